What follows belongs to an exercise in optimizing a design on an open flow for small area, a short achievable clock period and few clock cycles; a production flow would make more cautious choices. Where RTL was checked, it was by simulation tests only, not by an equivalence proof against the original. The runs stand in the order in which they began. Some may have run side by side, so a run need not build on the results above it, and the first need not be the original design. Not every run is shown, and edits may drop behaviour that the tests do not exercise. No functional check of the RTL was part of runs 1 to 4, 6 to 8 and 12 to 18. No activity file was given, so power comes from the tool's default toggle rates.

==> flow/run.sh <==
#!/bin/bash
# synth_recipe.tcl (not shown) runs the flow's synth.tcl, then flattens the netlist and writes it again
# the make line also repeats each setting of config.mk as NAME=value (left out here)
make -C /OpenROAD-flow-scripts/flow DESIGN_CONFIG=/design/flow/config.mk WORK_HOME=/design/flow/orfs CLKGATE_MAP_FILE= SYNTH_SCRIPT=/design/flow/synth_recipe.tcl finish
==> flow/config.mk <==
export PLATFORM = sky130hd
export DESIGN_NAME = snn_frame_controller
export DESIGN_NICKNAME = snn_frame_controller
export VERILOG_FILES = /design/flow/design.v
export SDC_FILE = /design/flow/constraint.sdc
export NUM_CORES = 4
export LEC_CHECK = 0
export CAP_MARGIN = 20
export CORE_MARGIN = 2
export CORE_UTILIZATION = 40
export SLEW_MARGIN = 20
==> flow/constraint.sdc <==
create_clock -name core_clock -period 5.0 [get_ports {clk}]
set_input_delay 1.0000 -clock core_clock [delete_from_list [all_inputs] [get_ports {clk}]]
set_output_delay 1.0000 -clock core_clock [all_outputs]
set_load 0.01 [all_outputs]
==> flow/design.v <==
package snn_pkg;
  localparam int unsigned DefaultOutN  = 10;
  localparam int unsigned DefaultDepth = 128;
  localparam int unsigned IDX_W        = $clog2(DefaultOutN);
  localparam int unsigned ADDR_W       = $clog2(DefaultDepth);
endpackage
module spike_count_bank #(
  parameter int unsigned OUT_N = 10,
  parameter int unsigned CNT_W = 7,
  parameter int unsigned IDX_W = $clog2(OUT_N)
) (
  input  logic                 clk,
  input  logic                 enable,
  input  logic                 first,
  input  logic [OUT_N-1:0]     spikes,
  output logic [CNT_W-1:0]     max_o,
  output logic [IDX_W-1:0]     idx_o
);
  localparam logic [CNT_W-1:0] CntMax = '1;
  logic [OUT_N-1:0][CNT_W-1:0] cnt_q;
  logic [CNT_W-1:0]            max_q;
  logic [IDX_W-1:0]            idx_q;
  logic [OUT_N-1:0][CNT_W-1:0] cnt_b, cnt_d;
  logic [CNT_W-1:0]            max_b, max_d;
  logic [IDX_W-1:0]            idx_b, idx_d;
  logic [OUT_N-1:0]            up, tie;
  logic [IDX_W-1:0]            up_idx, tie_idx;
  logic                        tie_any;
  always_comb begin
    for (int k = 0; k < int'(OUT_N); k++) begin
      cnt_b[k] = first ? '0 : cnt_q[k];
    end
    max_b = first ? '0 : max_q;
    idx_b = first ? '0 : idx_q;
    for (int k = 0; k < int'(OUT_N); k++) begin
      up[k]  = spikes[k] && (cnt_b[k] == max_b) && (max_b != CntMax);
      tie[k] = spikes[k] && (cnt_b[k] == max_b - CNT_W'(1)) && (max_b != '0);
      cnt_d[k] = cnt_b[k];
      if (spikes[k] && (cnt_b[k] != CntMax)) cnt_d[k] = cnt_b[k] + CNT_W'(1);
    end
    up_idx  = '0;
    tie_idx = '0;
    tie_any = 1'b0;
    for (int k = int'(OUT_N) - 1; k >= 0; k--) begin
      if (up[k])  up_idx = IDX_W'(k);
      if (tie[k]) begin
        tie_idx = IDX_W'(k);
        tie_any = 1'b1;
      end
    end
    if (|up) begin
      max_d = max_b + CNT_W'(1);
      idx_d = up_idx;
    end else begin
      max_d = max_b;
      idx_d = (tie_any && (tie_idx < idx_b)) ? tie_idx : idx_b;
    end
  end
  always_ff @(posedge clk) begin
    if (enable) begin
      cnt_q <= cnt_d;
      max_q <= max_d;
      idx_q <= idx_d;
    end
  end
  assign max_o = max_q;
  assign idx_o = idx_q;
endmodule
import snn_pkg::*;
module snn_frame_controller #(
  parameter int unsigned IN_W    = 19,
  parameter int unsigned DEPTH   = snn_pkg::DefaultDepth,
  parameter int unsigned OUT_N   = snn_pkg::DefaultOutN,
  parameter int unsigned CNT_W   = 7,
  parameter int unsigned REPEAT  = 4,
  parameter int unsigned NET_LAT = 2
) (
  input  logic                       clk,
  input  logic                       rstn,
  input  logic                       in_valid_i,
  output logic                       in_ready_o,
  input  logic [IN_W-1:0]            in_data_i,
  input  logic                       in_last_i,
  input  logic                       abort_i,
  output logic                       net_valid_o,
  output logic [IN_W-1:0]            net_data_o,
  input  logic [OUT_N-1:0]           spike_i,
  output logic                       result_valid_o,
  input  logic                       result_ready_i,
  output logic [$clog2(OUT_N)-1:0]   result_idx_o,
  output logic [CNT_W-1:0]           result_cnt_o
);
  localparam int unsigned AddrW = $clog2(DEPTH);
  localparam int unsigned IdxW  = $clog2(OUT_N);
  localparam int unsigned PassW = (REPEAT > 1) ? $clog2(REPEAT) : 1;
  localparam logic [AddrW-1:0] LastPtr  = AddrW'(DEPTH - 1);
  localparam logic [PassW-1:0] LastPass = PassW'(REPEAT - 1);
  logic              load_q, load_d;       
  logic [AddrW-1:0]  addr_q, addr_d;       
  logic [AddrW-1:0]  last_q, last_d;       
  logic [PassW-1:0]  pass_q, pass_d;
  logic              nv_q, nv_d;           
  logic              nf_q, nf_d;           
  logic              nl_q, nl_d;           
  logic [IN_W-1:0]   nd_q, nd_d;
  logic [NET_LAT:1]  v_q, f_q, l_q;        
  logic              cv_q, cf_q, cl_q;     
  logic [OUT_N-1:0]  sp_q;
  logic              fin_q;                
  logic              rv_q;
  logic [IdxW-1:0]   ri_q;
  logic [CNT_W-1:0]  rc_q;
  logic [IN_W-1:0]   mem [DEPTH];
  logic [IN_W-1:0]   rd_data;
  logic              acc, frame_end, at_last, pend, take;
  logic [CNT_W-1:0]  max_w;
  logic [IdxW-1:0]   idx_w;
  assign acc       = load_q && in_valid_i && !abort_i;
  assign frame_end = in_last_i || (addr_q == LastPtr);
  assign at_last   = (addr_q == last_q);
  assign take      = rv_q && result_ready_i && !abort_i;
  assign pend      = (nv_q && nl_q) || (|(v_q & l_q)) || (cv_q && cl_q) || fin_q;
  assign rd_data   = mem[addr_q];
  always_comb begin
    load_d = load_q;
    addr_d = addr_q;
    last_d = last_q;
    pass_d = pass_q;
    nv_d   = 1'b0;
    nf_d   = 1'b0;
    nl_d   = 1'b0;
    nd_d   = rd_data;
    if (load_q) begin
      nd_d = in_data_i;
      if (acc) begin
        nv_d = 1'b1;
        nf_d = (addr_q == '0);
        if (frame_end) begin
          last_d = addr_q;
          addr_d = '0;
          pass_d = '0;
          load_d = (REPEAT == 1);
          nl_d   = (REPEAT == 1);
        end else begin
          addr_d = addr_q + AddrW'(1);
        end
      end
    end else begin
      if (at_last && (pass_q == LastPass - PassW'(1) || REPEAT == 1)) begin
        if (!pend && !rv_q) begin
          nv_d   = 1'b1;
          nl_d   = 1'b1;
          addr_d = '0;
          load_d = 1'b1;
        end
      end else begin
        nv_d = 1'b1;
        if (at_last) begin
          addr_d = '0;
          pass_d = pass_q + PassW'(1);
        end else begin
          addr_d = addr_q + AddrW'(1);
        end
      end
    end
    if (abort_i) begin
      load_d = 1'b1;
      addr_d = '0;
      nv_d   = 1'b0;
    end
  end
  always_ff @(posedge clk or negedge rstn) begin
    if (!rstn) begin
      load_q <= 1'b1;
      addr_q <= '0;
      nv_q   <= 1'b0;
      nl_q   <= 1'b0;
      v_q    <= '0;
      l_q    <= '0;
      cv_q   <= 1'b0;
      cl_q   <= 1'b0;
      fin_q  <= 1'b0;
      rv_q   <= 1'b0;
    end else begin
      load_q <= load_d;
      addr_q <= addr_d;
      nv_q   <= nv_d;
      nl_q   <= nl_d;
      v_q    <= abort_i ? '0 : {v_q[NET_LAT-1:1], nv_q};
      l_q    <= {l_q[NET_LAT-1:1], nl_q};
      cv_q   <= abort_i ? 1'b0 : v_q[NET_LAT];
      cl_q   <= l_q[NET_LAT];
      fin_q  <= !abort_i && cv_q && cl_q;
      rv_q   <= !abort_i && (fin_q || (rv_q && !take));
    end
  end
  always_ff @(posedge clk) begin
    last_q <= last_d;
    pass_q <= pass_d;
    nf_q   <= nf_d;
    nd_q   <= nd_d;
    f_q    <= {f_q[NET_LAT-1:1], nf_q};
    cf_q   <= f_q[NET_LAT];
    sp_q   <= spike_i;
    if (fin_q) begin
      ri_q <= idx_w;
      rc_q <= max_w;
    end
  end
  always_ff @(posedge clk) begin
    if (acc) begin
      mem[addr_q] <= in_data_i;
    end
  end
  spike_count_bank #(
    .OUT_N (OUT_N),
    .CNT_W (CNT_W),
    .IDX_W (IdxW)
  ) u_count_bank (
    .clk    (clk),
    .enable (cv_q),
    .first  (cf_q),
    .spikes (sp_q),
    .max_o  (max_w),
    .idx_o  (idx_w)
  );
  assign in_ready_o     = load_q;
  assign net_valid_o    = nv_q;
  assign net_data_o     = nd_q;
  assign result_valid_o = rv_q;
  assign result_idx_o   = ri_q;
  assign result_cnt_o   = rc_q;
endmodule
==> impl_metrics.tcl, run 1 <==
set metrics [dict create \
    status "no timing/DRC/antenna violations" \
    rrSetupSlack_ps 390 \
    ys_seq_area_share_pct 79.2 \
    io_buffers 67 \
    ys.flop_type "edfxtp_1" \
    routed_via_density 6.26 \
    io_pins 68 \
    antenna_found_initial 18 \
    post_cts_resize_count 0 \
    worst_slew_pin_slew_ps 1150 \
    drive_above_1_share_pct 16.0 \
    p_total_mw 46.1 \
    vias 58600 \
    period_needed_ps 4610 \
    r2r_start "cf_q" \
    report.final.setup_viol 0 \
    async_flop_share_pct 0.697 \
    gp_congestion 0.912 \
    grt_pass1_wl_um 429000 \
    intPower_mw 36.2 \
    max_freq_mhz 217 \
    final-instance-count-excl-fill 9372 \
    drtIter0Drc 8111 \
    layout_common_cells "2,533 x edfxtp_1, 847 x a22oi_1, 370 x buf_4, 290 x clkbuf_16, 198 x a221oi_1" \
    numCtsBuffers 283 \
    grt_usage_pct 23.9 \
    cap_violations 0 \
    crit_arrival_ps 5290 \
    syn_area_per_cell_um2 17.4 \
    finalSetupTns_ps 0 \
    critPathCaptureType "register" \
    mostFrequentLayoutCell "edfxtp_1" \
    clk_pin_slew_ps 60 \
    ys_warn_count 2 \
    rows 181 \
    fin_nets 6010 \
    postLayoutCoreUtil_pct 46.6 \
    rsz0062_at_grt "false" \
    cts_buffer_depth 4 \
    path_class "reg -> reg" \
    pwr-share-clk_pct 43.3 \
    p_switching_mw 9.86 \
    ys_types 97 \
    fillers 20400 \
    syn2layout_area_growth_pct 16.2 \
    relSlewSlack_pct 22.4 \
    ff2ff_path_depth 17 \
    cellPowerDensity_nw_per_um2 407 \
    dp_hpwl_um 181000 \
    crit_start "cf_q" \
    post_cts_buffers 0 \
    synth_nets 5648 \
    h-tree-depth 5 \
    drv_slew 0 \
    worstSkewPairLatency_ps 950 \
    ant_nets 0 \
    die_area_um2 248000 \
    pwr-share-seq_pct 51.9 \
    wl_per_cell_um 32.3 \
    ir_drop_mv 0.402 \
    start_util_pct 40.1 \
    leakagePower_nw 34.7 \
    fin_ws_ps 392 \
    drc 0 \
    final.period_utilization_pct 92.2 \
    power.share.combinational_pct 4.8 \
    cts.sinks 2584 \
    grt_start_max_net_pins 95 \
    first_pass_iters 6 \
    synth_edf_count 2533 \
    die_w_um 498 \
    endpoint "u_count_bank.idx_q[0]" \
    fin_skew_ps 54.8 \
    cts_tree "built" \
    start_kind "register" \
    hold_buffers 0 \
    r2r_end "u_count_bank.idx_q[0]" \
    ys_seq_elements 2584 \
    routed_wl_um 303000 \
    core_area_um2 243000 \
    dp_cells 8874 \
    grt-ovfl-total 0 \
    sw_frac_of_total_pct 21.4 \
    cp.required_ps 5680 \
    root_buffer "clkbuf_16" \
    postSynthCellCount 5595 \
    hold_class "reg -> reg" \
    die_y_um 498 \
    hold_viol 0 \
    grt_pass1_vias 55600 \
    crit_fanout 9 \
    place_ws_ps 408 \
    netlist_area_um2 97500 \
]
-- synthesized netlist by cell type (7+ instances only) --
cell / n / share of area (%)
dfxtp_1: 33 / 0.68
nor3_1: 28 / 0.14
a21o_1: 13 / 0.10
nand4_1: 139 / 0.89
a22o_1: 192 / 1.7
nand2b_1: 19 / 0.12
mux2_2: 14 / 0.16
buf_4: 7 / 0.054
ha_1: 18 / 0.23
and3_1: 12 / 0.077
nor2_1: 214 / 0.82
nor4_1: 41 / 0.26
or3_1: 9 / 0.058
xnor2_1: 69 / 0.62
edfxtp_1: 2533 / 78
and4_1: 7 / 0.063
buf_2: 54 / 0.28
a221oi_1: 198 / 1.8
dfrtp_1: 17 / 0.44
xor2_1: 79 / 0.71
o211ai_1: 20 / 0.15
o21ai_0: 50 / 0.26
a22oi_1: 847 / 6.5
nor2b_1: 66 / 0.42
a31oi_1: 142 / 0.91
a21oi_1: 66 / 0.34
o2111ai_1: 9 / 0.081
nand3_1: 38 / 0.20
or4_1: 7 / 0.054
clkbuf_1: 230 / 0.89
a41oi_1: 55 / 0.49
inv_1: 33 / 0.13
nand2_1: 91 / 0.35
buf_1: 92 / 0.35
a2111oi_0: 9 / 0.081
-- per-stage QoR --
stage	hold slack, ps	instance area [um2]
after detailed placement	323	104000
after global placement	322	104000
after global routing	317	113000
final	314	113000
after CTS	310	113000
after floorplan	310	97500
-- registers in the layout, summed over array words and instances, names as in the netlist, 2 cells and up --
name                cells
last_q                  7
pass_q                  2
u_count_bank.cnt_q     70
l_q                     2
mem                  2432
rc_q                    7
ri_q                    4
u_count_bank.max_q      7
u_count_bank.idx_q      4
f_q                     2
addr_q                  7
nd_q                   19
v_q                     2
sp_q                   10
-- worst max-delay path, cell delays in order (launching register included) --
cell and delay [ps]:
dfxtp_2 350, inv_1 80, nand2_1 130, ha_1 440
nor3b_4 530, nand2_1 100, a221oi_1 270, nand4_1 280
o21ai_1 260, nor3b_4 90, nor2b_1 150, ha_1 320
a21oi_1 150, nor2b_1 70, a311oi_2 300, a21boi_2 310
mux2_1 360, a22o_1 180
-- how the worst min path moves through the flow --
stage	from	endpoint	slack [ps]	depth (start not counted)
4_1_cts	f_q[2]	cf_q	310	0
2_1_floorplan	f_q[2]	cf_q	310	0
6_report	f_q[2]	cf_q	310	0
3_5_place_dp	nf_q	f_q[1]	320	0
5_1_grt	f_q[2]	cf_q	320	0
3_3_place_gp	nf_q	f_q[1]	320	0
-- area by class of cell --
| class | count | area, um2 | share of cell area (%) |
|---|---|---|---|
| clock buffers | 371 | 7680 | 6.78 |
| clock inverters | 119 | 1040 | 0.917 |
| well taps | 3202 | 4010 | 3.54 |
| multi-input cells | 2590 | 19000 | 16.8 |
| diodes | 8 | 20.0 | 0.0177 |
| repair buffers | 464 | 4170 | 3.68 |
| inverters | 34 | 128 | 0.113 |
| flip-flops and latches | 2584 | 77200 | 68.2 |
-- power groups by stage --
stage	Sequential, mW	Clock [mW]	Combinational, mW
after floorplan	24.3	0	0.992
after global placement	24.4	0	2.17
after detailed placement	24.4	0	2.20
after CTS	23.9	20.1	2.20
after global routing	23.9	21.0	2.34
final	23.9	19.9	2.22
-- cells by family (layout without fill, tap and decap cells) --
| kind of cell | Yosys count | after routing | synth area share, % |
|---|---|---|---|
| compound gates | 1676 | 1676 | 13.2 |
| xor+xnor | 154 | 154 | 1.47 |
| fa+ha+maj | 19 | 19 | 0.241 |
| buf+inv | 421 | 988 | 1.74 |
| flops | 2584 | 2584 | 79.2 |
| mux | 23 | 23 | 0.282 |
| other cells | 0 | 8 | 0 |
| simple gates | 718 | 718 | 3.93 |
-- routing by layer --
metal	wire, um	GRT usage [%]
met5	41	0
met4	11600	8.63
met3	31600	5.13
met2	138000	36.5
met1	122000	33.9
==> inputs of run 2 (changes only) <==
--- a/flow/design.v
+++ b/flow/design.v
@@ -12,53 +12,33 @@
   input  logic                 clk,
-  input  logic                 enable,
   input  logic                 first,
-  input  logic [OUT_N-1:0]     spikes,
-  output logic [CNT_W-1:0]     max_o,
-  output logic [IDX_W-1:0]     idx_o
+  input  logic [OUT_N-1:0]     spikes,    
+  output logic [CNT_W-1:0]     max_o,     
+  output logic [IDX_W-1:0]     idx_o      
 );
   localparam logic [CNT_W-1:0] CntMax = '1;
-  logic [OUT_N-1:0][CNT_W-1:0] cnt_q;
-  logic [CNT_W-1:0]            max_q;
-  logic [IDX_W-1:0]            idx_q;
-  logic [OUT_N-1:0][CNT_W-1:0] cnt_b, cnt_d;
-  logic [CNT_W-1:0]            max_b, max_d;
-  logic [IDX_W-1:0]            idx_b, idx_d;
-  logic [OUT_N-1:0]            up, tie;
-  logic [IDX_W-1:0]            up_idx, tie_idx;
-  logic                        tie_any;
+  logic [OUT_N-1:0][CNT_W-1:0] dist_q, dist_d;
+  logic [CNT_W-1:0]            max_q, max_d;
+  logic [OUT_N-1:0]            at_max, at_max_b, inc;
+  logic                        sat_b, up;
   always_comb begin
     for (int k = 0; k < int'(OUT_N); k++) begin
-      cnt_b[k] = first ? '0 : cnt_q[k];
-    end
-    max_b = first ? '0 : max_q;
-    idx_b = first ? '0 : idx_q;
+      at_max[k]   = (dist_q[k] == '0);
+      at_max_b[k] = first || at_max[k];
+    end
+    sat_b = !first && (max_q == CntMax);
+    up = (|(spikes & at_max_b)) && !sat_b;
     for (int k = 0; k < int'(OUT_N); k++) begin
-      up[k]  = spikes[k] && (cnt_b[k] == max_b) && (max_b != CntMax);
-      tie[k] = spikes[k] && (cnt_b[k] == max_b - CNT_W'(1)) && (max_b != '0);
-      cnt_d[k] = cnt_b[k];
-      if (spikes[k] && (cnt_b[k] != CntMax)) cnt_d[k] = cnt_b[k] + CNT_W'(1);
-    end
-    up_idx  = '0;
-    tie_idx = '0;
-    tie_any = 1'b0;
+      inc[k] = spikes[k] && !(at_max_b[k] && sat_b);
+      dist_d[k] = (first ? '0 : dist_q[k]) + CNT_W'(up) - CNT_W'(inc[k]);
+    end
+    max_d = (first ? '0 : max_q) + CNT_W'(up);
+  end
+  always_ff @(posedge clk) begin
+    dist_q <= dist_d;
+    max_q  <= max_d;
+  end
+  always_comb begin
+    idx_o = '0;
     for (int k = int'(OUT_N) - 1; k >= 0; k--) begin
-      if (up[k])  up_idx = IDX_W'(k);
-      if (tie[k]) begin
-        tie_idx = IDX_W'(k);
-        tie_any = 1'b1;
-      end
-    end
-    if (|up) begin
-      max_d = max_b + CNT_W'(1);
-      idx_d = up_idx;
-    end else begin
-      max_d = max_b;
-      idx_d = (tie_any && (tie_idx < idx_b)) ? tie_idx : idx_b;
-    end
-  end
-  always_ff @(posedge clk) begin
-    if (enable) begin
-      cnt_q <= cnt_d;
-      max_q <= max_d;
-      idx_q <= idx_d;
+      if (at_max[k]) idx_o = IDX_W'(k);
     end
@@ -66,3 +46,2 @@
   assign max_o = max_q;
-  assign idx_o = idx_q;
 endmodule
@@ -202,4 +181,4 @@
     f_q    <= {f_q[NET_LAT-1:1], nf_q};
-    cf_q   <= f_q[NET_LAT];
-    sp_q   <= spike_i;
+    cf_q   <= f_q[NET_LAT] && v_q[NET_LAT];
+    sp_q   <= v_q[NET_LAT] ? spike_i : '0;
     if (fin_q) begin
@@ -220,3 +199,2 @@
     .clk    (clk),
-    .enable (cv_q),
     .first  (cf_q),
==> impl_metrics.tcl, run 2 <==
set metrics [dict create \
    grt-ovfl-total 0 \
    hold_buffers 0 \
    hold_class "reg -> reg" \
    gp_congestion 0.872 \
    final.period_utilization_pct 85.3 \
    pwr-share-clk_pct 40.7 \
    fin_nets 6056 \
    die_area_um2 255000 \
    routed_via_density 6.03 \
    antenna_found_initial 15 \
    p_switching_mw 11.4 \
    grt_usage_pct 23.0 \
    grt_pass1_vias 55900 \
    postSynthCellCount 5580 \
    reg.largest.list "mem (2432), u_count_bank.dist_q (70), nd_q (19)" \
    cts_buffer_depth 4 \
    drive_above_1_share_pct 20.4 \
    cellPowerDensity_nw_per_um2 424 \
    first_pass_iters 6 \
    path_class "reg -> reg" \
    period_needed_ps 4270 \
    post_cts_resize_count 0 \
    fillers 21300 \
    worstSkewPairLatency_ps 970 \
    synth_edf_count 2452 \
    synth_commonest_cells "2,452 x edfxtp_1, 327 x a221oi_1, 313 x nor2_1" \
    layout_common_cells "2,452 x edfxtp_1, 337 x buf_4, 327 x a221oi_1, 290 x clkbuf_16, 265 x mux4_2" \
    dp_cells 8998 \
    grt_use_met2_pct 35.9 \
    die_y_um 505 \
    numCtsBuffers 283 \
    ys_types 85 \
    synth.most_common_cell "edfxtp_1" \
    max_freq_mhz 234 \
    finalSetupTns_ps 0 \
    ant_nets 0 \
    crit_arrival_ps 5110 \
    report.final.setup_viol 0 \
    crit_fanout 29 \
    io_pins 68 \
    async_flop_share_pct 0.698 \
    syn_area_per_cell_um2 18.0 \
    cpPeakStageDelay_ps 1040 \
    use_met1_pct 31.6 \
    ys_seq_elements 2580 \
    p_total_mw 49.1 \
    clk_pin_slew_ps 60 \
    top_register "mem" \
    pwr-share-seq_pct 49.5 \
    h-tree-depth 5 \
    routed_wl_um 300000 \
    synth_top_area_share_pct 73.3 \
    gr-usage-met3_pct 4.54 \
    rsz0062_at_grt "false" \
    cap_violations 0 \
    yosys-top-cells-area "edfxtp_1 73%, mux4_2 5.9%, a221oi_1 2.9%" \
    root_buffer "clkbuf_16" \
    ir_drop_mv 0.411 \
    rrSetupSlack_ps 730 \
    largest_reg_flops 2432 \
    mostFrequentLayoutCell "edfxtp_1" \
    cts.sinks 2580 \
    drv_slew 0 \
    cpMaxStageDelayCell "a2111oi_1" \
    leakagePower_nw 36.7 \
    drtIter0Drc 7544 \
    postLayoutCoreUtil_pct 46.2 \
    yosys.area.top_type "edfxtp_1" \
    ys.flop_type "edfxtp_1" \
    critPathCaptureType "register" \
    path_cells "buf_4 -> nor2_4 -> buf_4 -> a221oi_1 -> o22a_1 -> a2111oi_1 -> nor4_1 -> a221oi_1" \
    multi_input_area_um2 22300 \
    io_buffers 67 \
    die_w_um 505 \
    grt_start_max_net_pins 92 \
    post_cts_buffers 0 \
    start_kind "register" \
    relSlewSlack_pct 13.0 \
    drc 0 \
    ys_warn_count 2 \
    start_util_pct 40.1 \
    core_area_um2 250000 \
    power.share.combinational_pct 9.8 \
    top_usage_layer "met2" \
    netlist_area_um2 100000 \
    fin_skew_ps 89.0 \
    sw_frac_of_total_pct 23.2 \
    vias 57200 \
    final-instance-count-excl-fill 9491 \
    intPower_mw 37.7 \
    worst_slew_pin_slew_ps 1290 \
    grt_pass1_wl_um 423000 \
    rows 184 \
    syn2layout_area_growth_pct 15.1 \
    cts_tree "built" \
    cp.required_ps 5850 \
    status "no timing/DRC/antenna violations" \
    ys_seq_area_share_pct 75.9 \
    hold_viol 0 \
    regArea_um2 76300 \
    dp_hpwl_um 177000 \
    synth_nets 5700 \
    wl_per_cell_um 31.6 \
]
==> run 2: cell types whose count changed after synthesis, sizes merged, moves of 124 or more <==
cell | before | now
a221oi | 199 | 328
a22o | 192 | 41
mux2i | 5 | 176
clkbuf | 231 | 107
nand4 | 140 | 12
a22oi | 847 | 89
a31oi | 142 | 18
mux4 | 2 | 265
==> run 2: final timing paths <==
check,start,to,cells past startpoint
min reg2reg,nf_q,f_q[1],0
max in group asynchronous,rstn,addr_q[3],1
min in group asynchronous,rstn,rv_q,1
min,nf_q,f_q[1],0
max,addr_q[2],nd_q[5],8
max reg2reg,addr_q[2],nd_q[5],8
==> run 2: cells by family (layout without fill, tap and decap cells) <==
logic type | count (synthesis) | after routing | share of synthesized area, %
AOI/OAI and AO/OA | 1104 | 1104 | 8.17
xor gates and xnor gates | 76 | 76 | 0.662
adders and majority gates | 85 | 85 | 1.13
buffers and inverters | 467 | 1021 | 2.26
DFF | 2580 | 2580 | 75.9
muxes | 502 | 502 | 8.38
other | 0 | 9 | 0
and+or+nand+nor | 766 | 766 | 3.49
==> run 2: layer usage <==
layer,part of all wire [%],up-vias
met5,0.039,-
met4,4.6,6
met3,9.7,602
met2,46,3145
met1,39,30000
li1,-,23500
==> run 2: final cells by class <==
class | instances | share of cell area (%)
flip-flops and latches | 2580 | 65.9
multi-input cells | 2533 | 19.3
clock buffers | 347 | 6.50
well taps | 3348 | 3.62
repair buffers | 419 | 3.19
clock inverters | 136 | 1.02
inverters | 119 | 0.395
diodes | 9 | 0.0195
==> run 2: worst max-delay path: cells and delay by family (launching register included) <==
kind / cells / cell delay (ps)
AO/OA/AOI/OAI: 4 / 1760
buffers and inverters: 2 / 700
AND/OR/NAND/NOR: 2 / 960
flip-flops: 1 / 720
==> run 2: per-stage QoR <==
| step | hold WS, ps | area [um2] | worst slack, ps |
|---|---|---|---|
| floorplan | 310 | 100000 | 1350 |
| global placement | 327 | 107000 | 535 |
| detailed placement | 319 | 107000 | 780 |
| CTS | 331 | 116000 | 740 |
| global route | 335 | 116000 | 478 |
| finish | 325 | 116000 | 734 |
==> run 2: power groups by stage <==
stage,combinational (mW),clock [mW],sequential (mW)
floorplan,3.26,0,24.7
global placement,4.69,0,24.7
detailed placement,4.82,0,24.8
CTS,4.84,20.2,24.3
global route,5.28,21.0,24.3
finish,4.82,20.0,24.3
==> inputs of run 3 (changes only) <==
--- a/flow/design.v
+++ b/flow/design.v
@@ -18,5 +18,7 @@
   localparam logic [CNT_W-1:0] CntMax = '1;
-  logic [OUT_N-1:0][CNT_W-1:0] dist_q, dist_d;
-  logic [CNT_W-1:0]            max_q, max_d;
-  logic [OUT_N-1:0]            at_max, at_max_b, inc;
+  logic [OUT_N-1:0][CNT_W-1:0] dist_q, dist_d, dist_b;
+  logic [OUT_N-1:0]            zero_q, zero_d;    
+  logic [CNT_W-1:0]            max_q, max_d, max_b;
+  logic                        sat_q, sat_d;      
+  logic [OUT_N-1:0]            zero_b, one_b, inc;
   logic                        sat_b, up;
@@ -24,12 +26,18 @@
     for (int k = 0; k < int'(OUT_N); k++) begin
-      at_max[k]   = (dist_q[k] == '0);
-      at_max_b[k] = first || at_max[k];
-    end
-    sat_b = !first && (max_q == CntMax);
-    up = (|(spikes & at_max_b)) && !sat_b;
+      zero_b[k] = first || zero_q[k];
+      one_b[k]  = !first && (dist_q[k] == CNT_W'(1));
+      dist_b[k] = first ? '0 : dist_q[k];
+    end
+    sat_b = !first && sat_q;
+    max_b = first ? '0 : max_q;
+    up = (|(spikes & zero_b)) && !sat_b;
     for (int k = 0; k < int'(OUT_N); k++) begin
-      inc[k] = spikes[k] && !(at_max_b[k] && sat_b);
-      dist_d[k] = (first ? '0 : dist_q[k]) + CNT_W'(up) - CNT_W'(inc[k]);
-    end
-    max_d = (first ? '0 : max_q) + CNT_W'(up);
+      inc[k] = spikes[k] && !(zero_b[k] && sat_b);
+      if (up && !inc[k])      dist_d[k] = dist_b[k] + CNT_W'(1);
+      else if (!up && inc[k]) dist_d[k] = dist_b[k] - CNT_W'(1);
+      else                    dist_d[k] = dist_b[k];
+      zero_d[k] = (zero_b[k] && (up == inc[k])) || (one_b[k] && !up && inc[k]);
+    end
+    max_d = up ? max_b + CNT_W'(1) : max_b;
+    sat_d = up ? (max_b == CntMax - CNT_W'(1)) : sat_b;
   end
@@ -37,3 +45,5 @@
     dist_q <= dist_d;
+    zero_q <= zero_d;
     max_q  <= max_d;
+    sat_q  <= sat_d;
   end
@@ -42,3 +52,3 @@
     for (int k = int'(OUT_N) - 1; k >= 0; k--) begin
-      if (at_max[k]) idx_o = IDX_W'(k);
+      if (zero_q[k]) idx_o = IDX_W'(k);
     end
@@ -73,10 +83,18 @@
   localparam int unsigned IdxW  = $clog2(OUT_N);
-  localparam int unsigned PassW = (REPEAT > 1) ? $clog2(REPEAT) : 1;
+  localparam int unsigned PassW = (REPEAT > 2) ? $clog2(REPEAT - 1) : 1;
+  localparam int unsigned LoW   = (AddrW + 1) / 2;
+  localparam int unsigned HiW   = AddrW - LoW;
+  localparam int unsigned NLo   = 1 << LoW;
+  localparam int unsigned NHi   = 1 << HiW;
   localparam logic [AddrW-1:0] LastPtr  = AddrW'(DEPTH - 1);
-  localparam logic [PassW-1:0] LastPass = PassW'(REPEAT - 1);
+  localparam logic [PassW-1:0] LastPass = PassW'(REPEAT - 2);
   logic              load_q, load_d;       
+  logic              rdy_q;                
   logic [AddrW-1:0]  addr_q, addr_d;       
+  logic [NLo-1:0]    lo_q, lo_d;           
+  logic [NHi-1:0]    hi_q, hi_d;           
   logic [AddrW-1:0]  last_q, last_d;       
-  logic [PassW-1:0]  pass_q, pass_d;
+  logic [PassW-1:0]  pass_q, pass_d;       
   logic              nv_q, nv_d;           
+  logic              nvo_q;                
   logic              nf_q, nf_d;           
@@ -88,3 +106,3 @@
   logic              fin_q;                
-  logic              rv_q;
+  logic              rv_q, rvo_q;          
   logic [IdxW-1:0]   ri_q;
@@ -101,3 +119,13 @@
   assign pend      = (nv_q && nl_q) || (|(v_q & l_q)) || (cv_q && cl_q) || fin_q;
-  assign rd_data   = mem[addr_q];
+  always_comb begin
+    rd_data = '0;
+    for (int g = 0; g < int'(NHi); g++) begin
+      logic [IN_W-1:0] grp;
+      grp = '0;
+      for (int j = 0; j < int'(NLo); j++) begin
+        grp = grp | (mem[g*NLo + j] & {IN_W{lo_q[j]}});
+      end
+      rd_data = rd_data | (grp & {IN_W{hi_q[g]}});
+    end
+  end
   always_comb begin
@@ -120,4 +148,3 @@
           pass_d = '0;
-          load_d = (REPEAT == 1);
-          nl_d   = (REPEAT == 1);
+          load_d = 1'b0;
         end else begin
@@ -127,3 +154,3 @@
     end else begin
-      if (at_last && (pass_q == LastPass - PassW'(1) || REPEAT == 1)) begin
+      if (at_last && pass_q == LastPass) begin
         if (!pend && !rv_q) begin
@@ -149,2 +176,6 @@
     end
+    lo_d = '0;
+    hi_d = '0;
+    lo_d[addr_d[LoW-1:0]]     = 1'b1;
+    hi_d[addr_d[AddrW-1:LoW]] = 1'b1;
   end
@@ -153,4 +184,8 @@
       load_q <= 1'b1;
+      rdy_q  <= 1'b1;
       addr_q <= '0;
+      lo_q   <= NLo'(1);
+      hi_q   <= NHi'(1);
       nv_q   <= 1'b0;
+      nvo_q  <= 1'b0;
       nl_q   <= 1'b0;
@@ -162,6 +197,11 @@
       rv_q   <= 1'b0;
+      rvo_q  <= 1'b0;
     end else begin
       load_q <= load_d;
+      rdy_q  <= load_d;
       addr_q <= addr_d;
+      lo_q   <= lo_d;
+      hi_q   <= hi_d;
       nv_q   <= nv_d;
+      nvo_q  <= nv_d;
       nl_q   <= nl_d;
@@ -173,2 +213,3 @@
       rv_q   <= !abort_i && (fin_q || (rv_q && !take));
+      rvo_q  <= !abort_i && (fin_q || (rv_q && !take));
     end
@@ -189,4 +230,4 @@
   always_ff @(posedge clk) begin
-    if (acc) begin
-      mem[addr_q] <= in_data_i;
+    for (int r = 0; r < int'(DEPTH); r++) begin
+      if (acc && hi_q[r / NLo] && lo_q[r % NLo]) mem[r] <= in_data_i;
     end
@@ -204,6 +245,6 @@
   );
-  assign in_ready_o     = load_q;
-  assign net_valid_o    = nv_q;
+  assign in_ready_o     = rdy_q;
+  assign net_valid_o    = nvo_q;
   assign net_data_o     = nd_q;
-  assign result_valid_o = rv_q;
+  assign result_valid_o = rvo_q;
   assign result_idx_o   = ri_q;
--- a/flow/config.mk
+++ b/flow/config.mk
@@ -10,2 +10,3 @@
 export CORE_UTILIZATION = 40
+export SETUP_SLACK_MARGIN = 2.6
 export SLEW_MARGIN = 20
==> impl_metrics.tcl, run 3 <==
set metrics [dict create \
    status "no timing/DRC/antenna violations" \
    gp_congestion 0.890 \
    synth_edf_count 2452 \
    largest_reg_flops 2432 \
    fin_nets 6154 \
    grt_start_max_net_pins 130 \
    drv_slew 0 \
    cts_buffer_depth 4 \
    top_register "mem" \
    cellPowerDensity_nw_per_um2 413 \
    clk_pin_slew_ps 70 \
    ys_seq_area_share_pct 79.7 \
    final.period_utilization_pct 59.0 \
    path_class "reg -> reg" \
    ys_seq_elements 2615 \
    drive_above_1_share_pct 29.4 \
    ys.flop_type "edfxtp_1" \
    ff2ff_path_depth 7 \
    cts.sinks 2615 \
    wl_per_cell_um 35.0 \
    grt_usage_pct 26.0 \
    dp_hpwl_um 169000 \
    die_area_um2 246000 \
    synth_nets 5460 \
    ir_drop_mv 0.289 \
    root_buffer "clkbuf_16" \
    cp.required_ps 5810 \
    core_area_um2 241000 \
    critPathCaptureType "register" \
    grt-ovfl-total 0 \
    hold_buffers 0 \
    routed_wl_um 331000 \
    routed_via_density 6.41 \
    rsz0062_at_grt "true" \
    report.final.setup_viol 0 \
    die_y_um 496 \
    finalSetupTns_ps 0 \
    syn_area_per_cell_um2 18.0 \
    postSynthCellCount 5376 \
    ys_types 71 \
    fin_skew_ps 87.1 \
    synth_top_area_share_pct 76.1 \
    period_needed_ps 2950 \
    mostFrequentLayoutCell "edfxtp_1" \
    first_pass_iters 9 \
    vias 60500 \
    syn2layout_area_growth_pct 26.2 \
    grt_pass1_vias 57100 \
    drc 0 \
    max_freq_mhz 339 \
    crit_fanout 52 \
    place_ws_ps 1020 \
    grt_pass1_wl_um 452000 \
    io_pins 68 \
    worst_slew_pin_slew_ps 1240 \
    fillers 19000 \
    async_flop_share_pct 1.61 \
    yosys.area.top_type "edfxtp_1" \
    crit_arrival_ps 3760 \
    hold_viol 0 \
    relSlewSlack_pct 17.5 \
    worstSkewPairLatency_ps 940 \
    start_util_pct 40.2 \
    ys_warn_count 3 \
    antenna_found_initial 18 \
    h-tree-depth 5 \
    reg.largest.list "mem (2432), u_count_bank.dist_q (70), nd_q (19)" \
    rows 180 \
    yosys-top-cells-area "edfxtp_1 76%, a221oi_1 5.5%, a22o_1 5.5%" \
    layout_common_cells "2,452 x edfxtp_1, 607 x a22o_1, 374 x a221oi_1, 352 x buf_4, 296 x clkbuf_16" \
    synth_commonest_cells "2,452 x edfxtp_1, 609 x a221oi_1, 609 x a22o_1" \
    fin_ws_ps 2050 \
    leakagePower_nw 39.9 \
    synth.most_common_cell "edfxtp_1" \
    cts_tree "built" \
    io_buffers 67 \
    start_kind "register" \
    drtIter0Drc 8471 \
    hold_class "in -> async" \
    die_w_um 496 \
    hold_ws_ps 132 \
    cap_violations 0 \
    ant_nets 0 \
    netlist_area_um2 96800 \
    numCtsBuffers 284 \
]
## run 3: path summary, 6_finish.rpt
kind	start	endpoint	slack, ps
max in group asynchronous	rstn	lo_q[6]	4390
min	rstn	addr_q[5]	130
max reg2reg	lo_q[9]	nd_q[5]	2050
max	lo_q[9]	nd_q[5]	2050
min in group core_clock	nf_q	f_q[1]	330
min reg2reg	nf_q	f_q[1]	330
## run 3: critical path, stage by stage, from the launching register on
cell      delay (ps)
dfrtp_4          540
buf_12           210
a22o_1           320
a221oi_2         180
nand4_1          280
a22oi_2          550
nand4_1          260
mux2_4           360
## run 3: metal layers
| layer | global-route usage [%] | share of wire, % | vias up |
|---|---|---|---|
| li1 | - | - | 24300 |
| met1 | 35.0 | 38 | 31600 |
| met2 | 41.0 | 46 | 3987 |
| met3 | 5.39 | 11 | 666 |
| met4 | 11.1 | 4.8 | 10 |
| met5 | 0 | 0.018 | - |
## run 3: cell families (layout without fill, tap and decap cells)
family	Yosys count	after routing	synth area share [%]
adders and majority gates	49	49	0.634
AOI/OAI and AO/OA	1521	1521	13.2
and+or+nand+nor	645	646	3.76
xor gates and xnor gates	48	48	0.442
muxes	46	46	0.521
buffers and inverters	452	1329	1.80
DFF	2615	2615	79.7
other	0	10	0
## run 3: cell type report
class                   instances  area, um2  area share [%]
diodes                         10       25.0          0.0205
multi-input cells            2310      21800            17.9
flip-flops and latches       2615      77300            63.3
repair buffers                775      10200            8.32
clock buffers                 364       7600            6.22
clock inverters               106        880           0.720
well taps                    3185       3990            3.26
inverters                      84        372           0.304
## run 3: power breakdown
| part | total (mW) | switching (mW) | internal [mW] |
|---|---|---|---|
| clock network | 19.7 | 8.29 | 11.4 |
| registers | 24.9 | 0.537 | 24.3 |
| logic | 5.80 | 3.64 | 2.16 |
## run 3: repair_timing
item / in CTS / in global routing
gates cloned: 22 / 6
setup buffers: 351 / 155
setup endpoints to repair: 2424 / 1043
pin swaps: 259 / 212
resized for setup: 768 / 212
endpoints found under the hold margin: 0 / 0
## run 3: metrics by stage
| stage | instance area, um2 | total power [mW] | utilization, % | std cells |
|---|---|---|---|---|
| floorplan | 97800 | 27.5 | - | 5376 |
| global placement | 103000 | 29.6 | 42.7 | 8435 |
| detailed placement | 103000 | 29.7 | 42.7 | 8435 |
| CTS | 119000 | 50.0 | 49.5 | 9278 |
| global route | 122000 | 51.6 | 50.8 | 9442 |
| finish | 122000 | 50.4 | 50.8 | 9449 |
==> inputs of run 4 (changes only) <==
--- a/flow/config.mk
+++ b/flow/config.mk
@@ -9,4 +9,4 @@
 export CORE_MARGIN = 2
-export CORE_UTILIZATION = 40
-export SETUP_SLACK_MARGIN = 2.6
+export CORE_UTILIZATION = 60
+export SETUP_SLACK_MARGIN = 2.3
 export SLEW_MARGIN = 20
==> impl_metrics.tcl, run 4 <==
set metrics [dict create \
    numCtsBuffers 279 \
    syn2layout_area_growth_pct 19.8 \
    max_freq_mhz 321 \
    synth_commonest_cells "2,452 x edfxtp_1, 609 x a221oi_1, 609 x a22o_1" \
    synth_top_area_share_pct 76.1 \
    drv_slew 0 \
    routed_via_density 7.24 \
    fin_skew_ps 47.4 \
    crit_fanout 16 \
    io_pins 68 \
    fillers 9927 \
    dp_hpwl_um 172000 \
    critPathCaptureType "register" \
    ys_seq_area_share_pct 79.7 \
    r2r_start "lo_q[4]" \
    reg.largest.list "mem (2432), u_count_bank.dist_q (70), nd_q (19)" \
    cts_buffer_depth 4 \
    path_class "reg -> reg" \
    async_flop_share_pct 1.61 \
    fin_nets 5957 \
    start_util_pct 60.3 \
    yosys.area.top_type "edfxtp_1" \
    clk_pin_slew_ps 60 \
    grt_start_max_net_pins 124 \
    synth_edf_count 2452 \
    rows 147 \
    ant_nets 0 \
    cp.required_ps 5810 \
    vias 59700 \
    hold_ws_ps 99.5 \
    period_needed_ps 3120 \
    grt_usage_pct 38.3 \
    die_area_um2 164000 \
    ff2ff_path_depth 8 \
    critical_path.most_common_cell "nand4_1" \
    finalSetupTns_ps 0 \
    grt_pass1_vias 55500 \
    start_kind "register" \
    h-tree-depth 5 \
    grt-ovfl-total 0 \
    ys.flop_type "edfxtp_1" \
    r2r_end "nd_q[3]" \
    largest_reg_flops 2432 \
    cts.sinks 2615 \
    core_area_um2 160000 \
    crit_buf_inv 2 \
    ys_warn_count 3 \
    die_w_um 406 \
    antenna_found_initial 16 \
    postSynthCellCount 5376 \
    die_y_um 406 \
    cap_violations 0 \
    cpMaxStageDelayCell "a22oi_2" \
    cts_tree "built" \
    report.final.setup_viol 0 \
    ys_seq_elements 2615 \
    crit_cells 8 \
    rrSetupSlack_ps 1880 \
    ir_drop_mv 0.405 \
    leakagePower_nw 38.5 \
    gp_congestion 0.903 \
    crit_arrival_ps 3920 \
    regArea_um2 77200 \
    io_buffers 67 \
    cellPowerDensity_nw_per_um2 426 \
    endpoint "nd_q[3]" \
    synth.most_common_cell "edfxtp_1" \
    path_cells "buf_4 -> buf_8 -> a22o_1 -> a221oi_2 -> nand4_1 -> a22oi_2 -> nand4_1 -> mux2_4" \
    top_register "mem" \
    routed_wl_um 321000 \
    grt_pass1_wl_um 435000 \
    worstSkewPairLatency_ps 930 \
    hold_viol 0 \
    drc 0 \
    final.period_utilization_pct 62.3 \
    status "no timing/DRC/antenna violations" \
    worst_slew_pin_slew_ps 1170 \
    relSlewSlack_pct 21.8 \
    ys_types 71 \
    drive_above_1_share_pct 22.3 \
    yosys-top-cells-area "edfxtp_1 76%, a221oi_1 5.5%, a22o_1 5.5%" \
    crit_start "lo_q[4]" \
    layout_common_cells "2,452 x edfxtp_1, 604 x a22o_1, 424 x a221oi_1, 346 x buf_4, 299 x clkbuf_16" \
    hold_class "in -> async" \
    cpPeakStageDelay_ps 530 \
    mostFrequentLayoutCell "edfxtp_1" \
    wl_per_cell_um 39.0 \
    multi_input_area_um2 20500 \
    syn_area_per_cell_um2 18.0 \
    netlist_area_um2 96800 \
    cp_top_family "compound AO/OA/AOI/OAI gates" \
    synth_nets 5460 \
    root_buffer "clkbuf_16" \
    first_pass_iters 6 \
    drtIter0Drc 9689 \
    rsz0062_at_grt "true" \
]
-- run 4: cell counts after synthesis --
Identical to the previous run, type by type.
-- run 4: report_power, final --
group	internal, mW	total, mW	leakage [nW]	switching (mW)
sequential	24.3	24.8	23.6	0.479
combinational	1.94	5.43	10.8	3.49
clock	11.0	19.1	4.04	8.15
-- run 4: per-layer routing --
| metal | share of wire (%) | GRT usage (%) | vias to the layer above |
|---|---|---|---|
| met4 | 5.3 | 17.4 | 8 |
| met2 | 45 | 57.5 | 4457 |
| met1 | 37 | 53.6 | 30600 |
| li1 | - | - | 23800 |
| met3 | 13 | 9.52 | 788 |
| met5 | 0.061 | 0 | - |
-- run 4: kinds of logic after synthesis --
kind of cell             share of synthesized area (%)
flip-flops                                        79.7
AO/OA/AOI/OAI                                     13.2
AND/OR/NAND/NOR                                   3.76
buffers and inverters                             1.80
adder cells (fa/ha/maj)                          0.634
XOR/XNOR                                         0.442
multiplexers                                     0.521
-- run 4: how the worst min path moves through the flow --
stage | startpoint | endpoint | slack (ps) | cells past startpoint
final | rstn | lo_q[12] | 100 | 1
after global routing | rstn | lo_q[12] | 130 | 1
after CTS | rstn | lo_q[10] | 270 | 1
after detailed placement | nf_q | f_q[1] | 320 | 0
after global placement | nf_q | f_q[1] | 320 | 0
after floorplan | nf_q | f_q[1] | 310 | 0
-- run 4: layout make-up --
class                      instances  share of cell area (%)
antenna                            6                  0.0130
tap                             2160                    2.33
sequential                      2615                    66.6
multi-input combinational       2310                    17.7
timing repair buffer             583                    5.97
inverter                          84                   0.298
clock inverter                   102                   0.531
clock buffer                     379                    6.60
-- run 4: what timing repair did --
action / CTS / global route
setup endpoints to repair: 1635 / 101
pin swaps: 140 / 141
setup buffers: 133 / 67
gates cloned: 23 / 10
resized for setup: 386 / 265
hold buffers: 0 / 0
-- run 4: per-stage QoR --
stage                     worst slack [ps]  std cells  area (um2)  util (%)  power (mW)
after floorplan                       2120       5376       96800         -        27.4
after global placement                 915       7519      102000      63.3        29.5
after detailed placement               898       7519      102000      63.3        29.5
after CTS                             2060       8156      114000      71.0        48.9
after global routing                  1940       8233      116000      72.3        50.5
final                                 1880       8239      116000      72.3        49.4
==> inputs of run 5 (changes only) <==
==> flow/design.v (replaced) <==
package snn_pkg;
  localparam int unsigned DefaultOutN  = 10;
  localparam int unsigned DefaultDepth = 128;
  localparam int unsigned IDX_W        = $clog2(DefaultOutN);
  localparam int unsigned ADDR_W       = $clog2(DefaultDepth);
endpackage
module spike_count_bank #(
  parameter int unsigned OUT_N = 10,
  parameter int unsigned CNT_W = 7,
  parameter int unsigned IDX_W = $clog2(OUT_N)
) (
  input  logic                 clk,
  input  logic                 first,
  input  logic [OUT_N-1:0]     spikes,    
  output logic [CNT_W-1:0]     max_o,     
  output logic [IDX_W-1:0]     idx_o      
);
  localparam logic [CNT_W-1:0] CntMax = '1;
  logic [OUT_N-1:0][CNT_W-1:0] dist_q, dist_d, dist_b, dist_p, dist_m;
  logic [OUT_N-1:0]            zero_q, zero_d;    
  logic [CNT_W-1:0]            max_q, max_d, max_b;
  logic                        sat_q, sat_d;      
  logic [OUT_N-1:0]            zero_b, one_b, inc;
  logic                        sat_b, up;
  always_comb begin
    for (int k = 0; k < int'(OUT_N); k++) begin
      zero_b[k] = first || zero_q[k];
      one_b[k]  = !first && (dist_q[k] == CNT_W'(1));
      dist_b[k] = first ? '0 : dist_q[k];
    end
    sat_b = !first && sat_q;
    max_b = first ? '0 : max_q;
    up = (|(spikes & zero_b)) && !sat_b;
    for (int k = 0; k < int'(OUT_N); k++) begin
      inc[k] = spikes[k] && !(zero_b[k] && sat_b);
      dist_p[k] = first ? CNT_W'(1) : dist_q[k] + CNT_W'(1);
      dist_m[k] = dist_q[k] - CNT_W'(1);
      if (inc[k]) dist_d[k] = up ? dist_b[k] : dist_m[k];
      else        dist_d[k] = up ? dist_p[k] : dist_b[k];
      zero_d[k] = (zero_b[k] && (up == inc[k])) || (one_b[k] && !up && inc[k]);
    end
    max_d = up ? max_b + CNT_W'(1) : max_b;
    sat_d = up ? (max_b == CntMax - CNT_W'(1)) : sat_b;
  end
  always_ff @(posedge clk) begin
    dist_q <= dist_d;
    zero_q <= zero_d;
    max_q  <= max_d;
    sat_q  <= sat_d;
  end
  always_comb begin
    idx_o = '0;
    for (int k = int'(OUT_N) - 1; k >= 0; k--) begin
      if (zero_q[k]) idx_o = IDX_W'(k);
    end
  end
  assign max_o = max_q;
endmodule
import snn_pkg::*;
module snn_frame_controller #(
  parameter int unsigned IN_W    = 19,
  parameter int unsigned DEPTH   = snn_pkg::DefaultDepth,
  parameter int unsigned OUT_N   = snn_pkg::DefaultOutN,
  parameter int unsigned CNT_W   = 7,
  parameter int unsigned REPEAT  = 4,
  parameter int unsigned NET_LAT = 2
) (
  input  logic                       clk,
  input  logic                       rstn,
  input  logic                       in_valid_i,
  output logic                       in_ready_o,
  input  logic [IN_W-1:0]            in_data_i,
  input  logic                       in_last_i,
  input  logic                       abort_i,
  output logic                       net_valid_o,
  output logic [IN_W-1:0]            net_data_o,
  input  logic [OUT_N-1:0]           spike_i,
  output logic                       result_valid_o,
  input  logic                       result_ready_i,
  output logic [$clog2(OUT_N)-1:0]   result_idx_o,
  output logic [CNT_W-1:0]           result_cnt_o
);
  localparam int unsigned AddrW = $clog2(DEPTH);
  localparam int unsigned IdxW  = $clog2(OUT_N);
  localparam int unsigned PassW = (REPEAT > 2) ? $clog2(REPEAT - 1) : 1;
  localparam int unsigned RowW  = 3;
  localparam int unsigned BlkW  = 2;
  localparam int unsigned BankW = AddrW - RowW - BlkW;
  localparam int unsigned NRow  = 1 << RowW;
  localparam int unsigned NBlk  = 1 << BlkW;
  localparam int unsigned NBank = 1 << BankW;
  localparam logic [AddrW-1:0] LastPtr  = AddrW'(DEPTH - 1);
  localparam logic [PassW-1:0] LastPass = PassW'(REPEAT - 2);
  typedef enum logic [1:0] {RdHold, RdNext, RdZero} rd_move_e;
  logic              load_q, load_d;       
  logic [AddrW-1:0]  wr_q, wr_d;           
  logic [AddrW-1:0]  last_q, last_d;       
  logic              fa_q, fa_d;           
  logic [PassW-1:0]  pass_q, pass_d;       
  logic [AddrW-1:0]  rd_q;                 
  logic [NRow-1:0]   rrow_q;
  logic [NBlk-1:0]   rblk_q;
  logic [NBank-1:0]  rbank_q;
  logic              atl_q, atl_d;         
  rd_move_e          rd_move;
  logic [NBank-1:0][IN_W-1:0] bank_q;      
  logic [NBank-1:0]  sbank_q;              
  logic              pv_q, pv_d;           
  logic              pl_q, pl_d;           
  logic              nv_q, nv_d;           
  logic              nf_q, nf_d;           
  logic              nl_q, nl_d;           
  logic [IN_W-1:0]   nd_q, nd_d;
  logic [NET_LAT:1]  v_q, f_q, l_q;        
  logic              cv_q, cf_q, cl_q;     
  logic [OUT_N-1:0]  sp_q;
  logic              fin_q;                
  logic              rv_q;
  logic [IdxW-1:0]   ri_q;
  logic [CNT_W-1:0]  rc_q;
  logic [IN_W-1:0]   mem [DEPTH];
  logic [IN_W-1:0]   rd_word;
  logic              acc, frame_end, last_fetch, fetch, pend, take;
  logic [CNT_W-1:0]  max_w;
  logic [IdxW-1:0]   idx_w;
  assign acc        = load_q && in_valid_i && !abort_i;
  assign frame_end  = in_last_i || (wr_q == LastPtr);
  assign take       = rv_q && result_ready_i && !abort_i;
  assign pend       = (nv_q && nl_q) || (|(v_q & l_q)) || (cv_q && cl_q) || fin_q;
  assign last_fetch = atl_q && (pass_q == LastPass);
  assign fetch      = fa_q && !(last_fetch && (pend || rv_q));
  always_comb begin
    rd_word = '0;
    for (int b = 0; b < int'(NBank); b++) begin
      rd_word = rd_word | (bank_q[b] & {IN_W{sbank_q[b]}});
    end
  end
  always_comb begin
    load_d  = load_q;
    wr_d    = wr_q;
    last_d  = last_q;
    fa_d    = fa_q;
    pass_d  = pass_q;
    atl_d   = atl_q;
    rd_move = RdHold;
    pv_d    = 1'b0;
    pl_d    = 1'b0;
    nv_d    = 1'b0;
    nf_d    = 1'b0;
    nl_d    = 1'b0;
    nd_d    = pv_q ? rd_word : in_data_i;
    if (load_q) begin
      if (acc) begin
        nv_d = 1'b1;
        nf_d = (wr_q == '0);
        if (frame_end) begin
          last_d = wr_q;
          wr_d   = '0;
          load_d = 1'b0;
          fa_d   = 1'b1;
          pass_d = '0;
          if (wr_q == '0) begin
            atl_d = 1'b1;
          end else begin
            pv_d    = 1'b1;
            rd_move = RdNext;
            atl_d   = (wr_q == AddrW'(1));
          end
        end else begin
          wr_d = wr_q + AddrW'(1);
        end
      end
    end else begin
      if (pv_q) begin
        nv_d = 1'b1;
        nl_d = pl_q;
        if (pl_q) load_d = 1'b1;
      end
      if (fetch) begin
        pv_d = 1'b1;
        pl_d = last_fetch;
        if (atl_q) begin
          rd_move = RdZero;
          atl_d   = (last_q == '0);
          if (pass_q == LastPass) fa_d = 1'b0;
          else                    pass_d = pass_q + PassW'(1);
        end else begin
          rd_move = RdNext;
          atl_d   = (rd_q + AddrW'(1) == last_q);
        end
      end
    end
    if (abort_i) begin
      load_d  = 1'b1;
      wr_d    = '0;
      fa_d    = 1'b0;
      pv_d    = 1'b0;
      nv_d    = 1'b0;
      rd_move = RdZero;
    end
  end
  always_ff @(posedge clk or negedge rstn) begin
    if (!rstn) begin
      load_q  <= 1'b1;
      wr_q    <= '0;
      fa_q    <= 1'b0;
      rd_q    <= '0;
      rrow_q  <= NRow'(1);
      rblk_q  <= NBlk'(1);
      rbank_q <= NBank'(1);
      pv_q    <= 1'b0;
      nv_q    <= 1'b0;
      nl_q    <= 1'b0;
      v_q     <= '0;
      l_q     <= '0;
      cv_q    <= 1'b0;
      cl_q    <= 1'b0;
      fin_q   <= 1'b0;
      rv_q    <= 1'b0;
    end else begin
      load_q <= load_d;
      wr_q   <= wr_d;
      fa_q   <= fa_d;
      unique case (rd_move)
        RdNext: begin
          rd_q   <= rd_q + AddrW'(1);
          rrow_q <= {rrow_q[NRow-2:0], rrow_q[NRow-1]};
          if (rrow_q[NRow-1]) begin
            rblk_q <= {rblk_q[NBlk-2:0], rblk_q[NBlk-1]};
            if (rblk_q[NBlk-1]) rbank_q <= {rbank_q[NBank-2:0], rbank_q[NBank-1]};
          end
        end
        RdZero: begin
          rd_q    <= '0;
          rrow_q  <= NRow'(1);
          rblk_q  <= NBlk'(1);
          rbank_q <= NBank'(1);
        end
        default: ;
      endcase
      pv_q   <= pv_d;
      nv_q   <= nv_d;
      nl_q   <= nl_d;
      v_q    <= abort_i ? '0 : {v_q[NET_LAT-1:1], nv_q};
      l_q    <= {l_q[NET_LAT-1:1], nl_q};
      cv_q   <= abort_i ? 1'b0 : v_q[NET_LAT];
      cl_q   <= l_q[NET_LAT];
      fin_q  <= !abort_i && cv_q && cl_q;
      rv_q   <= !abort_i && (fin_q || (rv_q && !take));
    end
  end
  always_ff @(posedge clk) begin
    last_q  <= last_d;
    pass_q  <= pass_d;
    atl_q   <= atl_d;
    pl_q    <= pl_d;
    sbank_q <= rbank_q;
    nf_q    <= nf_d;
    nd_q    <= nd_d;
    f_q     <= {f_q[NET_LAT-1:1], nf_q};
    cf_q    <= f_q[NET_LAT] && v_q[NET_LAT];
    sp_q    <= v_q[NET_LAT] ? spike_i : '0;
    if (fin_q) begin
      ri_q <= idx_w;
      rc_q <= max_w;
    end
  end
  always_ff @(posedge clk) begin
    for (int b = 0; b < int'(NBank); b++) begin
      logic [IN_W-1:0] w;
      w = '0;
      for (int k = 0; k < int'(NBlk); k++) begin
        logic [IN_W-1:0] blk;
        blk = '0;
        for (int r = 0; r < int'(NRow); r++) begin
          blk = blk | (mem[(b * NBlk + k) * NRow + r] & {IN_W{rrow_q[r]}});
        end
        w = w | (blk & {IN_W{rblk_q[k]}});
      end
      bank_q[b] <= w;
    end
  end
  always_ff @(posedge clk) begin
    for (int r = 0; r < int'(DEPTH); r++) begin
      if (acc && (wr_q == AddrW'(r))) mem[r] <= in_data_i;
    end
  end
  spike_count_bank #(
    .OUT_N (OUT_N),
    .CNT_W (CNT_W),
    .IDX_W (IdxW)
  ) u_count_bank (
    .clk    (clk),
    .first  (cf_q),
    .spikes (sp_q),
    .max_o  (max_w),
    .idx_o  (idx_w)
  );
  assign in_ready_o     = load_q;
  assign net_valid_o    = nv_q;
  assign net_data_o     = nd_q;
  assign result_valid_o = rv_q;
  assign result_idx_o   = ri_q;
  assign result_cnt_o   = rc_q;
endmodule
--- a/flow/config.mk
+++ b/flow/config.mk
@@ -9,4 +9,6 @@
 export CORE_MARGIN = 2
-export CORE_UTILIZATION = 60
-export SETUP_SLACK_MARGIN = 2.3
+export CORE_UTILIZATION = 40
+export CTS_CLUSTER_DIAMETER = 100
+export CTS_CLUSTER_SIZE = 30
+export SETUP_SLACK_MARGIN = 2.4
 export SLEW_MARGIN = 20
==> impl_metrics.tcl, run 5 <==
set metrics [dict create \
    status "no timing/DRC/antenna violations" \
    crit_buf_inv 1 \
    path_cells "buf_12 -> a22oi_1 -> nand4_1 -> a22oi_1 -> nand2_1" \
    critical_path.most_common_cell "a22oi_1" \
    die_w_um 503 \
    synth_commonest_cells "2,453 x edfxtp_1, 1,340 x a22oi_1, 354 x clkbuf_1" \
    start_util_pct 40.1 \
    mostFrequentLayoutCell "edfxtp_1" \
    io_pins 68 \
    dp_hpwl_um 169000 \
    critPathCaptureType "register" \
    report.final.setup_viol 0 \
    final.period_utilization_pct 52.4 \
    ff2ff_path_depth 5 \
    yosys-top-cells-area "edfxtp_1 74%, a22oi_1 10%, dfxtp_1 4.1%" \
    ys_warn_count 3 \
    die_y_um 503 \
    worst_slew_pin_slew_ps 1110 \
    syn_area_per_cell_um2 16.7 \
    synth_edf_count 2453 \
    numCtsBuffers 104 \
    clk_pin_slew_ps 110 \
    drive_above_1_share_pct 11.1 \
    top_register "mem" \
    routed_wl_um 281000 \
    drv_slew 0 \
    fin_ws_ps 2380 \
    gp_congestion 0.849 \
    synth_top_area_share_pct 74.1 \
    vias 57500 \
    placed_cell_area_um2 106000 \
    largest_reg_flops 2432 \
    relSlewSlack_pct 25.6 \
    path_class "reg -> reg" \
    ys_seq_elements 2698 \
    cpPeakStageDelay_ps 770 \
    finalSetupTns_ps 0 \
    layout_common_cells "2,453 x edfxtp_1, 1,334 x a22oi_1, 269 x buf_4, 250 x nand4_1, 212 x nand2_1" \
    antenna_found_initial 10 \
    met1_length_um 116000 \
    start_kind "register" \
    highest_layer "met4" \
    place_ws_ps 957 \
    wl_met2_um 132000 \
    grt_pass1_wl_um 402000 \
    cts_tree "built" \
    routed_via_density 6.08 \
    wl_met3_um 23400 \
    fin_nets 6130 \
    leakagePower_nw 32.9 \
    grt_pass1_vias 54900 \
    cp_top_family "compound AO/OA/AOI/OAI gates" \
    ant_nets 0 \
    cts_buffer_depth 3 \
    drc 0 \
    rsz0062_at_grt "true" \
    period_needed_ps 2620 \
    rows 183 \
    synth.most_common_cell "edfxtp_1" \
    die_area_um2 253000 \
    root_buffer "clkbuf_16" \
    ir_drop_mv 0.316 \
    cts.sinks 2698 \
    cap_violations 0 \
    synth_nets 6044 \
    fin_skew_ps 98.3 \
    hold_viol 0 \
    postLayoutCoreUtil_pct 44.1 \
    grt_usage_pct 21.7 \
    r2r_start "rrow_q[7]" \
    async_flop_share_pct 1.59 \
    drtIter0Drc 7893 \
    grt_start_max_net_pins 114 \
    rrSetupSlack_ps 2380 \
    p_total_mw 40.5 \
    design_area_um2 109000 \
    crit_arrival_ps 3310 \
    yosys.area.top_type "edfxtp_1" \
    r2r_end "bank_q[63]" \
    hold_buffers 0 \
    crit_fanout 96 \
    cpMaxStageDelayCell "dfrtp_4" \
    max_freq_mhz 382 \
    wl_per_cell_um 29.7 \
    netlist_area_um2 99500 \
    cp.required_ps 5690 \
    postSynthCellCount 5969 \
    ys_seq_area_share_pct 79.2 \
    hold_class "in -> async" \
    reg.largest.list "mem (2432), bank_q (76), u_count_bank.dist_q (70)" \
    ys.flop_type "edfxtp_1" \
    worstSkewPairLatency_ps 830 \
    grt-ovfl-total 0 \
    core_area_um2 248000 \
    syn2layout_area_growth_pct 9.99 \
    ys_types 81 \
    cellPowerDensity_nw_per_um2 370 \
    h-tree-depth 3 \
    io_buffers 67 \
    first_pass_iters 8 \
]
==> run 5: cell types whose count changed in the layout (fill, tap and decap cells not counted), sizes merged, moves of 47 or more <==
cell	before	now
a41oi	11	80
and3	140	27
buf	512	326
dfxtp	121	202
clkinv	89	11
nor2	77	221
a22o	609	6
a221oi	609	2
a22oi	82	1342
a21oi	67	114
nand2	75	228
clkbuf	389	157
nand4	186	250
==> run 5: timing repair <==
action	4_1_cts	5_1_grt
pin swaps	9	3
setup buffers	21	13
gates resized for setup	109	31
endpoints found under the setup margin	2105	1163
==> run 5: worst max path at each step <==
stage,startpoint,endpoint,slack (ps),depth (start not counted)
5_1_grt,sp_q[2],u_count_bank.dist_q[60],2350,7
6_report,rrow_q[7],bank_q[63],2380,5
2_1_floorplan,in_valid_i,mem[31][0],2280,5
3_5_place_dp,in_valid_i,rd_q[5],960,11
4_1_cts,in_valid_i,mem[57][14],2320,9
3_3_place_gp,in_valid_i,rd_q[5],1010,11
==> run 5: report_power, final <==
| group | internal, mW | total (mW) | leakage (nW) | switching (mW) |
|---|---|---|---|---|
| Clock | 4.09 | 10.9 | 1.49 | 6.78 |
| Combinational | 1.41 | 4.04 | 7.12 | 2.63 |
| Sequential | 25.0 | 25.6 | 24.3 | 0.601 |
| Total | 30.5 | 40.5 | 32.9 | 10.0 |
==> run 5: cells by family (layout without fill, tap and decap cells) <==
kind of cell	after synthesis	count (layout)	share of synthesized area, %
simple gates	935	935	4.74
fa+ha+maj	47	47	0.574
other cells	0	4	0
xor+xnor	59	59	0.520
buf+inv	436	592	1.71
flops	2698	2698	79.2
compound gates	1771	1771	13.0
mux	23	23	0.247
==> run 5: area by class of cell <==
class	count	area, um2
clock inverter	19	285
inverter	44	168
multi-input combinational	2835	19700
sequential	2698	78800
antenna	4	10.0
timing repair buffer	372	3410
clock buffer	157	2850
tap	3330	4170
fill	21400	139000
==> run 5: per-stage QoR <==
| stage | std cells | hold slack [ps] |
|---|---|---|
| global route | 9457 | 218 |
| CTS | 9442 | 345 |
| global placement | 9245 | 319 |
| detailed placement | 9245 | 319 |
| finish | 9459 | 202 |
| floorplan | 5969 | 310 |
==> run 5: per-layer routing <==
metal  vias to the layer above  global-route usage [%]
met5                         -                       0
met4                         0                    6.32
met3                       328                    3.29
met2                      2777                    34.5
met1                     29800                    31.0
li1                      24500                       -
Testbench counts for the RTL of run 5, summed over its fixed seeds: cycles 45,152.
==> inputs of run 6 (changes only) <==
--- a/flow/design.v
+++ b/flow/design.v
@@ -96,2 +96,6 @@
   logic [AddrW-1:0]  wr_q, wr_d;           
+  logic              wlast_q, wlast_d;     
+  logic              wv_q;
+  logic [AddrW-1:0]  wa_q;
+  logic [IN_W-1:0]   wd_q;
   logic [AddrW-1:0]  last_q, last_d;       
@@ -99,3 +103,4 @@
   logic [PassW-1:0]  pass_q, pass_d;       
-  logic [AddrW-1:0]  rd_q;                 
+  logic [AddrW-1:0]  rem_q, rem_d;         
+  logic              skip_q, skip_d;       
   logic [NRow-1:0]   rrow_q;
@@ -126,3 +131,3 @@
   assign acc        = load_q && in_valid_i && !abort_i;
-  assign frame_end  = in_last_i || (wr_q == LastPtr);
+  assign frame_end  = in_last_i || wlast_q;
   assign take       = rv_q && result_ready_i && !abort_i;
@@ -130,3 +135,3 @@
   assign last_fetch = atl_q && (pass_q == LastPass);
-  assign fetch      = fa_q && !(last_fetch && (pend || rv_q));
+  assign fetch      = fa_q && !skip_q && !(last_fetch && (pend || rv_q));
   always_comb begin
@@ -140,2 +145,5 @@
     wr_d    = wr_q;
+    wlast_d = wlast_q;
+    rem_d   = rem_q;
+    skip_d  = 1'b0;
     last_d  = last_q;
@@ -156,9 +164,12 @@
         if (frame_end) begin
-          last_d = wr_q;
-          wr_d   = '0;
-          load_d = 1'b0;
-          fa_d   = 1'b1;
-          pass_d = '0;
-          if (wr_q == '0) begin
-            atl_d = 1'b1;
+          last_d  = wr_q;
+          wr_d    = '0;
+          wlast_d = 1'b0;
+          load_d  = 1'b0;
+          fa_d    = 1'b1;
+          pass_d  = '0;
+          if (wr_q[AddrW-1:1] == '0) begin
+            atl_d  = (wr_q == '0);
+            rem_d  = wr_q;
+            skip_d = (wr_q == '0);
           end else begin
@@ -166,6 +177,8 @@
             rd_move = RdNext;
-            atl_d   = (wr_q == AddrW'(1));
+            atl_d   = 1'b0;
+            rem_d   = wr_q - AddrW'(1);
           end
         end else begin
-          wr_d = wr_q + AddrW'(1);
+          wr_d    = wr_q + AddrW'(1);
+          wlast_d = (wr_q == LastPtr - AddrW'(1));
         end
@@ -184,2 +197,3 @@
           atl_d   = (last_q == '0);
+          rem_d   = last_q;
           if (pass_q == LastPass) fa_d = 1'b0;
@@ -188,3 +202,4 @@
           rd_move = RdNext;
-          atl_d   = (rd_q + AddrW'(1) == last_q);
+          atl_d   = (rem_q == AddrW'(1));
+          rem_d   = rem_q - AddrW'(1);
         end
@@ -195,2 +210,3 @@
       wr_d    = '0;
+      wlast_d = 1'b0;
       fa_d    = 1'b0;
@@ -205,4 +221,5 @@
       wr_q    <= '0;
+      wlast_q <= 1'b0;
+      wv_q    <= 1'b0;
       fa_q    <= 1'b0;
-      rd_q    <= '0;
       rrow_q  <= NRow'(1);
@@ -222,2 +239,4 @@
       wr_q   <= wr_d;
+      wlast_q <= wlast_d;
+      wv_q   <= acc;
       fa_q   <= fa_d;
@@ -225,3 +244,2 @@
         RdNext: begin
-          rd_q   <= rd_q + AddrW'(1);
           rrow_q <= {rrow_q[NRow-2:0], rrow_q[NRow-1]};
@@ -233,3 +251,2 @@
         RdZero: begin
-          rd_q    <= '0;
           rrow_q  <= NRow'(1);
@@ -253,2 +270,6 @@
     last_q  <= last_d;
+    rem_q   <= rem_d;
+    skip_q  <= skip_d;
+    wa_q    <= wr_q;
+    wd_q    <= in_data_i;
     pass_q  <= pass_d;
@@ -284,3 +305,3 @@
     for (int r = 0; r < int'(DEPTH); r++) begin
-      if (acc && (wr_q == AddrW'(r))) mem[r] <= in_data_i;
+      if (wv_q && (wa_q == AddrW'(r))) mem[r] <= wd_q;
     end
==> impl_metrics.tcl, run 6 <==
set metrics [dict create \
    grt-ovfl-total 0 \
    path_class "reg -> reg" \
    cts_tree "built" \
    io_buffers 67 \
    critPathCaptureType "register" \
    synth.most_common_cell "edfxtp_1" \
    synth_nets 6097 \
    hold_viol 0 \
    power.share.combinational_pct 8.2 \
    relSlewSlack_pct 22.7 \
    die_w_um 505 \
    netlist_area_um2 100000 \
    drtIter0Drc 7700 \
    crit_arrival_ps 3190 \
    leakagePower_nw 33.0 \
    root_buffer "clkbuf_16" \
    layout_common_cells "2,460 x edfxtp_1, 1,334 x a22oi_1, 244 x nand4_1, 242 x buf_4, 213 x nand2_1" \
    met1_length_um 119000 \
    syn2layout_area_growth_pct 9.97 \
    ys_warn_count 3 \
    rows 183 \
    die_area_um2 255000 \
    synth_edf_count 2460 \
    async_flop_share_pct 1.39 \
    grt_start_max_net_pins 97 \
    yosys.area.top_type "edfxtp_1" \
    fillers 21600 \
    pwr-share-seq_pct 63.9 \
    first_pass_iters 8 \
    placed_cell_area_um2 106000 \
    drc 0 \
    pwr-share-clk_pct 27.9 \
    r2r_end "mem[63][5]" \
    grt_usage_pct 21.5 \
    dp_hpwl_um 157000 \
    cts_buffer_depth 3 \
    ys_seq_area_share_pct 79.2 \
    hold_class "in -> async" \
    vias 58000 \
    syn_area_per_cell_um2 16.7 \
    multi_input_area_um2 19700 \
    ir_drop_mv 0.286 \
    regArea_um2 79600 \
    path_cells "and3_1 -> nand3_2 -> nor2_2 -> buf_4" \
    numCtsBuffers 107 \
    worst_slew_pin_slew_ps 1160 \
    highest_layer "met5" \
    largest_reg_flops 2432 \
    finalSetupTns_ps 0 \
    cap_violations 0 \
    drive_above_1_share_pct 10.8 \
    core_area_um2 249000 \
    report.final.setup_viol 0 \
    ys_types 86 \
    period_needed_ps 2740 \
    clk_pin_slew_ps 120 \
    fin_nets 6162 \
    drv_slew 0 \
    r2r_start "wa_q[3]" \
    h-tree-depth 3 \
    gp_congestion 0.830 \
    ys_seq_elements 2727 \
    design_area_um2 110000 \
    reg.largest.list "mem (2432), bank_q (76), u_count_bank.dist_q (70)" \
    postLayoutCoreUtil_pct 44.3 \
    synth_top_area_share_pct 73.7 \
    wl_met2_um 132000 \
    crit_fanout 19 \
    fin_skew_ps 76.9 \
    cpPeakStageDelay_ps 710 \
    crit_start "wa_q[3]" \
    ff2ff_path_depth 4 \
    crit_cells 4 \
    intPower_mw 30.8 \
    rrSetupSlack_ps 2260 \
    wl_met3_um 24300 \
    worstSkewPairLatency_ps 840 \
    ant_nets 0 \
    cts.sinks 2727 \
    p_switching_mw 9.84 \
    status "no timing/DRC/antenna violations" \
    cp_top_family "simple AND/OR/NAND/NOR gates" \
    postSynthCellCount 6021 \
    crit_buf_inv 1 \
    mostFrequentLayoutCell "edfxtp_1" \
    start_util_pct 40.3 \
    cp.required_ps 5450 \
    ys.flop_type "edfxtp_1" \
    yosys-top-cells-area "edfxtp_1 74%, a22oi_1 10%, dfxtp_1 4.6%" \
    rsz0062_at_grt "true" \
    sw_frac_of_total_pct 24.2 \
    endpoint "mem[63][5]" \
    grt_pass1_vias 55300 \
    cpMaxStageDelayCell "nand3_2" \
    io_pins 68 \
    top_register "mem" \
    routed_wl_um 284000 \
    grt_pass1_wl_um 405000 \
    start_kind "register" \
    antenna_found_initial 8 \
    routed_via_density 6.10 \
    synth_commonest_cells "2,460 x edfxtp_1, 1,341 x a22oi_1, 341 x clkbuf_1" \
    die_y_um 505 \
    cellPowerDensity_nw_per_um2 368 \
    final.period_utilization_pct 54.7 \
    wl_per_cell_um 29.8 \
    max_freq_mhz 366 \
]
run 6: final cells by class:
cell class	count	share of cell area, %
Sequential cell	2727	72.1
Multi-Input combinational cell	2851	17.9
Tap cell	3330	3.78
Timing Repair Buffer	352	2.98
Clock buffer	175	2.68
Clock inverter	26	0.383
Inverter	47	0.164
Antenna cell	3	0.00681
run 6: worst min-delay path by stage:
stage | startpoint | end | slack, ps | cells past startpoint
6_report | rstn | cl_q | 290 | 1
5_1_grt | rstn | cl_q | 330 | 1
4_1_cts | rstn | cl_q | 270 | 1
3_5_place_dp | nf_q | f_q[1] | 320 | 0
3_3_place_gp | f_q[1] | f_q[2] | 320 | 0
2_1_floorplan | nf_q | f_q[1] | 310 | 0
run 6: power by group through the flow:
| stage | Clock, mW | Combinational, mW | Sequential, mW |
|---|---|---|---|
| 6_report | 11.3 | 3.32 | 26.0 |
| 5_1_grt | 12.2 | 3.60 | 26.0 |
| 4_1_cts | 11.5 | 3.24 | 26.0 |
| 3_5_place_dp | 0 | 3.18 | 26.5 |
| 3_3_place_gp | 0 | 3.12 | 26.5 |
| 2_1_floorplan | 0 | 2.16 | 26.2 |
run 6: timing repair:
item	4_1_cts	5_1_grt
setup endpoints to repair	646	594
pin swaps	5	7
hold endpoints to repair	0	0
setup buffers	16	26
hold buffers	0	0
resized for setup	72	29
cloned	1	0
run 6: per-layer routing:
metal,vias up,GRT usage [%]
met2,2724,34.0
li1,24700,-
met5,-,0
met4,2,5.89
met1,30300,30.9
met3,308,3.43
run 6: through the flow:
| step | setup slack [ps] | power (mW) | std cells | hold WS (ps) |
|---|---|---|---|---|
| after floorplan | 2360 | 28.3 | 6021 | 310 |
| after global placement | 1480 | 29.6 | 9262 | 318 |
| after detailed placement | 1430 | 29.7 | 9262 | 315 |
| after CTS | 2210 | 40.7 | 9480 | 270 |
| after global routing | 2280 | 41.9 | 9508 | 334 |
| final | 2260 | 40.6 | 9511 | 291 |
run 6: cell families after synthesis:
| family | count (synthesis) | synth area share (%) |
|---|---|---|
| xor+xnor | 58 | 0.506 |
| fa+ha+maj | 41 | 0.511 |
| buf+inv | 444 | 1.75 |
| mux | 14 | 0.147 |
| flops | 2727 | 79.2 |
| simple gates | 977 | 4.97 |
| compound gates | 1760 | 12.9 |
==> inputs of run 7 (changes only) <==
--- a/flow/design.v
+++ b/flow/design.v
@@ -186,2 +186,3 @@
     end else begin
+      if (!fa_q && !pv_q) load_d = 1'b1;
       if (pv_q) begin
@@ -219,3 +220,3 @@
     if (!rstn) begin
-      load_q  <= 1'b1;
+      load_q  <= 1'b0;
       wr_q    <= '0;
--- a/flow/config.mk
+++ b/flow/config.mk
@@ -12,3 +12,3 @@
 export CTS_CLUSTER_SIZE = 30
-export SETUP_SLACK_MARGIN = 2.4
+export SETUP_SLACK_MARGIN = 2.6
 export SLEW_MARGIN = 20
==> impl_metrics.tcl, run 7 <==
set metrics [dict create \
    path_cells "buf_6" \
    final.period_utilization_pct 49.1 \
    crit_fanout 2 \
    cts.sinks 2727 \
    dp_hpwl_um 158000 \
    cp_top_family "flip-flops" \
    start_util_pct 40.2 \
    met1_length_um 117000 \
    cap_violations 0 \
    grt-ovfl-total 0 \
    ys_seq_elements 2727 \
    core_area_um2 249000 \
    die_w_um 504 \
    grt_start_max_net_pins 90 \
    cpMaxStageDelayCell "dfrtp_4" \
    drtIter0Drc 7427 \
    crit_buf_inv 1 \
    cp.required_ps 4000 \
    rrSetupSlack_ps 2560 \
    synth_commonest_cells "2,460 x edfxtp_1, 1,337 x a22oi_1, 361 x clkbuf_1" \
    wl_met2_um 140000 \
    cpPeakStageDelay_ps 520 \
    rsz0062_at_grt "true" \
    root_buffer "clkbuf_16" \
    antenna_found_initial 11 \
    cts_buffer_depth 3 \
    hold_viol 0 \
    postSynthCellCount 5990 \
    drv_slew 0 \
    mostFrequentLayoutCell "edfxtp_1" \
    drc 0 \
    ant_nets 0 \
    leakagePower_nw 33.5 \
    grt_usage_pct 22.1 \
    synth_top_area_share_pct 73.9 \
    numCtsBuffers 106 \
    synth_nets 6066 \
    fin_nets 6207 \
    rows 183 \
    die_y_um 504 \
    cellPowerDensity_nw_per_um2 364 \
    placed_cell_area_um2 106000 \
    routed_via_density 6.10 \
    worstSkewPairLatency_ps 840 \
    grt_pass1_wl_um 414000 \
    fin_skew_ps 104 \
    r2r_end "bank_q[68]" \
    fillers 21400 \
    crit_arrival_ps 1460 \
    design_area_um2 111000 \
    ys_types 78 \
    highest_layer "met4" \
    gp_congestion 0.833 \
    vias 58300 \
    status "no timing/DRC/antenna violations" \
    routed_wl_um 290000 \
    relSlewSlack_pct 19.2 \
    synth_edf_count 2460 \
    yosys-top-cells-area "edfxtp_1 74%, a22oi_1 10%, dfxtp_1 4.6%" \
    largest_reg_flops 2432 \
    start_kind "register" \
    syn_area_per_cell_um2 16.7 \
    drive_above_1_share_pct 13.1 \
    wl_met3_um 24500 \
    yosys.area.top_type "edfxtp_1" \
    finalSetupTns_ps 0 \
    r2r_start "rrow_q[3]" \
    async_flop_share_pct 1.39 \
    io_pins 68 \
    h-tree-depth 3 \
    synth.most_common_cell "edfxtp_1" \
    ys.flop_type "edfxtp_1" \
    ys_warn_count 3 \
    wl_per_cell_um 30.4 \
    worst_slew_pin_slew_ps 1210 \
    crit_start "load_q" \
    clk_pin_slew_ps 120 \
    ff2ff_path_depth 6 \
    netlist_area_um2 100000 \
    top_register "mem" \
    path_class "reg -> out" \
    reg.largest.list "mem (2432), bank_q (76), u_count_bank.dist_q (70)" \
    die_area_um2 254000 \
    max_freq_mhz 407 \
    io_buffers 67 \
    hold_class "in -> async" \
    first_pass_iters 6 \
    layout_common_cells "2,460 x edfxtp_1, 1,311 x a22oi_1, 276 x buf_4, 251 x nand4_1, 191 x dfxtp_1" \
    grt_pass1_vias 56000 \
    period_needed_ps 2460 \
    cts_tree "built" \
    ys_seq_area_share_pct 79.4 \
    ir_drop_mv 0.294 \
    syn2layout_area_growth_pct 11.4 \
    critPathCaptureType "primary output" \
    report.final.setup_viol 0 \
]
[run 7: cell count changes in the layout (fill, tap and decap cells not counted), sizes merged, moves of 8 or more]
| cell | previous run | this run |
|---|---|---|
| a211oi | 4 | 13 |
| a31oi | 51 | 37 |
| buf | 286 | 382 |
| dlygate4sd2 | 32 | 3 |
| nand2 | 219 | 203 |
| nand3 | 65 | 42 |
| nor2 | 245 | 254 |
| o211ai | 13 | 4 |
| o21ai | 58 | 69 |
| xnor2 | 39 | 47 |
[run 7: metrics by stage]
stage	hold slack [ps]	util, %	total power [mW]	setup slack, ps	cells
after floorplan	310	-	28.2	2420	5990
after detailed placement	312	42.6	29.6	1380	9227
final	283	44.8	40.5	2540	9558
after global routing	347	44.8	41.8	2470	9555
after global placement	315	42.6	29.5	1460	9227
after CTS	267	44.5	40.6	2490	9508
[run 7: kinds of logic (layout without fill, tap and decap cells)]
kind of cell / count (synthesis) / after routing / share of synthesized area, %
AOI/OAI and AO/OA: 1751 / 1753 / 12.8
xor gates and xnor gates: 71 / 71 / 0.622
adders and majority gates: 42 / 42 / 0.523
buffers and inverters: 446 / 677 / 1.70
DFF: 2727 / 2727 / 79.4
muxes: 15 / 15 / 0.158
other: 0 / 5 / 0
and+or+nand+nor: 938 / 938 / 4.71
[run 7: cell type report]
type / count / area, um2 / area share (%)
Timing Repair inverter: 1 / 5.00 / 0.00450
Sequential cell: 2727 / 79600 / 71.5
Tap cell: 3330 / 4170 / 3.74
Timing Repair Buffer: 424 / 4140 / 3.72
Clock buffer: 181 / 2990 / 2.68
Multi-Input combinational cell: 2819 / 19900 / 17.9
Clock inverter: 19 / 303 / 0.272
Antenna cell: 5 / 12.5 / 0.0112
Inverter: 52 / 209 / 0.188
[run 7: worst max path at each step]
stage	slack (ps)	endpoint	cells past startpoint
3_3_place_gp	1460	rbank_q[3]	11
6_report	2540	in_ready_o	1
3_5_place_dp	1380	rbank_q[0]	11
2_1_floorplan	2420	rbank_q[3]	11
4_1_cts	2490	in_ready_o	1
5_1_grt	2470	rbank_q[2]	10
[run 7: power by group]
part	switching (mW)	internal [mW]	total, mW
clock	6.93	4.26	11.2
sequential	0.737	25.2	25.9
combinational	2.14	1.28	3.42
[run 7: layer usage]
layer	vias up	GRT usage (%)
met1	30400	30.5
met4	0	6.57
met3	330	3.32
li1	24700	-
met2	2790	36.1
met5	-	0
[run 7: timing repair]
| item | 4_1_cts | 5_1_grt |
|---|---|---|
| setup buffers | 76 | 41 |
| gates cloned | 5 | 2 |
| pin swaps | 21 | 21 |
| setup endpoints to repair | 1447 | 565 |
| resized for setup | 249 | 74 |
| hold buffers | 0 | 0 |
==> inputs of run 8 (changes only) <==
--- a/flow/config.mk
+++ b/flow/config.mk
@@ -12,3 +12,3 @@
 export CTS_CLUSTER_SIZE = 30
-export SETUP_SLACK_MARGIN = 2.6
+export SETUP_SLACK_MARGIN = 2.8
 export SLEW_MARGIN = 20
==> impl_metrics.tcl, run 8 <==
set metrics [dict create \
    status "no timing/DRC/antenna violations" \
    mostFrequentLayoutCell "edfxtp_1" \
    drc 0 \
    synth_edf_count 2460 \
    cts_tree "built" \
    routed_wl_um 297000 \
    reg.largest.list "mem (2432), bank_q (76), u_count_bank.dist_q (70)" \
    yosys-top-cells-area "edfxtp_1 74%, a22oi_1 10%, dfxtp_1 4.6%" \
    fin_skew_ps 91.4 \
    ys_seq_area_share_pct 79.4 \
    io_pins 68 \
    ir_drop_mv 0.311 \
    grt_start_max_net_pins 92 \
    first_pass_iters 7 \
    grt_usage_pct 22.2 \
    period_needed_ps 2450 \
    synth_top_area_share_pct 73.9 \
    drtIter0Drc 8304 \
    r2r_start "u_count_bank.zero_q[0]" \
    async_flop_share_pct 1.39 \
    hold_viol 0 \
    gr-usage-met3_pct 3.17 \
    rows 183 \
    cp.required_ps 5730 \
    largest_reg_flops 2432 \
    core_area_um2 249000 \
    grt_use_met2_pct 35.0 \
    clk_pin_slew_ps 120 \
    synth.most_common_cell "edfxtp_1" \
    crit_arrival_ps 3180 \
    grt_pass1_wl_um 416000 \
    fillers 21100 \
    fin_nets 6264 \
    design_area_um2 114000 \
    final.period_utilization_pct 49.0 \
    critPathCaptureType "register" \
    placed_cell_area_um2 106000 \
    multi_input_area_um2 20900 \
    relSlewSlack_pct 21.4 \
    drive_above_1_share_pct 16.4 \
    antenna_found_initial 8 \
    crit_start "u_count_bank.zero_q[0]" \
    synth_nets 6066 \
    cap_violations 0 \
    die_w_um 504 \
    crit_fanout 7 \
    use_met1_pct 32.0 \
    routed_via_density 6.21 \
    r2r_end "u_count_bank.dist_q[16]" \
    cellPowerDensity_nw_per_um2 362 \
    numCtsBuffers 106 \
    ys_seq_elements 2727 \
    root_buffer "clkbuf_16" \
    wl_per_cell_um 30.9 \
    cts.sinks 2727 \
    place_ws_ps 1440 \
    die_area_um2 254000 \
    max_freq_mhz 408 \
    hold_buffers 0 \
    io_buffers 67 \
    top_usage_layer "met2" \
    ff2ff_path_depth 9 \
    syn_area_per_cell_um2 16.7 \
    synth_commonest_cells "2,460 x edfxtp_1, 1,337 x a22oi_1, 361 x clkbuf_1" \
    fin_ws_ps 2550 \
    syn2layout_area_growth_pct 13.9 \
    postLayoutCoreUtil_pct 45.8 \
    rrSetupSlack_ps 2550 \
    start_util_pct 40.2 \
    worst_slew_pin_slew_ps 1180 \
    h-tree-depth 3 \
    vias 59700 \
    leakagePower_nw 34.4 \
    layout_common_cells "2,460 x edfxtp_1, 1,296 x a22oi_1, 251 x nand4_1, 227 x buf_4, 180 x dfxtp_1" \
    rsz0062_at_grt "true" \
    gp_congestion 0.848 \
    ant_nets 0 \
    report.final.setup_viol 0 \
    drv_slew 0 \
    finalSetupTns_ps 0 \
    ys.flop_type "edfxtp_1" \
    cts_buffer_depth 3 \
    die_y_um 504 \
    netlist_area_um2 100000 \
    regArea_um2 79600 \
    worstSkewPairLatency_ps 840 \
    start_kind "register" \
    grt_pass1_vias 56300 \
    top_register "mem" \
    dp_hpwl_um 158000 \
    path_class "reg -> reg" \
    ys_types 78 \
    yosys.area.top_type "edfxtp_1" \
    grt-ovfl-total 0 \
    postSynthCellCount 5990 \
    ys_warn_count 3 \
    hold_class "in -> async" \
]
run 8: cell counts after synthesis:
Identical to the previous run, type by type.
run 8: routing by layer:
layer | wire, um | vias up
li1 | - | 24800
met1 | 122000 | 31400
met3 | 27000 | 365
met2 | 138000 | 3122
met4 | 9310 | 2
met5 | 235 | -
run 8: how the worst max path moves through the flow:
stage / cells past startpoint / slack (ps) / to
finish: 9 / 2550 / u_count_bank.dist_q[16]
floorplan: 11 / 2420 / rbank_q[3]
global route: 9 / 2450 / u_count_bank.dist_q[61]
global placement: 11 / 1420 / rbank_q[0]
CTS: 1 / 2510 / in_ready_o
detailed placement: 11 / 1440 / rbank_q[3]
run 8: critical path, stage by stage, from the launching register on:
cell	delay, ps
dfxtp_1	400
a22oi_1	410
nand4_1	350
o31ai_4	360
buf_6	160
buf_12	140
buf_12	110
nand2_4	50
mux2_4	310
o22ai_2	80
run 8: what timing repair did:
action                     in CTS  in global routing
pin swaps                      74                 97
resized for setup             406                216
setup endpoints to repair    2063               1039
setup buffers                 134                 42
gates cloned                   10                  8
run 8: report_power, final:
part | internal [mW] | total (mW) | switching [mW]
Sequential | 25.2 | 25.9 | 0.731
Clock | 4.24 | 11.2 | 7.01
Combinational | 1.53 | 3.98 | 2.45
run 8: cells by family after synthesis:
logic type               count (synthesis)  synth area share (%)
flip-flops                            2727                  79.4
AO/OA/AOI/OAI                         1751                  12.8
AND/OR/NAND/NOR                        938                  4.71
buffers and inverters                  446                  1.70
XOR/XNOR                                71                 0.622
adder cells (fa/ha/maj)                 42                 0.523
multiplexers                            15                 0.158
run 8: final cells by class:
type | count | area share [%]
sequential | 2727 | 69.9
multi-input combinational | 2818 | 18.3
timing repair buffer | 482 | 4.96
tap | 3330 | 3.66
clock buffer | 179 | 2.60
clock inverter | 19 | 0.309
inverter | 52 | 0.189
antenna | 9 | 0.0198
timing repair inverter | 1 | 0.00550
run 8: through the flow:
| stage | hold slack [ps] | instances | power, mW |
|---|---|---|---|
| after floorplan | 310 | 5990 | 28.3 |
| after global placement | 315 | 9211 | 29.6 |
| after detailed placement | 331 | 9214 | 29.7 |
| after CTS | 245 | 9556 | 40.9 |
| after global routing | 315 | 9614 | 42.3 |
| final | 275 | 9617 | 41.2 |
==> inputs of run 9 (changes only) <==
--- a/flow/design.v
+++ b/flow/design.v
@@ -119,4 +119,4 @@
   logic [NET_LAT:1]  v_q, f_q, l_q;        
-  logic              cv_q, cf_q, cl_q;     
-  logic [OUT_N-1:0]  sp_q;
+  logic              ans_first, ans_last;  
+  logic [OUT_N-1:0]  ans;                  
   logic              fin_q;                
@@ -133,3 +133,6 @@
   assign take       = rv_q && result_ready_i && !abort_i;
-  assign pend       = (nv_q && nl_q) || (|(v_q & l_q)) || (cv_q && cl_q) || fin_q;
+  assign pend       = (nv_q && nl_q) || (|(v_q & l_q)) || fin_q;
+  assign ans        = v_q[NET_LAT] ? spike_i : '0;
+  assign ans_first  = v_q[NET_LAT] && f_q[NET_LAT];
+  assign ans_last   = v_q[NET_LAT] && l_q[NET_LAT];
   assign last_fetch = atl_q && (pass_q == LastPass);
@@ -233,4 +236,2 @@
       l_q     <= '0;
-      cv_q    <= 1'b0;
-      cl_q    <= 1'b0;
       fin_q   <= 1'b0;
@@ -263,5 +264,3 @@
       l_q    <= {l_q[NET_LAT-1:1], nl_q};
-      cv_q   <= abort_i ? 1'b0 : v_q[NET_LAT];
-      cl_q   <= l_q[NET_LAT];
-      fin_q  <= !abort_i && cv_q && cl_q;
+      fin_q  <= !abort_i && ans_last;
       rv_q   <= !abort_i && (fin_q || (rv_q && !take));
@@ -282,4 +281,2 @@
     f_q     <= {f_q[NET_LAT-1:1], nf_q};
-    cf_q    <= f_q[NET_LAT] && v_q[NET_LAT];
-    sp_q    <= v_q[NET_LAT] ? spike_i : '0;
     if (fin_q) begin
@@ -315,4 +312,4 @@
     .clk    (clk),
-    .first  (cf_q),
-    .spikes (sp_q),
+    .first  (ans_first),
+    .spikes (ans),
     .max_o  (max_w),
--- a/flow/config.mk
+++ b/flow/config.mk
@@ -9,6 +9,6 @@
 export CORE_MARGIN = 2
-export CORE_UTILIZATION = 40
+export CORE_UTILIZATION = 55
 export CTS_CLUSTER_DIAMETER = 100
 export CTS_CLUSTER_SIZE = 30
-export SETUP_SLACK_MARGIN = 2.8
+export SETUP_SLACK_MARGIN = 2.6
 export SLEW_MARGIN = 20
==> impl_metrics.tcl, run 9 <==
set metrics [dict create \
    status "no timing/DRC/antenna violations" \
    cts.sinks 2714 \
    final-instance-count-excl-fill 8526 \
    cap_violations 0 \
    h-tree-depth 3 \
    worstSkewPairLatency_ps 810 \
    antenna_found_initial 8 \
    rrSetupSlack_ps 2560 \
    routed_via_density 6.84 \
    fillers 13200 \
    dp_hpwl_um 154000 \
    syn_area_per_cell_um2 16.7 \
    path_class "reg -> out" \
    max_freq_mhz 405 \
    wl_per_cell_um 33.5 \
    ys_seq_area_share_pct 79.3 \
    netlist_area_um2 99800 \
    top_register "mem" \
    grt_start_max_net_pins 99 \
    io_buffers 67 \
    finalSetupTns_ps 0 \
    ys_seq_elements 2714 \
    synth_top_area_share_pct 74.0 \
    gp_congestion 0.863 \
    syn2layout_area_growth_pct 9.50 \
    dp_cells 8255 \
    grt-ovfl-total 0 \
    async_flop_share_pct 1.33 \
    fin_nets 6157 \
    leakagePower_nw 32.9 \
    ys_types 90 \
    numCtsBuffers 102 \
    crit_fanout 2 \
    cp_top_family "flip-flops" \
    clk_pin_slew_ps 110 \
    synth.most_common_cell "edfxtp_1" \
    root_buffer "clkbuf_16" \
    fin_skew_ps 39.5 \
    report.final.setup_viol 0 \
    drive_above_1_share_pct 12.5 \
    vias 58300 \
    rsz0062_at_grt "true" \
    rows 156 \
    mostFrequentLayoutCell "edfxtp_1" \
    yosys-top-cells-area "edfxtp_1 74%, a22oi_1 10%, dfxtp_1 4.4%" \
    worst_slew_pin_slew_ps 1280 \
    cp.required_ps 4000 \
    synth_commonest_cells "2,460 x edfxtp_1, 1,347 x a22oi_1, 348 x clkbuf_1" \
    grt_usage_pct 30.3 \
    core_area_um2 181000 \
    start_util_pct 55.3 \
    synth_nets 6064 \
    path_cells "dlymetal6s2s_1" \
    cpPeakStageDelay_ps 490 \
    cpMaxStageDelayCell "dfrtp_4" \
    die_area_um2 185000 \
    start_kind "register" \
    drtIter0Drc 8293 \
    critPathCaptureType "primary output" \
    r2r_end "bank_q[65]" \
    ant_nets 0 \
    cts_buffer_depth 3 \
    reg.largest.list "mem (2432), bank_q (76), u_count_bank.dist_q (70)" \
    ff2ff_path_depth 5 \
    io_pins 68 \
    die_y_um 430 \
    synth_edf_count 2460 \
    yosys.area.top_type "edfxtp_1" \
    relSlewSlack_pct 14.2 \
    ys.flop_type "edfxtp_1" \
    grt_pass1_wl_um 405000 \
    die_w_um 430 \
    period_needed_ps 2470 \
    r2r_start "rrow_q[6]" \
    crit_arrival_ps 1470 \
    final.period_utilization_pct 49.4 \
    crit_buf_inv 1 \
    hold_viol 0 \
    first_pass_iters 6 \
    ir_drop_mv 0.313 \
    cellPowerDensity_nw_per_um2 368 \
    grt_pass1_vias 55100 \
    largest_reg_flops 2432 \
    ys_warn_count 3 \
    routed_wl_um 285000 \
    drv_slew 0 \
    postSynthCellCount 5988 \
    cts_tree "built" \
    drc 0 \
    hold_class "in -> async" \
    layout_common_cells "2,460 x edfxtp_1, 1,340 x a22oi_1, 259 x nand4_1, 248 x buf_4, 215 x nand2_1" \
]
## run 9: cell count changes in the layout (fill, tap and decap cells not counted), moves of 15 or more
cell / previous run / this run
a21oi_1: 83 / 101
a22oi_1: 1296 / 1340
a22oi_2: 41 / 7
buf_12: 83 / 39
buf_4: 227 / 248
buf_6: 75 / 11
dfxtp_2: 24 / 8
nand2_1: 172 / 215
nand3_1: 34 / 49
nor2_1: 114 / 98
nor2_4: 47 / 30
## run 9: worst max path at each step
stage | to | from | cells past startpoint | slack, ps
final | in_ready_o | load_q | 1 | 2530
after global routing | in_ready_o | load_q | 1 | 2480
after CTS | in_ready_o | load_q | 1 | 2170
after detailed placement | u_count_bank.dist_q[51] | spike_i[0] | 8 | 1210
after global placement | u_count_bank.dist_q[51] | spike_i[0] | 8 | 1320
after floorplan | u_count_bank.dist_q[13] | spike_i[8] | 7 | 2420
## run 9: layout make-up
type	instances	area, um2	area share, %
Antenna cell	6	15.0	0.0137
Inverter	40	154	0.141
Clock buffer	160	2810	2.57
Tap cell	2370	2970	2.71
Sequential cell	2714	79300	72.5
Timing Repair Buffer	382	3780	3.46
Multi-Input combinational cell	2841	20100	18.4
Clock inverter	13	159	0.145
## run 9: where the power goes
part / switching (mW) / internal (mW)
registers: 0.845 / 25.2
clock network: 6.67 / 4.03
logic: 2.23 / 1.29
## run 9: stage by stage
| step | power, mW | setup slack (ps) | area, um2 | hold WS [ps] | util, % |
|---|---|---|---|---|---|
| floorplan | 28.4 | 2420 | 100000 | 310 | - |
| global placement | 29.7 | 1320 | 105000 | 318 | 58.0 |
| detailed placement | 29.8 | 1210 | 105000 | 320 | 58.0 |
| CTS | 40.2 | 2170 | 109000 | 251 | 60.2 |
| global route | 41.3 | 2480 | 109000 | 301 | 60.5 |
| finish | 40.2 | 2530 | 109000 | 261 | 60.5 |
## run 9: kinds of logic after synthesis
family	after synthesis	synth area share (%)
AO/OA/AOI/OAI	1811	13.3
adder cells (fa/ha/maj)	42	0.524
XOR/XNOR	52	0.456
flip-flops	2714	79.3
AND/OR/NAND/NOR	926	4.66
multiplexers	7	0.0752
buffers and inverters	436	1.69
## run 9: routing by layer
metal	vias to the layer above	track usage [%]	wire length, um
met5	-	0	12
met4	2	8.86	9590
met3	354	4.18	24100
met2	2833	46.7	132000
met1	30500	45.5	120000
li1	24700	-	-
## run 9: timing repair
| action | CTS | global route |
|---|---|---|
| gates cloned | 3 | 4 |
| setup endpoints to repair | 2047 | 477 |
| hold endpoints to repair | 0 | 0 |
| resized for setup | 231 | 53 |
| setup buffers | 59 | 23 |
| pin swaps | 15 | 11 |
| hold buffers | 0 | 0 |
Testbench counts for the RTL of run 9, summed over its fixed seeds: cycles 45,144.
==> inputs of run 10 (changes only) <==
--- a/flow/config.mk
+++ b/flow/config.mk
@@ -9,3 +9,3 @@
 export CORE_MARGIN = 2
-export CORE_UTILIZATION = 55
+export CORE_UTILIZATION = 40
 export CTS_CLUSTER_DIAMETER = 100
==> impl_metrics.tcl, run 10 <==
set metrics [dict create \
    io_buffers 67 \
    start_util_pct 40.2 \
    crit_cells 1 \
    drtIter0Drc 7853 \
    routed_via_density 6.14 \
    io_pins 68 \
    pwr-share-seq_pct 64.1 \
    design_area_um2 111000 \
    max_freq_mhz 403 \
    cpPeakStageDelay_ps 510 \
    sw_frac_of_total_pct 24.3 \
    p_total_mw 40.6 \
    report.final.setup_viol 0 \
    ir_drop_mv 0.300 \
    clk_pin_slew_ps 110 \
    hold_ws_ps 270 \
    crit_buf_inv 1 \
    cp.required_ps 4000 \
    postSynthCellCount 5988 \
    yosys-top-cells-area "edfxtp_1 74%, a22oi_1 10%, dfxtp_1 4.4%" \
    fin_nets 6165 \
    numCtsBuffers 104 \
    ys_warn_count 3 \
    path_cells "dlymetal6s2s_1" \
    ys_seq_elements 2714 \
    r2r_start "rrow_q[3]" \
    synth_nets 6064 \
    path_class "reg -> out" \
    drv_slew 0 \
    core_area_um2 248000 \
    crit_start "load_q" \
    status "no timing/DRC/antenna violations" \
    cp_top_family "flip-flops" \
    grt-ovfl-total 0 \
    yosys.area.top_type "edfxtp_1" \
    cellPowerDensity_nw_per_um2 366 \
    die_area_um2 254000 \
    cpMaxStageDelayCell "dfrtp_4" \
    relSlewSlack_pct 14.1 \
    drive_above_1_share_pct 12.7 \
    final.period_utilization_pct 49.7 \
    vias 58400 \
    crit_fanout 4 \
    synth.most_common_cell "edfxtp_1" \
    largest_reg_flops 2432 \
    routed_wl_um 288000 \
    syn_area_per_cell_um2 16.7 \
    crit_arrival_ps 1480 \
    drc 0 \
    synth_edf_count 2460 \
    worstSkewPairLatency_ps 840 \
    ys_seq_area_share_pct 79.3 \
    async_flop_share_pct 1.33 \
    reg.largest.list "mem (2432), bank_q (76), u_count_bank.dist_q (70)" \
    r2r_end "bank_q[63]" \
    fillers 21300 \
    grt_usage_pct 22.2 \
    cts.sinks 2714 \
    grt_pass1_vias 55800 \
    p_switching_mw 9.86 \
    cts_tree "built" \
    layout_common_cells "2,460 x edfxtp_1, 1,327 x a22oi_1, 259 x nand4_1, 250 x buf_4, 218 x nand2_1" \
    die_w_um 504 \
    rows 183 \
    rsz0062_at_grt "true" \
    rrSetupSlack_ps 2550 \
    cap_violations 0 \
    netlist_area_um2 99800 \
    postLayoutCoreUtil_pct 44.6 \
    top_register "mem" \
    first_pass_iters 8 \
    synth_commonest_cells "2,460 x edfxtp_1, 1,347 x a22oi_1, 348 x clkbuf_1" \
    period_needed_ps 2480 \
    dp_hpwl_um 157000 \
    pwr-share-clk_pct 27.4 \
    hold_viol 0 \
    ant_nets 0 \
    fin_skew_ps 69.2 \
    die_y_um 504 \
    finalSetupTns_ps 0 \
    endpoint "in_ready_o" \
    power.share.combinational_pct 8.5 \
    placed_cell_area_um2 106000 \
    ys_types 90 \
    worst_slew_pin_slew_ps 1290 \
    root_buffer "clkbuf_16" \
    antenna_found_initial 10 \
    ys.flop_type "edfxtp_1" \
    syn2layout_area_growth_pct 10.9 \
    mostFrequentLayoutCell "edfxtp_1" \
    cts_buffer_depth 3 \
    grt_start_max_net_pins 100 \
    ff2ff_path_depth 5 \
    synth_top_area_share_pct 74.0 \
    gp_congestion 0.831 \
    intPower_mw 30.7 \
    start_kind "register" \
    hold_class "in -> async" \
    leakagePower_nw 33.1 \
    wl_per_cell_um 30.3 \
    h-tree-depth 3 \
    grt_pass1_wl_um 409000 \
    critPathCaptureType "primary output" \
]
## run 10: changes by cell type in the layout (fill, tap and decap cells not counted), moves of 10 or more
| cell | change |
|---|---|
| buf_12 | +16 |
| clkbuf_1 | +14 |
| a22oi_1 | -13 |
| a22oi_2 | +13 |
| a21oi_1 | +11 |
| a21oi_2 | -10 |
## run 10: layout make-up
class / instances / area (um2) / area share, %
multi-input combinational: 2840 / 20100 / 18.1
timing repair buffer: 389 / 3790 / 3.42
antenna: 5 / 12.5 / 0.0113
sequential: 2714 / 79300 / 71.6
clock inverter: 16 / 264 / 0.238
inverter: 40 / 156 / 0.141
tap: 3330 / 4170 / 3.76
clock buffer: 179 / 2980 / 2.69
## run 10: metrics by stage
stage | std cells | setup WS (ps)
finish | 9513 | 2520
detailed placement | 9235 | 1300
floorplan | 5988 | 2420
CTS | 9483 | 2070
global route | 9510 | 2470
global placement | 9235 | 1360
## run 10: cells by family (layout without fill, tap and decap cells)
group / after synthesis / after routing / synth area share, %
buffers and inverters: 436 / 624 / 1.69
adder cells (fa/ha/maj): 42 / 42 / 0.524
AO/OA/AOI/OAI: 1811 / 1812 / 13.3
AND/OR/NAND/NOR: 926 / 927 / 4.66
XOR/XNOR: 52 / 52 / 0.456
other: 0 / 5 / 0
multiplexers: 7 / 7 / 0.0752
flip-flops: 2714 / 2714 / 79.3
## run 10: power groups by stage
stage / clock (mW) / sequential, mW / combinational (mW)
2_1_floorplan: 0 / 26.2 / 2.20
3_3_place_gp: 0 / 26.5 / 3.19
3_5_place_dp: 0 / 26.5 / 3.23
4_1_cts: 11.3 / 26.0 / 3.38
5_1_grt: 12.0 / 26.1 / 3.72
6_report: 11.1 / 26.0 / 3.45
## run 10: repair_timing
item                                     CTS  global route
endpoints found under the setup margin  1169           345
setup buffers                             51            23
gates cloned                               2             2
hold buffers                               0             0
endpoints found under the hold margin      0             0
resized for setup                        223            54
pin swaps                                 17            14
## run 10: metal layers
metal	share of wire (%)	up-vias	track usage, %	wire length [um]
li1	-	24700	-	-
met2	47	2718	35.9	137000
met3	8.1	354	2.79	23300
met4	3.3	0	6.95	9640
met1	41	30600	31.3	119000
met5	0	-	0	0
## run 10: worst min path at each step
stage | endpoint | depth (start not counted) | slack [ps] | from
after floorplan | f_q[1] | 0 | 310 | nf_q
after global placement | f_q[1] | 0 | 320 | nf_q
after detailed placement | f_q[1] | 0 | 320 | nf_q
after CTS | wr_q[2] | 1 | 250 | rstn
after global routing | wr_q[2] | 1 | 320 | rstn
final | wr_q[2] | 1 | 270 | rstn
==> inputs of run 11 (changes only) <==
--- a/flow/config.mk
+++ b/flow/config.mk
@@ -7,3 +7,3 @@
 export LEC_CHECK = 0
-export CAP_MARGIN = 20
+export CAP_MARGIN = 5
 export CORE_MARGIN = 2
@@ -13,2 +13,2 @@
 export SETUP_SLACK_MARGIN = 2.6
-export SLEW_MARGIN = 20
+export SLEW_MARGIN = 5
==> impl_metrics.tcl, run 11 <==
set metrics [dict create \
    status "no timing/DRC/antenna violations" \
    syn2layout_area_growth_pct 11.0 \
    drtIter0Drc 7924 \
    ys.flop_type "edfxtp_1" \
    crit_fanout 2 \
    fin_skew_ps 76.5 \
    hold_class "in -> async" \
    path_cells "dlymetal6s2s_1" \
    netlist_area_um2 99800 \
    ir_drop_mv 0.316 \
    async_flop_share_pct 1.33 \
    wl_per_cell_um 30.3 \
    cpPeakStageDelay_ps 490 \
    yosys-top-cells-area "edfxtp_1 74%, a22oi_1 10%, dfxtp_1 4.4%" \
    placed_cell_area_um2 106000 \
    fin_nets 6179 \
    design_area_um2 111000 \
    ff2ff_path_depth 6 \
    synth_compound_gate_area_share_pct 13.3 \
    synth_comb_area_leader "compound AO/OA/AOI/OAI gates" \
    dp_hpwl_um 157000 \
    die_w_um 504 \
    synth_mux_area_share_pct 0.0752 \
    gp_congestion 0.831 \
    synth_xor_area_share_pct 0.456 \
    cp.required_ps 4000 \
    grt-ovfl-total 0 \
    finalSetupTns_ps 0 \
    r2r_end "bank_q[62]" \
    mostFrequentLayoutCell "edfxtp_1" \
    grt_pass1_vias 55600 \
    ys_seq_elements 2714 \
    crit_arrival_ps 1470 \
    worstSkewPairLatency_ps 840 \
    io_buffers 67 \
    cap_violations 0 \
    grt_pass1_wl_um 411000 \
    cts.sinks 2714 \
    die_area_um2 254000 \
    cellPowerDensity_nw_per_um2 366 \
    h-tree-depth 3 \
    p_total_mw 40.5 \
    die_y_um 504 \
    ys_warn_count 3 \
    crit_buf_inv 1 \
    core_area_um2 248000 \
    start_kind "register" \
    rrSetupSlack_ps 2550 \
    start_util_pct 40.2 \
    vias 58600 \
    worst_slew_pin_slew_ps 1220 \
    drive_above_1_share_pct 12.9 \
    rows 183 \
    first_pass_iters 8 \
    clk_pin_slew_ps 110 \
    yosys.area.top_type "edfxtp_1" \
    relSlewSlack_pct 18.6 \
    routed_via_density 6.15 \
    syn_area_per_cell_um2 16.7 \
    drv_slew 0 \
    rsz0062_at_grt "true" \
    drc 0 \
    max_freq_mhz 405 \
    reg.largest.list "mem (2432), bank_q (76), u_count_bank.dist_q (70)" \
    hold_viol 0 \
    ys_types 90 \
    cp_top_family "flip-flops" \
    cts_buffer_depth 3 \
    synth_fa_ha_area_share_pct 0.524 \
    crit_start "load_q" \
    synth-simple-area-share_pct 4.66 \
    synth_commonest_cells "2,460 x edfxtp_1, 1,347 x a22oi_1, 348 x clkbuf_1" \
    report.final.setup_viol 0 \
    leakagePower_nw 33.1 \
    ant_nets 0 \
    synth_edf_count 2460 \
    root_buffer "clkbuf_16" \
    cpMaxStageDelayCell "dfrtp_4" \
    hold_buffers 0 \
    io_pins 68 \
    antenna_found_initial 13 \
    synth_nets 6064 \
    grt_start_max_net_pins 100 \
    cts_tree "built" \
    top_register "mem" \
    routed_wl_um 288000 \
    synth.most_common_cell "edfxtp_1" \
    final.period_utilization_pct 49.4 \
    period_needed_ps 2470 \
    synth_top_area_share_pct 74.0 \
    numCtsBuffers 104 \
    critPathCaptureType "primary output" \
    path_class "reg -> out" \
    r2r_start "rrow_q[5]" \
    postSynthCellCount 5988 \
    ys_seq_area_share_pct 79.3 \
    largest_reg_flops 2432 \
    layout_common_cells "2,460 x edfxtp_1, 1,328 x a22oi_1, 265 x buf_4, 259 x nand4_1, 217 x nand2_1" \
    grt_usage_pct 22.2 \
]
-- run 11: worst max path at each step --
stage,endpoint,slack (ps),cells past startpoint
2_1_floorplan,u_count_bank.dist_q[13],2420,7
3_3_place_gp,u_count_bank.dist_q[33],1360,8
3_5_place_dp,u_count_bank.dist_q[33],1300,8
4_1_cts,in_ready_o,2160,1
5_1_grt,in_ready_o,2480,1
6_report,in_ready_o,2530,1
-- run 11: final cells by class --
type	instances	area [um2]
fill	21400	138000
clock buffer	178	2920
antenna	2	5.00
timing repair buffer	402	3840
sequential	2714	79300
clock inverter	19	285
tap	3330	4170
inverter	40	156
multi-input combinational	2841	20100
-- run 11: cell families after synthesis --
family / count (synthesis)
flops: 2714
compound gates: 1811
simple gates: 926
buf+inv: 436
xor+xnor: 52
fa+ha+maj: 42
mux: 7
-- run 11: repair_timing --
item                                    4_1_cts  5_1_grt
setup buffers                                58       30
gates cloned                                  2        2
pin swaps                                    18       15
endpoints found under the setup margin     1372      391
resized for setup                           228       58
-- run 11: metal layers --
layer	wire length [um]	GRT usage, %	vias up
met1	118000	31.4	30700
met3	23300	2.86	367
met5	0	0	-
met2	137000	35.8	2771
met4	9840	6.93	0
li1	-	-	24700
-- run 11: report_power, final --
group	internal (mW)	switching, mW
logic	1.30	2.20
clock network	4.16	6.85
registers	25.2	0.842
total	30.6	9.89
-- run 11: stage by stage --
stage / util [%] / setup slack [ps] / hold slack, ps / std cells
floorplan: - / 2420 / 310 / 5988
global placement: 42.7 / 1360 / 317 / 9235
detailed placement: 42.7 / 1300 / 319 / 9235
CTS: 44.4 / 2160 / 238 / 9492
global route: 44.6 / 2480 / 307 / 9525
finish: 44.6 / 2530 / 262 / 9526
==> inputs of run 12 (changes only) <==
--- a/flow/design.v
+++ b/flow/design.v
@@ -95,2 +95,4 @@
   logic              load_q, load_d;       
+  logic              busy_q;               
+  logic              rdy_q;                
   logic [AddrW-1:0]  wr_q, wr_d;           
@@ -130,2 +132,3 @@
   logic [IdxW-1:0]   idx_w;
+  assign load_q     = !busy_q;
   assign acc        = load_q && in_valid_i && !abort_i;
@@ -223,3 +226,4 @@
     if (!rstn) begin
-      load_q  <= 1'b0;
+      busy_q  <= 1'b1;
+      rdy_q   <= 1'b0;
       wr_q    <= '0;
@@ -239,3 +243,4 @@
     end else begin
-      load_q <= load_d;
+      busy_q <= !load_d;
+      rdy_q  <= load_d;
       wr_q   <= wr_d;
@@ -317,3 +322,3 @@
   );
-  assign in_ready_o     = load_q;
+  assign in_ready_o     = rdy_q;
   assign net_valid_o    = nv_q;
==> impl_metrics.tcl, run 12 <==
set metrics [dict create \
    status "no timing/DRC/antenna violations" \
    cts_buffer_depth 3 \
    routed_via_density 6.15 \
    io_buffers 67 \
    netlist_area_um2 99700 \
    synth_nets 6061 \
    period_needed_ps 2480 \
    worstSkewPairLatency_ps 850 \
    drc 0 \
    design_area_um2 110000 \
    final.period_utilization_pct 49.6 \
    drtIter0Drc 8073 \
    leakagePower_nw 33.1 \
    critPathCaptureType "register" \
    ys_seq_elements 2715 \
    ys_warn_count 3 \
    reg.largest.list "mem (2432), bank_q (76), u_count_bank.dist_q (70)" \
    grt_pass1_wl_um 406000 \
    ir_drop_mv 0.306 \
    numCtsBuffers 105 \
    yosys.area.top_type "edfxtp_1" \
    vias 58300 \
    mostFrequentLayoutCell "edfxtp_1" \
    dp_hpwl_um 156000 \
    fin_nets 6166 \
    max_freq_mhz 403 \
    synth_mux_area_share_pct 0.0540 \
    h-tree-depth 3 \
    syn_area_per_cell_um2 16.7 \
    wl_per_cell_um 30.0 \
    synth-simple-area-share_pct 4.75 \
    ant_nets 0 \
    layout_common_cells "2,460 x edfxtp_1, 1,329 x a22oi_1, 264 x nand4_1, 254 x buf_4, 216 x nand2_1" \
    synth.most_common_cell "edfxtp_1" \
    cap_violations 0 \
    largest_reg_flops 2432 \
    fin_skew_ps 100 \
    synth_fa_ha_area_share_pct 0.515 \
    crit_arrival_ps 3140 \
    first_pass_iters 6 \
    synth_commonest_cells "2,460 x edfxtp_1, 1,345 x a22oi_1, 361 x clkbuf_1" \
    die_y_um 503 \
    grt_start_max_net_pins 91 \
    yosys-top-cells-area "edfxtp_1 74%, a22oi_1 10%, dfxtp_1 4.4%" \
    clk_pin_slew_ps 110 \
    drive_above_1_share_pct 13.2 \
    rrSetupSlack_ps 2550 \
    die_area_um2 253000 \
    async_flop_share_pct 1.36 \
    rsz0062_at_grt "true" \
    place_ws_ps 1020 \
    antenna_found_initial 7 \
    top_register "mem" \
    io_pins 68 \
    ys_types 80 \
    report.final.setup_viol 0 \
    start_util_pct 40.2 \
    synth_comb_area_leader "compound AO/OA/AOI/OAI gates" \
    cts.sinks 2715 \
    path_class "in -> reg" \
    grt-ovfl-total 0 \
    placed_cell_area_um2 106000 \
    die_w_um 503 \
    cp.required_ps 5660 \
    ys.flop_type "edfxtp_1" \
    grt_usage_pct 21.9 \
    routed_wl_um 284000 \
    gp_congestion 0.849 \
    synth_compound_gate_area_share_pct 13.2 \
    hold_viol 0 \
    synth_edf_count 2460 \
    hold_buffers 0 \
    core_area_um2 248000 \
    drv_slew 0 \
    root_buffer "clkbuf_16" \
    cellPowerDensity_nw_per_um2 368 \
    rows 183 \
    relSlewSlack_pct 21.4 \
    synth_top_area_share_pct 74.1 \
    synth_xor_area_share_pct 0.448 \
    ys_seq_area_share_pct 79.4 \
    worst_slew_pin_slew_ps 1180 \
    grt_pass1_vias 55700 \
    hold_class "in -> async" \
    cts_tree "built" \
    postSynthCellCount 5985 \
    syn2layout_area_growth_pct 10.8 \
    start_kind "input pin" \
    fin_ws_ps 2520 \
    finalSetupTns_ps 0 \
    crit_fanout 9 \
    hold_ws_ps 334 \
]
-- run 12: worst paths after layout --
check / start / end / depth (start not counted)
setup / recovery: spike_i[2] / u_count_bank.dist_q[43] / 9
hold / removal: rstn / rv_q / 1
setup reg to reg: wa_q[1] / mem[98][18] / 5
hold reg to reg: f_q[1] / f_q[2] / 0
max in group asynchronous: rstn / rrow_q[6] / 1
min in group core_clock: f_q[1] / f_q[2] / 0
-- run 12: metrics by stage --
stage	instances	utilization, %	total power [mW]
2_1_floorplan	5985	-	28.3
3_3_place_gp	9223	42.6	29.7
3_5_place_dp	9223	42.6	29.7
4_1_cts	9452	44.3	40.6
5_1_grt	9493	44.5	41.9
6_report	9494	44.5	40.7
-- run 12: kinds of logic (layout without fill, tap and decap cells) --
logic type,count (synthesis),count (layout)
simple gates,953,953
fa+ha+maj,41,41
flops,2715,2715
compound gates,1786,1788
buf+inv,434,608
mux,5,5
xor+xnor,51,51
other cells,0,3
-- run 12: critical path: stages --
cell	delay, ps
buf_8	90
or4_4	560
o31a_4	370
o31a_4	430
buf_12	160
buf_4	170
nand2_4	70
o22ai_1	70
a41o_1	210
-- run 12: area by class of cell --
cell class                      instances  area, um2
Clock buffer                          162       2930
Sequential cell                      2715      79300
Fill cell                           21400     138000
Timing Repair Buffer                  387       3540
Clock inverter                         16        284
Multi-Input combinational cell       2838      20100
Inverter                               43        166
Tap cell                             3330       4170
Antenna cell                            3       7.51
-- run 12: layer usage --
metal  share of wire [%]  vias to the layer above  track usage (%)
li1                    -                    24700                -
met1                  41                    30500             31.2
met2                  46                     2866             34.7
met3                 8.6                      363             3.36
met4                 3.6                        2             6.88
met5              0.0042                        -                0
-- run 12: timing repair --
action | in CTS | in global routing
gates cloned | 1 | 1
pin swaps | 16 | 23
gates resized for setup | 286 | 72
setup buffers | 50 | 38
endpoints found under the setup margin | 2132 | 859
-- run 12: power by group --
group	internal (mW)	switching, mW
Sequential	25.1	0.795
Combinational	1.33	2.34
Clock	4.24	6.85
Total	30.7	9.98
==> inputs of run 13 (changes only) <==
--- a/flow/config.mk
+++ b/flow/config.mk
@@ -12,2 +12,3 @@
 export CTS_CLUSTER_SIZE = 30
+export PLACE_DENSITY = 0.65
 export SETUP_SLACK_MARGIN = 2.6
==> impl_metrics.tcl, run 13 <==
set metrics [dict create \
    ant_nets 0 \
    largest_reg_flops 2432 \
    routed_wl_um 281000 \
    synth.most_common_cell "edfxtp_1" \
    r2r_start "rrow_q[5]" \
    r2r_end "bank_q[69]" \
    first_pass_iters 6 \
    worstSkewPairLatency_ps 810 \
    io_pins 68 \
    clk_pin_slew_ps 120 \
    core_area_um2 248000 \
    die_w_um 503 \
    report.final.setup_viol 0 \
    final-instance-count-excl-fill 9527 \
    cap_violations 0 \
    start_kind "register" \
    synth_top_area_share_pct 74.1 \
    cts_tree "built" \
    drv_slew 0 \
    gp_congestion 0.859 \
    worst_slew_pin_slew_ps 1230 \
    h-tree-depth 3 \
    cp.required_ps 5670 \
    leakagePower_nw 33.2 \
    grt_start_max_net_pins 101 \
    netlist_area_um2 99700 \
    hold_class "in -> async" \
    fin_nets 6195 \
    numCtsBuffers 103 \
    antenna_found_initial 12 \
    postSynthCellCount 5985 \
    fin_skew_ps 72.6 \
    cpMaxStageDelayCell "dfrtp_4" \
    path_cells "buf_12 -> a22oi_1 -> nand4_1 -> a21oi_1 -> nand2_1" \
    async_flop_share_pct 1.36 \
    io_buffers 67 \
    wl_per_cell_um 29.5 \
    final.period_utilization_pct 49.6 \
    drtIter0Drc 8677 \
    ff2ff_path_depth 5 \
    synth_edf_count 2460 \
    cts.sinks 2715 \
    reg.largest.list "mem (2432), bank_q (76), u_count_bank.dist_q (70)" \
    crit_buf_inv 1 \
    syn_area_per_cell_um2 16.7 \
    dp_hpwl_um 152000 \
    drive_above_1_share_pct 13.5 \
    drc 0 \
    placed_cell_area_um2 106000 \
    design_area_um2 111000 \
    grt_usage_pct 21.6 \
    rrSetupSlack_ps 2520 \
    routed_via_density 6.16 \
    period_needed_ps 2480 \
    grt_pass1_wl_um 401000 \
    crit_fanout 92 \
    max_freq_mhz 404 \
    top_register "mem" \
    ys_types 80 \
    cts_buffer_depth 3 \
    relSlewSlack_pct 18.1 \
    yosys-top-cells-area "edfxtp_1 74%, a22oi_1 10%, dfxtp_1 4.4%" \
    ys_warn_count 3 \
    cp_top_family "compound AO/OA/AOI/OAI gates" \
    rows 183 \
    cellPowerDensity_nw_per_um2 364 \
    grt-ovfl-total 0 \
    status "no timing/DRC/antenna violations" \
    rsz0062_at_grt "true" \
    grt_pass1_vias 55100 \
    mostFrequentLayoutCell "edfxtp_1" \
    ys_seq_elements 2715 \
    critPathCaptureType "register" \
    vias 58700 \
    ir_drop_mv 0.441 \
    fin_ws_ps 2520 \
    dp_cells 9225 \
    synth_nets 6061 \
    start_util_pct 40.2 \
    ys.flop_type "edfxtp_1" \
    p_total_mw 40.3 \
    hold_buffers 0 \
    yosys.area.top_type "edfxtp_1" \
    syn2layout_area_growth_pct 11.1 \
    path_class "reg -> reg" \
    place_ws_ps 977 \
    synth_commonest_cells "2,460 x edfxtp_1, 1,345 x a22oi_1, 361 x clkbuf_1" \
    layout_common_cells "2,460 x edfxtp_1, 1,329 x a22oi_1, 271 x buf_4, 264 x nand4_1, 217 x nand2_1" \
    cpPeakStageDelay_ps 720 \
    die_y_um 503 \
    hold_viol 0 \
    finalSetupTns_ps 0 \
    ys_seq_area_share_pct 79.4 \
    crit_arrival_ps 3150 \
    die_area_um2 253000 \
    root_buffer "clkbuf_16" \
]
## run 13: worst max-delay path by stage
| stage | start | end | cells past startpoint |
|---|---|---|---|
| after floorplan | spike_i[0] | u_count_bank.dist_q[26] | 8 |
| after global placement | spike_i[2] | u_count_bank.dist_q[31] | 7 |
| after detailed placement | spike_i[1] | u_count_bank.dist_q[31] | 7 |
| after CTS | spike_i[2] | u_count_bank.dist_q[54] | 10 |
| after global routing | rv_q | rbank_q[3] | 12 |
| final | rrow_q[5] | bank_q[69] | 5 |
## run 13: through the flow
step           utilization (%)  hold slack [ps]
2_1_floorplan                -              310
3_3_place_gp              42.6              314
3_5_place_dp              42.6              316
4_1_cts                   44.4              274
5_1_grt                   44.6              338
6_report                  44.6              318
## run 13: worst reg2reg max path, delay by kind of cell (launching register included)
family          cells  cell delay (ps)
flops               1              720
simple gates        2              420
buf+inv             1              310
compound gates      2              940
## run 13: final cells by class
class                           count  area (um2)
Tap cell                         3330        4170
Inverter                           43         173
Antenna cell                        4        10.0
Clock buffer                      165        2810
Fill cell                       21200      137000
Multi-Input combinational cell   2837       20100
Sequential cell                  2715       79300
Clock inverter                     14         254
Timing Repair Buffer              419        3930
## run 13: report_power, final
group          internal, mW  switching (mW)  total [mW]
sequential             25.1           0.783        25.9
combinational          1.33            2.32        3.65
clock                  4.05            6.67        10.7
total                  30.5            9.77        40.3
## run 13: routing by layer
| metal | GRT usage (%) | part of all wire [%] | up-vias |
|---|---|---|---|
| li1 | - | - | 24700 |
| met1 | 30.6 | 40 | 30300 |
| met2 | 34.2 | 47 | 3259 |
| met3 | 3.57 | 9.8 | 382 |
| met4 | 6.57 | 3.4 | 2 |
| met5 | 0 | 0.0036 | - |
## run 13: what timing repair did
| item | 4_1_cts | 5_1_grt |
|---|---|---|
| cloned | 1 | 0 |
| pin swaps | 25 | 24 |
| endpoints found under the setup margin | 1987 | 659 |
| resized for setup | 279 | 83 |
| setup buffers | 79 | 39 |
## run 13: logic make-up after synthesis
| logic type | count (synthesis) | share of synthesized area [%] |
|---|---|---|
| adders and majority gates | 41 | 0.515 |
| DFF | 2715 | 79.4 |
| and+or+nand+nor | 953 | 4.75 |
| AOI/OAI and AO/OA | 1786 | 13.2 |
| xor gates and xnor gates | 51 | 0.448 |
| muxes | 5 | 0.0540 |
| buffers and inverters | 434 | 1.67 |
==> inputs of run 14 (changes only) <==
--- a/flow/design.v
+++ b/flow/design.v
@@ -91,2 +91,4 @@
   localparam int unsigned NBank = 1 << BankW;
+  localparam int unsigned NBufLo = 1 << RowW;
+  localparam int unsigned NBufHi = DEPTH / NBufLo;
   localparam logic [AddrW-1:0] LastPtr  = AddrW'(DEPTH - 1);
@@ -99,4 +101,4 @@
   logic              wlast_q, wlast_d;     
-  logic              wv_q;
-  logic [AddrW-1:0]  wa_q;
+  logic [NBufHi-1:0] wgrp_q;               
+  logic [NBufLo-1:0] wrow_q;               
   logic [IN_W-1:0]   wd_q;
@@ -107,3 +109,4 @@
   logic              skip_q, skip_d;       
-  logic [NRow-1:0]   rrow_q;
+  logic [NRow-1:0]   rrow_q;               
+  logic [NRow-1:0]   rrow1_q;              
   logic [NBlk-1:0]   rblk_q;
@@ -121,4 +124,4 @@
   logic [NET_LAT:1]  v_q, f_q, l_q;        
-  logic              ans_first, ans_last;  
-  logic [OUT_N-1:0]  ans;                  
+  logic              cv_q, cf_q, cl_q;     
+  logic [OUT_N-1:0]  sp_q;                 
   logic              fin_q;                
@@ -136,6 +139,3 @@
   assign take       = rv_q && result_ready_i && !abort_i;
-  assign pend       = (nv_q && nl_q) || (|(v_q & l_q)) || fin_q;
-  assign ans        = v_q[NET_LAT] ? spike_i : '0;
-  assign ans_first  = v_q[NET_LAT] && f_q[NET_LAT];
-  assign ans_last   = v_q[NET_LAT] && l_q[NET_LAT];
+  assign pend       = (nv_q && nl_q) || (|(v_q & l_q)) || (cv_q && cl_q) || fin_q;
   assign last_fetch = atl_q && (pass_q == LastPass);
@@ -166,2 +166,3 @@
     if (load_q) begin
+      rd_move = RdZero;
       if (acc) begin
@@ -230,7 +231,4 @@
       wlast_q <= 1'b0;
-      wv_q    <= 1'b0;
+      wgrp_q  <= '0;
       fa_q    <= 1'b0;
-      rrow_q  <= NRow'(1);
-      rblk_q  <= NBlk'(1);
-      rbank_q <= NBank'(1);
       pv_q    <= 1'b0;
@@ -240,2 +238,4 @@
       l_q     <= '0;
+      cv_q    <= 1'b0;
+      cl_q    <= 1'b0;
       fin_q   <= 1'b0;
@@ -247,19 +247,4 @@
       wlast_q <= wlast_d;
-      wv_q   <= acc;
+      wgrp_q <= acc ? NBufHi'(1) << wr_q[AddrW-1:RowW] : '0;
       fa_q   <= fa_d;
-      unique case (rd_move)
-        RdNext: begin
-          rrow_q <= {rrow_q[NRow-2:0], rrow_q[NRow-1]};
-          if (rrow_q[NRow-1]) begin
-            rblk_q <= {rblk_q[NBlk-2:0], rblk_q[NBlk-1]};
-            if (rblk_q[NBlk-1]) rbank_q <= {rbank_q[NBank-2:0], rbank_q[NBank-1]};
-          end
-        end
-        RdZero: begin
-          rrow_q  <= NRow'(1);
-          rblk_q  <= NBlk'(1);
-          rbank_q <= NBank'(1);
-        end
-        default: ;
-      endcase
       pv_q   <= pv_d;
@@ -269,3 +254,5 @@
       l_q    <= {l_q[NET_LAT-1:1], nl_q};
-      fin_q  <= !abort_i && ans_last;
+      cv_q   <= abort_i ? 1'b0 : v_q[NET_LAT];
+      cl_q   <= l_q[NET_LAT];
+      fin_q  <= !abort_i && cv_q && cl_q;
       rv_q   <= !abort_i && (fin_q || (rv_q && !take));
@@ -277,3 +264,3 @@
     skip_q  <= skip_d;
-    wa_q    <= wr_q;
+    wrow_q  <= NBufLo'(1) << wr_q[RowW-1:0];
     wd_q    <= in_data_i;
@@ -283,2 +270,19 @@
     sbank_q <= rbank_q;
+    unique case (rd_move)
+      RdNext: begin
+        rrow_q  <= {rrow_q[NRow-2:0], rrow_q[NRow-1]};
+        rrow1_q <= {rrow1_q[NRow-2:0], rrow1_q[NRow-1]};
+        if (rrow_q[NRow-1]) begin
+          rblk_q <= {rblk_q[NBlk-2:0], rblk_q[NBlk-1]};
+          if (rblk_q[NBlk-1]) rbank_q <= {rbank_q[NBank-2:0], rbank_q[NBank-1]};
+        end
+      end
+      RdZero: begin
+        rrow_q  <= NRow'(1);
+        rrow1_q <= NRow'(2);
+        rblk_q  <= NBlk'(1);
+        rbank_q <= NBank'(1);
+      end
+      default: ;
+    endcase
     nf_q    <= nf_d;
@@ -286,2 +290,4 @@
     f_q     <= {f_q[NET_LAT-1:1], nf_q};
+    cf_q    <= f_q[NET_LAT] && v_q[NET_LAT];
+    sp_q    <= v_q[NET_LAT] ? spike_i : '0;
     if (fin_q) begin
@@ -299,3 +305,4 @@
         for (int r = 0; r < int'(NRow); r++) begin
-          blk = blk | (mem[(b * NBlk + k) * NRow + r] & {IN_W{rrow_q[r]}});
+          blk = blk | (mem[(b * NBlk + k) * NRow + r]
+                       & {IN_W{(b < int'(NBank) / 2) ? rrow_q[r] : rrow1_q[(r + 1) % NRow]}});
         end
@@ -308,3 +315,3 @@
     for (int r = 0; r < int'(DEPTH); r++) begin
-      if (wv_q && (wa_q == AddrW'(r))) mem[r] <= wd_q;
+      if (wgrp_q[r / NBufLo] && wrow_q[r % NBufLo]) mem[r] <= wd_q;
     end
@@ -317,4 +324,4 @@
     .clk    (clk),
-    .first  (ans_first),
-    .spikes (ans),
+    .first  (cf_q),
+    .spikes (sp_q),
     .max_o  (max_w),
--- a/flow/config.mk
+++ b/flow/config.mk
@@ -12,3 +12,2 @@
 export CTS_CLUSTER_SIZE = 30
-export PLACE_DENSITY = 0.65
 export SETUP_SLACK_MARGIN = 2.6
==> impl_metrics.tcl, run 14 <==
set metrics [dict create \
    postSynthCellCount 5970 \
    leakagePower_nw 33.6 \
    grt_pass1_vias 55300 \
    start_kind "register" \
    crit_arrival_ps 2970 \
    mostFrequentLayoutCell "edfxtp_1" \
    final.period_utilization_pct 49.3 \
    hold_class "reg -> reg" \
    cap_violations 0 \
    finalSetupTns_ps 0 \
    ir_drop_mv 0.292 \
    yosys.area.top_type "edfxtp_1" \
    io_buffers 67 \
    ys_types 78 \
    die_w_um 506 \
    top_register "mem" \
    async_flop_share_pct 1.38 \
    die_area_um2 256000 \
    relSlewSlack_pct 17.9 \
    period_needed_ps 2470 \
    drc 0 \
    wl_per_cell_um 29.9 \
    antenna_found_initial 17 \
    ys_seq_elements 2752 \
    cts.sinks 2752 \
    drive_above_1_share_pct 9.21 \
    status "no timing/DRC/antenna violations" \
    grt-ovfl-total 0 \
    highest_layer "met5" \
    gp_congestion 0.906 \
    synth_compound_gate_area_share_pct 12.5 \
    max_freq_mhz 406 \
    synth_nets 6046 \
    synth_comb_area_leader "compound AO/OA/AOI/OAI gates" \
    routed_via_density 6.04 \
    synth_fa_ha_area_share_pct 0.509 \
    synth_top_area_share_pct 74.0 \
    root_buffer "clkbuf_16" \
    drtIter0Drc 6827 \
    synth_xor_area_share_pct 0.591 \
    yosys-top-cells-area "edfxtp_1 74%, a22oi_1 9.9%, dfxtp_1 4.6%" \
    cp.required_ps 5500 \
    grt_pass1_wl_um 403000 \
    fin_skew_ps 57.7 \
    cts_tree "built" \
    grt_usage_pct 21.4 \
    rows 184 \
    ys_seq_area_share_pct 79.5 \
    path_class "reg -> reg" \
    routed_wl_um 284000 \
    start_util_pct 40.2 \
    ys.flop_type "edfxtp_1" \
    worstSkewPairLatency_ps 820 \
    vias 57300 \
    synth_mux_area_share_pct 0.0720 \
    final-instance-count-excl-fill 9493 \
    hold_buffers 0 \
    cellPowerDensity_nw_per_um2 374 \
    met1_length_um 114000 \
    ant_nets 0 \
    synth-simple-area-share_pct 5.13 \
    critPathCaptureType "register" \
    fin_nets 6127 \
    crit_fanout 4 \
    drv_slew 0 \
    ys_warn_count 3 \
    grt_start_max_net_pins 102 \
    clk_pin_slew_ps 110 \
    worst_slew_pin_slew_ps 1230 \
    reg.largest.list "mem (2432), bank_q (76), u_count_bank.dist_q (70)" \
    core_area_um2 251000 \
    die_y_um 506 \
    wl_met3_um 21500 \
    synth_edf_count 2484 \
    fillers 21900 \
    io_pins 68 \
    first_pass_iters 6 \
    synth_commonest_cells "2,484 x edfxtp_1, 1,332 x a22oi_1, 343 x clkbuf_1" \
    numCtsBuffers 103 \
    report.final.setup_viol 0 \
    syn_area_per_cell_um2 16.9 \
    h-tree-depth 3 \
    syn2layout_area_growth_pct 9.45 \
    rsz0062_at_grt "true" \
    netlist_area_um2 101000 \
    synth.most_common_cell "edfxtp_1" \
    dp_cells 9230 \
    layout_common_cells "2,484 x edfxtp_1, 1,328 x a22oi_1, 258 x nand4_1, 244 x buf_4, 190 x dfxtp_1" \
    hold_viol 0 \
    largest_reg_flops 2432 \
    postLayoutCoreUtil_pct 44.0 \
    cts_buffer_depth 3 \
    wl_met2_um 138000 \
    dp_hpwl_um 157000 \
]
[run 14: cell types whose count changed after synthesis, moves of 24 or more]
cell	change
o21ai_0	-35
nor2_1	-103
and2_1	+139
nand2_1	-55
edfxtp_1	+24
nor2b_1	+25
[run 14: timing repair]
| item | CTS | global route |
|---|---|---|
| pin swaps | 5 | 12 |
| cloned | 2 | 0 |
| gates resized for setup | 192 | 30 |
| setup buffers | 53 | 9 |
| setup endpoints to repair | 343 | 75 |
[run 14: where the power goes]
group          switching (mW)  leakage [nW]  total (mW)  internal [mW]
Clock                    6.83          1.48        11.0           4.13
Sequential              0.802          24.8        26.3           25.5
Combinational            2.65          7.32        4.06           1.41
[run 14: worst paths after layout]
path	depth (start not counted)	slack, ps	start	to
max	8	2530	wr_q[4]	rbank_q[1]
min	0	340	f_q[1]	f_q[2]
max reg2reg	8	2530	wr_q[4]	rbank_q[1]
min reg2reg	0	340	f_q[1]	f_q[2]
max in group asynchronous	1	3930	rstn	wr_q[4]
min in group asynchronous	1	370	rstn	wgrp_q[8]
[run 14: logic make-up (layout without fill, tap and decap cells)]
| family | after synthesis | count (layout) |
|---|---|---|
| XOR/XNOR | 68 | 68 |
| buffers and inverters | 439 | 601 |
| other | 0 | 12 |
| adder cells (fa/ha/maj) | 41 | 41 |
| multiplexers | 7 | 7 |
| AND/OR/NAND/NOR | 954 | 954 |
| AO/OA/AOI/OAI | 1709 | 1710 |
| flip-flops | 2752 | 2752 |
[run 14: critical path, stage by stage, from the launching register on]
cell,delay [ps]
dfrtp_2,440
or3_4,400
nor4_4,210
nor2_2,120
o22ai_4,240
a21o_1,150
ha_4,210
a21oi_4,120
a21boi_4,250
[run 14: area by class of cell]
cell class | count | area [um2] | share of cell area [%]
Multi-Input combinational cell | 2780 | 19300 | 17.5
Sequential cell | 2752 | 80300 | 72.7
Clock inverter | 12 | 234 | 0.212
Inverter | 52 | 204 | 0.185
Timing Repair Buffer | 362 | 3310 | 3.00
Tap cell | 3348 | 4190 | 3.80
Antenna cell | 12 | 30.0 | 0.0272
Clock buffer | 175 | 2890 | 2.62
[run 14: stage by stage]
stage                     hold WS [ps]  setup slack [ps]  power [mW]  area [um2]
after floorplan                    310              2310        28.9      101000
after global placement             313              1350        30.6      107000
after detailed placement           312              1310        30.7      107000
after CTS                          339              2390        41.4      110000
after global routing               346              2460        42.5      110000
final                              338              2530        41.3      110000
[run 14: routing by layer]
metal  vias up  track usage, %
met1     29900            29.2
met2      2486            35.1
met5         -               0
met4         4            7.90
li1      24500               -
met3       382            3.03
==> inputs of run 15 (changes only) <==
--- a/flow/config.mk
+++ b/flow/config.mk
@@ -12,3 +12,3 @@
 export CTS_CLUSTER_SIZE = 30
-export SETUP_SLACK_MARGIN = 2.6
+export SETUP_SLACK_MARGIN = 2.75
 export SLEW_MARGIN = 5
==> impl_metrics.tcl, run 15 <==
set metrics [dict create \
    path_cells "clkdlybuf4s50_1 -> nand2b_4 -> nor2_4 -> o21ai_4 -> nor2_4 -> o22ai_4 -> a21o_1 -> ha_4 -> a21oi_4 -> a21boi_4" \
    io_pins 68 \
    core_area_um2 251000 \
    vias 57600 \
    hold_class "in -> async" \
    cpMaxStageDelayCell "clkdlybuf4s50_1" \
    path_class "in -> reg" \
    grt_pass1_vias 55400 \
    fillers 21800 \
    cts_tree "built" \
    first_pass_iters 7 \
    worstSkewPairLatency_ps 830 \
    final.period_utilization_pct 49.3 \
    max_freq_mhz 405 \
    synth_nets 6046 \
    ys_types 78 \
    critical_path.most_common_cell "nor2_4" \
    fin_nets 6173 \
    ys_seq_elements 2752 \
    largest_reg_flops 2432 \
    syn2layout_area_growth_pct 10.3 \
    async_flop_share_pct 1.38 \
    reg.largest.list "mem (2432), bank_q (76), u_count_bank.dist_q (70)" \
    place_ws_ps 1370 \
    ys_seq_area_share_pct 79.5 \
    final-instance-count-excl-fill 9547 \
    postSynthCellCount 5970 \
    routed_via_density 6.03 \
    dp_cells 9230 \
    ant_nets 0 \
    start_kind "input pin" \
    drtIter0Drc 7575 \
    die_w_um 506 \
    crit_arrival_ps 2980 \
    synth_edf_count 2484 \
    synth.most_common_cell "edfxtp_1" \
    hold_viol 0 \
    grt_start_max_net_pins 104 \
    h-tree-depth 3 \
    yosys.area.top_type "edfxtp_1" \
    ys_warn_count 3 \
    routed_wl_um 287000 \
    finalSetupTns_ps 0 \
    cpPeakStageDelay_ps 520 \
    relSlewSlack_pct 15.5 \
    grt-ovfl-total 0 \
    rsz0062_at_grt "true" \
    wl_per_cell_um 30.1 \
    fin_skew_ps 47.1 \
    die_y_um 506 \
    drive_above_1_share_pct 10.7 \
    io_buffers 67 \
    numCtsBuffers 103 \
    drv_slew 0 \
    cellPowerDensity_nw_per_um2 372 \
    crit_fanout 6 \
    dp_hpwl_um 155000 \
    rows 184 \
    ys.flop_type "edfxtp_1" \
    ir_drop_mv 0.318 \
    cp_top_family "compound AO/OA/AOI/OAI gates" \
    cts.sinks 2752 \
    synth_top_area_share_pct 74.0 \
    cts_buffer_depth 3 \
    antenna_found_initial 12 \
    root_buffer "clkbuf_16" \
    postLayoutCoreUtil_pct 44.3 \
    top_register "mem" \
    crit_buf_inv 1 \
    period_needed_ps 2470 \
    start_util_pct 40.2 \
    placed_cell_area_um2 106000 \
    die_area_um2 256000 \
    report.final.setup_viol 0 \
    multi_input_area_um2 19400 \
    grt_pass1_wl_um 405000 \
    synth_commonest_cells "2,484 x edfxtp_1, 1,332 x a22oi_1, 343 x clkbuf_1" \
    cap_violations 0 \
    syn_area_per_cell_um2 16.9 \
    mostFrequentLayoutCell "edfxtp_1" \
    gp_congestion 0.876 \
    layout_common_cells "2,484 x edfxtp_1, 1,313 x a22oi_1, 270 x buf_4, 258 x nand4_1, 186 x nand2_1" \
    grt_usage_pct 21.6 \
    worst_slew_pin_slew_ps 1270 \
    fin_ws_ps 2530 \
    leakagePower_nw 34.0 \
    critPathCaptureType "register" \
    cp.required_ps 5510 \
    yosys-top-cells-area "edfxtp_1 74%, a22oi_1 9.9%, dfxtp_1 4.6%" \
    drc 0 \
    netlist_area_um2 101000 \
    design_area_um2 111000 \
    regArea_um2 80300 \
    status "no timing/DRC/antenna violations" \
    clk_pin_slew_ps 110 \
]
[run 15: cell counts after synthesis]
Identical to the previous run, type by type.
[run 15: layer usage]
metal  vias up  global-route usage [%]  share of wire [%]
met1     30100                    29.7                 40
met2      2535                    35.5                 49
met5         -                       0              0.018
li1      24600                       -                  -
met3       347                    2.77                7.5
met4         8                    7.03                3.3
[run 15: worst paths after layout]
check | start | endpoint | slack [ps] | cells after the start
max in group asynchronous | rstn | wr_q[4] | 4090 | 1
min in group core_clock | nf_q | f_q[1] | 340 | 0
worst min-delay path | rstn | rv_q | 290 | 1
worst min register to register | nf_q | f_q[1] | 340 | 0
worst max-delay path | in_valid_i | rbank_q[3] | 2530 | 10
worst max register to register | nv_q | rbank_q[3] | 2570 | 10
[run 15: through the flow]
stage	total power, mW	hold slack [ps]
3_5_place_dp	30.7	313
6_report	41.4	292
4_1_cts	41.4	279
2_1_floorplan	28.9	310
5_1_grt	42.6	356
3_3_place_gp	30.6	316
[run 15: worst reg2reg max path, cell delays in order, from the launching register on]
cell	delay [ps]
dfrtp_1	400
buf_4	140
a211oi_2	220
a21oi_1	110
nor3b_2	220
buf_4	160
o22ai_4	80
a21o_1	200
ha_4	240
a21oi_4	140
a21boi_4	240
[run 15: where the power goes]
part	leakage, nW	total (mW)	internal, mW	switching, mW
Clock	1.47	11.0	4.10	6.87
Sequential	24.8	26.3	25.5	0.822
Combinational	7.71	4.16	1.48	2.68
[run 15: logic make-up after synthesis]
kind of cell,synth area share [%]
AOI/OAI and AO/OA,12.5
xor gates and xnor gates,0.591
adders and majority gates,0.509
buffers and inverters,1.69
DFF,79.5
muxes,0.0720
and+or+nand+nor,5.13
[run 15: cell type report]
cell class | instances | share of cell area, %
sequential | 2752 | 72.2
multi-input combinational | 2779 | 17.5
tap | 3348 | 3.76
timing repair buffer | 409 | 3.58
clock buffer | 181 | 2.62
clock inverter | 13 | 0.191
inverter | 52 | 0.183
antenna | 13 | 0.0292
[run 15: repair_timing]
action	in CTS	in global routing
setup endpoints to repair	428	282
pin swaps	13	18
resized for setup	246	72
setup buffers	70	30
hold buffers	0	0
cloned	5	5
==> inputs of run 16 (changes only) <==
--- a/flow/design.v
+++ b/flow/design.v
@@ -101,2 +101,4 @@
   logic              wlast_q, wlast_d;     
+  logic              wz_q, wz_d;           
+  logic              w1_q, w1_d;           
   logic [NBufHi-1:0] wgrp_q;               
@@ -152,2 +154,4 @@
     wlast_d = wlast_q;
+    wz_d    = wz_q;
+    w1_d    = w1_q;
     rem_d   = rem_q;
@@ -169,3 +173,3 @@
         nv_d = 1'b1;
-        nf_d = (wr_q == '0);
+        nf_d = wz_q;
         if (frame_end) begin
@@ -174,2 +178,4 @@
           wlast_d = 1'b0;
+          wz_d    = 1'b1;
+          w1_d    = 1'b0;
           load_d  = 1'b0;
@@ -177,6 +183,6 @@
           pass_d  = '0;
-          if (wr_q[AddrW-1:1] == '0) begin
-            atl_d  = (wr_q == '0);
+          if (wz_q || w1_q) begin
+            atl_d  = wz_q;
             rem_d  = wr_q;
-            skip_d = (wr_q == '0);
+            skip_d = wz_q;
           end else begin
@@ -190,2 +196,4 @@
           wlast_d = (wr_q == LastPtr - AddrW'(1));
+          wz_d    = 1'b0;
+          w1_d    = wz_q;
         end
@@ -219,2 +227,4 @@
       wlast_d = 1'b0;
+      wz_d    = 1'b1;
+      w1_d    = 1'b0;
       fa_d    = 1'b0;
@@ -231,2 +241,4 @@
       wlast_q <= 1'b0;
+      wz_q    <= 1'b1;
+      w1_q    <= 1'b0;
       wgrp_q  <= '0;
@@ -247,2 +259,4 @@
       wlast_q <= wlast_d;
+      wz_q    <= wz_d;
+      w1_q    <= w1_d;
       wgrp_q <= acc ? NBufHi'(1) << wr_q[AddrW-1:RowW] : '0;
--- a/flow/config.mk
+++ b/flow/config.mk
@@ -12,3 +12,3 @@
 export CTS_CLUSTER_SIZE = 30
-export SETUP_SLACK_MARGIN = 2.75
+export SETUP_SLACK_MARGIN = 2.6
 export SLEW_MARGIN = 5
==> impl_metrics.tcl, run 16 <==
set metrics [dict create \
    wl_per_cell_um 29.6 \
    io_buffers 67 \
    max_freq_mhz 403 \
    crit_arrival_ps 2980 \
    critPathCaptureType "register" \
    cpPeakStageDelay_ps 400 \
    ys_seq_area_share_pct 79.4 \
    crit_buf_inv 6 \
    cts_buffer_depth 3 \
    io_pins 68 \
    relSlewSlack_pct 17.4 \
    synth.most_common_cell "edfxtp_1" \
    top_register "mem" \
    intPower_mw 31.0 \
    async_flop_share_pct 1.45 \
    antenna_found_initial 16 \
    numCtsBuffers 105 \
    grt_usage_pct 21.1 \
    fin_ws_ps 2520 \
    routed_wl_um 280000 \
    cp_top_family "buffers and inverters" \
    drtIter0Drc 7125 \
    ant_nets 0 \
    synth_compound_gate_area_share_pct 12.5 \
    mostFrequentLayoutCell "edfxtp_1" \
    synth-simple-area-share_pct 5.11 \
    cts_tree "built" \
    fillers 21600 \
    report.final.setup_viol 0 \
    grt_start_max_net_pins 131 \
    die_area_um2 256000 \
    syn_area_per_cell_um2 16.9 \
    finalSetupTns_ps 0 \
    clk_pin_slew_ps 120 \
    use_met1_pct 29.0 \
    ys_warn_count 3 \
    cap_violations 0 \
    gr-usage-met3_pct 2.54 \
    fin_skew_ps 89.0 \
    cpMaxStageDelayCell "clkdlybuf4s50_1" \
    placed_cell_area_um2 106000 \
    synth_xor_area_share_pct 0.624 \
    die_y_um 506 \
    grt_pass1_vias 54600 \
    path_class "in -> reg" \
    layout_common_cells "2,484 x edfxtp_1, 1,307 x a22oi_1, 261 x nand4_1, 198 x buf_4, 192 x dfxtp_1" \
    ys_types 83 \
    grt-ovfl-total 0 \
    routed_via_density 6.03 \
    synth_fa_ha_area_share_pct 0.508 \
    dp_cells 9185 \
    crit_fanout 11 \
    start_kind "input pin" \
    sw_frac_of_total_pct 24.8 \
    gp_congestion 0.868 \
    dp_hpwl_um 149000 \
    pwr-share-seq_pct 63.8 \
    critical_path.most_common_cell "buf_4" \
    drive_above_1_share_pct 8.91 \
    hold_class "in -> async" \
    drv_slew 0 \
    first_pass_iters 6 \
    synth_mux_area_share_pct 0.160 \
    drc 0 \
    leakagePower_nw 33.4 \
    root_buffer "clkbuf_16" \
    die_w_um 506 \
    largest_reg_flops 2432 \
    fin_nets 6086 \
    final.period_utilization_pct 49.7 \
    cts.sinks 2754 \
    yosys.area.top_type "edfxtp_1" \
    hold_buffers 0 \
    power.share.combinational_pct 9.5 \
    hold_ws_ps 244 \
    synth_commonest_cells "2,484 x edfxtp_1, 1,334 x a22oi_1, 351 x clkbuf_1" \
    final-instance-count-excl-fill 9449 \
    netlist_area_um2 101000 \
    yosys-top-cells-area "edfxtp_1 74%, a22oi_1 9.9%, dfxtp_1 4.6%" \
    place_ws_ps 1140 \
    pwr-share-clk_pct 26.7 \
    reg.largest.list "mem (2432), bank_q (76), u_count_bank.dist_q (70)" \
    p_switching_mw 10.3 \
    synth_comb_area_leader "compound AO/OA/AOI/OAI gates" \
    core_area_um2 251000 \
    rows 184 \
    ys_seq_elements 2754 \
    ys.flop_type "edfxtp_1" \
    p_total_mw 41.3 \
    path_cells "clkdlybuf4s50_1 -> buf_4 -> nor2_4 -> o21ai_2 -> inv_2 -> a21oi_1 -> or3_4 -> ha_4 -> buf_4 -> clkinvlp_4 -> buf_6" \
    synth_edf_count 2484 \
    synth_top_area_share_pct 73.9 \
    cellPowerDensity_nw_per_um2 374 \
    h-tree-depth 3 \
    postLayoutCoreUtil_pct 43.9 \
    worstSkewPairLatency_ps 840 \
    design_area_um2 110000 \
    cp.required_ps 5500 \
    postSynthCellCount 5976 \
    start_util_pct 40.2 \
    syn2layout_area_growth_pct 9.27 \
    grt_pass1_wl_um 398000 \
    rsz0062_at_grt "true" \
    period_needed_ps 2480 \
    vias 57000 \
    synth_nets 6052 \
    hold_viol 0 \
    ir_drop_mv 0.367 \
    worst_slew_pin_slew_ps 1240 \
    top_usage_layer "met2" \
    grt_use_met2_pct 34.7 \
    status "no timing/DRC/antenna violations" \
]
[run 16: worst paths after layout]
check / startpoint / end / slack, ps / cells past startpoint
hold reg to reg: nf_q / f_q[1] / 340 / 0
min in group core_clock: nf_q / f_q[1] / 340 / 0
max in group asynchronous: rstn / wgrp_q[12] / 4260 / 2
setup reg to reg: v_q[1] / rrow1_q[1] / 2550 / 10
setup / recovery: abort_i / rrow1_q[1] / 2520 / 11
hold / removal: rstn / rdy_q / 240 / 2
[run 16: worst register-to-register path, delay by kind of cell, from the launching register on]
family / cells / cell delay [ps]
flip-flops: 1 / 400
adder cells (fa/ha/maj): 1 / 270
AO/OA/AOI/OAI: 4 / 920
buffers and inverters: 4 / 400
AND/OR/NAND/NOR: 1 / 180
[run 16: power groups by stage]
stage | combinational, mW | sequential [mW] | clock (mW)
3_3_place_gp | 3.68 | 26.8 | 0
6_report | 3.91 | 26.3 | 11.0
5_1_grt | 4.19 | 26.4 | 11.9
2_1_floorplan | 2.40 | 26.5 | 0
3_5_place_dp | 3.74 | 26.8 | 0
4_1_cts | 3.83 | 26.3 | 11.2
[run 16: kinds of logic after synthesis]
logic type	Yosys count
XOR/XNOR	72
AND/OR/NAND/NOR	945
buffers and inverters	441
AO/OA/AOI/OAI	1708
flip-flops	2754
multiplexers	15
adder cells (fa/ha/maj)	41
[run 16: layer usage]
layer	part of all wire [%]	wire, um
met2	49	137000
met5	0.0097	27
met4	3.2	9000
met3	7.5	21000
met1	40	113000
[run 16: what timing repair did]
action | 4_1_cts | 5_1_grt
resized for setup | 209 | 40
pin swaps | 13 | 12
gates cloned | 2 | 2
endpoints found under the setup margin | 391 | 121
setup buffers | 44 | 18
[run 16: area by class of cell]
cell class / instances / area [um2] / share of cell area [%]
clock buffers: 179 / 2930 / 2.65
diodes: 7 / 17.5 / 0.0159
flip-flops and latches: 2754 / 80300 / 72.8
inverters: 49 / 190 / 0.172
repair buffers: 318 / 2990 / 2.71
multi-input cells: 2782 / 19500 / 17.6
well taps: 3348 / 4190 / 3.80
clock inverters: 12 / 270 / 0.245
==> inputs of run 17 (changes only) <==
--- a/flow/config.mk
+++ b/flow/config.mk
@@ -12,3 +12,3 @@
 export CTS_CLUSTER_SIZE = 30
-export SETUP_SLACK_MARGIN = 2.6
+export SETUP_SLACK_MARGIN = 2.5
 export SLEW_MARGIN = 5
==> impl_metrics.tcl, run 17 <==
set metrics [dict create \
    status "no timing/DRC/antenna violations" \
    start_kind "register" \
    largest_reg_flops 2432 \
    cpMaxStageDelayCell "a22oi_1" \
    period_needed_ps 2560 \
    sw_frac_of_total_pct 24.8 \
    reg.largest.list "mem (2432), bank_q (76), u_count_bank.dist_q (70)" \
    syn2layout_area_growth_pct 9.45 \
    power.share.combinational_pct 9.4 \
    synth_commonest_cells "2,484 x edfxtp_1, 1,334 x a22oi_1, 351 x clkbuf_1" \
    ys_seq_area_share_pct 79.4 \
    routed_wl_um 280000 \
    fin_skew_ps 87.0 \
    top_register "mem" \
    grt_usage_pct 21.2 \
    grt_pass1_wl_um 401000 \
    core_area_um2 251000 \
    final-instance-count-excl-fill 9487 \
    layout_common_cells "2,484 x edfxtp_1, 1,322 x a22oi_1, 261 x nand4_1, 231 x buf_4, 198 x dfxtp_1" \
    dp_cells 9219 \
    rows 184 \
    place_ws_ps 998 \
    cts.sinks 2754 \
    io_pins 68 \
    critPathCaptureType "register" \
    pwr-share-seq_pct 63.7 \
    path_cells "buf_12 -> buf_6 -> a22oi_1 -> nand4_1 -> a22oi_1 -> nand2_1" \
    pwr-share-clk_pct 26.9 \
    grt_pass1_vias 55000 \
    relSlewSlack_pct 14.3 \
    cts_buffer_depth 3 \
    cp.required_ps 5690 \
    worst_slew_pin_slew_ps 1280 \
    crit_fanout 107 \
    numCtsBuffers 105 \
    netlist_area_um2 101000 \
    clk_pin_slew_ps 110 \
    critical_path.most_common_cell "a22oi_1" \
    vias 57100 \
    wl_per_cell_um 29.5 \
    hold_viol 0 \
    ir_drop_mv 0.362 \
    design_area_um2 111000 \
    start_util_pct 40.2 \
    cellPowerDensity_nw_per_um2 374 \
    antenna_found_initial 9 \
    h-tree-depth 3 \
    cpPeakStageDelay_ps 570 \
    mostFrequentLayoutCell "edfxtp_1" \
    fin_ws_ps 2440 \
    p_switching_mw 10.3 \
    synth_nets 6052 \
    ys.flop_type "edfxtp_1" \
    fillers 21600 \
    postSynthCellCount 5976 \
    crit_arrival_ps 3250 \
    ys_warn_count 3 \
    drv_slew 0 \
    intPower_mw 31.1 \
    synth_top_area_share_pct 73.9 \
    drtIter0Drc 7078 \
    ant_nets 0 \
    cts_tree "built" \
    grt-ovfl-total 0 \
    root_buffer "clkbuf_16" \
    async_flop_share_pct 1.45 \
    leakagePower_nw 33.6 \
    worstSkewPairLatency_ps 830 \
    max_freq_mhz 391 \
    ys_types 83 \
    hold_class "in -> async" \
    finalSetupTns_ps 0 \
    syn_area_per_cell_um2 16.9 \
    yosys-top-cells-area "edfxtp_1 74%, a22oi_1 9.9%, dfxtp_1 4.6%" \
    die_y_um 506 \
    ys_seq_elements 2754 \
    drive_above_1_share_pct 8.40 \
    die_area_um2 256000 \
    postLayoutCoreUtil_pct 44.0 \
    gp_congestion 0.881 \
    path_class "reg -> reg" \
    final.period_utilization_pct 51.2 \
    die_w_um 506 \
    dp_hpwl_um 154000 \
    hold_buffers 0 \
    fin_nets 6112 \
    synth.most_common_cell "edfxtp_1" \
    routed_via_density 6.02 \
    placed_cell_area_um2 106000 \
    drc 0 \
    io_buffers 67 \
    report.final.setup_viol 0 \
    first_pass_iters 6 \
    grt_start_max_net_pins 108 \
    synth_edf_count 2484 \
    yosys.area.top_type "edfxtp_1" \
    rsz0062_at_grt "true" \
    cap_violations 0 \
]
## run 17: what timing repair did
action	4_1_cts	5_1_grt
setup buffers	42	14
pin swaps	5	4
resized for setup	75	39
endpoints found under the setup margin	389	80
cloned	2	0
## run 17: critical path: cells and delay by family, from the launching register on
family	cells	cell delay, ps
DFF	1	430
AOI/OAI and AO/OA	2	790
buffers and inverters	2	650
and+or+nand+nor	2	320
## run 17: worst paths after layout
check / slack, ps / start / depth (start not counted) / end
setup / recovery: 2440 / rrow_q[0] / 6 / bank_q[27]
hold / removal: 280 / rstn / 2 / wgrp_q[8]
setup reg to reg: 2440 / rrow_q[0] / 6 / bank_q[27]
hold reg to reg: 340 / nf_q / 0 / f_q[1]
max in group asynchronous: 4300 / rstn / 2 / fin_q
min in group core_clock: 340 / nf_q / 0 / f_q[1]
## run 17: metal layers
layer,global-route usage (%),vias to the layer above,share of wire [%]
met1,29.3,30000,41
met2,35.2,2290,49
li1,-,24500,-
met5,0,-,0.0072
met4,6.20,2,2.8
met3,2.83,302,7.3
## run 17: logic make-up (layout without fill, tap and decap cells)
group                    Yosys count  count (layout)  share of synthesized area [%]
other                              0              11                              0
flip-flops                      2754            2754                           79.4
multiplexers                      15              15                          0.160
XOR/XNOR                          72              72                          0.624
buffers and inverters            441             592                           1.69
AO/OA/AOI/OAI                   1708            1709                           12.5
adder cells (fa/ha/maj)           41              41                          0.508
AND/OR/NAND/NOR                  945             945                           5.11
## run 17: per-stage QoR
step | power, mW | hold WS, ps
detailed placement | 30.6 | 315
global placement | 30.5 | 312
finish | 41.3 | 280
CTS | 41.4 | 237
global route | 42.6 | 318
floorplan | 28.9 | 310
## run 17: power groups by stage
| stage | Combinational [mW] | Clock, mW | Sequential [mW] |
|---|---|---|---|
| 2_1_floorplan | 2.40 | 0 | 26.5 |
| 3_3_place_gp | 3.67 | 0 | 26.8 |
| 3_5_place_dp | 3.73 | 0 | 26.9 |
| 4_1_cts | 3.83 | 11.2 | 26.3 |
| 5_1_grt | 4.18 | 12.0 | 26.4 |
| 6_report | 3.89 | 11.1 | 26.3 |
## run 17: final cells by class
type                            count  area, um2  area share, %
Clock inverter                     15        268          0.242
Multi-Input combinational cell   2782      19300           17.5
Clock buffer                      184       2960           2.67
Sequential cell                  2754      80300           72.7
Antenna cell                       11       27.5         0.0249
Timing Repair Buffer              344       3270           2.96
Tap cell                         3348       4190           3.79
Inverter                           49        195          0.177
==> inputs of run 18 (changes only) <==
--- a/flow/design.v
+++ b/flow/design.v
@@ -86,6 +86,5 @@
   localparam int unsigned RowW  = 3;
-  localparam int unsigned BlkW  = 2;
-  localparam int unsigned BankW = AddrW - RowW - BlkW;
-  localparam int unsigned NRow  = 1 << RowW;
-  localparam int unsigned NBlk  = 1 << BlkW;
+  localparam int unsigned SlotW = 5;
+  localparam int unsigned BankW = AddrW - SlotW;
+  localparam int unsigned NSlot = 1 << SlotW;
   localparam int unsigned NBank = 1 << BankW;
@@ -95,3 +94,2 @@
   localparam logic [PassW-1:0] LastPass = PassW'(REPEAT - 2);
-  typedef enum logic [1:0] {RdHold, RdNext, RdZero} rd_move_e;
   logic              load_q, load_d;       
@@ -111,8 +109,7 @@
   logic              skip_q, skip_d;       
-  logic [NRow-1:0]   rrow_q;               
-  logic [NRow-1:0]   rrow1_q;              
-  logic [NBlk-1:0]   rblk_q;
+  logic [NSlot-1:0]  rslot_q;              
   logic [NBank-1:0]  rbank_q;
   logic              atl_q, atl_d;         
-  rd_move_e          rd_move;
+  logic              rd_next, rd_zero;     
+  logic              fe_next;              
   logic [NBank-1:0][IN_W-1:0] bank_q;      
@@ -150,2 +147,5 @@
   end
+  assign fe_next = acc && frame_end && !(wz_q || w1_q);
+  assign rd_next = !abort_i && (load_q ? fe_next : (fetch && !atl_q));
+  assign rd_zero = abort_i || (load_q ? !fe_next : (fetch && atl_q));
   always_comb begin
@@ -162,3 +162,2 @@
     atl_d   = atl_q;
-    rd_move = RdHold;
     pv_d    = 1'b0;
@@ -170,3 +169,2 @@
     if (load_q) begin
-      rd_move = RdZero;
       if (acc) begin
@@ -189,3 +187,2 @@
             pv_d    = 1'b1;
-            rd_move = RdNext;
             atl_d   = 1'b0;
@@ -211,3 +208,2 @@
         if (atl_q) begin
-          rd_move = RdZero;
           atl_d   = (last_q == '0);
@@ -217,3 +213,2 @@
         end else begin
-          rd_move = RdNext;
           atl_d   = (rem_q == AddrW'(1));
@@ -232,3 +227,2 @@
       nv_d    = 1'b0;
-      rd_move = RdZero;
     end
@@ -284,19 +278,9 @@
     sbank_q <= rbank_q;
-    unique case (rd_move)
-      RdNext: begin
-        rrow_q  <= {rrow_q[NRow-2:0], rrow_q[NRow-1]};
-        rrow1_q <= {rrow1_q[NRow-2:0], rrow1_q[NRow-1]};
-        if (rrow_q[NRow-1]) begin
-          rblk_q <= {rblk_q[NBlk-2:0], rblk_q[NBlk-1]};
-          if (rblk_q[NBlk-1]) rbank_q <= {rbank_q[NBank-2:0], rbank_q[NBank-1]};
-        end
-      end
-      RdZero: begin
-        rrow_q  <= NRow'(1);
-        rrow1_q <= NRow'(2);
-        rblk_q  <= NBlk'(1);
-        rbank_q <= NBank'(1);
-      end
-      default: ;
-    endcase
+    if (rd_zero) begin
+      rslot_q <= NSlot'(1);
+      rbank_q <= NBank'(1);
+    end else if (rd_next) begin
+      rslot_q <= {rslot_q[NSlot-2:0], rslot_q[NSlot-1]};
+      if (rslot_q[NSlot-1]) rbank_q <= {rbank_q[NBank-2:0], rbank_q[NBank-1]};
+    end
     nf_q    <= nf_d;
@@ -315,10 +299,4 @@
       w = '0;
-      for (int k = 0; k < int'(NBlk); k++) begin
-        logic [IN_W-1:0] blk;
-        blk = '0;
-        for (int r = 0; r < int'(NRow); r++) begin
-          blk = blk | (mem[(b * NBlk + k) * NRow + r]
-                       & {IN_W{(b < int'(NBank) / 2) ? rrow_q[r] : rrow1_q[(r + 1) % NRow]}});
-        end
-        w = w | (blk & {IN_W{rblk_q[k]}});
+      for (int k = 0; k < int'(NSlot); k++) begin
+        w = w | (mem[b * NSlot + k] & {IN_W{rslot_q[k]}});
       end
--- a/flow/config.mk
+++ b/flow/config.mk
@@ -12,3 +12,3 @@
 export CTS_CLUSTER_SIZE = 30
-export SETUP_SLACK_MARGIN = 2.5
+export SETUP_SLACK_MARGIN = 2.6
 export SLEW_MARGIN = 5
==> impl_metrics.tcl, run 18 <==
set metrics [dict create \
    status "no timing/DRC/antenna violations" \
    routed_wl_um 351000 \
    rrSetupSlack_ps 2510 \
    dp_hpwl_um 176000 \
    root_buffer "clkbuf_16" \
    grt_pass1_vias 58000 \
    die_y_um 506 \
    placed_cell_area_um2 106000 \
    drive_above_1_share_pct 9.98 \
    p_total_mw 39.9 \
    drc 0 \
    die_w_um 506 \
    first_pass_iters 6 \
    postSynthCellCount 5924 \
    relSlewSlack_pct 12.2 \
    async_flop_share_pct 1.45 \
    rows 184 \
    period_needed_ps 2490 \
    grt-ovfl-total 0 \
    final.period_utilization_pct 49.8 \
    gp_congestion 0.841 \
    cts_buffer_depth 3 \
    rsz0062_at_grt "true" \
    syn_area_per_cell_um2 17.0 \
    synth_edf_count 2460 \
    fin_nets 6100 \
    ys_warn_count 3 \
    synth_nets 5998 \
    fillers 21600 \
    layout_common_cells "2,460 x edfxtp_1, 960 x a22oi_1, 228 x buf_4, 203 x nand3_1, 200 x dfxtp_1" \
    io_buffers 67 \
    cellPowerDensity_nw_per_um2 359 \
    top_register "mem" \
    mostFrequentLayoutCell "edfxtp_1" \
    r2r_end "bank_q[0]" \
    hold_buffers 0 \
    design_area_um2 111000 \
    drtIter0Drc 10600 \
    numCtsBuffers 110 \
    crit_arrival_ps 3200 \
    h-tree-depth 3 \
    syn2layout_area_growth_pct 10.3 \
    crit_fanout 53 \
    grt_usage_pct 26.5 \
    synth_commonest_cells "2,460 x edfxtp_1, 960 x a22oi_1, 279 x clkbuf_1" \
    ff2ff_path_depth 5 \
    cap_violations 0 \
    worst_slew_pin_slew_ps 1320 \
    ir_drop_mv 0.315 \
    routed_via_density 6.51 \
    max_freq_mhz 401 \
    core_area_um2 251000 \
    io_pins 68 \
    largest_reg_flops 2432 \
    die_area_um2 256000 \
    ys_seq_area_share_pct 79.7 \
    netlist_area_um2 101000 \
    synth_top_area_share_pct 73.4 \
    ant_nets 0 \
    antenna_found_initial 15 \
    drv_slew 0 \
    yosys-top-cells-area "edfxtp_1 73%, a22oi_1 7.2%, dfxtp_1 5.3%" \
    grt_start_max_net_pins 129 \
    path_class "reg -> reg" \
    cts_tree "built" \
    wl_per_cell_um 37.1 \
    synth.most_common_cell "edfxtp_1" \
    cts.sinks 2766 \
    r2r_start "rslot_q[29]" \
    finalSetupTns_ps 0 \
    hold_viol 0 \
    ys_seq_elements 2766 \
    report.final.setup_viol 0 \
    ys.flop_type "edfxtp_1" \
    start_kind "register" \
    clk_pin_slew_ps 120 \
    worstSkewPairLatency_ps 860 \
    critPathCaptureType "register" \
    start_util_pct 40.1 \
    grt_pass1_wl_um 474000 \
    leakagePower_nw 34.5 \
    cp.required_ps 5710 \
    endpoint "bank_q[0]" \
    fin_skew_ps 110 \
    hold_class "in -> async" \
    yosys.area.top_type "edfxtp_1" \
    vias 61700 \
    crit_start "rslot_q[29]" \
    reg.largest.list "mem (2432), bank_q (76), u_count_bank.dist_q (70)" \
    postLayoutCoreUtil_pct 44.3 \
    ys_types 80 \
]
## run 18: cell types whose count changed after synthesis, moves of 72 or more
cell,previous run,this run
a22oi_1,1334,960
or4_1,8,81
nand3_1,46,203
clkbuf_1,351,279
a22o_1,4,156
nand4_1,261,174
a221oi_1,1,161
a41oi_1,77,2
## run 18: timing repair
| item | 4_1_cts | 5_1_grt |
|---|---|---|
| setup endpoints to repair | 233 | 147 |
| setup buffers | 36 | 27 |
| hold endpoints to repair | 0 | 0 |
| pin swaps | 6 | 11 |
| gates cloned | 8 | 1 |
| resized for setup | 203 | 48 |
## run 18: layer usage
metal  part of all wire [%]  vias up  GRT usage [%]
met1                     37    32300           36.0
met3                     12      736           5.22
met2                     46     4252           41.8
met4                    4.9        2           10.9
met5                 0.0063        -              0
li1                       -    24400              -
## run 18: cell families (layout without fill, tap and decap cells)
group | after synthesis | count (layout) | share of synthesized area, %
flip-flops | 2766 | 2766 | 79.7
AO/OA/AOI/OAI | 1557 | 1562 | 11.7
AND/OR/NAND/NOR | 1057 | 1057 | 5.71
buffers and inverters | 421 | 615 | 1.62
XOR/XNOR | 56 | 56 | 0.487
adder cells (fa/ha/maj) | 48 | 48 | 0.576
multiplexers | 19 | 19 | 0.196
other | 0 | 8 | 0
## run 18: worst max-delay path, stage by stage, from the launching register on
cell      delay (ps)
dfxtp_4          500
buf_12           240
a22o_1           390
a221oi_1         290
nand3_1          190
or4_1            540
## run 18: power by group
part / switching [mW] / internal (mW) / total [mW]
Combinational: 1.11 / 0.789 / 1.90
Sequential: 0.666 / 25.4 / 26.1
Clock: 7.28 / 4.59 / 11.9
Total: 9.06 / 30.8 / 39.9
## run 18: how the worst min path moves through the flow
stage,start,to,slack [ps],depth (start not counted)
after global placement,nf_q,f_q[1],320,0
after detailed placement,f_q[1],f_q[2],310,0
after floorplan,nf_q,f_q[1],310,0
final,rstn,wgrp_q[14],330,1
after CTS,rstn,wgrp_q[9],310,1
after global routing,f_q[1],f_q[2],340,0
## run 18: final cells by class
class                           count  area (um2)  share of cell area [%]
Clock buffer                      187        3130                    2.82
Clock inverter                     22         464                   0.418
Multi-Input combinational cell   2742       19200                    17.3
Timing Repair Buffer              362        3420                    3.08
Inverter                           44         165                   0.149
Tap cell                         3348        4190                    3.77
Antenna cell                        8        20.0                  0.0180
Sequential cell                  2766       80400                    72.5
## run 18: metrics by stage
stage / instances / worst slack [ps] / hold slack, ps
2_1_floorplan: 5924 / 2520 / 310
3_3_place_gp: 9190 / 1490 / 321
3_5_place_dp: 9190 / 1410 / 312
4_1_cts: 9443 / 2550 / 311
5_1_grt: 9473 / 2440 / 340
6_report: 9479 / 2510 / 329
==> inputs of run 19 (changes only) <==
--- a/flow/design.v
+++ b/flow/design.v
@@ -94,2 +94,3 @@
   localparam logic [PassW-1:0] LastPass = PassW'(REPEAT - 2);
+  typedef enum logic [1:0] {RdHold, RdNext, RdZero} rd_move_e;
   logic              load_q, load_d;       
@@ -112,4 +113,3 @@
   logic              atl_q, atl_d;         
-  logic              rd_next, rd_zero;     
-  logic              fe_next;              
+  rd_move_e          rd_move;
   logic [NBank-1:0][IN_W-1:0] bank_q;      
@@ -147,5 +147,2 @@
   end
-  assign fe_next = acc && frame_end && !(wz_q || w1_q);
-  assign rd_next = !abort_i && (load_q ? fe_next : (fetch && !atl_q));
-  assign rd_zero = abort_i || (load_q ? !fe_next : (fetch && atl_q));
   always_comb begin
@@ -162,2 +159,3 @@
     atl_d   = atl_q;
+    rd_move = RdHold;
     pv_d    = 1'b0;
@@ -169,2 +167,3 @@
     if (load_q) begin
+      rd_move = RdZero;
       if (acc) begin
@@ -187,2 +186,3 @@
             pv_d    = 1'b1;
+            rd_move = RdNext;
             atl_d   = 1'b0;
@@ -208,2 +208,3 @@
         if (atl_q) begin
+          rd_move = RdZero;
           atl_d   = (last_q == '0);
@@ -213,2 +214,3 @@
         end else begin
+          rd_move = RdNext;
           atl_d   = (rem_q == AddrW'(1));
@@ -227,2 +229,3 @@
       nv_d    = 1'b0;
+      rd_move = RdZero;
     end
@@ -278,9 +281,13 @@
     sbank_q <= rbank_q;
-    if (rd_zero) begin
-      rslot_q <= NSlot'(1);
-      rbank_q <= NBank'(1);
-    end else if (rd_next) begin
-      rslot_q <= {rslot_q[NSlot-2:0], rslot_q[NSlot-1]};
-      if (rslot_q[NSlot-1]) rbank_q <= {rbank_q[NBank-2:0], rbank_q[NBank-1]};
-    end
+    unique case (rd_move)
+      RdNext: begin
+        rslot_q <= {rslot_q[NSlot-2:0], rslot_q[NSlot-1]};
+        if (rslot_q[NSlot-1]) rbank_q <= {rbank_q[NBank-2:0], rbank_q[NBank-1]};
+      end
+      RdZero: begin
+        rslot_q <= NSlot'(1);
+        rbank_q <= NBank'(1);
+      end
+      default: ;
+    endcase
     nf_q    <= nf_d;
==> impl_metrics.tcl, run 19 <==
set metrics [dict create \
    drive_above_1_share_pct 10.5 \
    grt_pass1_vias 57000 \
    fillers 21600 \
    reg.largest.list "mem (2432), bank_q (76), u_count_bank.dist_q (70)" \
    synth_mux_area_share_pct 0.114 \
    core_area_um2 251000 \
    synth_fa_ha_area_share_pct 0.597 \
    ys_seq_elements 2766 \
    grt_pass1_wl_um 463000 \
    dp_cells 9169 \
    numCtsBuffers 104 \
    rrSetupSlack_ps 2600 \
    crit_fanout 1 \
    synth_xor_area_share_pct 0.650 \
    fin_skew_ps 107 \
    postSynthCellCount 5853 \
    netlist_area_um2 101000 \
    synth-simple-area-share_pct 5.80 \
    fin_nets 6093 \
    drv_slew 0 \
    syn2layout_area_growth_pct 9.78 \
    routed_via_density 6.43 \
    cts_buffer_depth 3 \
    cpMaxStageDelayCell "dfxtp_4" \
    wl_per_cell_um 36.4 \
    r2r_end "bank_q[21]" \
    io_buffers 67 \
    routed_wl_um 344000 \
    fin_ws_ps 2560 \
    design_area_um2 111000 \
    ff2ff_path_depth 5 \
    leakagePower_nw 34.4 \
    synth_comb_area_leader "compound AO/OA/AOI/OAI gates" \
    ys_warn_count 3 \
    worstSkewPairLatency_ps 870 \
    max_freq_mhz 409 \
    die_w_um 507 \
    hold_ws_ps 265 \
    r2r_start "rslot_q[0]" \
    yosys.area.top_type "edfxtp_1" \
    ys_seq_area_share_pct 79.7 \
    top_register "mem" \
    synth_top_area_share_pct 74.2 \
    period_needed_ps 2440 \
    placed_cell_area_um2 107000 \
    layout_common_cells "2,496 x edfxtp_1, 953 x a22oi_1, 291 x buf_4, 198 x nand3_1, 193 x dfxtp_1" \
    critPathCaptureType "primary output" \
    synth_compound_gate_area_share_pct 11.5 \
    die_y_um 507 \
    regArea_um2 80700 \
    path_cells "buf_6" \
    root_buffer "clkbuf_16" \
    drc 0 \
    grt-ovfl-total 0 \
    cpPeakStageDelay_ps 480 \
    final-instance-count-excl-fill 9453 \
    crit_arrival_ps 1440 \
    drtIter0Drc 10500 \
    rsz0062_at_grt "true" \
    rows 184 \
    mostFrequentLayoutCell "edfxtp_1" \
    hold_class "in -> async" \
    cts.sinks 2766 \
    report.final.setup_viol 0 \
    crit_buf_inv 1 \
    cp.required_ps 4000 \
    synth.most_common_cell "edfxtp_1" \
    cellPowerDensity_nw_per_um2 385 \
    ys.flop_type "edfxtp_1" \
    first_pass_iters 8 \
    postLayoutCoreUtil_pct 44.2 \
    synth_commonest_cells "2,496 x edfxtp_1, 954 x a22oi_1, 250 x clkbuf_1" \
    path_class "reg -> out" \
    finalSetupTns_ps 0 \
    grt_usage_pct 25.9 \
    start_kind "register" \
    hold_buffers 0 \
    grt_start_max_net_pins 129 \
    ant_nets 0 \
    io_pins 68 \
    largest_reg_flops 2432 \
    place_ws_ps 963 \
    clk_pin_slew_ps 120 \
    h-tree-depth 3 \
    syn_area_per_cell_um2 17.3 \
    vias 60800 \
    p_total_mw 42.7 \
    cap_violations 0 \
    synth_nets 5929 \
    worst_slew_pin_slew_ps 1360 \
    gp_congestion 0.859 \
    ir_drop_mv 0.317 \
    cts_tree "built" \
    ys_types 92 \
    antenna_found_initial 11 \
    multi_input_area_um2 19100 \
    synth_edf_count 2496 \
    async_flop_share_pct 1.45 \
    relSlewSlack_pct 9.46 \
    dp_hpwl_um 174000 \
    cp_top_family "flip-flops" \
    status "no timing/DRC/antenna violations" \
    yosys-top-cells-area "edfxtp_1 74%, a22oi_1 7.1%, dfxtp_1 4.6%" \
    hold_viol 0 \
    final.period_utilization_pct 48.9 \
    start_util_pct 40.2 \
    die_area_um2 257000 \
]
## run 19: cell types whose count changed after synthesis, moves of 10 or more
cell and delta:
a21oi_1 -46, a31oi_1 -14, buf_6 +11, clkbuf_1 -29, dfxtp_1 -36, edfxtp_1 +36, nand2_1 -71, nor2b_1 +40
nor3_1 +10, o21ai_1 +12, xor2_1 +13
## run 19: cells by family (layout without fill, tap and decap cells)
family,Yosys count,count (layout)
adder cells (fa/ha/maj),50,50
multiplexers,11,11
flip-flops,2766,2766
other,0,8
XOR/XNOR,75,75
buffers and inverters,407,650
AO/OA/AOI/OAI,1503,1504
AND/OR/NAND/NOR,1041,1041
## run 19: repair_timing
| action | CTS | global route |
|---|---|---|
| pin swaps | 11 | 15 |
| endpoints found under the setup margin | 320 | 102 |
| gates cloned | 2 | 3 |
| endpoints found under the hold margin | 0 | 0 |
| resized for setup | 205 | 56 |
| setup buffers | 60 | 25 |
## run 19: cell type report
type / count / area share [%]
timing repair inverter: 1 / 0.00677
clock buffer: 172 / 2.59
sequential: 2766 / 72.7
multi-input combinational: 2681 / 17.2
antenna: 8 / 0.0180
inverter: 47 / 0.162
tap: 3348 / 3.78
timing repair buffer: 416 / 3.32
clock inverter: 14 / 0.197
## run 19: where the power goes
part,internal (mW),switching (mW)
registers,25.6,0.818
logic,1.78,3.37
clock network,4.07,7.02
total,31.5,11.2
## run 19: how the worst max path moves through the flow
stage                           from                 endpoint  slack (ps)  cells after the start
final                        nd_q[3]            net_data_o[3]        2560                      1
after detailed placement     abort_i               rslot_q[3]         960                      8
after global routing         sp_q[2]  u_count_bank.dist_q[20]        2520                      8
after floorplan           in_valid_i               rslot_q[0]        2010                      9
after CTS                    nd_q[3]            net_data_o[3]        2540                      1
after global placement       abort_i              rslot_q[14]         980                      8
## run 19: layer usage
layer	vias up	routed length [um]	global-route usage, %
li1	24200	-	-
met1	31600	127000	35.1
met2	4215	158000	40.6
met3	759	41000	5.00
met4	4	17200	11.3
met5	-	23	0
Testbench counts for the RTL of run 19, summed over its fixed seeds: cycles 45,152.
==> inputs of run 20 (changes only) <==
--- a/flow/config.mk
+++ b/flow/config.mk
@@ -9,3 +9,3 @@
 export CORE_MARGIN = 2
-export CORE_UTILIZATION = 40
+export CORE_UTILIZATION = 50
 export CTS_CLUSTER_DIAMETER = 100
==> impl_metrics.tcl, run 20 <==
set metrics [dict create \
    cap_violations 0 \
    ys_warn_count 3 \
    ys_seq_elements 2766 \
    synth_nets 5929 \
    routed_wl_um 345000 \
    top_register "mem" \
    syn_area_per_cell_um2 17.3 \
    h-tree-depth 3 \
    path_cells "buf_12 -> a22o_1 -> a221oi_1 -> nand3_1 -> or4_4" \
    worstSkewPairLatency_ps 830 \
    cpMaxStageDelayCell "or4_4" \
    grt_pass1_wl_um 465000 \
    die_y_um 454 \
    grt_pass1_vias 56900 \
    ant_nets 0 \
    io_pins 68 \
    intPower_mw 31.6 \
    period_needed_ps 2470 \
    cpPeakStageDelay_ps 560 \
    leakagePower_nw 34.2 \
    cellPowerDensity_nw_per_um2 389 \
    worst_slew_pin_slew_ps 1360 \
    synth_top_area_share_pct 74.2 \
    design_area_um2 110000 \
    cts_tree "built" \
    sw_frac_of_total_pct 26.0 \
    placed_cell_area_um2 106000 \
    postLayoutCoreUtil_pct 54.5 \
    layout_common_cells "2,496 x edfxtp_1, 954 x a22oi_1, 230 x buf_4, 199 x nand3_1, 184 x dfxtp_1" \
    p_total_mw 42.8 \
    pwr-share-clk_pct 26.3 \
    root_buffer "clkbuf_16" \
    fillers 15900 \
    rows 165 \
    reg.largest.list "mem (2432), bank_q (76), u_count_bank.dist_q (70)" \
    cp_top_family "simple AND/OR/NAND/NOR gates" \
    synth_edf_count 2496 \
    core_area_um2 201000 \
    ys.flop_type "edfxtp_1" \
    pwr-share-seq_pct 61.8 \
    antenna_found_initial 8 \
    drtIter0Drc 10700 \
    mostFrequentLayoutCell "edfxtp_1" \
    crit_buf_inv 1 \
    finalSetupTns_ps 0 \
    synth.most_common_cell "edfxtp_1" \
    rsz0062_at_grt "true" \
    path_class "reg -> reg" \
    netlist_area_um2 101000 \
    cts_buffer_depth 3 \
    max_freq_mhz 405 \
    synth_commonest_cells "2,496 x edfxtp_1, 954 x a22oi_1, 250 x clkbuf_1" \
    relSlewSlack_pct 9.04 \
    fin_skew_ps 37.0 \
    fin_nets 6044 \
    ys_types 92 \
    dp_hpwl_um 168000 \
    die_w_um 454 \
    start_util_pct 50.1 \
    final.period_utilization_pct 49.4 \
    cts.sinks 2766 \
    grt-ovfl-total 0 \
    power.share.combinational_pct 11.9 \
    yosys.area.top_type "edfxtp_1" \
    crit_arrival_ps 3150 \
    yosys-top-cells-area "edfxtp_1 74%, a22oi_1 7.1%, dfxtp_1 4.6%" \
    report.final.setup_viol 0 \
    drive_above_1_share_pct 9.96 \
    hold_viol 0 \
    routed_via_density 7.00 \
    ys_seq_area_share_pct 79.7 \
    crit_fanout 62 \
    largest_reg_flops 2432 \
    syn2layout_area_growth_pct 8.76 \
    drv_slew 0 \
    vias 61200 \
    die_area_um2 206000 \
    fin_ws_ps 2530 \
    status "no timing/DRC/antenna violations" \
    postSynthCellCount 5853 \
    grt_start_max_net_pins 129 \
    first_pass_iters 6 \
    io_buffers 67 \
    place_ws_ps 992 \
    async_flop_share_pct 1.45 \
    p_switching_mw 11.1 \
    numCtsBuffers 104 \
    gp_congestion 0.842 \
    drc 0 \
    cp.required_ps 5680 \
    hold_class "reg -> reg" \
    grt_usage_pct 32.8 \
    ir_drop_mv 0.295 \
    critPathCaptureType "register" \
    wl_per_cell_um 39.5 \
    clk_pin_slew_ps 120 \
    start_kind "register" \
]
## run 20: cell counts after synthesis
Identical to the previous run, type by type.
## run 20: area by class of cell
type	instances	area, um2	area share (%)
Inverter	47	185	0.169
Clock buffer	182	3010	2.74
Timing Repair Buffer	366	3390	3.08
Timing Repair inverter	1	7.51	0.00683
Antenna cell	5	12.5	0.0114
Tap cell	2672	3340	3.04
Multi-Input combinational cell	2682	19100	17.4
Sequential cell	2766	80700	73.4
Clock inverter	11	164	0.149
## run 20: metal layers
metal / track usage [%] / vias to the layer above / wire (um)
met3: 6.15 / 779 / 41100
li1: - / 24100 / -
met4: 12.7 / 6 / 16500
met1: 46.4 / 31900 / 130000
met2: 50.7 / 4354 / 157000
met5: 0 / - / 37
## run 20: kinds of logic after synthesis
kind of cell | synth area share, %
AOI/OAI and AO/OA | 11.5
xor gates and xnor gates | 0.650
adders and majority gates | 0.597
buffers and inverters | 1.65
DFF | 79.7
muxes | 0.114
and+or+nand+nor | 5.80
## run 20: per-stage QoR
stage,hold slack (ps),cells
2_1_floorplan,310,5853
3_3_place_gp,312,8468
3_5_place_dp,312,8468
4_1_cts,340,8709
5_1_grt,350,8727
6_report,338,8732
## run 20: timing repair
action,CTS,global route
gates cloned,4,1
pin swaps,10,16
gates resized for setup,222,64
hold buffers,0,0
setup endpoints to repair,309,141
setup buffers,44,17
## run 20: power groups by stage
stage | Combinational (mW) | Sequential (mW) | Clock (mW)
after floorplan | 2.94 | 26.6 | 0
after global placement | 4.71 | 26.9 | 0
after detailed placement | 4.77 | 26.9 | 0
after CTS | 4.89 | 26.4 | 11.3
after global routing | 5.33 | 26.5 | 12.0
final | 5.10 | 26.4 | 11.2
## run 20: final timing paths
kind | from | slack, ps | to | depth (start not counted)
max in group asynchronous | rstn | 3880 | pv_q | 1
worst min register to register | nf_q | 340 | f_q[1] | 0
worst max register to register | rslot_q[4] | 2530 | bank_q[47] | 5
min in group asynchronous | rstn | 360 | rv_q | 1
worst max-delay path | rslot_q[4] | 2530 | bank_q[47] | 5
worst min-delay path | nf_q | 340 | f_q[1] | 0
## run 20: worst register-to-register path, delay by kind of cell, from the launching register on
kind	cells	cell delay [ps]
compound gates	2	1010
simple gates	2	670
flops	1	460
buf+inv	1	200
==> inputs of run 21 (changes only) <==
--- a/flow/design.v
+++ b/flow/design.v
@@ -104,2 +104,3 @@
   logic [NBufLo-1:0] wrow_q;               
+  logic [NBufLo-1:0] wrow1_q;              
   logic [IN_W-1:0]   wd_q;
@@ -276,2 +277,3 @@
     wrow_q  <= NBufLo'(1) << wr_q[RowW-1:0];
+    wrow1_q <= NBufLo'(1) << (wr_q[RowW-1:0] + RowW'(1));
     wd_q    <= in_data_i;
@@ -314,3 +316,5 @@
     for (int r = 0; r < int'(DEPTH); r++) begin
-      if (wgrp_q[r / NBufLo] && wrow_q[r % NBufLo]) mem[r] <= wd_q;
+      if (wgrp_q[r / NBufLo] && ((r < int'(DEPTH) / 2) ? wrow_q[r % NBufLo]
+                                                         : wrow1_q[(r + 1) % NBufLo]))
+        mem[r] <= wd_q;
     end
--- a/flow/config.mk
+++ b/flow/config.mk
@@ -9,6 +9,6 @@
 export CORE_MARGIN = 2
-export CORE_UTILIZATION = 50
-export CTS_CLUSTER_DIAMETER = 100
-export CTS_CLUSTER_SIZE = 30
-export SETUP_SLACK_MARGIN = 2.6
+export CORE_UTILIZATION = 40
+export CTS_CLUSTER_DIAMETER = 90
+export CTS_CLUSTER_SIZE = 25
+export SETUP_SLACK_MARGIN = 2.65
 export SLEW_MARGIN = 5
==> impl_metrics.tcl, run 21 <==
set metrics [dict create \
    reg.largest.list "mem (2432), bank_q (76), u_count_bank.dist_q (70)" \
    place_ws_ps 745 \
    drv_slew 0 \
    mostFrequentLayoutCell "edfxtp_1" \
    critPathCaptureType "register" \
    design_area_um2 112000 \
    drive_above_1_share_pct 10.7 \
    cpMaxStageDelayCell "a22oi_1" \
    ys_warn_count 3 \
    grt_usage_pct 26.0 \
    rsz0062_at_grt "true" \
    cp.required_ps 5570 \
    routed_via_density 6.49 \
    finalSetupTns_ps 0 \
    layout_common_cells "2,496 x edfxtp_1, 961 x a22oi_1, 288 x buf_4, 197 x nand3_1, 190 x dfxtp_1" \
    synth_commonest_cells "2,496 x edfxtp_1, 961 x a22oi_1, 256 x clkbuf_1" \
    hold_viol 0 \
    h-tree-depth 4 \
    postSynthCellCount 5899 \
    core_area_um2 252000 \
    synth_nets 5975 \
    gp_congestion 0.822 \
    r2r_end "nd_q[6]" \
    path_class "reg -> reg" \
    ys.flop_type "edfxtp_1" \
    cellPowerDensity_nw_per_um2 388 \
    cpPeakStageDelay_ps 820 \
    leakagePower_nw 34.9 \
    crit_fanout 12 \
    worstSkewPairLatency_ps 870 \
    hold_ws_ps 294 \
    hold_class "in -> async" \
    wl_per_cell_um 36.1 \
    io_pins 68 \
    ir_drop_mv 0.388 \
    fin_skew_ps 67.5 \
    cap_violations 0 \
    top_register "mem" \
    crit_start "sbank_q[0]" \
    rrSetupSlack_ps 2540 \
    syn_area_per_cell_um2 17.2 \
    status "no timing/DRC/antenna violations" \
    period_needed_ps 2460 \
    drtIter0Drc 10100 \
    synth_top_area_share_pct 74.0 \
    ys_seq_area_share_pct 79.7 \
    placed_cell_area_um2 107000 \
    synth_edf_count 2496 \
    fin_nets 6150 \
    crit_arrival_ps 3040 \
    relSlewSlack_pct 6.47 \
    grt_pass1_vias 57900 \
    ys_types 77 \
    rows 184 \
    cts_buffer_depth 3 \
    ff2ff_path_depth 3 \
    ant_nets 0 \
    drc 0 \
    largest_reg_flops 2432 \
    antenna_found_initial 9 \
    start_kind "register" \
    report.final.setup_viol 0 \
    die_w_um 507 \
    root_buffer "clkbuf_16" \
    final.period_utilization_pct 49.3 \
    p_total_mw 43.5 \
    r2r_start "sbank_q[0]" \
    routed_wl_um 344000 \
    path_cells "buf_4 -> a22oi_1 -> a31oi_1" \
    start_util_pct 40.2 \
    cts_tree "built" \
    io_buffers 67 \
    cts.sinks 2774 \
    grt_pass1_wl_um 468000 \
    clk_pin_slew_ps 100 \
    grt-ovfl-total 0 \
    ys_seq_elements 2774 \
    die_y_um 507 \
    synth.most_common_cell "edfxtp_1" \
    vias 61800 \
    numCtsBuffers 134 \
    yosys-top-cells-area "edfxtp_1 74%, a22oi_1 7.1%, dfxtp_1 4.7%" \
    max_freq_mhz 406 \
    netlist_area_um2 101000 \
    die_area_um2 257000 \
    worst_slew_pin_slew_ps 1400 \
    syn2layout_area_growth_pct 10.9 \
    first_pass_iters 6 \
    yosys.area.top_type "edfxtp_1" \
    grt_start_max_net_pins 129 \
    fin_ws_ps 2540 \
    async_flop_share_pct 1.44 \
    dp_hpwl_um 179000 \
]
## run 21: layout make-up
| type | count | area [um2] |
|---|---|---|
| flip-flops and latches | 2774 | 80900 |
| repair buffers | 409 | 3710 |
| fillers | 21500 | 139000 |
| repair inverters | 1 | 7.51 |
| clock buffers | 205 | 3640 |
| well taps | 3348 | 4190 |
| inverters | 50 | 199 |
| multi-input cells | 2704 | 19200 |
| diodes | 1 | 2.50 |
| clock inverters | 27 | 432 |
## run 21: per-layer routing
layer	part of all wire (%)	routed length (um)	vias up	global-route usage [%]
li1	-	-	24400	-
met1	38	129000	32300	35.8
met2	46	158000	4321	41.0
met3	12	40900	703	4.89
met4	4.4	15200	2	10.0
met5	0.0047	16	-	0
## run 21: worst max path at each step
stage                               to  depth (start not counted)  slack [ps]
3_5_place_dp               rslot_q[27]                          9         750
2_1_floorplan               rslot_q[0]                          9        2080
5_1_grt        u_count_bank.dist_q[53]                          8        2560
6_report                       nd_q[6]                          3        2540
3_3_place_gp                rslot_q[5]                          9         720
4_1_cts                result_idx_o[1]                          1        2570
## run 21: worst max-delay path, delay by kind of cell, from the launching register on
kind            cells  cell delay, ps
compound gates      2            1270
buf+inv             1             320
flops               1             570
## run 21: kinds of logic after synthesis
logic type	share of synthesized area, %
xor+xnor	0.631
flops	79.7
compound gates	11.6
mux	0.140
buf+inv	1.63
fa+ha+maj	0.507
simple gates	5.81
## run 21: through the flow
step | cells | utilization, %
6_report | 9519 | 44.6
5_1_grt | 9519 | 44.6
4_1_cts | 9498 | 44.4
3_3_place_gp | 9201 | 42.5
2_1_floorplan | 5899 | -
3_5_place_dp | 9201 | 42.5
## run 21: report_power, final
| part | switching, mW | internal [mW] | leakage (nW) |
|---|---|---|---|
| registers | 0.742 | 25.6 | 25.1 |
| logic | 2.91 | 1.56 | 7.96 |
| clock network | 7.43 | 5.25 | 1.94 |
## run 21: timing repair
| item | in CTS | in global routing |
|---|---|---|
| endpoints found under the setup margin | 265 | 110 |
| pin swaps | 7 | 12 |
| resized for setup | 221 | 59 |
| gates cloned | 3 | 3 |
| hold buffers | 0 | 0 |
| setup buffers | 62 | 17 |
Testbench counts for the RTL of run 21, summed over its fixed seeds: cycles 45,152.
==> inputs of run 22 (changes only) <==
--- a/flow/design.v
+++ b/flow/design.v
@@ -104,3 +104,2 @@
   logic [NBufLo-1:0] wrow_q;               
-  logic [NBufLo-1:0] wrow1_q;              
   logic [IN_W-1:0]   wd_q;
@@ -277,3 +276,2 @@
     wrow_q  <= NBufLo'(1) << wr_q[RowW-1:0];
-    wrow1_q <= NBufLo'(1) << (wr_q[RowW-1:0] + RowW'(1));
     wd_q    <= in_data_i;
@@ -316,5 +314,3 @@
     for (int r = 0; r < int'(DEPTH); r++) begin
-      if (wgrp_q[r / NBufLo] && ((r < int'(DEPTH) / 2) ? wrow_q[r % NBufLo]
-                                                         : wrow1_q[(r + 1) % NBufLo]))
-        mem[r] <= wd_q;
+      if (wgrp_q[r / NBufLo] && wrow_q[r % NBufLo]) mem[r] <= wd_q;
     end
==> impl_metrics.tcl, run 22 <==
set metrics [dict create \
    io_buffers 67 \
    hold_class "in -> async" \
    grt_pass1_wl_um 468000 \
    max_freq_mhz 410 \
    mostFrequentLayoutCell "edfxtp_1" \
    grt-ovfl-total 0 \
    rsz0062_at_grt "true" \
    fin_ws_ps 2560 \
    cts.sinks 2766 \
    synth_edf_count 2496 \
    ir_drop_mv 0.412 \
    crit_arrival_ps 3050 \
    die_area_um2 257000 \
    grt_usage_pct 26.2 \
    ys_seq_area_share_pct 79.7 \
    synth_commonest_cells "2,496 x edfxtp_1, 954 x a22oi_1, 250 x clkbuf_1" \
    cp.required_ps 5610 \
    rows 184 \
    drv_slew 0 \
    die_w_um 507 \
    crit_fanout 13 \
    dp_hpwl_um 174000 \
    hold_viol 0 \
    fin_nets 6124 \
    regArea_um2 80700 \
    wl_per_cell_um 36.9 \
    worstSkewPairLatency_ps 860 \
    synth_nets 5929 \
    routed_via_density 6.51 \
    syn_area_per_cell_um2 17.3 \
    multi_input_area_um2 19100 \
    critPathCaptureType "register" \
    cellPowerDensity_nw_per_um2 396 \
    p_total_mw 44.4 \
    core_area_um2 251000 \
    io_pins 68 \
    start_util_pct 40.2 \
    synth_top_area_share_pct 74.2 \
    status "no timing/DRC/antenna violations" \
    async_flop_share_pct 1.45 \
    syn2layout_area_growth_pct 11.0 \
    ys_types 92 \
    ys_warn_count 3 \
    r2r_start "v_q[1]" \
    root_buffer "clkbuf_16" \
    report.final.setup_viol 0 \
    yosys-top-cells-area "edfxtp_1 74%, a22oi_1 7.1%, dfxtp_1 4.6%" \
    first_pass_iters 6 \
    clk_pin_slew_ps 100 \
    grt_start_max_net_pins 129 \
    period_needed_ps 2440 \
    antenna_found_initial 17 \
    crit_start "in_valid_i" \
    leakagePower_nw 35.0 \
    hold_buffers 0 \
    layout_common_cells "2,496 x edfxtp_1, 952 x a22oi_1, 278 x buf_4, 198 x nand3_1, 186 x dfxtp_1" \
    drive_above_1_share_pct 11.4 \
    fin_skew_ps 37.7 \
    path_class "in -> reg" \
    die_y_um 507 \
    synth.most_common_cell "edfxtp_1" \
    fillers 21500 \
    ys_seq_elements 2766 \
    place_ws_ps 963 \
    h-tree-depth 4 \
    numCtsBuffers 132 \
    cts_buffer_depth 3 \
    worst_slew_pin_slew_ps 1370 \
    gp_congestion 0.859 \
    final.period_utilization_pct 48.8 \
    drc 0 \
    top_register "mem" \
    cap_violations 0 \
    drtIter0Drc 10900 \
    vias 61800 \
    grt_pass1_vias 57300 \
    ant_nets 0 \
    postLayoutCoreUtil_pct 44.6 \
    yosys.area.top_type "edfxtp_1" \
    routed_wl_um 351000 \
    largest_reg_flops 2432 \
    reg.largest.list "mem (2432), bank_q (76), u_count_bank.dist_q (70)" \
    cts_tree "built" \
    postSynthCellCount 5853 \
    finalSetupTns_ps 0 \
    start_kind "input pin" \
    relSlewSlack_pct 8.94 \
    netlist_area_um2 101000 \
    ys.flop_type "edfxtp_1" \
]
-- run 22: stage by stage --
| step | hold slack, ps | area, um2 | std cells |
|---|---|---|---|
| 2_1_floorplan | 310 | 101000 | 5853 |
| 3_3_place_gp | 318 | 107000 | 9169 |
| 3_5_place_dp | 312 | 107000 | 9169 |
| 4_1_cts | 184 | 112000 | 9469 |
| 5_1_grt | 239 | 112000 | 9490 |
| 6_report | 215 | 112000 | 9496 |
-- run 22: kinds of logic (layout without fill, tap and decap cells) --
family	Yosys count	after routing	share of synthesized area [%]
xor gates and xnor gates	75	75	0.650
AOI/OAI and AO/OA	1503	1504	11.5
other	0	8	0
DFF	2766	2766	79.7
adders and majority gates	50	50	0.597
muxes	11	11	0.114
and+or+nand+nor	1041	1041	5.80
buffers and inverters	407	693	1.65
-- run 22: critical path, stage by stage --
cell             delay (ps)
clkdlybuf4s50_1         510
nand2b_4                110
nor2_4                  190
o21ai_2                 120
inv_2                    80
a21boi_2                 70
or2_4                   300
ha_4                    290
buf_6                   110
clkinvlp_4              100
buf_12                  160
-- run 22: path summary, 6_finish.rpt --
| path | endpoint | slack [ps] | cells past startpoint |
|---|---|---|---|
| setup / recovery | rslot_q[9] | 2560 | 11 |
| hold / removal | v_q[2] | 210 | 2 |
| setup reg to reg | rslot_q[9] | 2580 | 10 |
| hold reg to reg | f_q[2] | 340 | 0 |
| max in group asynchronous | pv_q | 4320 | 2 |
| min in group core_clock | f_q[2] | 340 | 0 |
-- run 22: per-layer routing --
metal | up-vias | track usage (%) | wire [um]
met4 | 2 | 11.7 | 17600
li1 | 24300 | - | -
met5 | - | 0 | 8
met3 | 744 | 5.65 | 44000
met2 | 4602 | 41.0 | 160000
met1 | 32200 | 35.3 | 129000
-- run 22: power breakdown --
group          switching (mW)  internal, mW  total (mW)
Sequential              0.825          25.6        26.4
Combinational            3.45          1.83        5.28
Clock                    7.32          5.40        12.7
-- run 22: timing repair --
action / in CTS / in global routing
setup endpoints to repair: 360 / 134
setup buffers: 68 / 14
gates cloned: 6 / 5
hold endpoints to repair: 0 / 0
gates resized for setup: 253 / 49
pin swaps: 14 / 5
-- run 22: area by class of cell --
| type | instances | area share [%] |
|---|---|---|
| timing repair inverter | 1 | 0.00670 |
| timing repair buffer | 419 | 3.49 |
| tap | 3348 | 3.74 |
| clock inverter | 25 | 0.310 |
| clock buffer | 201 | 3.27 |
| multi-input combinational | 2681 | 17.0 |
| antenna | 8 | 0.0179 |
| inverter | 47 | 0.161 |
| sequential | 2766 | 72.0 |
Testbench counts for the RTL of run 22, summed over its fixed seeds: cycles 45,152.
==> inputs of run 23 (changes only) <==
--- a/flow/design.v
+++ b/flow/design.v
@@ -104,2 +104,3 @@
   logic [NBufLo-1:0] wrow_q;               
+  logic [NBufLo-1:0] wrow1_q;              
   logic [IN_W-1:0]   wd_q;
@@ -276,2 +277,3 @@
     wrow_q  <= NBufLo'(1) << wr_q[RowW-1:0];
+    wrow1_q <= NBufLo'(1) << (wr_q[RowW-1:0] + RowW'(1));
     wd_q    <= in_data_i;
@@ -314,3 +316,5 @@
     for (int r = 0; r < int'(DEPTH); r++) begin
-      if (wgrp_q[r / NBufLo] && wrow_q[r % NBufLo]) mem[r] <= wd_q;
+      if (wgrp_q[r / NBufLo] && ((r < int'(DEPTH) / 2) ? wrow_q[r % NBufLo]
+                                                         : wrow1_q[(r + 1) % NBufLo]))
+        mem[r] <= wd_q;
     end
--- a/flow/config.mk
+++ b/flow/config.mk
@@ -10,4 +10,4 @@
 export CORE_UTILIZATION = 40
-export CTS_CLUSTER_DIAMETER = 90
-export CTS_CLUSTER_SIZE = 25
+export CTS_CLUSTER_DIAMETER = 100
+export CTS_CLUSTER_SIZE = 30
 export SETUP_SLACK_MARGIN = 2.65
==> impl_metrics.tcl, run 23 <==
set metrics [dict create \
    yosys.area.top_type "edfxtp_1" \
    die_area_um2 257000 \
    ys_seq_area_share_pct 79.7 \
    drc 0 \
    max_freq_mhz 414 \
    start_kind "register" \
    netlist_area_um2 101000 \
    reg.largest.list "mem (2432), bank_q (76), u_count_bank.dist_q (70)" \
    ant_nets 0 \
    io_buffers 67 \
    routed_via_density 6.51 \
    clk_pin_slew_ps 110 \
    cap_violations 0 \
    rows 184 \
    drtIter0Drc 10100 \
    relSlewSlack_pct 6.54 \
    rsz0062_at_grt "true" \
    yosys-top-cells-area "edfxtp_1 74%, a22oi_1 7.1%, dfxtp_1 4.7%" \
    grt_usage_pct 25.8 \
    wl_per_cell_um 36.2 \
    dp_cells 9201 \
    ys.flop_type "edfxtp_1" \
    path_class "reg -> reg" \
    core_area_um2 252000 \
    synth_compound_gate_area_share_pct 11.6 \
    grt_pass1_vias 57600 \
    synth_top_area_share_pct 74.0 \
    grt_start_max_net_pins 129 \
    dp_hpwl_um 179000 \
    syn2layout_area_growth_pct 10.3 \
    root_buffer "clkbuf_16" \
    largest_reg_flops 2432 \
    numCtsBuffers 106 \
    synth_fa_ha_area_share_pct 0.507 \
    postSynthCellCount 5899 \
    fin_nets 6131 \
    cellPowerDensity_nw_per_um2 378 \
    die_w_um 507 \
    ff2ff_path_depth 3 \
    cts.sinks 2774 \
    synth_nets 5975 \
    ys_seq_elements 2774 \
    layout_common_cells "2,496 x edfxtp_1, 961 x a22oi_1, 286 x buf_4, 197 x nand3_1, 193 x dfxtp_1" \
    cp.required_ps 5610 \
    hold_buffers 0 \
    final.period_utilization_pct 48.4 \
    synth_commonest_cells "2,496 x edfxtp_1, 961 x a22oi_1, 256 x clkbuf_1" \
    first_pass_iters 6 \
    drv_slew 0 \
    grt-ovfl-total 0 \
    final-instance-count-excl-fill 9497 \
    drive_above_1_share_pct 10.4 \
    ys_types 77 \
    cts_tree "built" \
    antenna_found_initial 12 \
    synth_xor_area_share_pct 0.631 \
    status "no timing/DRC/antenna violations" \
    leakagePower_nw 34.6 \
    start_util_pct 40.2 \
    fin_ws_ps 2580 \
    crit_arrival_ps 3030 \
    grt_pass1_wl_um 466000 \
    mostFrequentLayoutCell "edfxtp_1" \
    cts_buffer_depth 3 \
    top_register "mem" \
    period_needed_ps 2420 \
    async_flop_share_pct 1.44 \
    synth.most_common_cell "edfxtp_1" \
    fin_skew_ps 103 \
    finalSetupTns_ps 0 \
    ir_drop_mv 0.349 \
    synth_mux_area_share_pct 0.140 \
    synth_comb_area_leader "compound AO/OA/AOI/OAI gates" \
    ys_warn_count 3 \
    vias 61800 \
    hold_class "in -> async" \
    worst_slew_pin_slew_ps 1400 \
    io_pins 68 \
    crit_fanout 12 \
    gp_congestion 0.822 \
    critPathCaptureType "register" \
    hold_viol 0 \
    report.final.setup_viol 0 \
    worstSkewPairLatency_ps 880 \
    h-tree-depth 3 \
    synth_edf_count 2496 \
    synth-simple-area-share_pct 5.81 \
    place_ws_ps 745 \
    die_y_um 507 \
    syn_area_per_cell_um2 17.2 \
    routed_wl_um 344000 \
]
[run 23: cell types whose count changed after synthesis, moves of 9 or more]
cell | before | now
o2111ai_1 | 0 | 9
nor2_1 | 136 | 116
maj3_1 | 9 | 0
and2_1 | 149 | 158
o21ai_1 | 18 | 4
buf_6 | 14 | 4
buf_1 | 81 | 91
nand2_1 | 93 | 109
[run 23: timing repair]
item	CTS	global route
setup endpoints to repair	267	117
setup buffers	62	27
cloned	3	2
pin swaps	6	18
gates resized for setup	225	71
[run 23: worst paths after layout]
check                      startpoint  slack [ps]       to
min in group core_clock        f_q[1]         330   f_q[2]
hold reg to reg                f_q[1]         330   f_q[2]
setup / recovery           sbank_q[0]        2580  nd_q[6]
hold / removal                   rstn         300   v_q[2]
setup reg to reg           sbank_q[0]        2580  nd_q[6]
max in group asynchronous        rstn        4020     pv_q
[run 23: routing by layer]
| layer | GRT usage [%] | up-vias | share of wire [%] |
|---|---|---|---|
| met2 | 40.9 | 4413 | 46 |
| li1 | - | 24400 | - |
| met1 | 35.7 | 32200 | 37 |
| met3 | 4.65 | 729 | 12 |
| met4 | 9.86 | 4 | 4.5 |
| met5 | 0 | - | 0.0087 |
[run 23: cells by family (layout without fill, tap and decap cells)]
logic type	count (synthesis)	after routing
AOI/OAI and AO/OA	1527	1528
adders and majority gates	41	41
muxes	13	13
and+or+nand+nor	1049	1049
xor gates and xnor gates	73	73
other	0	6
buffers and inverters	422	665
DFF	2774	2774
[run 23: stage by stage]
| step | hold slack [ps] | utilization [%] | total power [mW] | area (um2) |
|---|---|---|---|---|
| after detailed placement | 313 | 42.5 | 31.0 | 107000 |
| after CTS | 271 | 44.1 | 42.0 | 111000 |
| after global routing | 342 | 44.4 | 43.3 | 112000 |
| after floorplan | 310 | - | 29.1 | 101000 |
| after global placement | 318 | 42.5 | 30.9 | 107000 |
| final | 297 | 44.4 | 42.2 | 112000 |
[run 23: area by class of cell]
type	count	area, um2
Clock inverter	19	360
Inverter	50	199
Timing Repair Buffer	418	3800
Clock buffer	177	2920
Sequential cell	2774	80900
Antenna cell	6	15.0
Tap cell	3348	4190
Timing Repair inverter	1	7.51
Fill cell	21600	140000
Multi-Input combinational cell	2704	19300
[run 23: report_power, final]
group / internal, mW / total, mW / switching [mW] / leakage (nW)
registers: 25.6 / 26.4 / 0.744 / 25.1
clock network: 4.23 / 11.4 / 7.13 / 1.55
logic: 1.57 / 4.49 / 2.92 / 8.03
[run 23: worst max-delay path, stage by stage (launching register included)]
cell and delay [ps]:
dfxtp_1 580, buf_4 320, a22oi_1 810, a31oi_1 440
Testbench counts for the RTL of run 23, summed over its fixed seeds: cycles 45,152.

[static timing again, ports no longer ideal]
The flow's constraints put no driver on any port. The routed layouts listed below were extracted and timed again, unchanged, in two steps.
Step 1 (the two cells are an assumption about what drives the block):
set clk [get_ports {clk}]
set_driving_cell -lib_cell sky130_fd_sc_hd__clkbuf_16 $clk
set_driving_cell -lib_cell sky130_fd_sc_hd__buf_2 [delete_from_list [all_inputs] $clk]
Step 2 adds t to the input delays and takes it off the output delays; t is the mean of the earliest and latest rising clock arrival at the registers after step 1. Input paths then give back, and output paths get back, about the clock's delay inside the block.
Three values: ideal, step 1, step 2; two values: the first two.
run	shift t [ns]	setup WS [ns]	worst setup path after step 2	latest minus earliest clock arrival (ns)	worst register clock-pin slew, ns
run 1	1.016	0.392 / 0.392 / 0.392	register to register	0.074 / 0.073	0.07 / 0.07
run 2	1.014	0.734 / 0.734 / 0.734	register to register	0.097 / 0.097	0.07 / 0.07
run 3	0.995	2.051 / 2.051 / 1.410	input to register	0.115 / 0.115	0.07 / 0.07
run 4	0.993	1.884 / 1.884 / 1.321	input to register	0.052 / 0.052	0.07 / 0.07
run 5	0.886	2.379 / 2.330 / 1.634	input to register	0.106 / 0.106	0.12 / 0.12
run 6	0.891	2.265 / 2.265 / 1.704	input to register	0.082 / 0.081	0.12 / 0.12
run 7	0.883	2.543 / 2.451 / 1.850	input to register	0.106 / 0.105	0.12 / 0.12
run 8	0.893	2.551 / 2.480 / 1.733	input to register	0.107 / 0.108	0.12 / 0.12
run 9	0.883	2.530 / 2.441 / 1.797	input to register	0.041 / 0.041	0.12 / 0.12
run 10	0.908	2.516 / 2.418 / 1.761	input to register	0.070 / 0.070	0.12 / 0.12
run 11	0.904	2.531 / 2.431 / 1.858	input to register	0.078 / 0.078	0.12 / 0.12
run 12	0.889	2.521 / 2.547 / 1.683	input to register	0.104 / 0.104	0.12 / 0.12
run 13	0.876	2.522 / 2.480 / 1.732	input to register	0.082 / 0.082	0.12 / 0.12
run 14	0.897	2.534 / 2.534 / 1.777	input to register	0.070 / 0.070	0.12 / 0.12
run 15	0.906	2.533 / 2.560 / 1.699	input to register	0.057 / 0.058	0.12 / 0.12
run 16	0.891	2.516 / 2.532 / 1.697	input to register	0.094 / 0.093	0.12 / 0.12
run 17	0.888	2.442 / 2.442 / 1.804	input to register	0.099 / 0.099	0.12 / 0.12
run 18	0.901	2.508 / 2.508 / 1.836	input to register	0.119 / 0.119	0.12 / 0.12
run 19	0.921	2.557 / 2.455 / 1.760	input to register	0.108 / 0.108	0.12 / 0.12
run 20	0.895	2.528 / 2.473 / 1.799	input to register	0.049 / 0.049	0.12 / 0.12
run 21	0.927	2.536 / 2.536 / 1.807	input to register	0.069 / 0.069	0.11 / 0.11
run 22	0.946	2.559 / 2.469 / 1.671	input to register	0.041 / 0.041	0.11 / 0.11
run 23	0.928	2.582 / 2.545 / 1.835	input to register	0.105 / 0.106	0.12 / 0.12
After both steps setup and hold are still met in every run listed. For run 22, which loses most, drivers alone change the setup slack by -0.090 ns; drivers and shift together by -0.888 ns.
